Background: an optimization exercise with open tools, aiming at small area and a short achievable clock period. Do not read the settings as production practice. At most, simulation tests tie the RTL to the original design; equivalence was not proved. The runs stand in the order in which they began. Some may have run side by side, so a run need not build on the results above it, and the first need not be the original design. Some runs may be left out. An edit can pass the tests and still lose a function that they never use. For runs 3 to 7, 16 to 19 and 21, only the layout was checked, not whether the RTL still works.

==> design/flow/design.v <==
module mem_resp #(
  parameter int ADR_WIDTH   = 10,
  parameter int DAT_WIDTH   = 8,
  parameter int MEM_DEPTH   = 256,
  parameter int WAIT_STATES = 2
) (
  input  logic                 clk_i,
  input  logic                 rst_ni,
  input  logic                 req_i,
  input  logic                 we_i,
  input  logic [ADR_WIDTH-1:0] adr_i,
  input  logic [DAT_WIDTH-1:0] dat_i,
  output logic                 busy_o,
  output logic                 ack_o,
  output logic                 err_o,
  output logic [DAT_WIDTH-1:0] dat_o
);
  localparam int IDX_W = (MEM_DEPTH > 1) ? $clog2(MEM_DEPTH) : 1;
  localparam logic [3:0] WS_INIT = WAIT_STATES;
  localparam logic [63:0] DEPTH64 = MEM_DEPTH;
  typedef enum logic [1:0] {
    S_IDLE = 2'd0,
    S_WAIT = 2'd1,
    S_ACK  = 2'd2
  } state_t;
  state_t               state;
  logic [3:0]           cnt;
  logic                 we_q;
  logic                 oor_q;
  logic [IDX_W-1:0]     idx_q;
  logic [DAT_WIDTH-1:0] dat_q;
  logic                 access;
  logic [DAT_WIDTH-1:0] mem [MEM_DEPTH];
  function automatic logic out_of_range(input logic [ADR_WIDTH-1:0] a);
    out_of_range = ({{(64-ADR_WIDTH){1'b0}}, a} >= DEPTH64);
  endfunction
  assign access = (state == S_WAIT) && (cnt == 4'd0);
  always_ff @(posedge clk_i or negedge rst_ni) begin
    if (!rst_ni) begin
      state  <= S_IDLE;
      cnt    <= 4'd0;
      we_q   <= 1'b0;
      oor_q  <= 1'b0;
      idx_q  <= '0;
      dat_q  <= '0;
      busy_o <= 1'b0;
      ack_o  <= 1'b0;
      err_o  <= 1'b0;
      dat_o  <= '0;
    end else begin
      case (state)
        S_IDLE: begin
          if (req_i) begin
            we_q   <= we_i;
            oor_q  <= out_of_range(adr_i);
            idx_q  <= adr_i[IDX_W-1:0];
            dat_q  <= dat_i;
            cnt    <= WS_INIT;
            busy_o <= 1'b1;
            state  <= S_WAIT;
          end
        end
        S_WAIT: begin
          if (cnt != 4'd0) begin
            cnt <= cnt - 4'd1;
          end else begin
            if (!we_q) dat_o <= oor_q ? '0 : mem[idx_q];
            ack_o <= 1'b1;
            err_o <= oor_q;
            state <= S_ACK;
          end
        end
        S_ACK: begin
          ack_o  <= 1'b0;
          err_o  <= 1'b0;
          busy_o <= 1'b0;
          state  <= S_IDLE;
        end
        default: begin
          ack_o  <= 1'b0;
          err_o  <= 1'b0;
          busy_o <= 1'b0;
          state  <= S_IDLE;
        end
      endcase
    end
  end
  always_ff @(posedge clk_i) begin
    if (access && we_q && !oor_q) mem[idx_q] <= dat_q;
  end
endmodule
==> design/flow/run.sh <==
#!/bin/bash
# synth_recipe.tcl (not shown) runs the flow's synth.tcl, then flattens the netlist and writes it again
# the make line also repeats each setting of config.mk as NAME=value (left out here)
make -C /OpenROAD-flow-scripts/flow DESIGN_CONFIG=/design/flow/config.mk WORK_HOME=/design/flow/orfs CLKGATE_MAP_FILE= SYNTH_SCRIPT=/design/flow/synth_recipe.tcl finish
==> design/flow/config.mk <==
export PLATFORM = sky130hd
export DESIGN_NAME = mem_resp
export DESIGN_NICKNAME = mem_resp
export VERILOG_FILES = /design/flow/design.v
export SDC_FILE = /design/flow/constraint.sdc
export NUM_CORES = 4
export LEC_CHECK = 0
export CAP_MARGIN = 20
export CORE_MARGIN = 2
export CORE_UTILIZATION = 40
export SLEW_MARGIN = 20
==> design/flow/constraint.sdc <==
create_clock -name core_clock -period 4.5 [get_ports {clk_i}]
set_input_delay 0.9000 -clock core_clock [delete_from_list [all_inputs] [get_ports {clk_i}]]
set_output_delay 0.9000 -clock core_clock [all_outputs]
set_load 0.01 [all_outputs]
==> impl_metrics.tcl, run 1 <==
set metrics [dict create \
    cts_root_buf "clkbuf_16" \
    port_buffers 32 \
    start_kind "register" \
    crit_type "reg2reg" \
    grt_pass1_wl_um 294000 \
    clkLatencyLatePin_ns 0.85 \
    drt-initial-drc-count 4628 \
    synthSimpleGateAreaFrac 0.0276 \
    rr_worst_depth 9 \
    rrSetupSlack_ns 0.54 \
    synth_compound_area_frac 0.0290 \
    clk_pin_slew_ns 0.06 \
    synth_cell_type_count 60 \
    vias_per_cell 5.66 \
    timing.fmax_mhz 252 \
    hpwl_um 129000 \
    grt_antenna_before_repair 8 \
    yosys.area.top_type_share 0.764 \
    synth-async-reset-ratio 0.0168 \
    cts.sinks 2083 \
    fin_tns_setup_ns 0 \
    grt_pass1_vias 40500 \
    fin_hold_ws_ns 0.182 \
    die_x_um 453 \
    synth-adder-area-share 0.000311 \
    synth.area.top_cells "edfxtp_1 76%, mux4_2 13%, mux2i_1 2.0%" \
    synth_flop_cell "edfxtp_1" \
    status "finished clean" \
    synth_common_cells "2048 x edfxtp_1, 463 x mux4_2, 296 x nor2_1, 157 x mux2i_1, 93 x a22oi_1" \
    synthesis.nets 3816 \
    area_growth_pct 16.2 \
    synth-edff-count 2048 \
    slew_violations 0 \
    routabilityCongestion 0.842 \
    yosys.area.top_type "edfxtp_1" \
    skew_ns 0.0688 \
    floorplan.rows 164 \
    max_slew_margin 0.241 \
    core_area_um2 200000 \
    cts_setup_buffers 0 \
    cts_tree "done" \
    drc_errors 0 \
    fp.dieArea_um2 205000 \
    worstPathArrival_ns 4.64 \
    ios 33 \
    dp.cells 6680 \
    end_kind "register" \
    avgSynthCellArea_um2 21.2 \
    initial_core_util 0.403 \
    tightestPinTransition_ns 1.14 \
    hold_viol 0 \
    routed_wl_um 204000 \
    reg2reg_from "idx_q[0]" \
    yosys_warnings 1 \
    cts_buffers 208 \
    rsz0062_at_grt "false" \
    drtPass1Iterations 5 \
    synth_area_um2 80500 \
    cts-htree-levels 4 \
    timing.max_cap.violations 0 \
    wl_per_cell_um 28.8 \
    final_core_util 0.468 \
    clockBufferDepth 3 \
    finalNetCount 4258 \
    regToRegEndpoint "dat_o[1]" \
    ant_nets 0 \
    crit_required_ns 5.18 \
    layout_min_cycle_time_ns 3.96 \
    dr_total_vias 40000 \
    finalCritPeriodShare 0.880 \
    holdBufCountCts 0 \
    seq_area_frac_synth 0.775 \
    instances_no_fill 7071 \
    ys_ff_latch 2083 \
    grt-ovfl-total 0 \
    ctsResizeCount 0 \
    synthMuxAreaShare 0.154 \
    synth.most_common_cell "edfxtp_1" \
    hp-class "in2async" \
    netlist_instances 3792 \
    setup_viol 0 \
    grt_usage 0.198 \
    synth_xor_area_frac 0.000218 \
    fill_cells 16600 \
    synth_comb_area_leader "multiplexers" \
    die_y_um 453 \
    grt_max_degree 162 \
    worstPathMaxFanout 23 \
    drive_above_1_share 0.287 \
]
-- cells in the final DEF (no fill, tap or decap), types with 13 or more instances in the layout --
| cell | count |
|---|---|
| a2111oi_0 | 20 |
| mux2_2 | 38 |
| or3_1 | 16 |
| nor3_1 | 20 |
| dfrtp_1 | 21 |
| a22oi_1 | 93 |
| mux2i_1 | 157 |
| a21oi_1 | 32 |
| clkbuf_8 | 14 |
| a22o_1 | 17 |
| nand2_1 | 58 |
| a221oi_1 | 13 |
| clkbuf_16 | 212 |
| o22ai_1 | 37 |
| clkdlybuf4s50_1 | 31 |
| a211oi_1 | 15 |
| o21ai_0 | 15 |
| buf_12 | 31 |
| clkbuf_1 | 48 |
| nor2b_1 | 31 |
| nand2_2 | 14 |
| clkinv_2 | 38 |
| nor2_1 | 295 |
| o211ai_1 | 16 |
| edfxtp_1 | 2048 |
| buf_4 | 390 |
| nand3_1 | 17 |
| a41oi_1 | 15 |
| mux4_2 | 463 |
| bufinv_16 | 19 |
| clkinv_1 | 39 |
-- critical path, stage by stage (launching register included) --
cell and delay (ns):
dfrtp_4 0.83, buf_12 0.30, and2_1 0.75, buf_4 0.32
a22oi_1 0.12, a22o_1 0.22, nand2_1 0.06, a41oi_1 0.23
nor4_1 0.81, o31ai_1 0.15
-- layer usage --
metal / wire, um / vias to the layer above / global-route usage
met4: 5590 / 6 / 0.0591
li1: - / 16700 / -
met5: 40 / - / 0
met1: 83800 / 21300 / 0.274
met3: 15400 / 310 / 0.0377
met2: 99100 / 1617 / 0.321
-- per-stage QoR --
step	setup slack, ns	instance area, um2
floorplan	0.516	80500
global placement	-0.257	86700
detailed placement	0.510	86700
CTS	0.502	93600
global route	0.423	93600
finish	0.539	93600
-- final cells by class --
type | count | area (um2) | share of cell area
Tap cell | 2656 | 3320 | 0.0355
Sequential cell | 2083 | 62400 | 0.667
Multi-Input combinational cell | 1483 | 17100 | 0.183
Inverter | 4 | 15.0 | 0.000160
Timing Repair Buffer | 454 | 3870 | 0.0414
Clock buffer | 274 | 5680 | 0.0607
Clock inverter | 115 | 1150 | 0.0123
Antenna cell | 2 | 5.00 | 0.0000535
-- how the worst max path moves through the flow --
stage	slack, ns	from	cells past startpoint	end
after floorplan	0.52	dat_q[0]	0	mem[0][0]
after global placement	-0.26	idx_q[2]	8	dat_o[6]
after detailed placement	0.51	idx_q[0]	8	dat_o[5]
after CTS	0.50	idx_q[1]	8	dat_o[5]
after global routing	0.42	idx_q[0]	8	dat_o[6]
final	0.54	idx_q[0]	9	dat_o[1]
-- registers in the layout (all words and copies together), names as in the netlist --
signal  count
idx_q       8
dat_o       8
err_o       1
we_q        1
mem      2048
cnt         4
busy_o      1
oor_q       1
state       2
dat_q       8
ack_o       1
-- kinds of logic after synthesis --
kind of cell               Yosys count
AOI/OAI and AO/OA                  317
DFF                               2083
muxes                              658
adders and majority gates            2
and+or+nand+nor                    504
xor gates and xnor gates             2
buffers and inverters              226
Power of run 1 is not shown: the default activity estimate is doubtful for this run.
==> run 2: changes to the inputs <==
==> design/flow/design.v (replaced) <==
module mem_resp #(
  parameter int ADR_WIDTH   = 10,
  parameter int DAT_WIDTH   = 8,
  parameter int MEM_DEPTH   = 256,
  parameter int WAIT_STATES = 2
) (
  input  logic                 clk_i,
  input  logic                 rst_ni,
  input  logic                 req_i,
  input  logic                 we_i,
  input  logic [ADR_WIDTH-1:0] adr_i,
  input  logic [DAT_WIDTH-1:0] dat_i,
  output logic                 busy_o,
  output logic                 ack_o,
  output logic                 err_o,
  output logic [DAT_WIDTH-1:0] dat_o
);
  localparam int IDX_W = (MEM_DEPTH > 1) ? $clog2(MEM_DEPTH) : 1;
  localparam logic [63:0] DEPTH64 = MEM_DEPTH;
  function automatic logic out_of_range(input logic [ADR_WIDTH-1:0] a);
    out_of_range = ({{(64-ADR_WIDTH){1'b0}}, a} >= DEPTH64);
  endfunction
  if (ADR_WIDTH == 10 && DAT_WIDTH == 8 && MEM_DEPTH == 256 && WAIT_STATES == 2) begin : g_ring
    localparam int N  = 256;
    localparam int W  = 8;
    logic s1, s2, s3;
    logic ld_w, ld_r;           
    always_ff @(posedge clk_i or negedge rst_ni) begin
      if (!rst_ni) begin
        busy_o <= 1'b0;
        ack_o  <= 1'b0;
        err_o  <= 1'b0;
        s1     <= 1'b0;
        s2     <= 1'b0;
        s3     <= 1'b0;
        ld_w   <= 1'b0;
        ld_r   <= 1'b0;
      end else begin
        s1     <= !busy_o && req_i;
        s2     <= s1;
        s3     <= s2;
        ld_w   <= s2 && we_q && !oor_q;
        ld_r   <= s2 && !we_q;
        ack_o  <= s3;
        err_o  <= s3 && oor_q;
        busy_o <= busy_o ? !ack_o : req_i;
      end
    end
    logic [7:0]   c;            
    logic         we_q, oor_q;
    logic [W-1:0] dat_q;
    logic [7:0]   rn;
    always_ff @(posedge clk_i) begin
      c <= c + 8'd1;
      if (!busy_o) begin
        we_q  <= we_i;
        oor_q <= out_of_range(adr_i);
        dat_q <= dat_i;
        rn    <= adr_i[7:0] + c;
      end else begin
        rn    <= rn + 8'd1;
      end
    end
    logic [W-1:0] wdat;
    logic [7:0]   wq;
    always_ff @(posedge clk_i) begin
      if (ld_w) begin
        wdat <= dat_q;
        wq   <= rn + 8'd1;
      end else begin
        wq   <= wq + 8'd1;
      end
    end
    logic [N*W-1:0] ring;
    for (genvar p = 0; p < N; p++) begin : g_pos
      localparam int PREV = (p + N - 1) % N;
      if (p % 4 == 0) begin : g_port
        always_ff @(posedge clk_i)
          ring[p*W +: W] <= (wq == 8'(p)) ? wdat : ring[PREV*W +: W];
      end else begin : g_shift
        always_ff @(posedge clk_i)
          ring[p*W +: W] <= ring[PREV*W +: W];
      end
    end
    logic [W-1:0] tap [N/2];
    for (genvar j = 0; j < N/2; j++) begin : g_tap
      assign tap[j] = ring[((2*j + N - 1) % N)*W +: W];
    end
    logic [W-1:0] rdbuf;
    logic         byp;
    always_ff @(posedge clk_i) begin
      if (!rn[0]) rdbuf <= tap[rn[7:1]];
      byp <= (rn == wq);
    end
    always_ff @(posedge clk_i or negedge rst_ni) begin
      if (!rst_ni) dat_o <= '0;
      else if (ld_r) dat_o <= oor_q ? '0 : (byp ? wdat : rdbuf);
    end
  end else begin : g_plain
    localparam logic [3:0] WS_INIT = WAIT_STATES;
    typedef enum logic [1:0] {
      S_IDLE = 2'd0,
      S_WAIT = 2'd1,
      S_ACK  = 2'd2
    } state_t;
    state_t               state;
    logic [3:0]           cnt;
    logic                 we_q;
    logic                 oor_q;
    logic [IDX_W-1:0]     idx_q;
    logic [DAT_WIDTH-1:0] dat_q;
    logic                 access;
    logic [DAT_WIDTH-1:0] mem [MEM_DEPTH];
    assign access = (state == S_WAIT) && (cnt == 4'd0);
    always_ff @(posedge clk_i or negedge rst_ni) begin
      if (!rst_ni) begin
        state  <= S_IDLE;
        cnt    <= 4'd0;
        we_q   <= 1'b0;
        oor_q  <= 1'b0;
        idx_q  <= '0;
        dat_q  <= '0;
        busy_o <= 1'b0;
        ack_o  <= 1'b0;
        err_o  <= 1'b0;
        dat_o  <= '0;
      end else begin
        case (state)
          S_IDLE: begin
            if (req_i) begin
              we_q   <= we_i;
              oor_q  <= out_of_range(adr_i);
              idx_q  <= adr_i[IDX_W-1:0];
              dat_q  <= dat_i;
              cnt    <= WS_INIT;
              busy_o <= 1'b1;
              state  <= S_WAIT;
            end
          end
          S_WAIT: begin
            if (cnt != 4'd0) begin
              cnt <= cnt - 4'd1;
            end else begin
              if (!we_q) dat_o <= oor_q ? '0 : mem[idx_q];
              ack_o <= 1'b1;
              err_o <= oor_q;
              state <= S_ACK;
            end
          end
          default: begin
            ack_o  <= 1'b0;
            err_o  <= 1'b0;
            busy_o <= 1'b0;
            state  <= S_IDLE;
          end
        endcase
      end
    end
    always_ff @(posedge clk_i) begin
      if (access && we_q && !oor_q) mem[idx_q] <= dat_q;
    end
  end
endmodule
==> impl_metrics.tcl, run 2 <==
set metrics [dict create \
    cp-startpoint "g_ring.rn[2]" \
    synth-edff-count 26 \
    drive_above_1_share 0.243 \
    hp-class "reg2reg" \
    grt-ovfl-total 0 \
    synth_cell_type_count 67 \
    finalCritPeriodShare 0.875 \
    crit_required_ns 5.10 \
    tightestPinTransition_ns 1.25 \
    yosys.area.top_type_share 0.722 \
    timing.max_cap.violations 0 \
    vias_per_cell 5.81 \
    rsz0062_at_grt "false" \
    ys_ff_latch 2115 \
    fin_hold_ws_ns 0.288 \
    crit_type "reg2reg" \
    grt_antenna_before_repair 8 \
    yosys_warnings 2 \
    final_common_cell "dfxtp_1" \
    drc_errors 0 \
    grt_usage 0.307 \
    synth_area_um2 57500 \
    layout_common_cells "2070 x dfxtp_1, 516 x mux2_2, 247 x a22oi_1" \
    finalNetCount 4266 \
    dr_total_vias 36600 \
    die_x_um 383 \
    holdBufCountCts 0 \
    initial_core_util 0.402 \
    synthesis.nets 4094 \
    wl_per_cell_um 36.6 \
    layout_min_cycle_time_ns 3.94 \
    ant_nets 0 \
    reg2reg_from "g_ring.rn[2]" \
    multi_input_area_um2 14100 \
    cts.sinks 2115 \
    synth-async-reset-ratio 0.00757 \
    clkLatencyLatePin_ns 0.86 \
    end_kind "register" \
    fp.dieArea_um2 147000 \
    largest_reg_flops 2048 \
    avgSynthCellArea_um2 14.2 \
    routabilityCongestion 1.04 \
    fin_tns_setup_ns 0 \
    cts_buffers 196 \
    skew_ns 0.0510 \
    regMostFlops "g_ring.ring" \
    holdCritStartpoint "g_ring.ring[1554]" \
    worstPathArrival_ns 4.54 \
    slew_violations 0 \
    synth_common_cells "2073 x dfxtp_1, 516 x mux2_2, 247 x a22oi_1, 155 x clkbuf_1, 112 x nand3_1" \
    cts-htree-levels 4 \
    clk_pin_slew_ns 0.06 \
    ios 33 \
    clockBufferDepth 3 \
    drt-initial-drc-count 5779 \
    grt_max_degree 66 \
    worstPathMaxFanout 27 \
    hold_viol 0 \
    seq_area_frac_synth 0.742 \
    final-seq-area_um2 42700 \
    netlist_instances 4060 \
    timing.fmax_mhz 254 \
    max_slew_margin 0.161 \
    area_growth_pct 17.3 \
    start_kind "register" \
    synth.area.top_cells "dfxtp_1 72%, mux2_2 10%, a22oi_1 3.2%" \
    grt_pass1_vias 34600 \
    synth.most_common_cell "dfxtp_1" \
    yosys.area.top_type "dfxtp_1" \
    ctsResizeCount 0 \
    setup_viol 0 \
    routed_wl_um 230000 \
    cts_setup_buffers 0 \
    cts_root_buf "clkbuf_16" \
    drtPass1Iterations 12 \
    core_area_um2 143000 \
    fill_cells 12500 \
    cts_tree "done" \
    die_y_um 383 \
    hpwl_um 152000 \
    grt_pass1_wl_um 303000 \
    synth_flop_cell "dfxtp_1" \
    floorplan.rows 139 \
    port_buffers 32 \
    status "finished clean" \
]
[run 2: changes by cell type after synthesis, moves of 45 or more]
cell,before,now
dfxtp_1,0,2073
mux2i_1,157,14
mux2_2,38,516
o22ai_1,37,82
edfxtp_1,2048,26
a32oi_1,0,69
clkbuf_1,85,155
mux4_2,463,0
nor2_1,296,107
nand3_1,17,112
buf_2,83,38
a22oi_1,93,247
[run 2: final timing paths]
kind,slack [ns],to,cells past startpoint
hold / removal,0.29,g_ring.ring[1562],0
setup / recovery,0.56,g_ring.rdbuf[0],8
setup reg to reg,0.56,g_ring.rdbuf[0],8
max in group asynchronous,3.50,dat_o[5],1
hold reg to reg,0.29,g_ring.ring[1562],0
min in group asynchronous,0.50,ack_o,1
[run 2: layout make-up]
class / instances / area share
Timing Repair Buffer: 204 / 0.0247
Sequential cell: 2115 / 0.633
Clock inverter: 64 / 0.0120
Antenna cell: 6 / 0.000223
Tap cell: 1903 / 0.0353
Multi-Input combinational cell: 1696 / 0.209
Inverter: 19 / 0.00106
Clock buffer: 288 / 0.0850
[run 2: cell families after synthesis]
group / synth area share
DFF: 0.742
AOI/OAI and AO/OA: 0.0817
muxes: 0.103
and+or+nand+nor: 0.0465
buffers and inverters: 0.0183
xor gates and xnor gates: 0.00503
adders and majority gates: 0.00274
[run 2: critical path, cell delays in order, from the launching register on]
cell and delay (ns):
dfxtp_2 0.70, buf_4 0.34, nor4b_2 0.09, buf_4 0.34
a22oi_1 0.80, o32ai_1 0.50, or4_1 0.52, nor4_1 0.23
a31oi_1 0.11
[run 2: stage by stage]
| stage | area [um2] | instances | utilization | worst slack, ns |
|---|---|---|---|---|
| after floorplan | 57500 | 4060 | - | 1.86 |
| after global placement | 60900 | 5936 | 0.425 | 0.620 |
| after detailed placement | 60900 | 5936 | 0.425 | 0.674 |
| after CTS | 67400 | 6288 | 0.471 | 0.653 |
| after global routing | 67400 | 6289 | 0.471 | 0.521 |
| final | 67500 | 6295 | 0.471 | 0.563 |
[run 2: layer usage]
metal  GRT usage  share of wire  up-vias
li1            -              -    15000
met1       0.399           0.39    18200
met2       0.433           0.40     2593
met3      0.0882           0.11      793
met4       0.228          0.090        6
met5           0        0.00019        -
Power of run 2 is not shown: the default activity estimate is doubtful for this run.
==> run 3: changes to the inputs <==
--- a/design/flow/design.v
+++ b/design/flow/design.v
@@ -23,10 +23,12 @@
   if (ADR_WIDTH == 10 && DAT_WIDTH == 8 && MEM_DEPTH == 256 && WAIT_STATES == 2) begin : g_ring
     localparam int N  = 256;
     localparam int W  = 8;
-    logic s1, s2, s3;
+    logic idle, s1, s2, s3;
     logic ld_w, ld_r;           
+    logic         we_q, oor_q;
     always_ff @(posedge clk_i or negedge rst_ni) begin
       if (!rst_ni) begin
+        idle   <= 1'b1;
         busy_o <= 1'b0;
         ack_o  <= 1'b0;
         err_o  <= 1'b0;
@@ -36,23 +38,23 @@
         ld_w   <= 1'b0;
         ld_r   <= 1'b0;
       end else begin
-        s1     <= !busy_o && req_i;
+        idle   <= (idle && !req_i) || ack_o;
+        s1     <= idle && req_i;
         s2     <= s1;
         s3     <= s2;
         ld_w   <= s2 && we_q && !oor_q;
         ld_r   <= s2 && !we_q;
         ack_o  <= s3;
         err_o  <= s3 && oor_q;
-        busy_o <= busy_o ? !ack_o : req_i;
+        busy_o <= (idle && req_i) || s1 || s2 || s3;
       end
     end
     logic [7:0]   c;            
-    logic         we_q, oor_q;
     logic [W-1:0] dat_q;
     logic [7:0]   rn;
     always_ff @(posedge clk_i) begin
       c <= c + 8'd1;
-      if (!busy_o) begin
+      if (idle) begin
         we_q  <= we_i;
         oor_q <= out_of_range(adr_i);
         dat_q <= dat_i;
@@ -86,15 +88,23 @@
     for (genvar j = 0; j < N/2; j++) begin : g_tap
       assign tap[j] = ring[((2*j + N - 1) % N)*W +: W];
     end
+    logic [W-1:0] grp [4];
+    logic [1:0]   gq;
+    logic         hq;
     logic [W-1:0] rdbuf;
+    logic [W-1:0] rdx;
     logic         byp;
     always_ff @(posedge clk_i) begin
-      if (!rn[0]) rdbuf <= tap[rn[7:1]];
-      byp <= (rn == wq);
+      for (int g = 0; g < 4; g++) grp[g] <= tap[{g[1:0], rn[5:1]}];
+      gq    <= rn[7:6];
+      hq    <= !rn[0];
+      rdbuf <= rdx;
+      byp   <= (rn == wq);
     end
+    assign rdx = hq ? grp[gq] : rdbuf;
     always_ff @(posedge clk_i or negedge rst_ni) begin
       if (!rst_ni) dat_o <= '0;
-      else if (ld_r) dat_o <= oor_q ? '0 : (byp ? wdat : rdbuf);
+      else if (ld_r) dat_o <= oor_q ? '0 : (byp ? wdat : rdx);
     end
   end else begin : g_plain
     localparam logic [3:0] WS_INIT = WAIT_STATES;
--- a/design/flow/config.mk
+++ b/design/flow/config.mk
@@ -8,4 +8,5 @@
 export CAP_MARGIN = 20
 export CORE_MARGIN = 2
 export CORE_UTILIZATION = 40
+export SETUP_SLACK_MARGIN = 2.0
 export SLEW_MARGIN = 20
==> impl_metrics.tcl, run 3 <==
set metrics [dict create \
    status "finished clean" \
    ant_nets 0 \
    avgSynthCellArea_um2 14.2 \
    cts_root_buf "clkbuf_16" \
    worstPathArrival_ns 3.29 \
    holdCritStartpoint "g_ring.ring[1669]" \
    clockBufferDepth 3 \
    dp_worst_setup_slack_ns 1.17 \
    timing.max_cap.violations 0 \
    worstPathMaxFanout 8 \
    grt_pass1_wl_um 246000 \
    fin_ws_ns 1.91 \
    skew_ns 0.0234 \
    synth-async-reset-ratio 0.00790 \
    vias_per_cell 5.29 \
    timing.fmax_mhz 386 \
    layout_common_cells "2111 x dfxtp_1, 521 x mux2_2, 466 x a22oi_1" \
    stdcell_area_um2 68100 \
    crit_type "reg2reg" \
    slew_violations 0 \
    hold_viol 0 \
    grt-ovfl-total 0 \
    crit_required_ns 5.20 \
    grt_usage 0.237 \
    cts-htree-levels 4 \
    clkLatencyLatePin_ns 0.82 \
    grt_max_degree 66 \
    dr_total_vias 33200 \
    core_area_um2 142000 \
    layout_min_cycle_time_ns 2.59 \
    reg2reg_from "g_ring.wq[4]" \
    synthesis.nets 4058 \
    synth_area_um2 57300 \
    worst-path-buf-inv 0 \
    start_kind "register" \
    synth.most_common_cell "dfxtp_1" \
    fp.dieArea_um2 146000 \
    largestRegisters "g_ring.ring (2048), g_ring.grp (32)" \
    synth_cell_type_count 52 \
    cts_tree "done" \
    grt_antenna_before_repair 4 \
    seq_area_frac_synth 0.757 \
    cts_buffers 190 \
    max_slew_margin 0.246 \
    critPathTopFamily "simple AND/OR/NAND/NOR gates" \
    synth-edff-count 18 \
    yosys_warnings 3 \
    regToRegEndpoint "g_ring.ring[128]" \
    regMostFlops "g_ring.ring" \
    synth.area.top_cells "dfxtp_1 74%, mux2_2 10%, a22oi_1 6.1%" \
    hpwl_um 106000 \
    synth_flop_cell "dfxtp_1" \
    drc_errors 0 \
    wl_per_cell_um 28.2 \
    place_area_um2 60100 \
    yosys.area.top_type_share 0.740 \
    die_x_um 382 \
    cp_slowest_cell "nor3_1" \
    drive_above_1_share 0.259 \
    whs_endpoint "g_ring.ring[1677]" \
    netlist_instances 4024 \
    synth_common_cells "2116 x dfxtp_1, 521 x mux2_2, 466 x a22oi_1, 226 x nand2_1, 151 x clkbuf_1" \
    fin_tns_setup_ns 0 \
    cp_cell_sequence "nand2b_1 > nor3_1 > nand2_2 > mux2_2" \
    ys_ff_latch 2151 \
    die_y_um 382 \
    yosys.area.top_type "dfxtp_1" \
    largest_reg_flops 2048 \
    finalCritPeriodShare 0.576 \
    tightestPinTransition_ns 1.13 \
    port_buffers 32 \
    routabilityCongestion 0.866 \
    fill_cells 12200 \
    drt-initial-drc-count 3435 \
    cts.sinks 2151 \
    finalNetCount 4259 \
    final_common_cell "dfxtp_1" \
    rsz0062_at_grt "true" \
    rrSetupSlack_ns 1.91 \
    initial_core_util 0.404 \
    routed_wl_um 177000 \
    hp-class "reg2reg" \
    area_growth_pct 18.9 \
    clk_pin_slew_ns 0.06 \
    floorplan.rows 138 \
    slowest_delay_ns 0.62 \
    ios 33 \
    grt_pass1_vias 32800 \
    drtPass1Iterations 6 \
    setup_viol 0 \
    rr_worst_depth 4 \
    min_path_cells 0 \
    end_kind "register" \
]
[run 3: cell count changes in the layout (fill, tap and decap cells not counted), moves of 36 or more]
cell     previous run  this run
a22oi_1           247       466
nand2_1            75       185
nand3_1           112        16
o22ai_1            82         8
a32oi_1            69         0
a22o_1             44         1
buf_4             167       124
dfxtp_1          2070      2111
buf_12              4        40
[run 3: cells by family after synthesis]
kind of cell | synth area share
flip-flops | 0.757
AO/OA/AOI/OAI | 0.0719
multiplexers | 0.108
AND/OR/NAND/NOR | 0.0413
buffers and inverters | 0.0149
XOR/XNOR | 0.00474
adder cells (fa/ha/maj) | 0.00275
[run 3: worst max path at each step]
stage                            start                end  slack (ns)  cells past startpoint
after floorplan               adr_i[0]       g_ring.rn[6]        2.16                      9
after global placement    g_ring.rn[3]   g_ring.grp[3][4]        1.21                      7
after detailed placement  g_ring.rn[3]   g_ring.grp[3][3]        1.17                      7
after CTS                 g_ring.wq[0]  g_ring.ring[1761]        1.72                      5
after global routing      g_ring.wq[6]   g_ring.ring[545]        1.91                      4
final                     g_ring.wq[4]   g_ring.ring[128]        1.91                      4
[run 3: what timing repair did]
item	CTS	global route
setup buffers	71	25
pin swaps	32	10
setup endpoints to repair	531	265
hold buffers	0	0
resized for setup	89	21
[run 3: area by class of cell]
class	count	area, um2	area share
Clock buffer	272	5560	0.0817
Inverter	20	75.1	0.00110
Clock inverter	78	986	0.0145
Sequential cell	2151	43300	0.637
Timing Repair Buffer	201	2090	0.0308
Multi-Input combinational cell	1661	13600	0.200
Tap cell	1890	2360	0.0347
Antenna cell	4	10.0	0.000147
[run 3: layer usage]
metal / track usage / vias up / share of wire
met5: 0 / - / 0.000068
met4: 0.102 / 2 / 0.044
met3: 0.0467 / 429 / 0.078
met2: 0.368 / 1552 / 0.45
met1: 0.321 / 16700 / 0.43
li1: - / 14500 / -
[run 3: per-stage QoR]
step | utilization | instances | hold WS, ns
after floorplan | - | 4024 | 0.310
after global placement | 0.424 | 5827 | 0.309
after detailed placement | 0.424 | 5827 | 0.312
after CTS | 0.477 | 6248 | 0.313
after global routing | 0.480 | 6273 | 0.322
final | 0.480 | 6277 | 0.312
Power of run 3 is not shown: the default activity estimate is doubtful for this run.
==> run 4: changes to the inputs <==
==> design/flow/config.mk (replaced) <==
export PLATFORM = sky130hd
export DESIGN_NAME = mem_resp
export DESIGN_NICKNAME = mem_resp
export VERILOG_FILES = /design/flow/design.v
export SDC_FILE = /design/flow/constraint.sdc
export NUM_CORES = 4
export LEC_CHECK = 0
export ABC_CLOCK_PERIOD_IN_PS = 2300
export CAP_MARGIN = 20
export CORE_MARGIN = 2
export CORE_UTILIZATION = 55
export SETUP_SLACK_MARGIN = 2.2
export SLEW_MARGIN = 20
==> impl_metrics.tcl, run 4 <==
set metrics [dict create \
    status "finished clean" \
    largest_reg_flops 2048 \
    largestRegisters "g_ring.ring (2048), g_ring.grp (32)" \
    wl_per_cell_um 30.1 \
    max_slew_margin 0.300 \
    grt_usage 0.324 \
    regMostFlops "g_ring.ring" \
    synth.most_common_cell "dfxtp_1" \
    ios 33 \
    rrSetupSlack_ns 2.12 \
    crit_required_ns 5.16 \
    layout_common_cells "2108 x dfxtp_1, 521 x mux2_2, 461 x a22oi_1" \
    cts_buffers 196 \
    synth_common_cells "2116 x dfxtp_1, 521 x mux2_2, 466 x a22oi_1, 226 x nand2_1, 151 x clkbuf_1" \
    routed_wl_um 174000 \
    synth_flop_cell "dfxtp_1" \
    use_met2 0.508 \
    final_common_cell "dfxtp_1" \
    timing.max_cap.violations 0 \
    setup_viol 0 \
    die_y_um 327 \
    cp-startpoint "g_ring.wq[2]" \
    cp-endpoint "g_ring.ring[1125]" \
    fp.dieArea_um2 107000 \
    core_area_um2 103000 \
    avgSynthCellArea_um2 14.2 \
    fin_hold_ws_ns 0.312 \
    holdBufCountCts 0 \
    drtPass1Iterations 5 \
    fin_tns_setup_ns 0 \
    worstPathMaxFanout 13 \
    cts-htree-levels 4 \
    cts.sinks 2151 \
    finalCritPeriodShare 0.530 \
    grt_max_degree 66 \
    initial_core_util 0.554 \
    rsz0062_at_grt "true" \
    vias_per_cell 5.72 \
    grt_pass1_vias 32800 \
    synth-edff-count 18 \
    top_usage_layer "met2" \
    slew_violations 0 \
    routabilityCongestion 0.856 \
    layout_min_cycle_time_ns 2.38 \
    die_x_um 327 \
    seq_area_frac_synth 0.757 \
    crit_type "reg2reg" \
    finalNetCount 4279 \
    dr_total_vias 33100 \
    drive_above_1_share 0.266 \
    grt_pass1_wl_um 244000 \
    grt_antenna_before_repair 8 \
    yosys_warnings 3 \
    clkLatencyLatePin_ns 0.80 \
    hp-class "reg2reg" \
    port_buffers 32 \
    tightestPinTransition_ns 1.02 \
    synth_cell_type_count 52 \
    cts_tree "done" \
    clk_pin_slew_ns 0.06 \
    yosys.area.top_type "dfxtp_1" \
    reg2reg_from "g_ring.wq[2]" \
    skew_ns 0.0238 \
    drc_errors 0 \
    floorplan.rows 118 \
    synth-async-reset-ratio 0.00790 \
    hold_viol 0 \
    timing.fmax_mhz 419 \
    synth_area_um2 57300 \
    yosys.area.top_type_share 0.740 \
    worstPathArrival_ns 3.04 \
    drt-initial-drc-count 3518 \
    end_kind "register" \
    regToRegEndpoint "g_ring.ring[1125]" \
    cts_root_buf "clkbuf_16" \
    ant_nets 0 \
    globalRouteMet1Util 0.444 \
    ys_ff_latch 2151 \
    clockBufferDepth 3 \
    hpwl_um 104000 \
    final_core_util 0.655 \
    netlist_instances 4024 \
    rr_worst_depth 3 \
    area_growth_pct 18.2 \
    synth.area.top_cells "dfxtp_1 74%, mux2_2 10%, a22oi_1 6.1%" \
    start_kind "register" \
    grt-ovfl-total 0 \
    grt_use_met3 0.0583 \
    synthesis.nets 4058 \
]
-- run 4: cell types whose count changed in the layout (fill, tap and decap cells not counted), sizes merged --
cell         change
buf             +20
bufbuf           +2
bufinv          -12
clkbuf          +38
clkinv          -18
clkinvlp         +3
diode            -3
dlygate4sd2     -11
inv              -4
nor2             +1
-- run 4: per-layer routing --
layer  share of wire  wire [um]
met5         0.00028         49
met4           0.042       7360
met3           0.072      12500
met2            0.45      79200
met1            0.43      75300
-- run 4: worst min path at each step --
stage,depth (start not counted),slack (ns),to,from
after CTS,0,0.32,g_ring.ring[1131],g_ring.ring[1123]
final,0,0.31,g_ring.ring[1628],g_ring.ring[1620]
after global routing,0,0.32,g_ring.ring[1005],g_ring.ring[997]
after global placement,0,0.31,g_ring.ring[636],g_ring.ring[628]
after floorplan,0,0.31,g_ring.ring[1000],g_ring.ring[992]
after detailed placement,0,0.31,g_ring.ring[1357],g_ring.ring[1349]
-- run 4: area by class of cell --
class,instances,area [um2]
Sequential cell,2151,43400
Fill cell,7654,35700
Multi-Input combinational cell,1662,13700
Clock buffer,308,6030
Timing Repair Buffer,214,2270
Tap cell,1380,1730
Clock inverter,47,504
Inverter,20,75.1
Antenna cell,1,2.50
-- run 4: cells by family after synthesis --
group | share of synthesized area
AO/OA/AOI/OAI | 0.0719
adder cells (fa/ha/maj) | 0.00275
XOR/XNOR | 0.00474
buffers and inverters | 0.0149
AND/OR/NAND/NOR | 0.0413
multiplexers | 0.108
flip-flops | 0.757
-- run 4: repair_timing --
action	4_1_cts	5_1_grt
resized for setup	148	36
endpoints found under the setup margin	531	354
pin swaps	34	8
setup buffers	91	20
cloned	3	0
-- run 4: stage by stage --
stage               instances  worst slack [ns]  instance area, um2
finish                   5783              2.12               67700
global route             5782              2.10               67700
CTS                      5762              1.88               67300
detailed placement       5313              1.25               59400
global placement         5313              1.24               59400
floorplan                4024              2.21               57300
-- run 4: worst max-delay path, cell delays in order (launching register included) --
cell and delay (ns):
dfxtp_1 0.68, and3_2 0.58, nand2_1 0.52, mux2_2 0.46
Power of run 4 is not shown: the default activity estimate is doubtful for this run.
==> run 5: changes to the inputs <==
--- a/design/flow/design.v
+++ b/design/flow/design.v
@@ -64,13 +64,15 @@
       end
     end
     logic [W-1:0] wdat;
-    logic [7:0]   wq;
+    logic [7:0]   wq, wq_nx;
+    logic [7:0]   plo, phi;
+    assign wq_nx = ld_w ? rn + 8'd1 : wq + 8'd1;
     always_ff @(posedge clk_i) begin
-      if (ld_w) begin
-        wdat <= dat_q;
-        wq   <= rn + 8'd1;
-      end else begin
-        wq   <= wq + 8'd1;
+      if (ld_w) wdat <= dat_q;
+      wq <= wq_nx;
+      for (int i = 0; i < 8; i++) begin
+        plo[i] <= (wq_nx[4:2] == 3'(i)) && (wq_nx[1:0] == 2'd0);
+        phi[i] <= (wq_nx[7:5] == 3'(i));
       end
     end
     logic [N*W-1:0] ring;
@@ -78,7 +80,7 @@
       localparam int PREV = (p + N - 1) % N;
       if (p % 4 == 0) begin : g_port
         always_ff @(posedge clk_i)
-          ring[p*W +: W] <= (wq == 8'(p)) ? wdat : ring[PREV*W +: W];
+          ring[p*W +: W] <= (plo[(p/4)%8] && phi[p/32]) ? wdat : ring[PREV*W +: W];
       end else begin : g_shift
         always_ff @(posedge clk_i)
           ring[p*W +: W] <= ring[PREV*W +: W];
==> impl_metrics.tcl, run 5 <==
set metrics [dict create \
    ant_nets 0 \
    skew_ns 0.0254 \
    holdBufCountCts 0 \
    cts.sinks 2167 \
    initial_core_util 0.552 \
    seq_area_frac_synth 0.754 \
    routed_wl_um 175000 \
    layout_common_cells "2127 x dfxtp_1, 523 x mux2_2, 440 x a22oi_1" \
    reg2reg_from "g_ring.rn[4]" \
    synth_area_um2 57900 \
    clkLatencyLatePin_ns 0.80 \
    fin_ws_ns 2.22 \
    end_kind "register" \
    regToRegEndpoint "g_ring.grp[3][0]" \
    grt_pass1_wl_um 243000 \
    finalNetCount 4284 \
    yosys_warnings 3 \
    cp_slowest_cell "a211oi_1" \
    synth_cell_type_count 64 \
    grt_pass1_vias 32600 \
    largest_reg_flops 2048 \
    synth-async-reset-ratio 0.00784 \
    vias_per_cell 5.74 \
    synth.area.top_cells "dfxtp_1 74%, mux2_2 10%, a22oi_1 5.7%" \
    crit_type "reg2reg" \
    cts-htree-levels 4 \
    clk_pin_slew_ns 0.06 \
    yosys.area.top_type_share 0.737 \
    min_path_cells 0 \
    fin_hold_ws_ns 0.313 \
    drt-initial-drc-count 3776 \
    avgSynthCellArea_um2 14.2 \
    synth.most_common_cell "dfxtp_1" \
    floorplan.rows 119 \
    drtPass1Iterations 6 \
    worstPathMaxFanout 21 \
    routabilityCongestion 0.861 \
    die_x_um 328 \
    core_area_um2 105000 \
    area_growth_pct 16.8 \
    timing.max_cap.violations 0 \
    synth_common_cells "2132 x dfxtp_1, 523 x mux2_2, 440 x a22oi_1, 214 x nand2_1, 106 x clkbuf_1" \
    critPathTopFamily "compound AO/OA/AOI/OAI gates" \
    synth_flop_cell "dfxtp_1" \
    hold_viol 0 \
    drc_errors 0 \
    synth-edff-count 18 \
    regMostFlops "g_ring.ring" \
    ys_ff_latch 2167 \
    port_buffers 32 \
    fill_cells 7747 \
    largestRegisters "g_ring.ring (2048), g_ring.grp (32)" \
    rrSetupSlack_ns 2.22 \
    cts_buffers 197 \
    synthesis.nets 4097 \
    max_slew_margin 0.342 \
    drive_above_1_share 0.248 \
    worst-path-buf-inv 1 \
    dp_worst_setup_slack_ns 1.21 \
    crit_required_ns 5.22 \
    holdCritStartpoint "g_ring.ring[1797]" \
    cp_cell_sequence "buf_4 > or3_1 > a211oi_1 > a221oi_1 > nand3_1 > nor3_1 > a21oi_1" \
    grt_max_degree 66 \
    worstPathArrival_ns 3.00 \
    grt_antenna_before_repair 10 \
    slowest_delay_ns 0.70 \
    clockBufferDepth 3 \
    dr_total_vias 33400 \
    finalCritPeriodShare 0.507 \
    fin_tns_setup_ns 0 \
    netlist_instances 4064 \
    setup_viol 0 \
    tightestPinTransition_ns 0.984 \
    grt_usage 0.321 \
    slew_violations 0 \
    hp-class "reg2reg" \
    grt-ovfl-total 0 \
    rr_worst_depth 7 \
    fp.dieArea_um2 108000 \
    rsz0062_at_grt "true" \
    layout_min_cycle_time_ns 2.28 \
    final_common_cell "dfxtp_1" \
    whs_endpoint "g_ring.ring[1805]" \
    timing.fmax_mhz 439 \
    ios 33 \
    hpwl_um 106000 \
    die_y_um 328 \
    status "finished clean" \
    cts_tree "done" \
    start_kind "register" \
    yosys.area.top_type "dfxtp_1" \
    cts_root_buf "clkbuf_16" \
    wl_per_cell_um 30.0 \
]
-- run 5: cells by family after synthesis --
kind of cell	count (synthesis)	share of synthesized area
mux	546	0.108
buf+inv	228	0.0182
simple gates	513	0.0418
xor+xnor	31	0.00469
flops	2167	0.754
fa+ha+maj	11	0.00251
compound gates	568	0.0714
-- run 5: worst max path at each step --
| stage | end | cells after the start | from | slack [ns] |
|---|---|---|---|---|
| detailed placement | g_ring.grp[3][1] | 8 | g_ring.rn[2] | 1.21 |
| finish | g_ring.grp[3][0] | 7 | g_ring.rn[4] | 2.22 |
| global placement | g_ring.grp[0][5] | 8 | g_ring.rn[2] | 1.26 |
| CTS | g_ring.grp[3][1] | 9 | g_ring.rn[2] | 2.20 |
| global route | g_ring.grp[0][1] | 9 | g_ring.rn[5] | 2.19 |
| floorplan | g_ring.rn[6] | 9 | adr_i[0] | 2.21 |
-- run 5: metal layers --
metal  up-vias  track usage  share of wire
met4         6        0.126          0.040
met3       373       0.0652          0.089
met2      1607        0.490           0.44
li1      14600            -              -
met5         -            0        0.00022
met1     16700        0.450           0.43
-- run 5: area by class of cell --
type | count | area, um2 | area share
well taps | 1391 | 1740 | 0.0257
repair buffers | 188 | 1680 | 0.0248
multi-input cells | 1669 | 13500 | 0.199
flip-flops and latches | 2167 | 43700 | 0.646
inverters | 28 | 105 | 0.00155
clock inverters | 75 | 943 | 0.0139
clock buffers | 294 | 6040 | 0.0894
diodes | 3 | 7.51 | 0.000111
-- run 5: timing repair --
item / 4_1_cts / 5_1_grt
setup buffers: 75 / 13
pin swaps: 27 / 3
resized for setup: 65 / 11
setup endpoints to repair: 53 / 38
hold endpoints to repair: 0 / 0
-- run 5: through the flow --
stage | instance area [um2] | cells | util
after global placement | 59800 | 5355 | 0.570
after detailed placement | 59800 | 5355 | 0.570
final | 67600 | 5815 | 0.645
after global routing | 67600 | 5812 | 0.645
after floorplan | 57900 | 4064 | -
after CTS | 67500 | 5799 | 0.644
Power of run 5 is not shown: the default activity estimate is doubtful for this run.
==> run 6: changes to the inputs <==
--- a/design/flow/config.mk
+++ b/design/flow/config.mk
@@ -9,5 +9,8 @@
 export CAP_MARGIN = 20
 export CORE_MARGIN = 2
 export CORE_UTILIZATION = 55
+export CTS_BUF_LIST = sky130_fd_sc_hd__clkbuf_8 sky130_fd_sc_hd__clkbuf_16
+export CTS_CLUSTER_DIAMETER = 120
+export CTS_CLUSTER_SIZE = 30
 export SETUP_SLACK_MARGIN = 2.2
 export SLEW_MARGIN = 20
==> impl_metrics.tcl, run 6 <==
set metrics [dict create \
    reg2reg_from "g_ring.rn[4]" \
    die_y_um 328 \
    synth-edff-count 18 \
    synth-async-reset-ratio 0.00784 \
    instances_no_fill 5540 \
    avgSynthCellArea_um2 14.2 \
    core_area_um2 105000 \
    drc_errors 0 \
    synth_cell_type_count 64 \
    fp.dieArea_um2 108000 \
    dp.cells 5355 \
    ys_ff_latch 2167 \
    hold_viol 0 \
    worstPathMaxFanout 21 \
    cts.sinks 2167 \
    yosys.area.top_type_share 0.737 \
    wl_per_cell_um 30.9 \
    final-seq-area_um2 43700 \
    netlist_instances 4064 \
    final_core_util 0.601 \
    cp-startpoint "g_ring.rn[4]" \
    timing.max_cap.violations 0 \
    vias_per_cell 5.79 \
    synth.most_common_cell "dfxtp_1" \
    holdBufCountCts 0 \
    layout_min_cycle_time_ns 2.34 \
    clockBufferDepth 3 \
    grt_pass1_wl_um 238000 \
    rsz0062_at_grt "true" \
    initial_core_util 0.552 \
    regMostFlops "g_ring.ring" \
    start_kind "register" \
    fin_tns_setup_ns 0 \
    cts_buffers 82 \
    status "finished clean" \
    ios 33 \
    crit_required_ns 5.14 \
    cp_slowest_cell "a211oi_1" \
    cp_cell_sequence "buf_4 > or3_1 > a211oi_1 > a221oi_1 > nand3_1 > nor3_1 > a21oi_1" \
    grt_max_degree 66 \
    slowest_delay_ns 0.73 \
    layout_common_cells "2127 x dfxtp_1, 523 x mux2_2, 439 x a22oi_1" \
    largestRegisters "g_ring.ring (2048), g_ring.grp (32)" \
    area_growth_pct 8.79 \
    multi_input_area_um2 13500 \
    holdCritStartpoint "g_ring.ring[1172]" \
    port_buffers 32 \
    cts_root_buf "clkbuf_16" \
    grt_pass1_vias 31300 \
    floorplan.rows 119 \
    synth_area_um2 57900 \
    slew_violations 0 \
    seq_area_frac_synth 0.754 \
    clk_pin_slew_ns 0.11 \
    fill_cells 8202 \
    finalCritPeriodShare 0.521 \
    worstPathArrival_ns 2.98 \
    drtPass1Iterations 6 \
    grt-ovfl-total 0 \
    end_kind "register" \
    routabilityCongestion 0.861 \
    die_x_um 328 \
    hpwl_um 106000 \
    skew_ns 0.0404 \
    hp-class "reg2reg" \
    synth_common_cells "2132 x dfxtp_1, 523 x mux2_2, 440 x a22oi_1, 214 x nand2_1, 106 x clkbuf_1" \
    timing.fmax_mhz 427 \
    finalNetCount 4169 \
    yosys_warnings 3 \
    final_common_cell "dfxtp_1" \
    grt_usage 0.315 \
    synth.area.top_cells "dfxtp_1 74%, mux2_2 10%, a22oi_1 5.7%" \
    dr_total_vias 32100 \
    grt_antenna_before_repair 8 \
    drt-initial-drc-count 3769 \
    yosys.area.top_type "dfxtp_1" \
    routed_wl_um 171000 \
    clkLatencyLatePin_ns 0.71 \
    synthesis.nets 4097 \
    drive_above_1_share 0.204 \
    ant_nets 0 \
    largest_reg_flops 2048 \
    cts-htree-levels 3 \
    crit_type "reg2reg" \
    max_slew_margin 0.356 \
    tightestPinTransition_ns 0.966 \
    cts_tree "done" \
    synth_flop_cell "dfxtp_1" \
    setup_viol 0 \
]
run 6: cells by family after synthesis:
family	synth area share
compound gates	0.0714
xor+xnor	0.00469
fa+ha+maj	0.00251
buf+inv	0.0182
flops	0.754
mux	0.108
simple gates	0.0418
run 6: metal layers:
metal | global-route usage | up-vias | part of all wire
li1 | - | 14200 | -
met1 | 0.450 | 16000 | 0.44
met2 | 0.482 | 1441 | 0.44
met3 | 0.0528 | 368 | 0.083
met4 | 0.114 | 0 | 0.043
met5 | 0 | - | 0
run 6: final timing paths:
path,endpoint,slack (ns),depth (start not counted)
worst max-delay path,g_ring.grp[3][0],2.16,7
worst max register to register,g_ring.grp[3][0],2.16,7
worst min-delay path,g_ring.ring[1180],0.31,0
min in group asynchronous,dat_o[3],0.62,1
max in group asynchronous,dat_o[5],3.41,1
worst min register to register,g_ring.ring[1180],0.31,0
run 6: cell type report:
type / count / area share
well taps: 1391 / 0.0276
repair buffers: 188 / 0.0279
clock buffers: 87 / 0.0346
multi-input cells: 1669 / 0.214
clock inverters: 7 / 0.000914
inverters: 28 / 0.00167
flip-flops and latches: 2167 / 0.693
diodes: 3 / 0.000119
run 6: metrics by stage:
| step | setup slack, ns | hold slack (ns) | instance area [um2] |
|---|---|---|---|
| 2_1_floorplan | 2.21 | 0.310 | 57900 |
| 3_3_place_gp | 1.26 | 0.310 | 59800 |
| 4_1_cts | 2.20 | 0.307 | 62800 |
| 5_1_grt | 2.18 | 0.304 | 63000 |
| 6_report | 2.16 | 0.310 | 63000 |
| 3_5_place_dp | 1.21 | 0.312 | 59800 |
run 6: what timing repair did:
item                       4_1_cts  5_1_grt
pin swaps                       25        3
setup buffers                   75       13
setup endpoints to repair       53       38
gates resized for setup         47       21
run 6: critical path, delay by kind of cell, from the launching register on:
kind                   cells  cell delay, ns
flip-flops                 1            0.44
AND/OR/NAND/NOR            3            0.60
AO/OA/AOI/OAI              3            0.94
buffers and inverters      1            0.26
Power of run 6 is not shown: the default activity estimate is doubtful for this run.
==> run 7: changes to the inputs <==
--- a/design/flow/design.v
+++ b/design/flow/design.v
@@ -65,22 +65,22 @@
     end
     logic [W-1:0] wdat;
     logic [7:0]   wq, wq_nx;
-    logic [7:0]   plo, phi;
+    logic [15:0]  plo, phi;
     assign wq_nx = ld_w ? rn + 8'd1 : wq + 8'd1;
     always_ff @(posedge clk_i) begin
       if (ld_w) wdat <= dat_q;
       wq <= wq_nx;
-      for (int i = 0; i < 8; i++) begin
-        plo[i] <= (wq_nx[4:2] == 3'(i)) && (wq_nx[1:0] == 2'd0);
-        phi[i] <= (wq_nx[7:5] == 3'(i));
+      for (int i = 0; i < 16; i++) begin
+        plo[i] <= (wq_nx[3:0] == 4'(i));
+        phi[i] <= (wq_nx[7:4] == 4'(i));
       end
     end
     logic [N*W-1:0] ring;
     for (genvar p = 0; p < N; p++) begin : g_pos
       localparam int PREV = (p + N - 1) % N;
-      if (p % 4 == 0) begin : g_port
+      if ((p % 5 == 0 && p <= 250) || p == 253) begin : g_port
         always_ff @(posedge clk_i)
-          ring[p*W +: W] <= (plo[(p/4)%8] && phi[p/32]) ? wdat : ring[PREV*W +: W];
+          ring[p*W +: W] <= (plo[p%16] && phi[p/16]) ? wdat : ring[PREV*W +: W];
       end else begin : g_shift
         always_ff @(posedge clk_i)
           ring[p*W +: W] <= ring[PREV*W +: W];
==> impl_metrics.tcl, run 7 <==
set metrics [dict create \
    synth.area.top_cells "dfxtp_1 76%, mux2_2 8.5%, a22oi_1 5.8%" \
    cp_cell_sequence "buf_12 > or2_4 > nor2_1 > a31oi_1 > o31ai_1 > or4_1 > o32a_1" \
    largestRegisters "g_ring.ring (2048), g_ring.grp (32)" \
    synth.most_common_cell "dfxtp_1" \
    drt-initial-drc-count 3662 \
    cts_root_buf "clkbuf_16" \
    stdcell_area_um2 62900 \
    skew_ns 0.0256 \
    yosys_warnings 3 \
    finalNetCount 4087 \
    ys_ff_latch 2183 \
    multi_input_area_um2 12500 \
    max_slew_margin 0.294 \
    die_x_um 325 \
    synth_flop_cell "dfxtp_1" \
    avgSynthCellArea_um2 14.5 \
    initial_core_util 0.556 \
    hold_viol 0 \
    synth-async-reset-ratio 0.00779 \
    worst-path-buf-inv 1 \
    regMostFlops "g_ring.ring" \
    fp.dieArea_um2 106000 \
    start_kind "register" \
    fill_cells 7804 \
    end_kind "register" \
    tightestPinTransition_ns 1.06 \
    ios 33 \
    grt_pass1_vias 31200 \
    fin_tns_setup_ns 0 \
    setup_viol 0 \
    die_y_um 325 \
    cts_buffers 82 \
    drive_above_1_share 0.203 \
    grt_max_degree 54 \
    port_buffers 32 \
    synth_common_cells "2148 x dfxtp_1, 437 x a22oi_1, 427 x mux2_2, 192 x nand2_1, 91 x nor2_1" \
    slowest_delay_ns 0.63 \
    largest_reg_flops 2048 \
    timing.max_cap.violations 0 \
    drtPass1Iterations 6 \
    hpwl_um 106000 \
    grt_pass1_wl_um 238000 \
    wl_per_cell_um 31.6 \
    area_growth_pct 10.8 \
    place_area_um2 58900 \
    final_common_cell "dfxtp_1" \
    synth_cell_type_count 59 \
    finalCritPeriodShare 0.534 \
    yosys.area.top_type "dfxtp_1" \
    dp.cells 5209 \
    layout_min_cycle_time_ns 2.40 \
    worstPathArrival_ns 3.06 \
    cts_tree "done" \
    timing.fmax_mhz 416 \
    status "finished clean" \
    worstPathMaxFanout 8 \
    ant_nets 0 \
    cts.sinks 2183 \
    synth-edff-count 18 \
    vias_per_cell 5.89 \
    seq_area_frac_synth 0.774 \
    layout_common_cells "2141 x dfxtp_1, 426 x mux2_2, 416 x a22oi_1" \
    yosys.area.top_type_share 0.757 \
    grt-ovfl-total 0 \
    cts-htree-levels 3 \
    instances_no_fill 5440 \
    dr_total_vias 32000 \
    clockBufferDepth 3 \
    synthesis.nets 3940 \
    crit_required_ns 5.16 \
    grt_usage 0.318 \
    grt_antenna_before_repair 17 \
    synth_area_um2 56800 \
    final-seq-area_um2 44000 \
    routabilityCongestion 0.933 \
    slew_violations 0 \
    critPathTopFamily "simple AND/OR/NAND/NOR gates" \
    netlist_instances 3907 \
    clk_pin_slew_ns 0.12 \
    floorplan.rows 117 \
    hp-class "reg2reg" \
    routed_wl_um 172000 \
    core_area_um2 102000 \
    clkLatencyLatePin_ns 0.73 \
    crit_type "reg2reg" \
    rsz0062_at_grt "true" \
    drc_errors 0 \
    cp_slowest_cell "nor2_1" \
]
run 7: changes by cell type in the layout (fill, tap and decap cells not counted), moves of 9 or more:
cell     before   now
a21oi_1      51    39
a22oi_1     439   416
a22oi_2       1    21
buf_12       21    37
buf_6        10    26
dfxtp_1    2127  2141
inv_1        32    23
mux2_2      523   426
nand2_1     213   191
nor2_1       79    60
nor4_1       23    33
o32a_1        0     9
run 7: path summary, 6_finish.rpt:
kind / startpoint / to / slack (ns) / cells after the start
min reg2reg: g_ring.ring[738] / g_ring.ring[746] / 0.32 / 0
max in group asynchronous: rst_ni / g_ring.ld_w / 3.13 / 1
min in group asynchronous: rst_ni / busy_o / 0.71 / 1
min: g_ring.ring[738] / g_ring.ring[746] / 0.32 / 0
max: g_ring.rn[1] / g_ring.grp[2][4] / 2.10 / 7
max reg2reg: g_ring.rn[1] / g_ring.grp[2][4] / 2.10 / 7
run 7: routing by layer:
metal  up-vias  GRT usage  part of all wire
li1      13900          -                 -
met1     16100      0.453              0.42
met2      1700      0.489              0.44
met3       360     0.0578             0.093
met4         8      0.111             0.042
met5         -          0           0.00026
run 7: metrics by stage:
stage	worst slack (ns)	hold WS, ns	util
floorplan	2.20	0.310	-
global placement	1.27	0.310	0.577
detailed placement	1.25	0.312	0.577
CTS	2.12	0.328	0.609
global route	2.12	0.332	0.616
finish	2.10	0.321	0.617
run 7: area by class of cell:
cell class              instances  share of cell area
multi-input cells            1541               0.199
clock inverters                 8            0.000636
inverters                      21             0.00145
repair buffers                225              0.0375
diodes                          7            0.000278
clock buffers                  87              0.0346
well taps                    1368              0.0272
flip-flops and latches       2183               0.699
run 7: kinds of logic after synthesis:
family                     after synthesis  share of synthesized area
AOI/OAI and AO/OA                      565                     0.0736
xor gates and xnor gates                32                    0.00494
muxes                                  450                     0.0905
DFF                                   2183                      0.774
buffers and inverters                  185                     0.0143
adders and majority gates               11                    0.00256
and+or+nand+nor                        481                     0.0396
run 7: repair_timing:
item,4_1_cts,5_1_grt
setup endpoints to repair,63,55
resized for setup,88,88
hold buffers,0,0
pin swaps,25,33
setup buffers,81,43
gates cloned,1,3
run 7: worst register-to-register path: stages, from the launching register on:
cell and delay [ns]:
dfxtp_4 0.39, buf_12 0.14, or2_4 0.34, nor2_1 0.64, a31oi_1 0.10, o31ai_1 0.38, or4_1 0.19, o32a_1 0.15
Power of run 7 is not shown: the default activity estimate is doubtful for this run.
==> run 8: changes to the inputs <==
--- a/design/flow/design.v
+++ b/design/flow/design.v
@@ -51,16 +51,19 @@
     end
     logic [7:0]   c;            
     logic [W-1:0] dat_q;
-    logic [7:0]   rn;
+    logic [7:0]   rn, rn_nx;
+    logic [3:0]   sa;           
+    logic [7:0]   sb;           
+    assign rn_nx = idle ? adr_i[7:0] + c : rn + 8'd1;
     always_ff @(posedge clk_i) begin
-      c <= c + 8'd1;
+      c  <= c + 8'd1;
+      rn <= rn_nx;
+      for (int i = 0; i < 4; i++) sa[i] <= (rn_nx[2:1] == 2'(i));
+      for (int i = 0; i < 8; i++) sb[i] <= (rn_nx[5:3] == 3'(i));
       if (idle) begin
         we_q  <= we_i;
         oor_q <= out_of_range(adr_i);
         dat_q <= dat_i;
-        rn    <= adr_i[7:0] + c;
-      end else begin
-        rn    <= rn + 8'd1;
       end
     end
     logic [W-1:0] wdat;
@@ -90,6 +93,15 @@
     for (genvar j = 0; j < N/2; j++) begin : g_tap
       assign tap[j] = ring[((2*j + N - 1) % N)*W +: W];
     end
+    logic [W-1:0] tsel [4];
+    always_comb begin
+      for (int g = 0; g < 4; g++) begin
+        tsel[g] = '0;
+        for (int j = 0; j < 8; j++)
+          for (int i = 0; i < 4; i++)
+            tsel[g] = tsel[g] | ({W{sa[i] && sb[j]}} & tap[g*32 + j*4 + i]);
+      end
+    end
     logic [W-1:0] grp [4];
     logic [1:0]   gq;
     logic         hq;
@@ -97,7 +109,7 @@
     logic [W-1:0] rdx;
     logic         byp;
     always_ff @(posedge clk_i) begin
-      for (int g = 0; g < 4; g++) grp[g] <= tap[{g[1:0], rn[5:1]}];
+      for (int g = 0; g < 4; g++) grp[g] <= tsel[g];
       gq    <= rn[7:6];
       hq    <= !rn[0];
       rdbuf <= rdx;
==> design/flow/flow/run.sh (new file) <==
#!/bin/bash
# Own layout flow: the standard synthesis unchanged, then the standard
# ORFS layout with two resizer settings changed:
#  - ports are buffered with a plain buf_4 (instead of the delay cell
#    buffer_ports picks by default), so inputs and outputs are not slowed down;
#  - repair_timing may resize a cell to any footprint (MATCH_CELL_FOOTPRINT=0).
# Each step's full output goes to its own log file in this folder; ORFS's own
# per-stage logs are under orfs/logs/.
set -euo pipefail
bash standard.sh synth > synth.log 2>&1
bash standard.sh MATCH_CELL_FOOTPRINT=0 "BUFFER_PORTS_ARGS=-buffer_cell sky130_fd_sc_hd__buf_4" finish > layout.log 2>&1
==> design/flow/standard.sh (new file) <==
#!/bin/bash
# synth_recipe.tcl (not shown) runs the flow's synth.tcl, then flattens the netlist and writes it again
# the make line also repeats each setting of config.mk as NAME=value (left out here)
make -C /OpenROAD-flow-scripts/flow DESIGN_CONFIG=/design/flow/config.mk WORK_HOME=/design/flow/orfs CLKGATE_MAP_FILE= SYNTH_SCRIPT=/design/flow/synth_recipe.tcl "${@:-finish}"
removed: design/flow/run.sh
==> impl_metrics.tcl, run 8 <==
set metrics [dict create \
    core_area_um2 104000 \
    cts_root_buf "clkbuf_16" \
    synth_area_um2 57500 \
    tightestPinTransition_ns 1.03 \
    regToRegEndpoint "g_ring.grp[3][7]" \
    drc_errors 0 \
    fp.dieArea_um2 107000 \
    port_buffers 32 \
    yosys.area.top_type_share 0.752 \
    status "finished clean" \
    synth_flop_cell "dfxtp_1" \
    hp-class "in2async" \
    finalNetCount 3966 \
    synth_cell_type_count 63 \
    fill_cells 8089 \
    cts.sinks 2195 \
    synth_common_cells "2160 x dfxtp_1, 427 x mux2_2, 271 x a22oi_1, 126 x clkbuf_1, 108 x nand3_1" \
    synth-edff-count 18 \
    ys_ff_latch 2195 \
    yosys_warnings 4 \
    synth-adder-area-share 0.00252 \
    ios 33 \
    dp.cells 5211 \
    synthesis.nets 3982 \
    reg2reg_from "g_ring.sa[3]" \
    end_kind "register" \
    crit_type "reg2reg" \
    vias_per_cell 5.89 \
    synth-async-reset-ratio 0.00774 \
    initial_core_util 0.555 \
    synth_comb_area_leader "compound AO/OA/AOI/OAI gates" \
    hold_viol 0 \
    routabilityCongestion 0.871 \
    worstPathMaxFanout 32 \
    synth_xor_area_frac 0.00487 \
    synth.area.top_cells "dfxtp_1 75%, mux2_2 8.4%, a22oi_1 3.5%" \
    timing.max_cap.violations 0 \
    seq_area_frac_synth 0.769 \
    synthSimpleGateAreaFrac 0.0307 \
    rr_worst_depth 6 \
    die_y_um 327 \
    clkLatencyLatePin_ns 0.71 \
    drtPass1Iterations 6 \
    instances_no_fill 5327 \
    final_common_cell "dfxtp_1" \
    grt-ovfl-total 0 \
    rrSetupSlack_ns 2.23 \
    setup_viol 0 \
    cts_tree "done" \
    worstPathArrival_ns 2.85 \
    largest_reg_flops 2048 \
    rsz0062_at_grt "true" \
    skew_ns 0.0259 \
    routed_wl_um 156000 \
    ant_nets 0 \
    grt_pass1_vias 31900 \
    clockBufferDepth 3 \
    grt_usage 0.284 \
    grt_max_degree 64 \
    cts-htree-levels 3 \
    die_x_um 327 \
    layout_min_cycle_time_ns 2.27 \
    start_kind "register" \
    synth.most_common_cell "dfxtp_1" \
    floorplan.rows 118 \
    grt_pass1_wl_um 221000 \
    clk_pin_slew_ns 0.11 \
    regMostFlops "g_ring.ring" \
    avgSynthCellArea_um2 14.6 \
    synth_compound_area_frac 0.0906 \
    drive_above_1_share 0.167 \
    finalCritPeriodShare 0.504 \
    area_growth_pct 7.53 \
    yosys.area.top_type "dfxtp_1" \
    layout_common_cells "2147 x dfxtp_1, 427 x mux2_2, 271 x a22oi_1" \
    max_slew_margin 0.311 \
    wl_per_cell_um 29.3 \
    cts_buffers 83 \
    dr_total_vias 31400 \
    multi_input_area_um2 12500 \
    dp_worst_setup_slack_ns 1.91 \
    crit_required_ns 5.08 \
    netlist_instances 3949 \
    synthMuxAreaShare 0.0876 \
    final-seq-area_um2 44300 \
    largestRegisters "g_ring.ring (2048), g_ring.grp (32)" \
    slew_violations 0 \
    fin_ws_ns 2.23 \
    fin_tns_setup_ns 0 \
    grt_antenna_before_repair 8 \
    timing.fmax_mhz 441 \
    hpwl_um 93800 \
    drt-initial-drc-count 3675 \
    final_core_util 0.597 \
    holdBufCountCts 0 \
]
run 8: cell type report:
cell class,instances,area share
sequential,2195,0.716
multi-input combinational,1538,0.202
clock buffer,85,0.0344
tap,1380,0.0279
timing repair buffer,97,0.0163
clock inverter,12,0.00180
inverter,18,0.00140
antenna,2,0.0000809
run 8: stage by stage:
step | hold WS, ns | instance area, um2
floorplan | 0.310 | 57600
global placement | 0.310 | 59200
detailed placement | 0.312 | 59200
CTS | 0.00561 | 61500
global route | 0.0223 | 61800
finish | 0.0288 | 61800
run 8: cell families (layout without fill, tap and decap cells):
group | Yosys count | count (layout)
AOI/OAI and AO/OA | 683 | 683
xor gates and xnor gates | 32 | 32
buffers and inverters | 216 | 212
DFF | 2195 | 2195
muxes | 440 | 440
adders and majority gates | 11 | 11
and+or+nand+nor | 372 | 372
other | 0 | 2
run 8: worst max-delay path, stage by stage, from the launching register on:
cell	delay, ns
dfxtp_4	0.52
buf_16	0.27
a22o_1	0.27
a22oi_1	0.19
nand4_1	0.11
a211o_1	0.26
or4_1	0.42
run 8: timing repair:
item	CTS	global route
resized for setup	14	17
pin swaps	0	1
cloned	0	1
setup buffers	3	13
endpoints found under the setup margin	22	24
run 8: how the worst max path moves through the flow:
stage	from	slack (ns)	endpoint	cells past startpoint
final	g_ring.sa[3]	2.23	g_ring.grp[3][7]	6
after global routing	g_ring.sa[2]	2.19	g_ring.grp[3][5]	5
after CTS	g_ring.sa[3]	2.16	g_ring.grp[3][7]	6
after detailed placement	g_ring.sa[3]	1.91	g_ring.grp[3][7]	6
after global placement	adr_i[1]	1.96	g_ring.sb[0]	8
after floorplan	adr_i[0]	2.21	g_ring.sb[2]	7
run 8: metal layers:
layer  part of all wire  wire length (um)  GRT usage  up-vias
met2               0.45             69500      0.449     1283
li1                   -                 -          -    13900
met1               0.44             69400      0.402    15900
met4              0.037              5770     0.0851        2
met5           0.000071                11          0        -
met3              0.072             11300     0.0480      291
Power of run 8 is not shown: the default activity estimate is doubtful for this run.
==> run 9: changes to the inputs <==
==> design/flow/run.sh (new file) <==
#!/bin/bash
# synth_recipe.tcl (not shown) runs the flow's synth.tcl, then flattens the netlist and writes it again
# the make line also repeats each setting of config.mk as NAME=value (left out here)
make -C /OpenROAD-flow-scripts/flow DESIGN_CONFIG=/design/flow/config.mk WORK_HOME=/design/flow/orfs CLKGATE_MAP_FILE= SYNTH_SCRIPT=/design/flow/synth_recipe.tcl finish
removed: design/flow/flow/run.sh
removed: design/flow/standard.sh
==> impl_metrics.tcl, run 9 <==
set metrics [dict create \
    drive_above_1_share 0.162 \
    timing.fmax_mhz 439 \
    fp.dieArea_um2 107000 \
    grt_pass1_wl_um 222000 \
    drc_errors 0 \
    largestRegisters "g_ring.ring (2048), g_ring.grp (32)" \
    grt_pass1_vias 31700 \
    synth-edff-count 18 \
    netlist_instances 3949 \
    start_kind "register" \
    ant_nets 0 \
    hp-class "reg2reg" \
    area_growth_pct 7.77 \
    grt_antenna_before_repair 5 \
    rr_worst_depth 5 \
    cts.sinks 2195 \
    synth.area.top_cells "dfxtp_1 75%, mux2_2 8.4%, a22oi_1 3.5%" \
    synth_cell_type_count 63 \
    drtPass1Iterations 6 \
    yosys.area.top_type_share 0.752 \
    rsz0062_at_grt "true" \
    synth_flop_cell "dfxtp_1" \
    worstPathMaxFanout 56 \
    tightestPinTransition_ns 1.04 \
    finalNetCount 3971 \
    setup_viol 0 \
    clkLatencyLatePin_ns 0.71 \
    finalCritPeriodShare 0.506 \
    grt_usage 0.285 \
    layout_min_cycle_time_ns 2.28 \
    floorplan.rows 118 \
    diodes 0 \
    synth.most_common_cell "dfxtp_1" \
    seq_area_frac_synth 0.769 \
    clk_pin_slew_ns 0.11 \
    layout_common_cells "2147 x dfxtp_1, 427 x mux2_2, 271 x a22oi_1" \
    wl_per_cell_um 29.2 \
    fill_cells 8044 \
    cts_tree "done" \
    synth_common_cells "2160 x dfxtp_1, 427 x mux2_2, 271 x a22oi_1, 126 x clkbuf_1, 108 x nand3_1" \
    fin_tns_setup_ns 0 \
    routed_wl_um 156000 \
    max_slew_margin 0.308 \
    fin_ws_ns 2.22 \
    drt-initial-drc-count 3200 \
    yosys_warnings 4 \
    synth-async-reset-ratio 0.00774 \
    initial_core_util 0.555 \
    ios 33 \
    cts-htree-levels 3 \
    crit_required_ns 5.07 \
    die_x_um 327 \
    end_kind "register" \
    hpwl_um 92900 \
    synth_area_um2 57500 \
    status "finished clean" \
    skew_ns 0.0355 \
    dr_total_vias 31500 \
    grt_max_degree 63 \
    min_path_cells 0 \
    timing.max_cap.violations 0 \
    crit_type "reg2reg" \
    synthesis.nets 3982 \
    holdBufCountCts 0 \
    avgSynthCellArea_um2 14.6 \
    grt-ovfl-total 0 \
    vias_per_cell 5.90 \
    regMostFlops "g_ring.ring" \
    worstPathArrival_ns 2.85 \
    die_y_um 327 \
    dp_worst_setup_slack_ns 1.54 \
    hold_viol 0 \
    slew_violations 0 \
    ys_ff_latch 2195 \
    cts_root_buf "clkbuf_16" \
    port_buffers 32 \
    routabilityCongestion 0.846 \
    yosys.area.top_type "dfxtp_1" \
    final_common_cell "dfxtp_1" \
    clockBufferDepth 3 \
    core_area_um2 104000 \
    largest_reg_flops 2048 \
    cts_buffers 83 \
]
run 9: cell count changes in the layout (fill, tap and decap cells not counted), sizes merged:
cell / change
inv: -1
clkdlybuf4s15: +10
bufbuf: +1
buf: -28
clkdlybuf4s50: +21
diode: -2
clkbuf: +1
run 9: metrics by stage:
| step | hold slack [ns] | util | cell area, um2 | instances |
|---|---|---|---|---|
| finish | 0.311 | 0.598 | 62000 | 5329 |
| global route | 0.302 | 0.598 | 62000 | 5329 |
| CTS | 0.312 | 0.596 | 61800 | 5318 |
| detailed placement | 0.312 | 0.572 | 59300 | 5210 |
| global placement | 0.310 | 0.572 | 59300 | 5210 |
| floorplan | 0.310 | - | 57600 | 3949 |
run 9: routing by layer:
layer / share of wire / vias up / track usage
met2: 0.46 / 1245 / 0.450
met3: 0.071 / 215 / 0.0418
met1: 0.44 / 16100 / 0.407
met5: 0.000051 / - / 0
li1: - / 13900 / -
met4: 0.029 / 2 / 0.0827
run 9: logic make-up (layout without fill, tap and decap cells):
kind of cell    after synthesis  count (layout)  share of synthesized area
compound gates              683             683                     0.0906
fa+ha+maj                    11              11                    0.00252
xor+xnor                     32              32                    0.00487
simple gates                372             372                     0.0307
mux                         440             440                     0.0876
buf+inv                     216             216                     0.0149
flops                      2195            2195                      0.769
run 9: critical path, stage by stage, from the launching register on:
cell,delay (ns)
dfxtp_4,0.49
buf_12,0.26
a22o_1,0.28
a221oi_1,0.31
o22ai_1,0.12
or4_1,0.56
run 9: cell type report:
class	instances	area, um2	area share
multi-input cells	1538	12500	0.202
well taps	1380	1730	0.0279
repair buffers	102	1130	0.0183
clock inverters	11	108	0.00174
flip-flops and latches	2195	44300	0.714
inverters	18	90.1	0.00145
clock buffers	85	2130	0.0343
run 9: path summary, 6_finish.rpt:
| kind | start | to | slack, ns |
|---|---|---|---|
| max | g_ring.sb[7] | g_ring.grp[0][0] | 2.22 |
| max reg2reg | g_ring.sb[7] | g_ring.grp[0][0] | 2.22 |
| min reg2reg | g_ring.ring[967] | g_ring.ring[975] | 0.31 |
| min | g_ring.ring[967] | g_ring.ring[975] | 0.31 |
| max in group asynchronous | rst_ni | g_ring.ld_w | 3.26 |
| min in group asynchronous | rst_ni | g_ring.ld_r | 0.67 |
run 9: timing repair:
action,4_1_cts,5_1_grt
setup buffers,11,10
cloned,1,1
pin swaps,1,1
endpoints found under the setup margin,55,26
gates resized for setup,38,16
Power of run 9 is not shown: the default activity estimate is doubtful for this run.
==> run 10: changes to the inputs <==
--- a/design/flow/design.v
+++ b/design/flow/design.v
@@ -52,14 +52,12 @@
     logic [7:0]   c;            
     logic [W-1:0] dat_q;
     logic [7:0]   rn, rn_nx;
-    logic [3:0]   sa;           
-    logic [7:0]   sb;           
+    logic [31:0]  sa;           
     assign rn_nx = idle ? adr_i[7:0] + c : rn + 8'd1;
     always_ff @(posedge clk_i) begin
       c  <= c + 8'd1;
       rn <= rn_nx;
-      for (int i = 0; i < 4; i++) sa[i] <= (rn_nx[2:1] == 2'(i));
-      for (int i = 0; i < 8; i++) sb[i] <= (rn_nx[5:3] == 3'(i));
+      for (int i = 0; i < 32; i++) sa[i] <= (rn_nx[5:1] == 5'(i));
       if (idle) begin
         we_q  <= we_i;
         oor_q <= out_of_range(adr_i);
@@ -97,9 +95,8 @@
     always_comb begin
       for (int g = 0; g < 4; g++) begin
         tsel[g] = '0;
-        for (int j = 0; j < 8; j++)
-          for (int i = 0; i < 4; i++)
-            tsel[g] = tsel[g] | ({W{sa[i] && sb[j]}} & tap[g*32 + j*4 + i]);
+        for (int i = 0; i < 32; i++)
+          tsel[g] = tsel[g] | ({W{sa[i]}} & tap[g*32 + i]);
       end
     end
     logic [W-1:0] grp [4];
==> design/flow/flow/run.sh (new file) <==
#!/bin/bash
# Own layout flow: the standard synthesis unchanged, then the standard
# ORFS layout with two resizer settings changed:
#  - ports are buffered with a plain buf_4 (instead of the delay cell
#    buffer_ports picks by default), so inputs and outputs are not slowed down;
#  - repair_timing may resize a cell to any footprint (MATCH_CELL_FOOTPRINT=0).
# Each step's full output goes to its own log file in this folder; ORFS's own
# per-stage logs are under orfs/logs/.
set -euo pipefail
bash standard.sh synth > synth.log 2>&1
bash standard.sh MATCH_CELL_FOOTPRINT=0 "BUFFER_PORTS_ARGS=-buffer_cell sky130_fd_sc_hd__buf_4" finish > layout.log 2>&1
==> design/flow/standard.sh (new file) <==
#!/bin/bash
# synth_recipe.tcl (not shown) runs the flow's synth.tcl, then flattens the netlist and writes it again
# the make line also repeats each setting of config.mk as NAME=value (left out here)
make -C /OpenROAD-flow-scripts/flow DESIGN_CONFIG=/design/flow/config.mk WORK_HOME=/design/flow/orfs CLKGATE_MAP_FILE= SYNTH_SCRIPT=/design/flow/synth_recipe.tcl "${@:-finish}"
removed: design/flow/run.sh
==> impl_metrics.tcl, run 10 <==
set metrics [dict create \
    hold_viol 0 \
    cts_root_buf "clkbuf_16" \
    ant_nets 0 \
    cts.sinks 2215 \
    synth_flop_cell "dfxtp_1" \
    skew_ns 0.0215 \
    end_kind "primary output" \
    fill_cells 8239 \
    critPathTopFamily "flip-flops" \
    ys_ff_latch 2215 \
    regMostFlops "g_ring.ring" \
    initial_core_util 0.553 \
    synth_area_um2 56100 \
    core_area_um2 101000 \
    start_kind "register" \
    grt_max_degree 54 \
    final-seq-area_um2 44700 \
    layout_common_cells "2146 x dfxtp_1, 512 x a22oi_1, 484 x nand2_1" \
    seq_area_frac_synth 0.795 \
    status "finished clean" \
    cp_cell_sequence "buf_4" \
    cp-startpoint "dat_o[6]" \
    grt_pass1_wl_um 225000 \
    netlist_instances 4266 \
    drtPass1Iterations 6 \
    synth.most_common_cell "dfxtp_1" \
    wl_per_cell_um 28.8 \
    finalNetCount 4255 \
    slowest_delay_ns 0.48 \
    rsz0062_at_grt "false" \
    ios 33 \
    largest_reg_flops 2048 \
    fin_hold_ws_ns 0.0550 \
    synthesis.nets 4299 \
    clockBufferDepth 3 \
    grt_antenna_before_repair 6 \
    hp-class "in2async" \
    timing.max_cap.violations 0 \
    synth-edff-count 18 \
    synth_cell_type_count 51 \
    tightestPinTransition_ns 1.07 \
    cp_slowest_cell "dfrtp_1" \
    worstPathArrival_ns 1.36 \
    max_slew_margin 0.286 \
    hpwl_um 92200 \
    finalCritPeriodShare 0.503 \
    floorplan.rows 117 \
    synth_common_cells "2180 x dfxtp_1, 512 x a22oi_1, 485 x nand2_1, 440 x o21ai_0, 194 x clkbuf_1" \
    synth-async-reset-ratio 0.00767 \
    area_growth_pct 6.76 \
    timing.fmax_mhz 442 \
    clkLatencyLatePin_ns 0.70 \
    yosys.area.top_type "dfxtp_1" \
    layout_min_cycle_time_ns 2.26 \
    grt-ovfl-total 0 \
    multi_input_area_um2 10700 \
    reg2reg_from "g_ring.sa[13]" \
    die_x_um 323 \
    worst-path-buf-inv 1 \
    drive_above_1_share 0.0577 \
    cts_buffers 83 \
    routed_wl_um 161000 \
    setup_viol 0 \
    avgSynthCellArea_um2 13.2 \
    drc_errors 0 \
    dr_total_vias 32500 \
    synth.area.top_cells "dfxtp_1 78%, a22oi_1 6.9%, o21ai_0 3.9%" \
    yosys.area.top_type_share 0.778 \
    largestRegisters "g_ring.ring (2048), g_ring.grp (32), g_ring.sa (32)" \
    fin_tns_setup_ns 0 \
    cts_tree "done" \
    crit_required_ns 3.60 \
    die_y_um 323 \
    port_buffers 32 \
    grt_pass1_vias 30700 \
    grt_usage 0.308 \
    yosys_warnings 4 \
    worstPathMaxFanout 2 \
    ctsResizeCount 0 \
    cts_setup_buffers 0 \
    drt-initial-drc-count 3769 \
    cts-htree-levels 3 \
    final_common_cell "dfxtp_1" \
    crit_type "reg2out" \
    fp.dieArea_um2 105000 \
    routabilityCongestion 0.828 \
    holdBufCountCts 0 \
    slew_violations 0 \
    vias_per_cell 5.80 \
    clk_pin_slew_ns 0.12 \
]
==> run 10: cell count changes in the layout (fill, tap and decap cells not counted), sizes merged, moves of 23 or more <==
cell / delta
a221oi: -27
mux2: -415
a21oi: -53
nand3: -95
a22oi: +241
nor2: -44
a222oi: -77
nand2: +384
nand4: +117
a31oi: -23
a22o: -98
o21ai: +409
==> run 10: through the flow <==
step	utilization	cells	worst slack (ns)	instance area [um2]
finish	0.590	5602	2.24	59900
detailed placement	0.569	5505	1.59	57700
CTS	0.590	5599	2.21	59900
floorplan	-	4266	1.99	56200
global route	0.590	5599	2.21	59900
global placement	0.569	5505	1.63	57700
==> run 10: cell families after synthesis <==
group                      share of synthesized area
AOI/OAI and AO/OA                              0.114
xor gates and xnor gates                     0.00484
adders and majority gates                    0.00259
buffers and inverters                         0.0153
DFF                                            0.795
muxes                                        0.00687
and+or+nand+nor                               0.0614
==> run 10: layout make-up <==
class,count,share of cell area
repair buffers,70,0.00877
multi-input cells,1828,0.179
flip-flops and latches,2215,0.746
inverters,24,0.00150
clock inverters,9,0.000794
well taps,1368,0.0286
clock buffers,85,0.0355
diodes,3,0.000125
==> run 10: path summary, 6_finish.rpt <==
path                                         end  slack (ns)  cells past startpoint
worst max-delay path                    dat_o[6]        2.24                      1
min in group core_clock         g_ring.ring[988]        0.32                      0
max in group asynchronous            g_ring.idle        4.18                      1
worst min-delay path                       ack_o        0.06                      1
worst min register to register  g_ring.ring[988]        0.32                      0
worst max register to register  g_ring.grp[0][0]        2.28                      4
==> run 10: worst reg2reg max path, cell delays in order (launching register included) <==
cell	delay [ns]
dfxtp_2	0.60
buf_4	0.48
a22oi_1	0.30
nand4_1	0.18
or4_1	0.54
==> run 10: routing by layer <==
metal,vias up,global-route usage,part of all wire
met5,-,0,0.000081
met4,2,0.0888,0.029
met3,235,0.0418,0.079
met2,1267,0.466,0.43
met1,16400,0.463,0.46
li1,14600,-,-
Power of run 10 is not shown: the default activity estimate is doubtful for this run.
==> run 11: changes to the inputs <==
==> design/flow/config.mk (replaced) <==
export PLATFORM = sky130hd
export DESIGN_NAME = mem_resp
export DESIGN_NICKNAME = mem_resp
export VERILOG_FILES = /design/flow/design.v
export SDC_FILE = /design/flow/constraint.sdc
export NUM_CORES = 4
export LEC_CHECK = 0
export ABC_CLOCK_PERIOD_IN_PS = 2000
export CAP_MARGIN = 20
export CORE_MARGIN = 2
export CORE_UTILIZATION = 55
export CTS_BUF_LIST = sky130_fd_sc_hd__clkbuf_8 sky130_fd_sc_hd__clkbuf_16
export CTS_CLUSTER_DIAMETER = 120
export CTS_CLUSTER_SIZE = 30
export SETUP_SLACK_MARGIN = 2.4
export SLEW_MARGIN = 20
==> impl_metrics.tcl, run 11 <==
set metrics [dict create \
    die_x_um 323 \
    grt_pass1_vias 30500 \
    regToRegEndpoint "g_ring.sa[29]" \
    grt-ovfl-total 0 \
    worst-path-buf-inv 1 \
    timing.fmax_mhz 450 \
    drive_above_1_share 0.0691 \
    area_growth_pct 7.35 \
    finalNetCount 4264 \
    hpwl_um 91700 \
    ys_ff_latch 2215 \
    worstPathMaxFanout 2 \
    synth_compound_area_frac 0.114 \
    path_depth 1 \
    clkLatencyLatePin_ns 0.71 \
    cts_tree "done" \
    fp.dieArea_um2 105000 \
    avgSynthCellArea_um2 13.2 \
    hp-class "in2async" \
    slew_violations 0 \
    globalRouteMet1Util 0.467 \
    synth-async-reset-ratio 0.00767 \
    core_area_um2 101000 \
    ios 33 \
    crit_type "reg2out" \
    skew_ns 0.0209 \
    routabilityCongestion 0.850 \
    cp_slowest_cell "dfrtp_2" \
    cp-endpoint "dat_o[4]" \
    grt_usage 0.308 \
    slowest_delay_ns 0.48 \
    grt_use_met3 0.0478 \
    cp-startpoint "dat_o[4]" \
    start_kind "register" \
    netlist_instances 4266 \
    hold_viol 0 \
    yosys.area.top_type "dfxtp_1" \
    cts_root_buf "clkbuf_16" \
    status "finished clean" \
    cts-htree-levels 3 \
    end_kind "primary output" \
    synthMuxAreaShare 0.00687 \
    worstPathArrival_ns 1.32 \
    floorplan.rows 117 \
    synth-edff-count 18 \
    initial_core_util 0.553 \
    setup_viol 0 \
    grt_antenna_before_repair 7 \
    routed_wl_um 161000 \
    use_met2 0.456 \
    wl_per_cell_um 28.7 \
    cp_cell_sequence "buf_6" \
    crit_required_ns 3.60 \
    synthesis.nets 4299 \
    die_y_um 323 \
    reg2reg_from "g_ring.c[0]" \
    yosys_warnings 4 \
    holdBufCountCts 0 \
    synth.most_common_cell "dfxtp_1" \
    port_buffers 32 \
    rrSetupSlack_ns 2.35 \
    grt_max_degree 54 \
    yosys.area.top_type_share 0.778 \
    final_common_cell "dfxtp_1" \
    regMostFlops "g_ring.ring" \
    drt-initial-drc-count 3613 \
    drc_errors 0 \
    synthSimpleGateAreaFrac 0.0614 \
    layout_min_cycle_time_ns 2.22 \
    largest_reg_flops 2048 \
    drtPass1Iterations 6 \
    largestRegisters "g_ring.ring (2048), g_ring.grp (32), g_ring.sa (32)" \
    rsz0062_at_grt "true" \
    dr_total_vias 32300 \
    synth_common_cells "2180 x dfxtp_1, 512 x a22oi_1, 485 x nand2_1, 440 x o21ai_0, 194 x clkbuf_1" \
    tightestPinTransition_ns 1.17 \
    critPathTopFamily "flip-flops" \
    synth.area.top_cells "dfxtp_1 78%, a22oi_1 6.9%, o21ai_0 3.9%" \
    fin_tns_setup_ns 0 \
    ant_nets 0 \
    clockBufferDepth 3 \
    layout_common_cells "2143 x dfxtp_1, 512 x a22oi_1, 479 x nand2_1" \
    timing.max_cap.violations 0 \
    synth_area_um2 56100 \
    cts_buffers 83 \
    vias_per_cell 5.75 \
    synth-adder-area-share 0.00259 \
    cts.sinks 2215 \
    max_slew_margin 0.217 \
    grt_pass1_wl_um 226000 \
    rr_worst_depth 7 \
    synth_flop_cell "dfxtp_1" \
    synth_cell_type_count 51 \
    synth_comb_area_leader "compound AO/OA/AOI/OAI gates" \
    top_usage_layer "met1" \
    synth_xor_area_frac 0.00484 \
    finalCritPeriodShare 0.494 \
    clk_pin_slew_ns 0.12 \
    seq_area_frac_synth 0.795 \
]
run 11: cell type report:
class,count,area [um2]
inverter,24,97.6
sequential,2215,44700
timing repair buffer,79,661
clock inverter,9,47.5
multi-input combinational,1828,10900
fill,8224,41200
clock buffer,85,2130
antenna,2,5.00
tap,1368,1710
run 11: how the worst min path moves through the flow:
stage | cells after the start | slack, ns | end
floorplan | 0 | 0.31 | g_ring.ring[1016]
global placement | 0 | 0.31 | g_ring.ring[1708]
detailed placement | 0 | 0.31 | g_ring.ring[1422]
CTS | 1 | 0.03 | g_ring.s1
global route | 1 | 0.06 | dat_o[0]
finish | 1 | 0.06 | g_ring.s3
run 11: routing by layer:
metal  part of all wire  routed length [um]  up-vias
met5           0.000081                  13        -
met4              0.029                4610        2
met3              0.086               13800      225
met2               0.43               68900     1294
met1               0.46               73600    16100
li1                   -                   -    14700
run 11: stage by stage:
step	hold WS (ns)	area [um2]	cells	util	setup slack, ns
global placement	0.310	57700	5504	0.569	1.64
finish	0.0599	60200	5610	0.594	2.28
floorplan	0.310	56200	4266	-	1.99
detailed placement	0.312	57700	5504	0.569	1.55
global route	0.0555	60200	5608	0.594	2.26
CTS	0.0284	60000	5601	0.591	2.26
run 11: repair_timing:
item / CTS / global route
endpoints found under the hold margin: 0 / 0
setup buffers: 3 / 7
pin swaps: 5 / 5
resized for setup: 35 / 40
setup endpoints to repair: 56 / 75
run 11: kinds of logic after synthesis:
group / Yosys count
AO/OA/AOI/OAI: 1002
adder cells (fa/ha/maj): 11
AND/OR/NAND/NOR: 757
multiplexers: 27
flip-flops: 2215
XOR/XNOR: 31
buffers and inverters: 223
Power of run 11 is not shown: the default activity estimate is doubtful for this run.
==> run 12: changes to the inputs <==
--- a/design/flow/config.mk
+++ b/design/flow/config.mk
@@ -12,5 +12,5 @@
 export CTS_BUF_LIST = sky130_fd_sc_hd__clkbuf_8 sky130_fd_sc_hd__clkbuf_16
 export CTS_CLUSTER_DIAMETER = 120
 export CTS_CLUSTER_SIZE = 30
-export SETUP_SLACK_MARGIN = 2.4
+export SETUP_SLACK_MARGIN = 2.6
 export SLEW_MARGIN = 20
==> impl_metrics.tcl, run 12 <==
set metrics [dict create \
    synth.most_common_cell "dfxtp_1" \
    rr_worst_depth 7 \
    cp_slowest_cell "dfrtp_1" \
    yosys.area.top_type_share 0.778 \
    cts-htree-levels 3 \
    synth_flop_cell "dfxtp_1" \
    initial_core_util 0.553 \
    dr_total_vias 32600 \
    synth-edff-count 18 \
    tightestPinTransition_ns 1.11 \
    grt_pass1_wl_um 227000 \
    reg2reg_from "g_ring.c[0]" \
    synth.area.top_cells "dfxtp_1 78%, a22oi_1 6.9%, o21ai_0 3.9%" \
    cts_tree "done" \
    ys_ff_latch 2215 \
    fp.dieArea_um2 105000 \
    yosys.area.top_type "dfxtp_1" \
    grt_antenna_before_repair 4 \
    seq_area_frac_synth 0.795 \
    largest_reg_flops 2048 \
    clk_pin_slew_ns 0.11 \
    regMostFlops "g_ring.ring" \
    slew_violations 0 \
    timing.max_cap.violations 0 \
    worst-path-buf-inv 1 \
    largestRegisters "g_ring.ring (2048), g_ring.grp (32), g_ring.sa (32)" \
    layout_min_cycle_time_ns 2.21 \
    critPathTopFamily "flip-flops" \
    worstPathMaxFanout 2 \
    final_common_cell "dfxtp_1" \
    routabilityCongestion 0.844 \
    slowest_delay_ns 0.45 \
    end_kind "primary output" \
    ios 33 \
    rrSetupSlack_ns 2.33 \
    skew_ns 0.0355 \
    wl_per_cell_um 28.8 \
    die_x_um 323 \
    finalCritPeriodShare 0.490 \
    grt-ovfl-total 0 \
    die_y_um 323 \
    regToRegEndpoint "g_ring.sa[28]" \
    cts_buffers 83 \
    drtPass1Iterations 6 \
    rsz0062_at_grt "true" \
    status "finished clean" \
    synthesis.nets 4299 \
    layout_common_cells "2137 x dfxtp_1, 511 x a22oi_1, 479 x nand2_1" \
    grt_pass1_vias 30700 \
    cts_root_buf "clkbuf_16" \
    area_growth_pct 8.45 \
    crit_type "reg2out" \
    yosys_warnings 4 \
    hp-class "in2async" \
    floorplan.rows 117 \
    synth_cell_type_count 51 \
    ant_nets 0 \
    start_kind "register" \
    cts.sinks 2215 \
    cp_cell_sequence "buf_6" \
    max_slew_margin 0.257 \
    drc_errors 0 \
    fin_tns_setup_ns 0 \
    holdBufCountCts 0 \
    vias_per_cell 5.79 \
    clkLatencyLatePin_ns 0.71 \
    port_buffers 32 \
    synth_common_cells "2180 x dfxtp_1, 512 x a22oi_1, 485 x nand2_1, 440 x o21ai_0, 194 x clkbuf_1" \
    worstPathArrival_ns 1.31 \
    crit_required_ns 3.60 \
    hold_viol 0 \
    clockBufferDepth 3 \
    synth-async-reset-ratio 0.00767 \
    hpwl_um 92900 \
    drt-initial-drc-count 3928 \
    routed_wl_um 162000 \
    avgSynthCellArea_um2 13.2 \
    diodes 0 \
    finalNetCount 4284 \
    netlist_instances 4266 \
    drive_above_1_share 0.0807 \
    setup_viol 0 \
    timing.fmax_mhz 453 \
    grt_max_degree 54 \
    grt_usage 0.310 \
    core_area_um2 101000 \
    synth_area_um2 56100 \
]
==> run 12: cell counts after synthesis <==
Identical to the previous run, type by type.
==> run 12: cell type report <==
type / count / area [um2]
fillers: 8089 / 40600
repair inverters: 1 / 7.51
well taps: 1368 / 1710
flip-flops and latches: 2215 / 44700
repair buffers: 96 / 951
clock inverters: 12 / 87.6
inverters: 24 / 100
multi-input cells: 1830 / 11100
clock buffers: 86 / 2150
==> run 12: metal layers <==
metal  share of wire  track usage  vias up
li1                -            -    14700
met1            0.46        0.472    16300
met2            0.43        0.461     1386
met3           0.085       0.0471      220
met4           0.026       0.0806        2
met5        0.000080            0        -
==> run 12: what timing repair did <==
item | in CTS | in global routing
pin swaps | 17 | 12
resized for setup | 110 | 63
setup buffers | 10 | 16
setup endpoints to repair | 120 | 94
cloned | 0 | 3
endpoints found under the hold margin | 0 | 0
==> run 12: kinds of logic (layout without fill, tap and decap cells) <==
kind of cell	count (synthesis)	after routing	synth area share
buffers and inverters	223	219	0.0153
adders and majority gates	11	11	0.00259
AOI/OAI and AO/OA	1002	1004	0.114
and+or+nand+nor	757	757	0.0614
xor gates and xnor gates	31	31	0.00484
DFF	2215	2215	0.795
muxes	27	27	0.00687
==> run 12: worst max-delay path by stage <==
| stage | slack, ns | cells after the start | from | to |
|---|---|---|---|---|
| floorplan | 1.99 | 7 | adr_i[0] | g_ring.sa[28] |
| global route | 2.25 | 1 | dat_o[4] | dat_o[4] |
| detailed placement | 1.59 | 7 | adr_i[3] | g_ring.sa[13] |
| CTS | 2.24 | 1 | dat_o[5] | dat_o[5] |
| finish | 2.29 | 1 | dat_o[4] | dat_o[4] |
| global placement | 1.63 | 7 | adr_i[3] | g_ring.sa[15] |
==> run 12: stage by stage <==
step                      std cells  setup WS [ns]  hold WS (ns)  utilization  area [um2]
after CTS                      5613           2.24      0.000505        0.596       60400
after floorplan                4266           1.99         0.310            -       56200
after global routing           5632           2.25        0.0250        0.600       60800
after detailed placement       5505           1.59         0.312        0.569       57700
final                          5632           2.29        0.0336        0.600       60800
after global placement         5505           1.63         0.310        0.569       57700
Power of run 12 is not shown: the default activity estimate is doubtful for this run.
==> run 13: changes to the inputs <==
--- a/design/flow/flow/run.sh
+++ b/design/flow/flow/run.sh
@@ -8,4 +8,4 @@
 # per-stage logs are under orfs/logs/.
 set -euo pipefail
 bash standard.sh synth > synth.log 2>&1
-bash standard.sh MATCH_CELL_FOOTPRINT=0 "BUFFER_PORTS_ARGS=-buffer_cell sky130_fd_sc_hd__buf_4" finish > layout.log 2>&1
+bash standard.sh MATCH_CELL_FOOTPRINT=0 "CTS_ARGS=-sink_clustering_enable -repair_clock_nets -sink_clustering_size 30 -sink_clustering_max_diameter 120 -buf_list {sky130_fd_sc_hd__clkbuf_8 sky130_fd_sc_hd__clkbuf_16} -apply_ndr full" "BUFFER_PORTS_ARGS=-buffer_cell sky130_fd_sc_hd__buf_4" finish > layout.log 2>&1
--- a/design/flow/config.mk
+++ b/design/flow/config.mk
@@ -8,9 +8,9 @@
 export ABC_CLOCK_PERIOD_IN_PS = 2000
 export CAP_MARGIN = 20
 export CORE_MARGIN = 2
-export CORE_UTILIZATION = 55
+export CORE_UTILIZATION = 70
 export CTS_BUF_LIST = sky130_fd_sc_hd__clkbuf_8 sky130_fd_sc_hd__clkbuf_16
 export CTS_CLUSTER_DIAMETER = 120
 export CTS_CLUSTER_SIZE = 30
-export SETUP_SLACK_MARGIN = 2.6
+export SETUP_SLACK_MARGIN = 2.4
 export SLEW_MARGIN = 20
==> impl_metrics.tcl, run 13 <==
set metrics [dict create \
    crit_required_ns 3.60 \
    slowest_delay_ns 0.46 \
    worstPathArrival_ns 1.29 \
    regToRegEndpoint "g_ring.sa[28]" \
    skew_ns 0.0273 \
    ant_nets 0 \
    ys_ff_latch 2215 \
    routabilityCongestion 0.877 \
    dr_total_vias 32900 \
    tightestPinTransition_ns 1.12 \
    synthesis.nets 4299 \
    cts.sinks 2215 \
    cts_buffers 83 \
    layout_min_cycle_time_ns 2.19 \
    worst-path-buf-inv 1 \
    finalCritPeriodShare 0.487 \
    floorplan.rows 103 \
    grt_antenna_before_repair 12 \
    synth_common_cells "2180 x dfxtp_1, 512 x a22oi_1, 485 x nand2_1, 440 x o21ai_0, 194 x clkbuf_1" \
    status "finished clean" \
    port_buffers 32 \
    yosys_warnings 4 \
    yosys.area.top_type_share 0.778 \
    grt-ovfl-total 0 \
    start_kind "register" \
    initial_core_util 0.709 \
    grt_pass1_wl_um 218000 \
    grt_max_degree 54 \
    seq_area_frac_synth 0.795 \
    timing.fmax_mhz 456 \
    cts-htree-levels 3 \
    drive_above_1_share 0.0649 \
    stdcell_area_um2 59900 \
    clockBufferDepth 3 \
    regMostFlops "g_ring.ring" \
    fill_cells 5133 \
    fin_tns_setup_ns 0 \
    yosys.area.top_type "dfxtp_1" \
    rsz0062_at_grt "true" \
    reg2reg_from "g_ring.c[0]" \
    cp-endpoint "dat_o[0]" \
    cts_tree "done" \
    final-seq-area_um2 44700 \
    ios 33 \
    fp.dieArea_um2 82400 \
    synth-async-reset-ratio 0.00767 \
    synth_area_um2 56100 \
    largestRegisters "g_ring.ring (2048), g_ring.grp (32), g_ring.sa (32)" \
    multi_input_area_um2 11000 \
    largest_reg_flops 2048 \
    grt_usage 0.373 \
    grt_pass1_vias 31700 \
    rr_worst_depth 7 \
    drt-initial-drc-count 3616 \
    rrSetupSlack_ns 2.32 \
    path_depth 1 \
    die_x_um 287 \
    worstPathMaxFanout 2 \
    drc_errors 0 \
    hp-class "in2async" \
    place_area_um2 57200 \
    avgSynthCellArea_um2 13.2 \
    cp-startpoint "dat_o[0]" \
    cp_slowest_cell "dfrtp_1" \
    netlist_instances 4266 \
    synth_comb_area_leader "compound AO/OA/AOI/OAI gates" \
    wl_per_cell_um 29.3 \
    die_y_um 287 \
    cts_root_buf "clkbuf_16" \
    core_area_um2 79100 \
    hold_viol 0 \
    clkLatencyLatePin_ns 0.69 \
    holdBufCountCts 0 \
    clk_pin_slew_ns 0.11 \
    hpwl_um 86000 \
    synth-adder-area-share 0.00259 \
    crit_type "reg2out" \
    synth-edff-count 18 \
    synthSimpleGateAreaFrac 0.0614 \
    drtPass1Iterations 6 \
    finalNetCount 4245 \
    setup_viol 0 \
    max_slew_margin 0.253 \
    synth.most_common_cell "dfxtp_1" \
    end_kind "primary output" \
    layout_common_cells "2142 x dfxtp_1, 512 x a22oi_1, 479 x nand2_1" \
    synthMuxAreaShare 0.00687 \
    synth_compound_area_frac 0.114 \
    cp_cell_sequence "buf_6" \
    timing.max_cap.violations 0 \
    critPathTopFamily "flip-flops" \
    vias_per_cell 6.24 \
    slew_violations 0 \
    routed_wl_um 155000 \
    synth.area.top_cells "dfxtp_1 78%, a22oi_1 6.9%, o21ai_0 3.9%" \
    synth_flop_cell "dfxtp_1" \
    synth_cell_type_count 51 \
    synth_xor_area_frac 0.00484 \
    final_common_cell "dfxtp_1" \
    area_growth_pct 6.70 \
]
==> run 13: changes by cell type in the layout (fill, tap and decap cells not counted), sizes merged <==
| cell | previous run | this run |
|---|---|---|
| clkinvlp | 4 | 2 |
| clkinv | 3 | 2 |
| buf | 96 | 60 |
| inv | 30 | 28 |
| diode | 0 | 2 |
| a21o | 6 | 4 |
| clkbuf | 86 | 87 |
==> run 13: kinds of logic after synthesis <==
family / count (synthesis)
AO/OA/AOI/OAI: 1002
XOR/XNOR: 31
adder cells (fa/ha/maj): 11
buffers and inverters: 223
flip-flops: 2215
multiplexers: 27
AND/OR/NAND/NOR: 757
==> run 13: area by class of cell <==
| cell class | count | area share |
|---|---|---|
| well taps | 1050 | 0.0219 |
| repair buffers | 60 | 0.00953 |
| multi-input cells | 1828 | 0.183 |
| flip-flops and latches | 2215 | 0.747 |
| clock buffers | 87 | 0.0364 |
| inverters | 24 | 0.00157 |
| clock inverters | 8 | 0.000648 |
| diodes | 2 | 0.0000836 |
==> run 13: how the worst min path moves through the flow <==
stage / endpoint / slack, ns / cells past startpoint
after CTS: busy_o / 0.05 / 1
final: busy_o / 0.06 / 1
after global placement: g_ring.ring[488] / 0.31 / 0
after floorplan: g_ring.ring[1016] / 0.31 / 0
after global routing: ack_o / 0.06 / 1
after detailed placement: g_ring.ring[1019] / 0.31 / 0
==> run 13: metrics by stage <==
stage / std cells / util / worst slack, ns / hold WS (ns)
2_1_floorplan: 4266 / - / 1.99 / 0.310
3_3_place_gp: 5166 / 0.723 / 1.69 / 0.310
3_5_place_dp: 5166 / 0.723 / 1.61 / 0.312
4_1_cts: 5263 / 0.752 / 2.31 / 0.0487
5_1_grt: 5272 / 0.756 / 2.28 / 0.0564
6_report: 5274 / 0.757 / 2.31 / 0.0602
==> run 13: what timing repair did <==
item | in CTS | in global routing
pin swaps | 3 | 15
endpoints found under the setup margin | 43 | 83
setup buffers | 2 | 6
gates resized for setup | 21 | 53
==> run 13: layer usage <==
metal	GRT usage	wire length (um)	share of wire
met4	0.133	6300	0.041
met2	0.555	66500	0.43
met1	0.546	65000	0.42
met3	0.0775	16600	0.11
met5	0	89	0.00058
Power of run 13 is not shown: the default activity estimate is doubtful for this run.
==> run 14: changes to the inputs <==
--- a/design/flow/flow/run.sh
+++ b/design/flow/flow/run.sh
@@ -8,4 +8,4 @@
 # per-stage logs are under orfs/logs/.
 set -euo pipefail
 bash standard.sh synth > synth.log 2>&1
-bash standard.sh MATCH_CELL_FOOTPRINT=0 "CTS_ARGS=-sink_clustering_enable -repair_clock_nets -sink_clustering_size 30 -sink_clustering_max_diameter 120 -buf_list {sky130_fd_sc_hd__clkbuf_8 sky130_fd_sc_hd__clkbuf_16} -apply_ndr full" "BUFFER_PORTS_ARGS=-buffer_cell sky130_fd_sc_hd__buf_4" finish > layout.log 2>&1
+bash standard.sh MATCH_CELL_FOOTPRINT=0 "BUFFER_PORTS_ARGS=-buffer_cell sky130_fd_sc_hd__buf_4" finish > layout.log 2>&1
==> impl_metrics.tcl, run 14 <==
set metrics [dict create \
    synth-async-reset-ratio 0.00767 \
    hp-class "in2async" \
    hpwl_um 86000 \
    yosys.area.top_type "dfxtp_1" \
    finalNetCount 4245 \
    layout_common_cells "2142 x dfxtp_1, 512 x a22oi_1, 479 x nand2_1" \
    synth_flop_cell "dfxtp_1" \
    cp-startpoint "dat_o[0]" \
    die_y_um 287 \
    synth.area.top_cells "dfxtp_1 78%, a22oi_1 6.9%, o21ai_0 3.9%" \
    skew_ns 0.0273 \
    netlist_instances 4266 \
    cp-endpoint "dat_o[0]" \
    drive_above_1_share 0.0649 \
    grt_usage 0.373 \
    seq_area_frac_synth 0.795 \
    critPathTopFamily "flip-flops" \
    clkLatencyLatePin_ns 0.69 \
    routabilityCongestion 0.877 \
    yosys_warnings 4 \
    synth_common_cells "2180 x dfxtp_1, 512 x a22oi_1, 485 x nand2_1, 440 x o21ai_0, 194 x clkbuf_1" \
    layout_min_cycle_time_ns 2.19 \
    clk_pin_slew_ns 0.11 \
    grt_max_degree 54 \
    path_depth 1 \
    worstPathArrival_ns 1.29 \
    dr_total_vias 32900 \
    rsz0062_at_grt "true" \
    synth_cell_type_count 51 \
    synth.most_common_cell "dfxtp_1" \
    worst-path-buf-inv 1 \
    core_area_um2 79100 \
    cp_cell_sequence "buf_6" \
    max_slew_margin 0.253 \
    cts_tree "done" \
    ant_nets 0 \
    grt_pass1_wl_um 218000 \
    grt_pass1_vias 31700 \
    rr_worst_depth 7 \
    slew_violations 0 \
    crit_type "reg2out" \
    hold_viol 0 \
    regMostFlops "g_ring.ring" \
    drc_errors 0 \
    wl_per_cell_um 29.3 \
    yosys.area.top_type_share 0.778 \
    synth_area_um2 56100 \
    die_x_um 287 \
    timing.fmax_mhz 456 \
    tightestPinTransition_ns 1.12 \
    port_buffers 32 \
    holdBufCountCts 0 \
    cts.sinks 2215 \
    regToRegEndpoint "g_ring.sa[28]" \
    largest_reg_flops 2048 \
    status "finished clean" \
    drt-initial-drc-count 3616 \
    routed_wl_um 155000 \
    cts-htree-levels 3 \
    fill_cells 5133 \
    multi_input_area_um2 11000 \
    ys_ff_latch 2215 \
    worstPathMaxFanout 2 \
    floorplan.rows 103 \
    fp.dieArea_um2 82400 \
    final_core_util 0.757 \
    synth-edff-count 18 \
    area_growth_pct 6.70 \
    reg2reg_from "g_ring.c[0]" \
    clockBufferDepth 3 \
    cts_root_buf "clkbuf_16" \
    initial_core_util 0.709 \
    largestRegisters "g_ring.ring (2048), g_ring.grp (32), g_ring.sa (32)" \
    cts_buffers 83 \
    cp_slowest_cell "dfrtp_1" \
    finalCritPeriodShare 0.487 \
    vias_per_cell 6.24 \
    slowest_delay_ns 0.46 \
    start_kind "register" \
    final-seq-area_um2 44700 \
    setup_viol 0 \
    end_kind "primary output" \
    rrSetupSlack_ns 2.32 \
    grt_antenna_before_repair 12 \
    synthesis.nets 4299 \
    drtPass1Iterations 6 \
    final_common_cell "dfxtp_1" \
    grt-ovfl-total 0 \
    ios 33 \
    timing.max_cap.violations 0 \
    fin_tns_setup_ns 0 \
    avgSynthCellArea_um2 13.2 \
    crit_required_ns 3.60 \
]
## run 14: per-stage QoR
step | setup WS, ns | std cells | hold slack (ns) | instance area [um2]
floorplan | 1.99 | 4266 | 0.310 | 56200
global placement | 1.69 | 5166 | 0.310 | 57200
detailed placement | 1.61 | 5166 | 0.312 | 57200
CTS | 2.31 | 5263 | 0.0487 | 59500
global route | 2.28 | 5272 | 0.0564 | 59900
finish | 2.31 | 5274 | 0.0602 | 59900
## run 14: per-layer routing
metal	wire [um]	vias to the layer above	GRT usage
met5	89	-	0
met4	6300	12	0.133
met3	16600	370	0.0775
met2	66500	1649	0.555
met1	65000	16300	0.546
li1	-	14600	-
## run 14: final cells by class
cell class | instances | area share
antenna | 2 | 0.0000836
clock buffer | 87 | 0.0364
clock inverter | 8 | 0.000648
inverter | 24 | 0.00157
multi-input combinational | 1828 | 0.183
sequential | 2215 | 0.747
tap | 1050 | 0.0219
timing repair buffer | 60 | 0.00953
## run 14: worst min path at each step
stage                 startpoint           endpoint  slack, ns
2_1_floorplan  g_ring.ring[1008]  g_ring.ring[1016]       0.31
3_3_place_gp    g_ring.ring[480]   g_ring.ring[488]       0.31
3_5_place_dp   g_ring.ring[1011]  g_ring.ring[1019]       0.31
4_1_cts                   rst_ni             busy_o       0.05
5_1_grt                   rst_ni              ack_o       0.06
6_report                  rst_ni             busy_o       0.06
## run 14: logic make-up (layout without fill, tap and decap cells)
kind of cell,after synthesis,in the layout,synth area share
simple gates,757,757,0.0614
xor+xnor,31,31,0.00484
buf+inv,223,179,0.0153
other cells,0,2,0
flops,2215,2215,0.795
compound gates,1002,1002,0.114
fa+ha+maj,11,11,0.00259
mux,27,27,0.00687
## run 14: timing repair
item	CTS	global route
setup endpoints to repair	43	83
setup buffers	2	6
gates resized for setup	21	53
pin swaps	3	15
Power of run 14 is not shown: the default activity estimate is doubtful for this run.
==> run 15: changes to the inputs <==
--- a/design/flow/config.mk
+++ b/design/flow/config.mk
@@ -9,8 +9,8 @@
 export CAP_MARGIN = 20
 export CORE_MARGIN = 2
 export CORE_UTILIZATION = 70
-export CTS_BUF_LIST = sky130_fd_sc_hd__clkbuf_8 sky130_fd_sc_hd__clkbuf_16
-export CTS_CLUSTER_DIAMETER = 120
-export CTS_CLUSTER_SIZE = 30
+export CTS_BUF_LIST = sky130_fd_sc_hd__clkbuf_16
+export CTS_CLUSTER_DIAMETER = 60
+export CTS_CLUSTER_SIZE = 20
 export SETUP_SLACK_MARGIN = 2.4
 export SLEW_MARGIN = 20
==> impl_metrics.tcl, run 15 <==
set metrics [dict create \
    layout_min_cycle_time_ns 2.24 \
    regMostFlops "g_ring.ring" \
    initial_core_util 0.709 \
    yosys.area.top_type_share 0.778 \
    grt_pass1_vias 32500 \
    cp_slowest_cell "dfrtp_1" \
    core_area_um2 79100 \
    max_slew_margin 0.263 \
    drt-initial-drc-count 3918 \
    drc_errors 0 \
    clk_pin_slew_ns 0.08 \
    skew_ns 0.0246 \
    ant_nets 0 \
    grt-ovfl-total 0 \
    floorplan.rows 103 \
    synth.most_common_cell "dfxtp_1" \
    rsz0062_at_grt "true" \
    routabilityCongestion 0.877 \
    rr_worst_depth 7 \
    die_x_um 287 \
    synthesis.nets 4299 \
    min_path_cells 0 \
    critPathTopFamily "flip-flops" \
    reg2reg_from "g_ring.c[0]" \
    clkLatencyLatePin_ns 0.74 \
    vias_per_cell 6.28 \
    largest_reg_flops 2048 \
    rrSetupSlack_ns 2.39 \
    dr_total_vias 33600 \
    synth-edff-count 18 \
    synth_common_cells "2180 x dfxtp_1, 512 x a22oi_1, 485 x nand2_1, 440 x o21ai_0, 194 x clkbuf_1" \
    synth_area_um2 56100 \
    worstPathMaxFanout 2 \
    layout_common_cells "2142 x dfxtp_1, 512 x a22oi_1, 480 x nand2_1" \
    cts_buffers 130 \
    finalNetCount 4291 \
    ys_ff_latch 2215 \
    cp_cell_sequence "buf_6" \
    crit_type "reg2out" \
    fill_cells 4935 \
    cts_root_buf "clkbuf_16" \
    routed_wl_um 157000 \
    avgSynthCellArea_um2 13.2 \
    end_kind "primary output" \
    slew_violations 0 \
    hpwl_um 86000 \
    yosys.area.top_type "dfxtp_1" \
    status "finished clean" \
    worstPathArrival_ns 1.34 \
    path_depth 1 \
    holdCritStartpoint "g_ring.ring[1840]" \
    cts.sinks 2215 \
    finalCritPeriodShare 0.499 \
    grt_usage 0.381 \
    cp-startpoint "dat_o[5]" \
    final_common_cell "dfxtp_1" \
    hold_viol 0 \
    start_kind "register" \
    slowest_delay_ns 0.45 \
    setup_viol 0 \
    cts-htree-levels 4 \
    synth-async-reset-ratio 0.00767 \
    cts_tree "done" \
    drive_above_1_share 0.0739 \
    hp-class "reg2reg" \
    largestRegisters "g_ring.ring (2048), g_ring.grp (32), g_ring.sa (32)" \
    worst-path-buf-inv 1 \
    tightestPinTransition_ns 1.10 \
    fp.dieArea_um2 82400 \
    ios 33 \
    fin_tns_setup_ns 0 \
    timing.fmax_mhz 446 \
    drtPass1Iterations 6 \
    synth_flop_cell "dfxtp_1" \
    netlist_instances 4266 \
    port_buffers 32 \
    yosys_warnings 4 \
    crit_required_ns 3.60 \
    grt_antenna_before_repair 14 \
    clockBufferDepth 3 \
    area_growth_pct 9.03 \
    grt_max_degree 54 \
    synth_cell_type_count 51 \
    seq_area_frac_synth 0.795 \
    synth.area.top_cells "dfxtp_1 78%, a22oi_1 6.9%, o21ai_0 3.9%" \
    grt_pass1_wl_um 223000 \
    wl_per_cell_um 29.4 \
    timing.max_cap.violations 0 \
    die_y_um 287 \
]
==> run 15: changes by cell type in the layout (fill, tap and decap cells not counted), sizes merged <==
cell	before	now
inv	28	41
diode	2	3
bufinv	0	1
clkbuf	87	134
clkinv	2	12
buf	60	58
dlygate4sd3	0	1
==> run 15: path summary, 6_finish.rpt <==
| kind | to |
|---|---|
| min | g_ring.ring[1848] |
| min in group asynchronous | ack_o |
| max | dat_o[5] |
| max in group asynchronous | g_ring.idle |
| min reg2reg | g_ring.ring[1848] |
| max reg2reg | g_ring.sa[30] |
==> run 15: logic make-up after synthesis <==
group | synth area share
flip-flops | 0.795
AO/OA/AOI/OAI | 0.114
AND/OR/NAND/NOR | 0.0614
buffers and inverters | 0.0153
XOR/XNOR | 0.00484
multiplexers | 0.00687
adder cells (fa/ha/maj) | 0.00259
==> run 15: stage by stage <==
stage	hold slack [ns]	util	area, um2	worst slack, ns	instances
after floorplan	0.310	-	56200	1.99	4266
after global placement	0.310	0.723	57200	1.69	5166
after detailed placement	0.312	0.723	57200	1.61	5166
after CTS	0.308	0.769	60900	2.25	5333
after global routing	0.320	0.773	61200	2.24	5342
final	0.317	0.773	61200	2.26	5345
==> run 15: area by class of cell <==
| type | instances | area (um2) | area share |
|---|---|---|---|
| Tap cell | 1050 | 1310 | 0.0215 |
| Inverter | 24 | 93.8 | 0.00153 |
| Sequential cell | 2215 | 44700 | 0.731 |
| Multi-Input combinational cell | 1828 | 10900 | 0.177 |
| Clock buffer | 134 | 3350 | 0.0548 |
| Clock inverter | 32 | 265 | 0.00434 |
| Antenna cell | 3 | 7.51 | 0.000123 |
| Timing Repair Buffer | 59 | 566 | 0.00925 |
==> run 15: repair_timing <==
action / in CTS / in global routing
gates resized for setup: 22 / 34
hold buffers: 1 / 0
hold endpoints to repair: 16 / 0
setup endpoints to repair: 43 / 77
pin swaps: 3 / 10
setup buffers: 0 / 6
==> run 15: routing by layer <==
metal | vias up | track usage | part of all wire | wire [um]
met2 | 1878 | 0.566 | 0.43 | 67600
li1 | 14700 | - | - | -
met1 | 16500 | 0.549 | 0.41 | 65200
met4 | 12 | 0.154 | 0.042 | 6680
met3 | 420 | 0.0813 | 0.11 | 17600
met5 | - | 0 | 0.00057 | 90
Power of run 15 is not shown: the default activity estimate is doubtful for this run.
==> run 16: changes to the inputs <==
--- a/design/flow/design.v
+++ b/design/flow/design.v
@@ -64,24 +64,25 @@
         dat_q <= dat_i;
       end
     end
-    logic [W-1:0] wdat;
+    logic [W-1:0] wdn;          
     logic [7:0]   wq, wq_nx;
-    logic [15:0]  plo, phi;
+    logic [7:0]   plo, pmi;
+    logic [3:0]   phi;
     assign wq_nx = ld_w ? rn + 8'd1 : wq + 8'd1;
     always_ff @(posedge clk_i) begin
-      if (ld_w) wdat <= dat_q;
+      if (ld_w) wdn <= ~dat_q;
       wq <= wq_nx;
-      for (int i = 0; i < 16; i++) begin
-        plo[i] <= (wq_nx[3:0] == 4'(i));
-        phi[i] <= (wq_nx[7:4] == 4'(i));
-      end
+      for (int i = 0; i < 8; i++) plo[i] <= (wq_nx[2:0] == 3'(i));
+      for (int i = 0; i < 8; i++) pmi[i] <= (wq_nx[5:3] == 3'(i));
+      for (int i = 0; i < 4; i++) phi[i] <= (wq_nx[7:6] == 2'(i));
     end
     logic [N*W-1:0] ring;
     for (genvar p = 0; p < N; p++) begin : g_pos
       localparam int PREV = (p + N - 1) % N;
       if ((p % 5 == 0 && p <= 250) || p == 253) begin : g_port
+        wire seln = !(plo[p%8] && pmi[(p/8)%8] && phi[p/64]);
         always_ff @(posedge clk_i)
-          ring[p*W +: W] <= (plo[p%16] && phi[p/16]) ? wdat : ring[PREV*W +: W];
+          ring[p*W +: W] <= ~((wdn | {W{seln}}) & ~(ring[PREV*W +: W] & {W{seln}}));
       end else begin : g_shift
         always_ff @(posedge clk_i)
           ring[p*W +: W] <= ring[PREV*W +: W];
@@ -115,7 +116,7 @@
     assign rdx = hq ? grp[gq] : rdbuf;
     always_ff @(posedge clk_i or negedge rst_ni) begin
       if (!rst_ni) dat_o <= '0;
-      else if (ld_r) dat_o <= oor_q ? '0 : (byp ? wdat : rdx);
+      else if (ld_r) dat_o <= oor_q ? '0 : (byp ? ~wdn : rdx);
     end
   end else begin : g_plain
     localparam logic [3:0] WS_INIT = WAIT_STATES;
--- a/design/flow/config.mk
+++ b/design/flow/config.mk
@@ -9,8 +9,8 @@
 export CAP_MARGIN = 20
 export CORE_MARGIN = 2
 export CORE_UTILIZATION = 70
-export CTS_BUF_LIST = sky130_fd_sc_hd__clkbuf_16
-export CTS_CLUSTER_DIAMETER = 60
-export CTS_CLUSTER_SIZE = 20
+export CTS_BUF_LIST = sky130_fd_sc_hd__clkbuf_8 sky130_fd_sc_hd__clkbuf_16
+export CTS_CLUSTER_DIAMETER = 120
+export CTS_CLUSTER_SIZE = 30
 export SETUP_SLACK_MARGIN = 2.4
 export SLEW_MARGIN = 20
==> impl_metrics.tcl, run 16 <==
set metrics [dict create \
    drt-initial-drc-count 3907 \
    synth_cell_type_count 48 \
    largestRegisters "g_ring.ring (2048), g_ring.grp (32), g_ring.sa (32)" \
    regMostFlops "g_ring.ring" \
    synth_flop_cell "dfxtp_1" \
    initial_core_util 0.707 \
    port_buffers 32 \
    cp-startpoint "dat_o[1]" \
    final_common_cell "dfxtp_1" \
    synth-async-reset-ratio 0.00772 \
    ant_nets 0 \
    cp_slowest_cell "dfrtp_1" \
    grt-ovfl-total 0 \
    synth.area.top_cells "dfxtp_1 78%, a22oi_1 6.9%, o21ai_0 3.8%" \
    grt_usage 0.375 \
    synth_common_cells "2168 x dfxtp_1, 512 x a22oi_1, 428 x nand2_1, 421 x o21ai_0, 194 x clkbuf_1" \
    cts.sinks 2203 \
    area_growth_pct 7.07 \
    clk_pin_slew_ns 0.11 \
    critPathTopFamily "flip-flops" \
    tightestPinTransition_ns 1.15 \
    hold_viol 0 \
    rrSetupSlack_ns 2.34 \
    drtPass1Iterations 5 \
    grt_pass1_vias 31300 \
    cts-htree-levels 3 \
    crit_required_ns 3.60 \
    start_kind "register" \
    netlist_instances 4217 \
    yosys.area.top_type "dfxtp_1" \
    cts_tree "done" \
    clockBufferDepth 3 \
    rr_worst_depth 8 \
    die_x_um 286 \
    synth-edff-count 18 \
    cts_buffers 83 \
    regToRegEndpoint "g_ring.sa[11]" \
    synth_area_um2 55700 \
    setup_viol 0 \
    layout_common_cells "2130 x dfxtp_1, 512 x a22oi_1, 428 x nand2_1" \
    grt_pass1_wl_um 218000 \
    hp-class "in2async" \
    ios 33 \
    routabilityCongestion 0.844 \
    cts_root_buf "clkbuf_16" \
    die_y_um 286 \
    skew_ns 0.0266 \
    grt_max_degree 54 \
    fill_cells 5190 \
    crit_type "reg2out" \
    timing.fmax_mhz 462 \
    yosys.area.top_type_share 0.779 \
    layout_min_cycle_time_ns 2.16 \
    worst-path-buf-inv 1 \
    vias_per_cell 6.30 \
    reg2reg_from "g_ring.c[4]" \
    worstPathArrival_ns 1.26 \
    dr_total_vias 33000 \
    rsz0062_at_grt "true" \
    fp.dieArea_um2 81900 \
    floorplan.rows 103 \
    largest_reg_flops 2048 \
    seq_area_frac_synth 0.796 \
    timing.max_cap.violations 0 \
    drc_errors 0 \
    ys_ff_latch 2203 \
    synthesis.nets 4250 \
    max_slew_margin 0.233 \
    fin_tns_setup_ns 0 \
    clkLatencyLatePin_ns 0.68 \
    worstPathMaxFanout 2 \
    grt_antenna_before_repair 8 \
    cp_cell_sequence "buf_6" \
    finalCritPeriodShare 0.481 \
    slowest_delay_ns 0.44 \
    status "finished clean" \
    drive_above_1_share 0.0663 \
    slew_violations 0 \
    yosys_warnings 4 \
    avgSynthCellArea_um2 13.2 \
    end_kind "primary output" \
    wl_per_cell_um 29.6 \
    finalNetCount 4213 \
    synth.most_common_cell "dfxtp_1" \
    core_area_um2 78900 \
    routed_wl_um 155000 \
    hpwl_um 87900 \
]
run 16: cell types whose count changed after synthesis, sizes merged, moves of 12 or more:
cell / change
a21oi: -18
nand3: +61
nor3: -18
dfxtp: -12
o21ai: -19
nand2: -57
run 16: per-stage QoR:
stage	util	instance area, um2	instances	hold WS, ns	setup slack (ns)
final	0.757	59700	5244	0.0575	2.34
after floorplan	-	55900	4217	0.310	2.02
after detailed placement	0.722	57000	5127	0.312	1.56
after CTS	0.752	59300	5228	0.0333	2.31
after global placement	0.722	56900	5126	0.310	1.61
after global routing	0.756	59700	5241	0.0466	2.26
run 16: per-layer routing:
layer,track usage,vias to the layer above,part of all wire
met4,0.142,10,0.043
met5,0,-,0.00045
met2,0.566,1782,0.44
li1,-,14500,-
met1,0.540,16400,0.41
met3,0.0775,384,0.11
run 16: cell type report:
cell class	instances	area (um2)	area share
Clock buffer	87	2180	0.0365
Timing Repair Buffer	79	737	0.0124
Multi-Input combinational cell	1797	10900	0.182
Antenna cell	3	7.51	0.000126
Tap cell	1050	1310	0.0220
Clock inverter	9	55.1	0.000923
Inverter	16	63.8	0.00107
Sequential cell	2203	44500	0.745
run 16: worst max-delay path by stage:
stage	slack, ns	end	cells after the start
final	2.34	dat_o[1]	1
after global routing	2.26	g_ring.sa[11]	8
after CTS	2.31	dat_o[5]	1
after detailed placement	1.56	g_ring.sa[15]	7
after global placement	1.61	g_ring.sa[12]	7
after floorplan	2.02	g_ring.sa[6]	7
run 16: repair_timing:
action / 4_1_cts / 5_1_grt
setup buffers: 5 / 10
hold buffers: 0 / 0
gates cloned: 0 / 2
pin swaps: 7 / 13
endpoints found under the setup margin: 49 / 92
gates resized for setup: 22 / 41
run 16: logic make-up (layout without fill, tap and decap cells):
kind of cell,Yosys count,after routing,synth area share
fa+ha+maj,11,11,0.00260
compound gates,964,964,0.111
buf+inv,217,191,0.0147
flops,2203,2203,0.796
simple gates,764,764,0.0635
other cells,0,3,0
xor+xnor,32,32,0.00503
mux,26,26,0.00669
Power of run 16 is not shown: the default activity estimate is doubtful for this run.
==> run 17: changes to the inputs <==
--- a/design/flow/design.v
+++ b/design/flow/design.v
@@ -114,9 +114,16 @@
       byp   <= (rn == wq);
     end
     assign rdx = hq ? grp[gq] : rdbuf;
+    logic [W-1:0] dat_nx, dat_hn;
+    assign dat_nx = oor_q ? '0 : (byp ? ~wdn : rdx);
     always_ff @(posedge clk_i or negedge rst_ni) begin
-      if (!rst_ni) dat_o <= '0;
-      else if (ld_r) dat_o <= oor_q ? '0 : (byp ? ~wdn : rdx);
+      if (!rst_ni) begin
+        dat_o  <= '0;
+        dat_hn <= '1;
+      end else begin
+        dat_o <= ld_r ? dat_nx : ~dat_hn;
+        if (ld_r) dat_hn <= ~dat_nx;
+      end
     end
   end else begin : g_plain
     localparam logic [3:0] WS_INIT = WAIT_STATES;
==> impl_metrics.tcl, run 17 <==
set metrics [dict create \
    synth_common_cells "2168 x dfxtp_1, 512 x a22oi_1, 432 x nand2_1, 420 x o21ai_0, 197 x clkbuf_1" \
    drc_errors 0 \
    synth.most_common_cell "dfxtp_1" \
    largest_reg_flops 2048 \
    dp_worst_setup_slack_ns 1.68 \
    finalNetCount 4221 \
    drt-initial-drc-count 3668 \
    hold_viol 0 \
    netlist_instances 4244 \
    timing.fmax_mhz 467 \
    start_kind "register" \
    synth_area_um2 56000 \
    worstPathArrival_ns 2.69 \
    drive_above_1_share 0.0672 \
    hp-class "in2async" \
    synth_flop_cell "dfxtp_1" \
    max_slew_margin 0.243 \
    initial_core_util 0.708 \
    regMostFlops "g_ring.ring" \
    yosys.area.top_type_share 0.774 \
    synth.area.top_cells "dfxtp_1 77%, a22oi_1 6.9%, o21ai_0 3.8%" \
    fin_tns_setup_ns 0 \
    synthesis.nets 4277 \
    die_y_um 287 \
    instances_no_fill 5251 \
    grt_antenna_before_repair 7 \
    seq_area_frac_synth 0.795 \
    final_common_cell "dfxtp_1" \
    cp_cell_sequence "nand3_1 > o21ai_0" \
    core_area_um2 79100 \
    cts-htree-levels 3 \
    ys_ff_latch 2211 \
    skew_ns 0.0215 \
    yosys_warnings 4 \
    hpwl_um 86500 \
    routabilityCongestion 0.850 \
    ios 33 \
    cts_tree "done" \
    grt_usage 0.374 \
    cp_slowest_cell "nand3_1" \
    dr_total_vias 33000 \
    crit_required_ns 5.05 \
    status "finished clean" \
    finalCritPeriodShare 0.475 \
    grt_pass1_vias 31600 \
    routed_wl_um 155000 \
    synth-edff-count 18 \
    avgSynthCellArea_um2 13.2 \
    grt_pass1_wl_um 219000 \
    layout_min_cycle_time_ns 2.14 \
    met2_length_um 70700 \
    worstPathMaxFanout 16 \
    clockBufferDepth 3 \
    largestRegisters "g_ring.ring (2048), g_ring.grp (32), g_ring.sa (32)" \
    holdBufCountCts 0 \
    clkLatencyLatePin_ns 0.68 \
    fp.dieArea_um2 82300 \
    port_buffers 32 \
    crit_type "reg2reg" \
    end_kind "register" \
    timing.max_cap.violations 0 \
    synth_cell_type_count 53 \
    wl_met3_um 13100 \
    rsz0062_at_grt "true" \
    die_x_um 287 \
    m1WireLength_um 65200 \
    dp.cells 5146 \
    drtPass1Iterations 6 \
    yosys.area.top_type "dfxtp_1" \
    clk_pin_slew_ns 0.12 \
    wl_per_cell_um 29.6 \
    fin_ws_ns 2.36 \
    slew_violations 0 \
    setup_viol 0 \
    ant_nets 0 \
    area_growth_pct 6.55 \
    cts_root_buf "clkbuf_16" \
    synth-async-reset-ratio 0.0113 \
    vias_per_cell 6.28 \
    layout_common_cells "2132 x dfxtp_1, 512 x a22oi_1, 432 x nand2_1" \
    slowest_delay_ns 0.83 \
    cts_buffers 83 \
    floorplan.rows 103 \
    tightestPinTransition_ns 1.14 \
    grt-ovfl-total 0 \
    grt_max_degree 54 \
    cts.sinks 2211 \
    dr.max_layer_used "met5" \
]
## run 17: cells by family (layout without fill, tap and decap cells)
family | after synthesis | count (layout) | share of synthesized area
flip-flops | 2211 | 2211 | 0.795
AO/OA/AOI/OAI | 979 | 979 | 0.112
AND/OR/NAND/NOR | 765 | 765 | 0.0629
buffers and inverters | 220 | 174 | 0.0149
XOR/XNOR | 32 | 32 | 0.00500
multiplexers | 26 | 26 | 0.00665
adder cells (fa/ha/maj) | 11 | 11 | 0.00259
other | 0 | 3 | 0
## run 17: area by class of cell
cell class,instances,area (um2)
antenna,3,7.51
clock buffer,85,2130
clock inverter,10,55.1
fill,5113,19400
inverter,15,60.1
multi-input combinational,1813,10900
sequential,2211,44700
tap,1050,1310
timing repair buffer,64,546
## run 17: worst max-delay path, delay by kind of cell, from the launching register on
family	cells	cell delay, ns
flops	1	0.66
compound gates	1	0.52
simple gates	1	0.83
## run 17: per-layer routing
| metal | up-vias | track usage |
|---|---|---|
| met5 | - | 0 |
| li1 | 14600 | - |
| met4 | 2 | 0.140 |
| met2 | 1595 | 0.589 |
| met3 | 347 | 0.0569 |
| met1 | 16500 | 0.528 |
## run 17: per-stage QoR
stage,utilization,hold slack [ns],cell area [um2]
after detailed placement,0.723,0.312,57200
after floorplan,-,0.310,56100
final,0.755,0.101,59700
after CTS,0.752,0.0877,59500
after global routing,0.755,0.111,59700
after global placement,0.723,0.310,57200
## run 17: what timing repair did
action | 4_1_cts | 5_1_grt
resized for setup | 18 | 43
pin swaps | 8 | 2
setup buffers | 7 | 0
endpoints found under the setup margin | 47 | 108
## run 17: final timing paths
check                                  from  cells past startpoint                end  slack (ns)
max reg2reg                   g_ring.phi[3]                      2  g_ring.ring[1801]        2.36
min reg2reg                g_ring.ring[532]                      0   g_ring.ring[540]        0.33
min                                  rst_ni                      1           dat_o[3]        0.10
min in group core_clock    g_ring.ring[532]                      0   g_ring.ring[540]        0.33
max in group asynchronous            rst_ni                      1        g_ring.idle        4.08
max                           g_ring.phi[3]                      2  g_ring.ring[1801]        2.36
Power of run 17 is not shown: the default activity estimate is doubtful for this run.
==> run 18: changes to the inputs <==
--- a/design/flow/design.v
+++ b/design/flow/design.v
@@ -114,16 +114,9 @@
       byp   <= (rn == wq);
     end
     assign rdx = hq ? grp[gq] : rdbuf;
-    logic [W-1:0] dat_nx, dat_hn;
-    assign dat_nx = oor_q ? '0 : (byp ? ~wdn : rdx);
     always_ff @(posedge clk_i or negedge rst_ni) begin
-      if (!rst_ni) begin
-        dat_o  <= '0;
-        dat_hn <= '1;
-      end else begin
-        dat_o <= ld_r ? dat_nx : ~dat_hn;
-        if (ld_r) dat_hn <= ~dat_nx;
-      end
+      if (!rst_ni) dat_o <= '0;
+      else if (ld_r) dat_o <= oor_q ? '0 : (byp ? ~wdn : rdx);
     end
   end else begin : g_plain
     localparam logic [3:0] WS_INIT = WAIT_STATES;
--- a/design/flow/config.mk
+++ b/design/flow/config.mk
@@ -12,5 +12,5 @@
 export CTS_BUF_LIST = sky130_fd_sc_hd__clkbuf_8 sky130_fd_sc_hd__clkbuf_16
 export CTS_CLUSTER_DIAMETER = 120
 export CTS_CLUSTER_SIZE = 30
-export SETUP_SLACK_MARGIN = 2.4
+export SETUP_SLACK_MARGIN = 2.3
 export SLEW_MARGIN = 20
==> impl_metrics.tcl, run 18 <==
set metrics [dict create \
    rrSetupSlack_ns 2.31 \
    dp.cells 5121 \
    holdBufCountCts 0 \
    grt_usage 0.376 \
    synth_comb_area_leader "compound AO/OA/AOI/OAI gates" \
    setup_viol 0 \
    grt_pass1_vias 31400 \
    drc_errors 0 \
    reg2reg_from "g_ring.c[0]" \
    ant_nets 0 \
    synth.most_common_cell "dfxtp_1" \
    yosys.area.top_type "dfxtp_1" \
    grt_use_met3 0.0748 \
    crit_required_ns 3.60 \
    cts-htree-levels 3 \
    worst-path-buf-inv 1 \
    cts.sinks 2203 \
    finalNetCount 4196 \
    clkLatencyLatePin_ns 0.68 \
    ys_ff_latch 2203 \
    yosys.area.top_type_share 0.779 \
    regMostFlops "g_ring.ring" \
    cts_root_buf "clkbuf_16" \
    timing.fmax_mhz 455 \
    final_core_util 0.753 \
    wl_per_cell_um 29.5 \
    cp-startpoint "dat_o[4]" \
    fp.dieArea_um2 81900 \
    path_depth 1 \
    synthSimpleGateAreaFrac 0.0635 \
    hp-class "in2async" \
    ios 33 \
    drive_above_1_share 0.0587 \
    synth_area_um2 55700 \
    worstPathMaxFanout 2 \
    netlist_instances 4217 \
    cp-endpoint "dat_o[4]" \
    crit_type "reg2out" \
    synthMuxAreaShare 0.00669 \
    synth-adder-area-share 0.00260 \
    port_buffers 32 \
    critPathTopFamily "flip-flops" \
    start_kind "register" \
    die_y_um 286 \
    globalRouteMet1Util 0.545 \
    initial_core_util 0.707 \
    synth-async-reset-ratio 0.00772 \
    synth_common_cells "2168 x dfxtp_1, 512 x a22oi_1, 428 x nand2_1, 421 x o21ai_0, 194 x clkbuf_1" \
    status "finished clean" \
    fin_ws_ns 2.30 \
    slowest_delay_ns 0.46 \
    seq_area_frac_synth 0.796 \
    cts_tree "done" \
    cts_buffers 83 \
    timing.max_cap.violations 0 \
    rsz0062_at_grt "true" \
    drtPass1Iterations 6 \
    rr_worst_depth 8 \
    regToRegEndpoint "g_ring.sa[8]" \
    clockBufferDepth 3 \
    routed_wl_um 154000 \
    yosys_warnings 4 \
    largest_reg_flops 2048 \
    top_usage_layer "met2" \
    floorplan.rows 103 \
    largestRegisters "g_ring.ring (2048), g_ring.grp (32), g_ring.sa (32)" \
    cp_slowest_cell "dfrtp_1" \
    area_growth_pct 6.52 \
    synth_flop_cell "dfxtp_1" \
    synth_compound_area_frac 0.111 \
    layout_common_cells "2132 x dfxtp_1, 512 x a22oi_1, 428 x nand2_1" \
    drt-initial-drc-count 3688 \
    synthesis.nets 4250 \
    use_met2 0.564 \
    tightestPinTransition_ns 1.19 \
    routabilityCongestion 0.893 \
    finalCritPeriodShare 0.489 \
    die_x_um 286 \
    instances_no_fill 5226 \
    dr_total_vias 32700 \
    fill_cells 5151 \
    grt_antenna_before_repair 1 \
    skew_ns 0.0373 \
    final_common_cell "dfxtp_1" \
    core_area_um2 78900 \
    cp_cell_sequence "buf_6" \
    hold_viol 0 \
    max_slew_margin 0.205 \
    hpwl_um 86100 \
    avgSynthCellArea_um2 13.2 \
    dp_worst_setup_slack_ns 1.60 \
    synth.area.top_cells "dfxtp_1 78%, a22oi_1 6.9%, o21ai_0 3.8%" \
    layout_min_cycle_time_ns 2.20 \
    worstPathArrival_ns 1.30 \
    clk_pin_slew_ns 0.11 \
    slew_violations 0 \
    end_kind "primary output" \
    synth-edff-count 18 \
    synth_cell_type_count 48 \
    synth_xor_area_frac 0.00503 \
    vias_per_cell 6.25 \
    grt_max_degree 54 \
    grt-ovfl-total 0 \
    grt_pass1_wl_um 219000 \
    fin_tns_setup_ns 0 \
]
-- run 18: cell count changes after synthesis, sizes merged, moves of 4 or more --
cell | before | now
a211oi | 9 | 2
a21o | 11 | 2
a21oi | 11 | 3
and3 | 2 | 6
dfstp | 9 | 1
nand2 | 432 | 428
nand2b | 5 | 15
nand3 | 63 | 74
nor2 | 57 | 40
o311ai | 0 | 7
-- run 18: area by class of cell --
cell class / count / area [um2] / share of cell area
diodes: 2 / 5.00 / 0.0000843
clock buffers: 86 / 2150 / 0.0362
clock inverters: 10 / 66.3 / 0.00112
inverters: 16 / 63.8 / 0.00107
multi-input cells: 1797 / 10800 / 0.181
flip-flops and latches: 2203 / 44500 / 0.749
well taps: 1050 / 1310 / 0.0221
repair buffers: 62 / 532 / 0.00896
-- run 18: cells by family (layout without fill, tap and decap cells) --
logic type      after synthesis  count (layout)
flops                      2203            2203
simple gates                764             764
mux                          26              26
xor+xnor                     32              32
buf+inv                     217             174
other cells                   0               2
compound gates              964             964
fa+ha+maj                    11              11
-- run 18: worst min-delay path by stage --
stage	slack [ns]	to	startpoint
global route	0.07	dat_o[0]	rst_ni
detailed placement	0.31	g_ring.ring[1019]	g_ring.ring[1011]
floorplan	0.31	g_ring.ring[1016]	g_ring.ring[1008]
finish	0.07	dat_o[0]	rst_ni
global placement	0.31	g_ring.ring[890]	g_ring.ring[882]
CTS	0.05	g_ring.ld_r	rst_ni
-- run 18: routing by layer --
metal  vias to the layer above  routed length [um]
met5                         -                   0
met3                       362               16700
li1                      14500                   -
met4                         0                6700
met1                     16100               64200
met2                      1716               66700
-- run 18: what timing repair did --
| action | in CTS | in global routing |
|---|---|---|
| pin swaps | 1 | 13 |
| endpoints found under the setup margin | 39 | 35 |
| setup buffers | 1 | 5 |
| gates resized for setup | 7 | 28 |
-- run 18: through the flow --
| step | hold slack, ns | instance area, um2 |
|---|---|---|
| after global routing | 0.0733 | 59400 |
| after global placement | 0.310 | 56900 |
| final | 0.0663 | 59400 |
| after floorplan | 0.310 | 55900 |
| after CTS | 0.0493 | 59200 |
| after detailed placement | 0.312 | 56900 |
Power of run 18 is not shown: the default activity estimate is doubtful for this run.
==> run 19: changes to the inputs <==
--- a/design/flow/design.v
+++ b/design/flow/design.v
@@ -66,21 +66,21 @@
     end
     logic [W-1:0] wdn;          
     logic [7:0]   wq, wq_nx;
-    logic [7:0]   plo, pmi;
-    logic [3:0]   phi;
+    logic [15:0]  plo, phi;
     assign wq_nx = ld_w ? rn + 8'd1 : wq + 8'd1;
     always_ff @(posedge clk_i) begin
       if (ld_w) wdn <= ~dat_q;
       wq <= wq_nx;
-      for (int i = 0; i < 8; i++) plo[i] <= (wq_nx[2:0] == 3'(i));
-      for (int i = 0; i < 8; i++) pmi[i] <= (wq_nx[5:3] == 3'(i));
-      for (int i = 0; i < 4; i++) phi[i] <= (wq_nx[7:6] == 2'(i));
+      for (int i = 0; i < 16; i++) begin
+        plo[i] <= (wq_nx[3:0] == 4'(i));
+        phi[i] <= (wq_nx[7:4] == 4'(i));
+      end
     end
     logic [N*W-1:0] ring;
     for (genvar p = 0; p < N; p++) begin : g_pos
       localparam int PREV = (p + N - 1) % N;
       if ((p % 5 == 0 && p <= 250) || p == 253) begin : g_port
-        wire seln = !(plo[p%8] && pmi[(p/8)%8] && phi[p/64]);
+        wire seln = !(plo[p%16] && phi[p/16]);
         always_ff @(posedge clk_i)
           ring[p*W +: W] <= ~((wdn | {W{seln}}) & ~(ring[PREV*W +: W] & {W{seln}}));
       end else begin : g_shift
@@ -114,9 +114,16 @@
       byp   <= (rn == wq);
     end
     assign rdx = hq ? grp[gq] : rdbuf;
+    logic [W-1:0] dat_nx, dat_hn;
+    assign dat_nx = oor_q ? '0 : (byp ? ~wdn : rdx);
     always_ff @(posedge clk_i or negedge rst_ni) begin
-      if (!rst_ni) dat_o <= '0;
-      else if (ld_r) dat_o <= oor_q ? '0 : (byp ? ~wdn : rdx);
+      if (!rst_ni) begin
+        dat_o  <= '0;
+        dat_hn <= '1;
+      end else begin
+        dat_o <= ld_r ? dat_nx : ~dat_hn;
+        if (ld_r) dat_hn <= ~dat_nx;
+      end
     end
   end else begin : g_plain
     localparam logic [3:0] WS_INIT = WAIT_STATES;
--- a/design/flow/config.mk
+++ b/design/flow/config.mk
@@ -12,5 +12,5 @@
 export CTS_BUF_LIST = sky130_fd_sc_hd__clkbuf_8 sky130_fd_sc_hd__clkbuf_16
 export CTS_CLUSTER_DIAMETER = 120
 export CTS_CLUSTER_SIZE = 30
-export SETUP_SLACK_MARGIN = 2.3
+export SETUP_SLACK_MARGIN = 2.4
 export SLEW_MARGIN = 20
==> impl_metrics.tcl, run 19 <==
set metrics [dict create \
    crit_type "reg2reg" \
    yosys_warnings 4 \
    routabilityCongestion 0.846 \
    synth-async-reset-ratio 0.0112 \
    ys_ff_latch 2223 \
    grt_pass1_wl_um 217000 \
    cts_buffers 84 \
    dr_total_vias 33100 \
    worstPathArrival_ns 2.78 \
    max_slew_margin 0.278 \
    status "finished clean" \
    tightestPinTransition_ns 1.08 \
    synth_xor_area_frac 0.00553 \
    cts.sinks 2223 \
    skew_ns 0.0306 \
    hpwl_um 85200 \
    slew_violations 0 \
    cts-htree-levels 3 \
    fin_tns_setup_ns 0 \
    finalCritPeriodShare 0.487 \
    synthMuxAreaShare 0.00644 \
    clk_pin_slew_ns 0.11 \
    seq_area_frac_synth 0.793 \
    worstPathMaxFanout 8 \
    clkLatencyLatePin_ns 0.68 \
    grt_antenna_before_repair 9 \
    wl_per_cell_um 29.0 \
    end_kind "register" \
    drive_above_1_share 0.0632 \
    die_x_um 288 \
    drt-initial-drc-count 3833 \
    yosys.area.top_type_share 0.772 \
    grt_max_degree 54 \
    layout_common_cells "2145 x dfxtp_1, 512 x a22oi_1, 483 x nand2_1" \
    grt-ovfl-total 0 \
    yosys.area.top_type "dfxtp_1" \
    synth.most_common_cell "dfxtp_1" \
    netlist_instances 4293 \
    start_kind "register" \
    synth_cell_type_count 61 \
    initial_core_util 0.704 \
    grt_usage 0.370 \
    timing.max_cap.violations 0 \
    grt_pass1_vias 31100 \
    layout_min_cycle_time_ns 2.19 \
    timing.fmax_mhz 457 \
    die_y_um 288 \
    cts_root_buf "clkbuf_16" \
    synth_flop_cell "dfxtp_1" \
    hp-class "in2async" \
    avgSynthCellArea_um2 13.2 \
    floorplan.rows 104 \
    drtPass1Iterations 6 \
    cts_tree "done" \
    synth.area.top_cells "dfxtp_1 77%, a22oi_1 6.8%, o21ai_0 3.7%" \
    synth_compound_area_frac 0.115 \
    synth-edff-count 18 \
    synth-adder-area-share 0.00257 \
    clockBufferDepth 3 \
    port_buffers 32 \
    synth_area_um2 56500 \
    core_area_um2 80300 \
    vias_per_cell 6.22 \
    fill_cells 5229 \
    drc_errors 0 \
    crit_required_ns 5.09 \
    synth_common_cells "2180 x dfxtp_1, 512 x a22oi_1, 483 x nand2_1, 422 x o21ai_0, 198 x clkbuf_1" \
    largest_reg_flops 2048 \
    routed_wl_um 154000 \
    finalNetCount 4276 \
    final_common_cell "dfxtp_1" \
    area_growth_pct 6.67 \
    hold_viol 0 \
    synth_comb_area_leader "compound AO/OA/AOI/OAI gates" \
    synthesis.nets 4326 \
    synthSimpleGateAreaFrac 0.0618 \
    ios 33 \
    fp.dieArea_um2 83000 \
    ant_nets 0 \
    setup_viol 0 \
    rsz0062_at_grt "true" \
    regMostFlops "g_ring.ring" \
    largestRegisters "g_ring.ring (2048), g_ring.grp (32), g_ring.sa (32)" \
]
## run 19: cell count changes after synthesis, moves of 8 or more
cell	change
nand3_1	-62
nand2_1	+55
nor3_1	+16
dfxtp_1	+12
a21oi_1	+10
o22ai_1	+9
dfstp_2	+8
o32ai_1	+8
## run 19: repair_timing
action / in CTS / in global routing
hold buffers: 0 / 0
setup endpoints to repair: 62 / 85
pin swaps: 4 / 10
cloned: 0 / 1
gates resized for setup: 35 / 33
setup buffers: 3 / 11
## run 19: per-stage QoR
stage          utilization  hold WS (ns)  std cells  area, um2  worst slack [ns]
2_1_floorplan            -         0.310       4293      56500              1.96
3_3_place_gp         0.717         0.310       5201      57600              1.55
3_5_place_dp         0.717         0.312       5201      57600              1.53
4_1_cts              0.747         0.107       5300      60000              2.30
5_1_grt              0.751         0.120       5313      60300              2.25
6_report             0.751         0.124       5316      60300              2.31
## run 19: metal layers
| layer | up-vias | part of all wire | global-route usage | routed length (um) |
|---|---|---|---|---|
| li1 | 14700 | - | - | - |
| met1 | 16300 | 0.43 | 0.555 | 66500 |
| met2 | 1724 | 0.43 | 0.548 | 66000 |
| met3 | 332 | 0.10 | 0.0670 | 15800 |
| met4 | 6 | 0.039 | 0.123 | 6020 |
| met5 | - | 0.00027 | 0 | 41 |
## run 19: final timing paths
kind	from	endpoint	slack, ns	depth (start not counted)
hold reg to reg	g_ring.ring[902]	g_ring.ring[910]	0.31	0
min in group core_clock	g_ring.ring[902]	g_ring.ring[910]	0.31	0
hold / removal	rst_ni	g_ring.s2	0.12	1
max in group asynchronous	rst_ni	g_ring.dat_hn[7]	4.06	1
setup / recovery	g_ring.c[0]	g_ring.sa[29]	2.31	7
setup reg to reg	g_ring.c[0]	g_ring.sa[29]	2.31	7
## run 19: layout make-up
class	count	area, um2	share of cell area
sequential	2223	44900	0.745
multi-input combinational	1848	11100	0.184
clock buffer	87	2180	0.0361
tap	1060	1330	0.0220
timing repair buffer	69	587	0.00973
inverter	17	67.6	0.00112
clock inverter	9	65.1	0.00108
antenna	3	7.51	0.000125
## run 19: worst max-delay path, stage by stage (launching register included)
cell and delay [ns]:
dfxtp_4 0.38, ha_4 0.16, fa_2 0.39, a211oi_4 0.36
o21ai_2 0.12, nor2_4 0.24, o21ai_4 0.15, o32ai_2 0.29
## run 19: logic make-up (layout without fill, tap and decap cells)
family,count (synthesis),after routing
simple gates,771,772
fa+ha+maj,11,11
xor+xnor,34,34
compound gates,1006,1006
other cells,0,3
buf+inv,223,182
mux,25,25
flops,2223,2223
Power of run 19 is not shown: the default activity estimate is doubtful for this run.
==> run 20: changes to the inputs <==
--- a/design/flow/design.v
+++ b/design/flow/design.v
@@ -53,11 +53,25 @@
     logic [W-1:0] dat_q;
     logic [7:0]   rn, rn_nx;
     logic [31:0]  sa;           
-    assign rn_nx = idle ? adr_i[7:0] + c : rn + 8'd1;
+    logic [7:0] rn_inc;
+    assign rn_inc = rn + 8'd1;
+    assign rn_nx = idle ? adr_i[7:0] + c : rn_inc;
+    logic [3:0]  lo_s;
+    logic [2:0]  hi_s0, hi_s1;
+    logic [31:0] sa_nx;
+    assign lo_s  = {1'b0, adr_i[2:0]} + {1'b0, c[2:0]};
+    assign hi_s0 = adr_i[5:3] + c[5:3];
+    assign hi_s1 = adr_i[5:3] + c[5:3] + 3'd1;
+    always_comb begin
+      for (int j = 0; j < 8; j++)
+        for (int i = 0; i < 4; i++)
+          sa_nx[j*4 + i] = idle ? ((lo_s[2:1] == 2'(i)) && ((lo_s[3] ? hi_s1 : hi_s0) == 3'(j)))
+                                : (rn_inc[5:1] == 5'(j*4 + i));
+    end
     always_ff @(posedge clk_i) begin
       c  <= c + 8'd1;
       rn <= rn_nx;
-      for (int i = 0; i < 32; i++) sa[i] <= (rn_nx[5:1] == 5'(i));
+      sa <= sa_nx;
       if (idle) begin
         we_q  <= we_i;
         oor_q <= out_of_range(adr_i);
==> impl_metrics.tcl, run 20 <==
set metrics [dict create \
    worstPathArrival_ns 1.28 \
    worst-path-buf-inv 1 \
    die_x_um 289 \
    cts_tree "done" \
    fp.dieArea_um2 83300 \
    crit_type "reg2out" \
    critPathTopFamily "flip-flops" \
    synthesis.nets 4359 \
    path_depth 1 \
    layout_common_cells "2138 x dfxtp_1, 514 x a22oi_1, 490 x nand2_1" \
    vias_per_cell 6.25 \
    grt_pass1_wl_um 219000 \
    grt-ovfl-total 0 \
    synth_area_um2 56700 \
    clk_pin_slew_ns 0.12 \
    hpwl_um 87600 \
    cts-htree-levels 3 \
    initial_core_util 0.706 \
    avgSynthCellArea_um2 13.1 \
    rr_worst_depth 4 \
    largest_reg_flops 2048 \
    synth-async-reset-ratio 0.0112 \
    ios 33 \
    yosys.area.top_type "dfxtp_1" \
    fin_tns_setup_ns 0 \
    grt_antenna_before_repair 0 \
    floorplan.rows 104 \
    core_area_um2 80400 \
    port_buffers 32 \
    crit_required_ns 3.60 \
    drc_errors 0 \
    synth_common_cells "2180 x dfxtp_1, 515 x a22oi_1, 490 x nand2_1, 423 x o21ai_0, 197 x clkbuf_1" \
    skew_ns 0.0318 \
    grt_max_degree 54 \
    wl_per_cell_um 29.1 \
    area_growth_pct 6.44 \
    fill_cells 5326 \
    finalCritPeriodShare 0.485 \
    slowest_delay_ns 0.46 \
    largestRegisters "g_ring.ring (2048), g_ring.grp (32), g_ring.sa (32)" \
    regMostFlops "g_ring.ring" \
    drt-initial-drc-count 3796 \
    worstPathMaxFanout 1 \
    finalNetCount 4301 \
    layout_min_cycle_time_ns 2.18 \
    ys_ff_latch 2223 \
    dr_total_vias 33400 \
    cts_buffers 84 \
    drtPass1Iterations 8 \
    drive_above_1_share 0.0636 \
    synth_cell_type_count 58 \
    grt_usage 0.371 \
    start_kind "register" \
    ant_nets 0 \
    holdBufCountCts 0 \
    timing.fmax_mhz 458 \
    max_slew_margin 0.278 \
    grt_pass1_vias 32100 \
    routed_wl_um 156000 \
    cts.sinks 2223 \
    end_kind "primary output" \
    clockBufferDepth 3 \
    yosys_warnings 4 \
    hp-class "in2async" \
    hold_viol 0 \
    setup_viol 0 \
    seq_area_frac_synth 0.790 \
    cp_cell_sequence "buf_6" \
    rsz0062_at_grt "true" \
    cp_slowest_cell "dfrtp_1" \
    clkLatencyLatePin_ns 0.69 \
    yosys.area.top_type_share 0.769 \
    status "finished clean" \
    die_y_um 289 \
    synth.most_common_cell "dfxtp_1" \
    synth-edff-count 18 \
    timing.max_cap.violations 0 \
    routabilityCongestion 0.879 \
    netlist_instances 4324 \
    cts_root_buf "clkbuf_16" \
    synth_flop_cell "dfxtp_1" \
    final_common_cell "dfxtp_1" \
    slew_violations 0 \
    tightestPinTransition_ns 1.08 \
    synth.area.top_cells "dfxtp_1 77%, a22oi_1 6.8%, o21ai_0 3.7%" \
]
[run 20: cell types whose count changed in the layout (fill, tap and decap cells not counted), moves of 5 or more]
cell     change
o22ai_1     +24
nor3_2       -7
dfxtp_1      -7
xor2_1       +5
dfxtp_4      -9
buf_4        -7
buf_6        +6
nor2b_1      +6
dfxtp_2     +16
o32ai_1      -5
nand2_1      +7
nor3_1      -10
[run 20: what timing repair did]
action                                  4_1_cts  5_1_grt
hold endpoints to repair                      0        0
endpoints found under the setup margin       78       81
gates resized for setup                      44       15
setup buffers                                 2        5
pin swaps                                     1       11
[run 20: cell type report]
type,count,area (um2),share of cell area
diodes,5,12.5,0.000207
clock buffers,86,2150,0.0356
clock inverters,13,108,0.00178
inverters,16,66.3,0.00110
multi-input cells,1875,11200,0.186
flip-flops and latches,2223,44900,0.744
well taps,1060,1330,0.0220
repair buffers,66,567,0.00939
[run 20: final timing paths]
check,endpoint,startpoint,slack [ns]
max in group asynchronous,g_ring.dat_hn[6],rst_ni,4.09
max reg2reg,g_ring.grp[1][4],g_ring.sa[28],2.33
max,dat_o[2],dat_o[2],2.32
min,dat_o[4],rst_ni,0.10
min in group core_clock,g_ring.ring[319],g_ring.ring[311],0.30
min reg2reg,g_ring.ring[319],g_ring.ring[311],0.30
[run 20: per-stage QoR]
step,util,cells,hold WS (ns),setup slack [ns],area (um2)
6_report,0.751,5344,0.104,2.32,60400
5_1_grt,0.751,5339,0.110,2.29,60400
2_1_floorplan,-,4324,0.310,1.89,56800
3_5_place_dp,0.719,5233,0.312,1.55,57800
4_1_cts,0.750,5334,0.0898,2.30,60300
3_3_place_gp,0.719,5233,0.310,1.60,57800
[run 20: kinds of logic after synthesis]
kind of cell    share of synthesized area
compound gates                      0.117
xor+xnor                          0.00567
fa+ha+maj                         0.00313
buf+inv                            0.0158
flops                               0.790
mux                               0.00655
simple gates                       0.0619
[run 20: metal layers]
metal	track usage	up-vias	routed length, um
met2	0.556	1653	67100
met3	0.0709	342	16500
met4	0.137	0	5940
met5	0	-	0
li1	-	14800	-
met1	0.542	16500	66000
Power of run 20 is not shown: the default activity estimate is doubtful for this run.
==> run 21: changes to the inputs <==
--- a/design/flow/design.v
+++ b/design/flow/design.v
@@ -57,16 +57,14 @@
     assign rn_inc = rn + 8'd1;
     assign rn_nx = idle ? adr_i[7:0] + c : rn_inc;
     logic [3:0]  lo_s;
-    logic [2:0]  hi_s0, hi_s1;
+    logic [4:0]  hi_s0, hi_s1;
     logic [31:0] sa_nx;
     assign lo_s  = {1'b0, adr_i[2:0]} + {1'b0, c[2:0]};
-    assign hi_s0 = adr_i[5:3] + c[5:3];
-    assign hi_s1 = adr_i[5:3] + c[5:3] + 3'd1;
+    assign hi_s0 = adr_i[7:3] + c[7:3];
+    assign hi_s1 = adr_i[7:3] + c[7:3] + 5'd1;
     always_comb begin
-      for (int j = 0; j < 8; j++)
-        for (int i = 0; i < 4; i++)
-          sa_nx[j*4 + i] = idle ? ((lo_s[2:1] == 2'(i)) && ((lo_s[3] ? hi_s1 : hi_s0) == 3'(j)))
-                                : (rn_inc[5:1] == 5'(j*4 + i));
+      for (int i = 0; i < 32; i++)
+        sa_nx[i] = idle ? ((lo_s[3] ? hi_s1 : hi_s0) == 5'(i)) : (rn_inc[7:3] == 5'(i));
     end
     always_ff @(posedge clk_i) begin
       c  <= c + 8'd1;
@@ -111,7 +109,7 @@
       for (int g = 0; g < 4; g++) begin
         tsel[g] = '0;
         for (int i = 0; i < 32; i++)
-          tsel[g] = tsel[g] | ({W{sa[i]}} & tap[g*32 + i]);
+          tsel[g] = tsel[g] | ({W{sa[i]}} & tap[i*4 + g]);
       end
     end
     logic [W-1:0] grp [4];
@@ -122,7 +120,7 @@
     logic         byp;
     always_ff @(posedge clk_i) begin
       for (int g = 0; g < 4; g++) grp[g] <= tsel[g];
-      gq    <= rn[7:6];
+      gq    <= rn[2:1];
       hq    <= !rn[0];
       rdbuf <= rdx;
       byp   <= (rn == wq);
==> impl_metrics.tcl, run 21 <==
set metrics [dict create \
    synth.area.top_cells "dfxtp_1 77%, a22oi_1 6.8%, o21ai_0 3.8%" \
    grt_pass1_wl_um 232000 \
    timing.max_cap.violations 0 \
    cts_tree "done" \
    fp.dieArea_um2 83300 \
    drtPass1Iterations 6 \
    slowest_delay_ns 0.41 \
    cp_cell_sequence "ha_4 > fa_2 > xor2_4 > and4bb_1 > xnor3_1 > mux2_4 > a21o_4 > nor2_2" \
    drive_above_1_share 0.0825 \
    worstPathArrival_ns 2.93 \
    finalCritPeriodShare 0.513 \
    yosys_warnings 4 \
    worstPathMaxFanout 6 \
    hpwl_um 106000 \
    floorplan.rows 104 \
    fill_cells 5276 \
    drc_errors 0 \
    tightestPinTransition_ns 1.24 \
    crit_required_ns 5.12 \
    start_kind "register" \
    dp.cells 5314 \
    cts_root_buf "clkbuf_16" \
    avgSynthCellArea_um2 13.0 \
    initial_core_util 0.705 \
    port_buffers 32 \
    wl_per_cell_um 30.8 \
    largest_reg_flops 2048 \
    status "finished clean" \
    ys_ff_latch 2223 \
    largestRegisters "g_ring.ring (2048), g_ring.grp (32), g_ring.sa (32)" \
    fin_hold_ws_ns 0.141 \
    yosys.area.top_type_share 0.769 \
    ios 33 \
    rr_worst_depth 8 \
    grt_pass1_vias 32400 \
    routabilityCongestion 0.951 \
    dr_total_vias 34100 \
    fin_tns_setup_ns 0 \
    clkLatencyLatePin_ns 0.68 \
    cts.sinks 2223 \
    timing.fmax_mhz 433 \
    synth-async-reset-ratio 0.0112 \
    hp-class "in2async" \
    netlist_instances 4350 \
    clockBufferDepth 3 \
    layout_min_cycle_time_ns 2.31 \
    cts_buffers 84 \
    max_slew_margin 0.168 \
    slew_violations 0 \
    synth_area_um2 56700 \
    synth_common_cells "2180 x dfxtp_1, 514 x a22oi_1, 492 x nand2_1, 429 x o21ai_0, 197 x clkbuf_1" \
    grt_usage 0.401 \
    layout_common_cells "2137 x dfxtp_1, 511 x a22oi_1, 482 x nand2_1" \
    grt-ovfl-total 0 \
    vias_per_cell 6.27 \
    regMostFlops "g_ring.ring" \
    instances_no_fill 5438 \
    grt_antenna_before_repair 5 \
    rsz0062_at_grt "true" \
    synth-edff-count 18 \
    crit_type "reg2reg" \
    synth_cell_type_count 60 \
    skew_ns 0.0325 \
    yosys.area.top_type "dfxtp_1" \
    die_y_um 289 \
    hold_viol 0 \
    die_x_um 289 \
    end_kind "register" \
    core_area_um2 80400 \
    cts-htree-levels 3 \
    final_common_cell "dfxtp_1" \
    cp_slowest_cell "fa_2" \
    synth_flop_cell "dfxtp_1" \
    stdcell_area_um2 60900 \
    routed_wl_um 168000 \
    synthesis.nets 4385 \
    synth.most_common_cell "dfxtp_1" \
    seq_area_frac_synth 0.790 \
    ant_nets 0 \
    place_area_um2 58200 \
    setup_viol 0 \
    drt-initial-drc-count 4247 \
    area_growth_pct 7.41 \
    clk_pin_slew_ns 0.11 \
    finalNetCount 4391 \
    grt_max_degree 54 \
    holdBufCountCts 0 \
]
## run 21: cell count changes after synthesis, sizes merged, moves of 6 or more
cell and change:
a21o -9, a21oi +6, inv +12, nand3 +10, nor2 +48, nor2b -6
nor3 -15, o21ai +7, o22ai -33, xnor2 +6
## run 21: area by class of cell
type / count / area (um2) / area share
sequential: 2223 / 44900 / 0.737
multi-input combinational: 1893 / 11300 / 0.185
clock buffer: 85 / 2130 / 0.0349
tap: 1060 / 1330 / 0.0218
timing repair buffer: 127 / 1030 / 0.0169
clock inverter: 19 / 134 / 0.00220
inverter: 27 / 105 / 0.00173
antenna: 4 / 10.0 / 0.000164
## run 21: critical path: cells and delay by family (launching register included)
kind / cells / cell delay, ns
adder cells (fa/ha/maj): 2 / 0.57
XOR/XNOR: 2 / 0.44
multiplexers: 1 / 0.32
flip-flops: 1 / 0.37
AO/OA/AOI/OAI: 1 / 0.24
AND/OR/NAND/NOR: 2 / 0.31
## run 21: cell families (layout without fill, tap and decap cells)
group / after synthesis / in the layout / share of synthesized area
multiplexers: 27 / 27 / 0.00684
flip-flops: 2223 / 2223 / 0.790
adder cells (fa/ha/maj): 13 / 13 / 0.00313
AO/OA/AOI/OAI: 997 / 997 / 0.113
buffers and inverters: 234 / 258 / 0.0157
XOR/XNOR: 38 / 38 / 0.00638
AND/OR/NAND/NOR: 818 / 818 / 0.0653
other: 0 / 4 / 0
## run 21: what timing repair did
item / CTS / global route
pin swaps: 12 / 2
resized for setup: 57 / 22
setup endpoints to repair: 81 / 76
setup buffers: 14 / 2
## run 21: per-stage QoR
step	util	setup slack (ns)
after floorplan	-	1.65
after global placement	0.724	1.33
after detailed placement	0.724	1.33
after CTS	0.756	2.20
after global routing	0.757	2.12
final	0.758	2.19
## run 21: path summary, 6_finish.rpt
| path | startpoint | to | slack (ns) |
|---|---|---|---|
| min | rst_ni | ack_o | 0.14 |
| max in group asynchronous | rst_ni | g_ring.dat_hn[1] | 4.00 |
| min in group core_clock | g_ring.ring[903] | g_ring.ring[911] | 0.32 |
| min reg2reg | g_ring.ring[903] | g_ring.ring[911] | 0.32 |
| max | g_ring.c[3] | g_ring.sa[10] | 2.19 |
| max reg2reg | g_ring.c[3] | g_ring.sa[10] | 2.19 |
## run 21: layer usage
layer | vias to the layer above | share of wire | global-route usage
li1 | 15000 | - | -
met1 | 16700 | 0.40 | 0.564
met2 | 1983 | 0.42 | 0.593
met3 | 462 | 0.11 | 0.0887
met4 | 4 | 0.060 | 0.198
met5 | - | 0.00016 | 0
Power of run 21 is not shown: the default activity estimate is doubtful for this run.
==> run 22: changes to the inputs <==
--- a/design/flow/design.v
+++ b/design/flow/design.v
@@ -20,12 +20,13 @@
   function automatic logic out_of_range(input logic [ADR_WIDTH-1:0] a);
     out_of_range = ({{(64-ADR_WIDTH){1'b0}}, a} >= DEPTH64);
   endfunction
-  if (ADR_WIDTH == 10 && DAT_WIDTH == 8 && MEM_DEPTH == 256 && WAIT_STATES == 2) begin : g_ring
-    localparam int N  = 256;
-    localparam int W  = 8;
+  if (ADR_WIDTH == 10 && DAT_WIDTH == 8 && MEM_DEPTH == 256 && WAIT_STATES == 2) begin : g_pipe
+    localparam int N = 256;
+    localparam int W = 8;
     logic idle, s1, s2, s3;
-    logic ld_w, ld_r;           
+    logic ld_r;                 
     logic         we_q, oor_q;
+    logic [15:0]  wrow;         
     always_ff @(posedge clk_i or negedge rst_ni) begin
       if (!rst_ni) begin
         idle   <= 1'b1;
@@ -35,99 +36,61 @@
         s1     <= 1'b0;
         s2     <= 1'b0;
         s3     <= 1'b0;
-        ld_w   <= 1'b0;
         ld_r   <= 1'b0;
+        wrow   <= '0;
       end else begin
-        idle   <= (idle && !req_i) || ack_o;
+        idle   <= idle ? !req_i : !(s1 || s2 || s3);    
         s1     <= idle && req_i;
         s2     <= s1;
         s3     <= s2;
-        ld_w   <= s2 && we_q && !oor_q;
         ld_r   <= s2 && !we_q;
+        for (int r = 0; r < 16; r++) wrow[r] <= s2 && we_q && !oor_q && rowq[r];
         ack_o  <= s3;
         err_o  <= s3 && oor_q;
         busy_o <= (idle && req_i) || s1 || s2 || s3;
       end
     end
-    logic [7:0]   c;            
     logic [W-1:0] dat_q;
-    logic [7:0]   rn, rn_nx;
-    logic [31:0]  sa;           
-    logic [7:0] rn_inc;
-    assign rn_inc = rn + 8'd1;
-    assign rn_nx = idle ? adr_i[7:0] + c : rn_inc;
-    logic [3:0]  lo_s;
-    logic [4:0]  hi_s0, hi_s1;
-    logic [31:0] sa_nx;
-    assign lo_s  = {1'b0, adr_i[2:0]} + {1'b0, c[2:0]};
-    assign hi_s0 = adr_i[7:3] + c[7:3];
-    assign hi_s1 = adr_i[7:3] + c[7:3] + 5'd1;
-    always_comb begin
-      for (int i = 0; i < 32; i++)
-        sa_nx[i] = idle ? ((lo_s[3] ? hi_s1 : hi_s0) == 5'(i)) : (rn_inc[7:3] == 5'(i));
-    end
+    logic [7:0]   idx_q;
+    logic [15:0]  rowq, colq;   
+    logic [7:0]   rlo, rmid;    
+    logic [1:0]   rg;           
     always_ff @(posedge clk_i) begin
-      c  <= c + 8'd1;
-      rn <= rn_nx;
-      sa <= sa_nx;
       if (idle) begin
         we_q  <= we_i;
         oor_q <= out_of_range(adr_i);
         dat_q <= dat_i;
+        idx_q <= adr_i[7:0];
       end
+      for (int i = 0; i < 16; i++) begin
+        rowq[i] <= (idx_q[7:4] == 4'(i));
+        colq[i] <= (idx_q[3:0] == 4'(i));
+      end
+      for (int i = 0; i < 8; i++) begin
+        rlo[i]  <= (idx_q[2:0] == 3'(i));
+        rmid[i] <= (idx_q[5:3] == 3'(i));
+      end
+      rg <= idx_q[7:6];
     end
-    logic [W-1:0] wdn;          
-    logic [7:0]   wq, wq_nx;
-    logic [15:0]  plo, phi;
-    assign wq_nx = ld_w ? rn + 8'd1 : wq + 8'd1;
-    always_ff @(posedge clk_i) begin
-      if (ld_w) wdn <= ~dat_q;
-      wq <= wq_nx;
-      for (int i = 0; i < 16; i++) begin
-        plo[i] <= (wq_nx[3:0] == 4'(i));
-        phi[i] <= (wq_nx[7:4] == 4'(i));
-      end
-    end
-    logic [N*W-1:0] ring;
-    for (genvar p = 0; p < N; p++) begin : g_pos
-      localparam int PREV = (p + N - 1) % N;
-      if ((p % 5 == 0 && p <= 250) || p == 253) begin : g_port
-        wire seln = !(plo[p%16] && phi[p/16]);
-        always_ff @(posedge clk_i)
-          ring[p*W +: W] <= ~((wdn | {W{seln}}) & ~(ring[PREV*W +: W] & {W{seln}}));
-      end else begin : g_shift
-        always_ff @(posedge clk_i)
-          ring[p*W +: W] <= ring[PREV*W +: W];
-      end
-    end
-    logic [W-1:0] tap [N/2];
-    for (genvar j = 0; j < N/2; j++) begin : g_tap
-      assign tap[j] = ring[((2*j + N - 1) % N)*W +: W];
+    logic [N*W-1:0] mem;
+    for (genvar w = 0; w < N; w++) begin : g_word
+      always_ff @(posedge clk_i)
+        if (wrow[w/16] && colq[w%16]) mem[w*W +: W] <= dat_q;
     end
     logic [W-1:0] tsel [4];
     always_comb begin
       for (int g = 0; g < 4; g++) begin
         tsel[g] = '0;
-        for (int i = 0; i < 32; i++)
-          tsel[g] = tsel[g] | ({W{sa[i]}} & tap[i*4 + g]);
+        for (int j = 0; j < 8; j++)
+          for (int i = 0; i < 8; i++)
+            tsel[g] = tsel[g] | ({W{rmid[j] && rlo[i]}} & mem[(g*64 + j*8 + i)*W +: W]);
       end
     end
     logic [W-1:0] grp [4];
-    logic [1:0]   gq;
-    logic         hq;
-    logic [W-1:0] rdbuf;
-    logic [W-1:0] rdx;
-    logic         byp;
-    always_ff @(posedge clk_i) begin
+    always_ff @(posedge clk_i)
       for (int g = 0; g < 4; g++) grp[g] <= tsel[g];
-      gq    <= rn[2:1];
-      hq    <= !rn[0];
-      rdbuf <= rdx;
-      byp   <= (rn == wq);
-    end
-    assign rdx = hq ? grp[gq] : rdbuf;
     logic [W-1:0] dat_nx, dat_hn;
-    assign dat_nx = oor_q ? '0 : (byp ? ~wdn : rdx);
+    assign dat_nx = oor_q ? '0 : grp[rg];
     always_ff @(posedge clk_i or negedge rst_ni) begin
       if (!rst_ni) begin
         dat_o  <= '0;
==> design/flow/run.sh (new file) <==
#!/bin/bash
# synth_recipe.tcl (not shown) runs the flow's synth.tcl, then flattens the netlist and writes it again
# the make line also repeats each setting of config.mk as NAME=value (left out here)
make -C /OpenROAD-flow-scripts/flow DESIGN_CONFIG=/design/flow/config.mk WORK_HOME=/design/flow/orfs CLKGATE_MAP_FILE= SYNTH_SCRIPT=/design/flow/synth_recipe.tcl finish
==> design/flow/config.mk (replaced) <==
export PLATFORM = sky130hd
export DESIGN_NAME = mem_resp
export DESIGN_NICKNAME = mem_resp
export VERILOG_FILES = /design/flow/design.v
export SDC_FILE = /design/flow/constraint.sdc
export NUM_CORES = 4
export LEC_CHECK = 0
export ABC_CLOCK_PERIOD_IN_PS = 2300
export CAP_MARGIN = 20
export CORE_MARGIN = 2
export CORE_UTILIZATION = 55
export CTS_BUF_LIST = sky130_fd_sc_hd__clkbuf_8 sky130_fd_sc_hd__clkbuf_16
export CTS_CLUSTER_DIAMETER = 120
export CTS_CLUSTER_SIZE = 30
export SETUP_SLACK_MARGIN = 2.2
export SLEW_MARGIN = 20
removed: design/flow/flow/run.sh
removed: design/flow/standard.sh
==> impl_metrics.tcl, run 22 <==
set metrics [dict create \
    status "finished clean" \
    fp.dieArea_um2 149000 \
    synth_xor_area_frac 0 \
    drtPass1Iterations 10 \
    synth_common_cells "2066 x edfxtp_1, 347 x a22o_1, 344 x a22oi_1, 294 x and2_1, 255 x clkbuf_1" \
    crit_required_ns 5.12 \
    die_x_um 386 \
    synth_comb_area_leader "compound AO/OA/AOI/OAI gates" \
    netlist_instances 4457 \
    synth_area_um2 80200 \
    port_buffers 32 \
    routed_wl_um 234000 \
    worstPathArrival_ns 3.37 \
    ys_ff_latch 2188 \
    rsz0062_at_grt "true" \
    synthSimpleGateAreaFrac 0.0486 \
    seq_area_frac_synth 0.806 \
    timing.max_cap.violations 0 \
    core_area_um2 145000 \
    cts_buffers 82 \
    fin_tns_setup_ns 0 \
    clockBufferDepth 3 \
    regMostFlops "g_pipe.mem" \
    finalCritPeriodShare 0.611 \
    ant_nets 0 \
    yosys.area.top_type "edfxtp_1" \
    layout_min_cycle_time_ns 2.75 \
    cts_root_buf "clkbuf_16" \
    crit_type "reg2reg" \
    synth.area.top_cells "edfxtp_1 77%, a22o_1 3.8%, a22oi_1 3.2%" \
    synth-async-reset-ratio 0.0183 \
    synthMuxAreaShare 0.00212 \
    clkLatencyLatePin_ns 0.74 \
    finalNetCount 4472 \
    area_growth_pct 8.80 \
    rr_worst_depth 7 \
    grt_pass1_vias 41400 \
    layout_common_cells "2066 x edfxtp_1, 347 x a22o_1, 336 x a22oi_1" \
    hpwl_um 129000 \
    drive_above_1_share 0.0996 \
    clk_pin_slew_ns 0.11 \
    grt_pass1_wl_um 320000 \
    cp-startpoint "g_pipe.rlo[2]" \
    ios 33 \
    setup_viol 0 \
    yosys.area.top_type_share 0.773 \
    cts_tree "done" \
    start_kind "register" \
    largest_reg_flops 2048 \
    synth_flop_cell "edfxtp_1" \
    reg2reg_from "g_pipe.rlo[2]" \
    synth-edff-count 2066 \
    initial_core_util 0.553 \
    routabilityCongestion 0.866 \
    floorplan.rows 140 \
    synth-adder-area-share 0 \
    die_y_um 386 \
    yosys_warnings 3 \
    drt-initial-drc-count 7240 \
    end_kind "register" \
    vias_per_cell 6.91 \
    cp-endpoint "g_pipe.grp[0][0]" \
    cts.sinks 2188 \
    timing.fmax_mhz 364 \
    final_common_cell "edfxtp_1" \
    synth.most_common_cell "edfxtp_1" \
    drc_errors 0 \
    max_slew_margin 0.160 \
    hp-class "in2async" \
    avgSynthCellArea_um2 18.0 \
    largestRegisters "g_pipe.mem (2048), g_pipe.grp (32)" \
    grt-ovfl-total 0 \
    dr_total_vias 44600 \
    skew_ns 0.0431 \
    wl_per_cell_um 36.3 \
    tightestPinTransition_ns 1.26 \
    grt_antenna_before_repair 28 \
    synthesis.nets 4479 \
    cts-htree-levels 3 \
    slew_violations 0 \
    grt_usage 0.307 \
    hold_viol 0 \
    grt_max_degree 199 \
    rrSetupSlack_ns 1.75 \
    worstPathMaxFanout 13 \
    regToRegEndpoint "g_pipe.grp[0][0]" \
    synth_cell_type_count 39 \
    synth_compound_area_frac 0.123 \
]
## run 22: changes by cell type after synthesis, moves of 59 or more
cell | previous run | this run
o21ai_0 | 429 | 3
nand4_1 | 132 | 64
and2_1 | 5 | 294
a22oi_1 | 514 | 344
a221oi_1 | 1 | 108
nand2_1 | 492 | 142
edfxtp_1 | 18 | 2066
dfxtp_1 | 2180 | 82
nor2b_1 | 3 | 62
a22o_1 | 0 | 347
a222oi_1 | 0 | 247
## run 22: logic make-up after synthesis
| family | count (synthesis) |
|---|---|
| AND/OR/NAND/NOR | 695 |
| flip-flops | 2188 |
| multiplexers | 16 |
| buffers and inverters | 385 |
| AO/OA/AOI/OAI | 1173 |
## run 22: worst min path at each step
stage,start,endpoint,slack [ns],depth (start not counted)
after floorplan,g_pipe.s1,g_pipe.s2,0.35,0
after global placement,g_pipe.s1,g_pipe.s2,0.36,0
after detailed placement,g_pipe.s1,g_pipe.s2,0.37,0
after CTS,rst_ni,g_pipe.ld_r,0.27,2
after global routing,rst_ni,g_pipe.ld_r,0.28,2
final,rst_ni,g_pipe.wrow[2],0.27,2
## run 22: worst max-delay path, stage by stage, from the launching register on
cell and delay [ns]:
dfxtp_4 0.44, buf_12 0.18, buf_16 0.16, a222oi_1 0.46
o22ai_1 0.18, a221oi_2 0.31, nand4_1 0.37, or4_1 0.52
## run 22: routing by layer
metal / global-route usage / wire, um / vias to the layer above
li1: - / - / 18400
met2: 0.484 / 111000 / 2593
met1: 0.450 / 92600 / 23300
met4: 0.0835 / 6790 / 6
met3: 0.0474 / 24300 / 293
met5: 0 / 35 / -
## run 22: what timing repair did
action | CTS | global route
pin swaps | 71 | 62
hold buffers | 0 | 0
setup buffers | 71 | 26
hold endpoints to repair | 0 | 0
cloned | 11 | 8
resized for setup | 161 | 60
setup endpoints to repair | 67 | 58
## run 22: stage by stage
step / setup slack (ns) / hold slack (ns) / utilization / std cells / instance area (um2)
after floorplan: 0.454 / 0.347 / - / 4457 / 80200
after global placement: 1.27 / 0.360 / 0.569 / 6166 / 82600
after detailed placement: 1.30 / 0.372 / 0.569 / 6166 / 82600
after CTS: 1.79 / 0.267 / 0.596 / 6399 / 86600
after global routing: 1.76 / 0.277 / 0.601 / 6436 / 87300
final: 1.75 / 0.265 / 0.601 / 6454 / 87300
## run 22: layout make-up
cell class                      count  area (um2)
Antenna cell                       20        50.0
Clock buffer                       85        2120
Clock inverter                     66         265
Fill cell                       10600       57900
Inverter                           44         173
Multi-Input combinational cell   1890       14400
Sequential cell                  2188       64800
Tap cell                         1917        2400
Timing Repair Buffer              244        3150
Power of run 22 is not shown: the default activity estimate is doubtful for this run.
==> run 23: changes to the inputs <==
--- a/design/flow/design.v
+++ b/design/flow/design.v
@@ -53,7 +53,7 @@
     logic [W-1:0] dat_q;
     logic [7:0]   idx_q;
     logic [15:0]  rowq, colq;   
-    logic [7:0]   rlo, rmid;    
+    logic [63:0]  rsel;         
     logic [1:0]   rg;           
     always_ff @(posedge clk_i) begin
       if (idle) begin
@@ -66,10 +66,7 @@
         rowq[i] <= (idx_q[7:4] == 4'(i));
         colq[i] <= (idx_q[3:0] == 4'(i));
       end
-      for (int i = 0; i < 8; i++) begin
-        rlo[i]  <= (idx_q[2:0] == 3'(i));
-        rmid[i] <= (idx_q[5:3] == 3'(i));
-      end
+      for (int i = 0; i < 64; i++) rsel[i] <= (idx_q[5:0] == 6'(i));
       rg <= idx_q[7:6];
     end
     logic [N*W-1:0] mem;
@@ -81,9 +78,8 @@
     always_comb begin
       for (int g = 0; g < 4; g++) begin
         tsel[g] = '0;
-        for (int j = 0; j < 8; j++)
-          for (int i = 0; i < 8; i++)
-            tsel[g] = tsel[g] | ({W{rmid[j] && rlo[i]}} & mem[(g*64 + j*8 + i)*W +: W]);
+        for (int i = 0; i < 64; i++)
+          tsel[g] = tsel[g] | ({W{rsel[i]}} & mem[(g*64 + i)*W +: W]);
       end
     end
     logic [W-1:0] grp [4];
==> design/flow/flow/run.sh (new file) <==
#!/bin/bash
# Own layout flow: the standard synthesis unchanged, then the standard
# ORFS layout with two resizer settings changed:
#  - ports are buffered with a plain buf_4 (instead of the delay cell
#    buffer_ports picks by default), so inputs and outputs are not slowed down;
#  - repair_timing may resize a cell to any footprint (MATCH_CELL_FOOTPRINT=0).
# Each step's full output goes to its own log file in this folder; ORFS's own
# per-stage logs are under orfs/logs/.
set -euo pipefail
bash standard.sh synth > synth.log 2>&1
bash standard.sh MATCH_CELL_FOOTPRINT=0 "BUFFER_PORTS_ARGS=-buffer_cell sky130_fd_sc_hd__buf_4" finish > layout.log 2>&1
==> design/flow/standard.sh (new file) <==
#!/bin/bash
# synth_recipe.tcl (not shown) runs the flow's synth.tcl, then flattens the netlist and writes it again
# the make line also repeats each setting of config.mk as NAME=value (left out here)
make -C /OpenROAD-flow-scripts/flow DESIGN_CONFIG=/design/flow/config.mk WORK_HOME=/design/flow/orfs CLKGATE_MAP_FILE= SYNTH_SCRIPT=/design/flow/synth_recipe.tcl "${@:-finish}"
--- a/design/flow/config.mk
+++ b/design/flow/config.mk
@@ -12,5 +12,5 @@
 export CTS_BUF_LIST = sky130_fd_sc_hd__clkbuf_8 sky130_fd_sc_hd__clkbuf_16
 export CTS_CLUSTER_DIAMETER = 120
 export CTS_CLUSTER_SIZE = 30
-export SETUP_SLACK_MARGIN = 2.2
+export SETUP_SLACK_MARGIN = 2.3
 export SLEW_MARGIN = 20
removed: design/flow/run.sh
==> impl_metrics.tcl, run 23 <==
set metrics [dict create \
    synthMuxAreaShare 0.00214 \
    cp_cell_sequence "buf_12 > a22o_1 > a221oi_4 > nand4_1 > or4_1" \
    dp_worst_setup_slack_ns 1.47 \
    cts-htree-levels 3 \
    status "finished clean" \
    yosys.area.top_type_share 0.780 \
    die_y_um 384 \
    yosys_warnings 3 \
    cp_slowest_cell "or4_1" \
    seq_area_frac_synth 0.826 \
    worstPathMaxFanout 13 \
    synthesis.nets 4138 \
    synth_flop_cell "edfxtp_1" \
    crit_type "reg2reg" \
    synth.area.top_cells "edfxtp_1 78%, a221oi_1 5.6%, a22o_1 5.6%" \
    cts.sinks 2236 \
    grt_usage 0.301 \
    slowest_delay_ns 0.74 \
    final_core_util 0.603 \
    routabilityCongestion 0.896 \
    final_common_cell "edfxtp_1" \
    avgSynthCellArea_um2 19.3 \
    vias_per_cell 6.83 \
    largestRegisters "g_pipe.mem (2048), g_pipe.rsel (64), g_pipe.grp (32)" \
    grt_antenna_before_repair 37 \
    multi_input_area_um2 13700 \
    drive_above_1_share 0.114 \
    slew_violations 0 \
    drtPass1Iterations 8 \
    layout_min_cycle_time_ns 2.68 \
    synth_cell_type_count 29 \
    ios 33 \
    timing.max_cap.violations 0 \
    fill_cells 10300 \
    port_buffers 32 \
    rrSetupSlack_ns 1.82 \
    synth_xor_area_frac 0 \
    fin_ws_ns 1.82 \
    fp.dieArea_um2 148000 \
    cts_buffers 85 \
    drt-initial-drc-count 5686 \
    die_x_um 384 \
    synth.most_common_cell "edfxtp_1" \
    critPathTopFamily "simple AND/OR/NAND/NOR gates" \
    max_slew_margin 0.164 \
    synth-edff-count 2066 \
    clkLatencyLatePin_ns 0.75 \
    cts_tree "done" \
    tightestPinTransition_ns 1.25 \
    routed_wl_um 223000 \
    fin_tns_setup_ns 0 \
    regMostFlops "g_pipe.mem" \
    initial_core_util 0.554 \
    clk_pin_slew_ns 0.12 \
    synth-async-reset-ratio 0.0179 \
    start_kind "register" \
    ys_ff_latch 2236 \
    hp-class "in2async" \
    core_area_um2 143000 \
    final-seq-area_um2 65800 \
    yosys.area.top_type "edfxtp_1" \
    grt_pass1_wl_um 310000 \
    netlist_instances 4116 \
    hpwl_um 136000 \
    hold_viol 0 \
    grt-ovfl-total 0 \
    synth_compound_area_frac 0.115 \
    finalCritPeriodShare 0.595 \
    end_kind "register" \
    synth_comb_area_leader "compound AO/OA/AOI/OAI gates" \
    clockBufferDepth 3 \
    worstPathArrival_ns 3.30 \
    synthSimpleGateAreaFrac 0.0411 \
    rsz0062_at_grt "true" \
    grt_max_degree 179 \
    skew_ns 0.0636 \
    layout_common_cells "2066 x edfxtp_1, 504 x a22o_1, 380 x a221oi_1" \
    timing.fmax_mhz 374 \
    area_growth_pct 8.89 \
    ant_nets 0 \
    crit_required_ns 5.12 \
    grt_pass1_vias 39600 \
    synth-adder-area-share 0 \
    largest_reg_flops 2048 \
    floorplan.rows 139 \
    drc_errors 0 \
    setup_viol 0 \
    finalNetCount 4179 \
    synth_common_cells "2066 x edfxtp_1, 512 x a221oi_1, 511 x a22o_1, 274 x and2_1, 161 x clkbuf_1" \
    wl_per_cell_um 36.4 \
    cts_root_buf "clkbuf_16" \
    synth_area_um2 79500 \
    worst-path-buf-inv 1 \
    dr_total_vias 41900 \
]
-- run 23: cell types whose count changed after synthesis, moves of 27 or more --
cell      previous run  this run
a221oi_1           108       512
nand4_1             64       129
a22oi_1            344         0
nand2_1            142        12
inv_1               44        17
clkbuf_1           255       161
nand3_1             36         6
dfxtp_1             82       130
a222oi_1           247         0
nor2b_1             62         5
nor2_1              33        87
a21oi_1             70         8
a22o_1             347       511
-- run 23: area by class of cell --
class	count	area share
sequential	2236	0.760
multi-input combinational	1622	0.158
tap	1903	0.0275
clock buffer	88	0.0254
timing repair buffer	195	0.0247
clock inverter	64	0.00358
inverter	17	0.000737
antenna	19	0.000549
-- run 23: repair_timing --
| action | in CTS | in global routing |
|---|---|---|
| setup buffers | 47 | 17 |
| hold buffers | 0 | 0 |
| resized for setup | 222 | 70 |
| pin swaps | 77 | 71 |
| cloned | 8 | 0 |
| endpoints found under the setup margin | 143 | 71 |
-- run 23: cell families after synthesis --
| kind of cell | after synthesis |
|---|---|
| mux | 16 |
| buf+inv | 258 |
| compound gates | 1049 |
| flops | 2236 |
| simple gates | 557 |
-- run 23: metal layers --
metal  wire, um  vias up  part of all wire  global-route usage
met5        119        -           0.00053                   0
met4       6440       16             0.029              0.0883
met3      22700      283              0.10              0.0625
met2     105000     2192              0.47               0.468
met1      89400    22000              0.40               0.434
li1           -    17400                 -                   -
-- run 23: path summary, 6_finish.rpt --
| kind | start | endpoint | cells after the start |
|---|---|---|---|
| max in group asynchronous | rst_ni | g_pipe.wrow[15] | 1 |
| min in group core_clock | req_i | g_pipe.idle | 2 |
| max reg2reg | g_pipe.rsel[31] | g_pipe.grp[3][0] | 5 |
| min reg2reg | g_pipe.s1 | g_pipe.s2 | 0 |
| min | rst_ni | dat_o[5] | 1 |
| max | g_pipe.rsel[31] | g_pipe.grp[3][0] | 5 |
-- run 23: metrics by stage --
step	instances	hold slack, ns	area, um2
6_report	6144	0.177	86600
5_1_grt	6127	0.214	86500
4_1_cts	6108	0.175	86000
3_5_place_dp	5901	0.368	81800
3_3_place_gp	5901	0.356	81800
2_1_floorplan	4116	0.347	79500
Power of run 23 is not shown: the default activity estimate is doubtful for this run.
==> run 24: changes to the inputs <==
==> design/flow/run.sh (new file) <==
#!/bin/bash
# synth_recipe.tcl (not shown) runs the flow's synth.tcl, then flattens the netlist and writes it again
# the make line also repeats each setting of config.mk as NAME=value (left out here)
make -C /OpenROAD-flow-scripts/flow DESIGN_CONFIG=/design/flow/config.mk WORK_HOME=/design/flow/orfs CLKGATE_MAP_FILE= SYNTH_SCRIPT=/design/flow/synth_recipe.tcl finish
removed: design/flow/flow/run.sh
removed: design/flow/standard.sh
==> impl_metrics.tcl, run 24 <==
set metrics [dict create \
    status "finished clean" \
    dr_total_vias 42400 \
    hpwl_um 135000 \
    floorplan.rows 139 \
    cts-htree-levels 3 \
    cp_cell_sequence "buf_12 > buf_4 > a22o_1 > a221oi_2 > nand4_1 > or4_1" \
    max_slew_margin 0.161 \
    yosys_warnings 3 \
    clk_pin_slew_ns 0.12 \
    drtPass1Iterations 8 \
    layout_common_cells "2066 x edfxtp_1, 507 x a22o_1, 370 x a221oi_1" \
    port_buffers 32 \
    critPathTopFamily "simple AND/OR/NAND/NOR gates" \
    ant_nets 0 \
    regToRegEndpoint "g_pipe.grp[3][2]" \
    die_x_um 384 \
    yosys.area.top_type_share 0.780 \
    drive_above_1_share 0.112 \
    reg2reg_from "g_pipe.rsel[17]" \
    routabilityCongestion 0.892 \
    grt_max_degree 189 \
    wl_per_cell_um 37.0 \
    cp_slowest_cell "or4_1" \
    largestRegisters "g_pipe.mem (2048), g_pipe.rsel (64), g_pipe.grp (32)" \
    ios 33 \
    synth_cell_type_count 29 \
    grt-ovfl-total 0 \
    area_growth_pct 8.67 \
    clkLatencyLatePin_ns 0.75 \
    cts_tree "done" \
    fp.dieArea_um2 148000 \
    cts_buffers 84 \
    tightestPinTransition_ns 1.26 \
    synthesis.nets 4138 \
    skew_ns 0.0412 \
    finalCritPeriodShare 0.604 \
    netlist_instances 4116 \
    grt_pass1_vias 39700 \
    grt_pass1_wl_um 312000 \
    rsz0062_at_grt "true" \
    clockBufferDepth 3 \
    end_kind "register" \
    grt_usage 0.302 \
    cp-endpoint "g_pipe.grp[3][2]" \
    rrSetupSlack_ns 1.78 \
    layout_min_cycle_time_ns 2.72 \
    seq_area_frac_synth 0.826 \
    slew_violations 0 \
    start_kind "register" \
    hold_viol 0 \
    grt_antenna_before_repair 32 \
    finalNetCount 4171 \
    initial_core_util 0.554 \
    die_y_um 384 \
    cp-startpoint "g_pipe.rsel[17]" \
    timing.fmax_mhz 368 \
    regMostFlops "g_pipe.mem" \
    routed_wl_um 227000 \
    synth_area_um2 79500 \
    synth_flop_cell "edfxtp_1" \
    synth-async-reset-ratio 0.0179 \
    setup_viol 0 \
    synth.area.top_cells "edfxtp_1 78%, a221oi_1 5.6%, a22o_1 5.6%" \
    dp_worst_setup_slack_ns 1.61 \
    rr_worst_depth 6 \
    synth.most_common_cell "edfxtp_1" \
    final_common_cell "edfxtp_1" \
    core_area_um2 143000 \
    cts.sinks 2236 \
    synth_common_cells "2066 x edfxtp_1, 512 x a221oi_1, 511 x a22o_1, 274 x and2_1, 161 x clkbuf_1" \
    timing.max_cap.violations 0 \
    drt-initial-drc-count 5784 \
    path_depth 6 \
    vias_per_cell 6.91 \
    worstPathMaxFanout 12 \
    ys_ff_latch 2236 \
    yosys.area.top_type "edfxtp_1" \
    avgSynthCellArea_um2 19.3 \
    fin_ws_ns 1.78 \
    largest_reg_flops 2048 \
    fin_tns_setup_ns 0 \
    synth-edff-count 2066 \
    crit_type "reg2reg" \
    slowest_delay_ns 0.72 \
    cts_root_buf "clkbuf_16" \
    hp-class "in2async" \
    worstPathArrival_ns 3.34 \
    crit_required_ns 5.13 \
    worst-path-buf-inv 2 \
    drc_errors 0 \
]
-- run 24: cell type report --
cell class	count	area, um2
fill	10400	57100
inverter	17	63.8
sequential	2236	65800
tap	1903	2380
clock inverter	61	246
antenna	22	55.1
timing repair buffer	188	2100
multi-input combinational	1622	13600
clock buffer	87	2180
-- run 24: worst register-to-register path, delay by kind of cell (launching register included) --
| kind | cells | cell delay [ns] |
|---|---|---|
| buf+inv | 2 | 0.34 |
| compound gates | 2 | 0.49 |
| flops | 1 | 0.38 |
| simple gates | 2 | 1.43 |
-- run 24: worst min path at each step --
stage / startpoint / end / cells past startpoint
2_1_floorplan: g_pipe.s1 / g_pipe.s2 / 0
3_3_place_gp: g_pipe.s1 / g_pipe.s2 / 0
3_5_place_dp: g_pipe.s1 / g_pipe.s2 / 0
4_1_cts: rst_ni / dat_o[6] / 2
5_1_grt: rst_ni / dat_o[7] / 2
6_report: rst_ni / dat_o[6] / 2
-- run 24: cells by family after synthesis --
group	Yosys count	synth area share
multiplexers	16	0.00214
buffers and inverters	258	0.0160
flip-flops	2236	0.826
AND/OR/NAND/NOR	557	0.0411
AO/OA/AOI/OAI	1049	0.115
-- run 24: layer usage --
metal	vias to the layer above	wire [um]	track usage
met3	324	23300	0.0559
met2	2307	104000	0.459
met5	-	37	0
li1	17400	-	-
met1	22400	90700	0.446
met4	6	8400	0.103
-- run 24: what timing repair did --
item,in CTS,in global routing
setup buffers,21,32
gates cloned,1,8
endpoints found under the hold margin,0,0
pin swaps,85,56
endpoints found under the setup margin,116,42
gates resized for setup,225,86
hold buffers,0,0
-- run 24: through the flow --
stage,cells,hold slack (ns),util,cell area [um2]
3_3_place_gp,5904,0.362,0.570,81800
2_1_floorplan,4116,0.347,-,79500
3_5_place_dp,5904,0.361,0.570,81800
6_report,6136,0.282,0.602,86400
5_1_grt,6116,0.306,0.602,86300
4_1_cts,6074,0.261,0.595,85400
Power of run 24 is not shown: the default activity estimate is doubtful for this run.

afterwards: timing with drivers on the ports:
In the flow no input, the clock included, has a driving cell. The finished layouts below were timed again as built, in two steps. Step 1 sets driving cells, clkbuf_16 on the clock port and buf_2 on the other inputs (assumed; they add their load-dependent delay and slew). Step 2 also shifts input and output timing later by t, the mid clock arrival at the registers, as if the neighbouring blocks saw the same clock. Three values: ideal, step 1, step 2; two values: the first two.
run	t, ns	slack for setup (ns)	worst hold slack (ns)	latest minus earliest clock arrival (ns)
run 1	0.901	0.539 / 0.539 / 0.539	0.182 / 0.121 / 0.489	0.070 / 0.070
run 2	0.922	0.563 / 0.563 / 0.563	0.288 / 0.288 / 0.288	0.054 / 0.053
run 3	0.874	1.909 / 1.909 / 1.461	0.312 / 0.312 / 0.312	0.026 / 0.026
run 4	0.857	2.116 / 2.090 / 1.523	0.312 / 0.312 / 0.312	0.034 / 0.033
run 5	0.866	2.220 / 2.210 / 1.482	0.313 / 0.313 / 0.313	0.027 / 0.026
run 6	0.770	2.156 / 2.156 / 1.590	0.310 / 0.310 / 0.310	0.044 / 0.044
run 7	0.789	2.098 / 2.098 / 1.525	0.321 / 0.321 / 0.321	0.031 / 0.030
run 8	0.778	2.233 / 2.233 / 1.884	0.029 / -0.020 / 0.304	0.038 / 0.038
run 9	0.767	2.222 / 2.186 / 1.576	0.311 / 0.311 / 0.311	0.039 / 0.038
run 10	0.763	2.235 / 2.161 / 1.685	0.055 / 0.006 / 0.325	0.028 / 0.028
run 11	0.772	2.277 / 2.201 / 1.681	0.060 / 0.008 / 0.325	0.024 / 0.023
run 12	0.778	2.293 / 2.213 / 1.665	0.034 / -0.021 / 0.312	0.042 / 0.042
run 13	0.742	2.307 / 2.237 / 1.666	0.060 / 0.017 / 0.315	0.030 / 0.030
run 14	0.742	2.307 / 2.237 / 1.666	0.060 / 0.017 / 0.315	0.030 / 0.030
run 15	0.800	2.257 / 2.187 / 1.688	0.317 / 0.304 / 0.317	0.027 / 0.027
run 16	0.740	2.336 / 2.267 / 1.715	0.057 / 0.012 / 0.315	0.032 / 0.032
run 17	0.742	2.361 / 2.310 / 1.683	0.101 / 0.053 / 0.326	0.027 / 0.026
run 18	0.738	2.300 / 2.225 / 1.655	0.066 / 0.014 / 0.317	0.039 / 0.039
run 19	0.736	2.310 / 2.242 / 1.671	0.124 / 0.078 / 0.308	0.038 / 0.038
run 20	0.744	2.318 / 2.249 / 1.750	0.104 / 0.061 / 0.300	0.038 / 0.037
run 21	0.744	2.193 / 2.167 / 1.535	0.141 / 0.104 / 0.322	0.039 / 0.039
run 22	0.802	1.751 / 1.751 / 1.751	0.265 / 0.205 / 0.394	0.045 / 0.045
run 23	0.802	1.823 / 1.823 / 1.823	0.177 / 0.128 / 0.398	0.070 / 0.071
run 24	0.808	1.781 / 1.781 / 1.781	0.282 / 0.224 / 0.388	0.041 / 0.041
After both steps every run listed still meets setup and hold. For run 5, which loses most, drivers alone change the setup slack by -0.010 ns; drivers and shift together by -0.738 ns.
